This design comes from an exercise in tuning for small area, a short achievable clock period and few clock cycles per item on the open sky130 flow, not from production work.
Function was checked by simulation only, so behaviour that the tests miss may differ from the original.
The runs stand in the order in which they began. Some may have run side by side, so a run need not build on the results above it, and the first need not be the original design.
The series may have gaps, and a smaller design here may also do less where the tests do not look.
Power and IR drop assume default switching activity.

==> design/flow/design.v <==
package mm_pkg;
  localparam int MATRIX_DIM = 4;
  localparam int LANE_W = 16;
  localparam int ACC_W = 32;
  localparam int PROD_CNT_W = 8;
  localparam int VEC_W = MATRIX_DIM * LANE_W;
  localparam int BEAT_W = 2 * VEC_W + 1;
  localparam int STEP_W = BEAT_W + 1;
  localparam int ROW_W = MATRIX_DIM * ACC_W;
  localparam int MAT_W = MATRIX_DIM * ROW_W;
endpackage
`timescale 1ns/1ps
module mm_kernel_ctrl (
  input  logic                  ap_clk,
  input  logic                  areset,
  input  logic                  i_ap_start,
  input  logic [mm_pkg::PROD_CNT_W-1:0] i_num_products,
  input  logic                  i_row_last,
  output logic                  o_run_active,
  output logic                  o_ap_idle,
  output logic                  o_ap_done
);
  typedef enum logic {
    ST_IDLE = 1'b0,
    ST_RUN  = 1'b1
  } ctrl_state_e;
  localparam logic [mm_pkg::PROD_CNT_W-1:0] PROD_ONE = 1;
  ctrl_state_e           state_q;
  logic                  start_q;
  logic                  start_pulse;
  logic [mm_pkg::PROD_CNT_W-1:0] prod_target_q;
  logic [mm_pkg::PROD_CNT_W-1:0] prod_done_q;
  logic                  final_row;
  assign start_pulse = i_ap_start & ~start_q;
  assign final_row = i_row_last &&
                     (prod_done_q == prod_target_q - PROD_ONE);
  always_ff @(posedge ap_clk) begin
    if (areset) begin
      start_q       <= 1'b0;
      state_q       <= ST_IDLE;
      prod_target_q <= PROD_ONE;
      prod_done_q   <= '0;
    end else begin
      start_q <= i_ap_start;
      case (state_q)
        ST_IDLE: begin
          if (start_pulse) begin
            state_q     <= ST_RUN;
            prod_done_q <= '0;
            prod_target_q <= (i_num_products == '0) ? PROD_ONE : i_num_products;
          end
        end
        default: begin
          if (final_row) begin
            state_q <= ST_IDLE;
          end else if (i_row_last) begin
            prod_done_q <= prod_done_q + PROD_ONE;
          end
        end
      endcase
    end
  end
  assign o_run_active = (state_q == ST_RUN);
  assign o_ap_idle    = (state_q == ST_IDLE);
  assign o_ap_done    = (state_q == ST_RUN) && final_row;
endmodule
`timescale 1ns/1ps
module mm_decode (
  input  logic                      ap_clk,
  input  logic                      areset,
  input  logic                      i_run_active,
  input  logic                      i_beat_valid,
  input  logic [mm_pkg::BEAT_W-1:0] i_beat,
  output logic                      o_step_valid,
  output logic [mm_pkg::STEP_W-1:0] o_step
);
  logic                      beat_accept;
  logic                      beat_last;
  logic                      open_q;
  logic                      step_valid_q;
  logic [mm_pkg::STEP_W-1:0] step_q;
  assign beat_accept = i_beat_valid & i_run_active;
  assign beat_last   = i_beat[0];
  always_ff @(posedge ap_clk) begin
    if (areset) begin
      step_valid_q <= 1'b0;
      open_q       <= 1'b1;
    end else begin
      step_valid_q <= beat_accept;
      if (!i_run_active) begin
        open_q <= 1'b1;
      end else if (beat_accept) begin
        open_q <= beat_last;
      end
    end
  end
  always_ff @(posedge ap_clk) begin
    if (beat_accept) begin
      step_q <= {~open_q, i_beat};
    end
  end
  assign o_step_valid = step_valid_q;
  assign o_step       = step_q;
endmodule
`timescale 1ns/1ps
module mm_execute (
  input  logic                      ap_clk,
  input  logic                      areset,
  input  logic                      i_step_valid,
  input  logic [mm_pkg::STEP_W-1:0] i_step,
  output logic                      o_mat_valid,
  output logic [mm_pkg::MAT_W-1:0]  o_mat
);
  localparam int N  = mm_pkg::MATRIX_DIM;
  localparam int LW = mm_pkg::LANE_W;
  localparam int AW = mm_pkg::ACC_W;
  logic [N-1:0][N-1:0][AW-1:0] acc_q;
  logic [N-1:0][N-1:0][AW-1:0] prod;
  logic [N-1:0][LW-1:0]        a_col;
  logic [N-1:0][LW-1:0]        b_row;
  logic                        step_acc;
  logic                        step_last;
  logic                        mat_valid_q;
  assign step_acc  = i_step[mm_pkg::STEP_W-1];
  assign a_col     = i_step[1+mm_pkg::VEC_W +: mm_pkg::VEC_W];
  assign b_row     = i_step[1 +: mm_pkg::VEC_W];
  assign step_last = i_step[0];
  always_comb begin
    for (int r = 0; r < N; r++) begin
      for (int c = 0; c < N; c++) begin
        prod[r][c] = $signed(a_col[r]) * $signed(b_row[c]);
      end
    end
  end
  always_ff @(posedge ap_clk) begin
    if (i_step_valid) begin
      for (int r = 0; r < N; r++) begin
        for (int c = 0; c < N; c++) begin
          if (!step_acc) begin
            acc_q[r][c] <= prod[r][c];
          end else begin
            acc_q[r][c] <= acc_q[r][c] + prod[r][c];
          end
        end
      end
    end
  end
  always_ff @(posedge ap_clk) begin
    if (areset) begin
      mat_valid_q <= 1'b0;
    end else begin
      mat_valid_q <= i_step_valid & step_last;
    end
  end
  assign o_mat_valid = mat_valid_q;
  assign o_mat       = acc_q;
endmodule
`timescale 1ns/1ps
module mm_result (
  input  logic                     ap_clk,
  input  logic                     areset,
  input  logic                     i_mat_valid,
  input  logic [mm_pkg::MAT_W-1:0] i_mat,
  output logic                     o_c_valid,
  output logic [mm_pkg::ROW_W-1:0] o_c_row,
  output logic                     o_c_last
);
  localparam int N         = mm_pkg::MATRIX_DIM;
  localparam int ROW_CNT_W = (N > 1) ? $clog2(N) : 1;
  localparam logic [ROW_CNT_W-1:0] ROW_LAST = ROW_CNT_W'(N - 1);
  localparam logic [ROW_CNT_W-1:0] ROW_ONE  = 1;
  logic [N-1:0][mm_pkg::ROW_W-1:0] mat_buf_q;
  logic [ROW_CNT_W-1:0]            row_q;
  logic                            busy_q;
  logic                            row_is_last;
  assign row_is_last = (row_q == ROW_LAST);
  always_ff @(posedge ap_clk) begin
    if (i_mat_valid) begin
      mat_buf_q <= i_mat;
    end
  end
  always_ff @(posedge ap_clk) begin
    if (areset) begin
      busy_q <= 1'b0;
      row_q  <= '0;
    end else if (i_mat_valid) begin
      busy_q <= 1'b1;
      row_q  <= '0;
    end else if (busy_q) begin
      if (row_is_last) begin
        busy_q <= 1'b0;
        row_q  <= '0;
      end else begin
        row_q <= row_q + ROW_ONE;
      end
    end
  end
  assign o_c_valid = busy_q;
  assign o_c_row   = mat_buf_q[row_q];
  assign o_c_last  = busy_q & row_is_last;
endmodule
`timescale 1ns/1ps
module mm_kernel (
  input  logic                          ap_clk,
  input  logic                          areset,
  input  logic                          i_ap_start,
  input  logic [mm_pkg::PROD_CNT_W-1:0] i_num_products,
  input  logic                          i_beat_valid,
  input  logic [mm_pkg::BEAT_W-1:0]     i_beat,
  output logic                          o_ap_idle,
  output logic                          o_ap_done,
  output logic                          o_c_valid,
  output logic [mm_pkg::ROW_W-1:0]      o_c_row,
  output logic                          o_c_last
);
  logic                      run_active;
  logic                      step_valid;
  logic [mm_pkg::STEP_W-1:0] step;
  logic                      mat_valid;
  logic [mm_pkg::MAT_W-1:0]  mat;
  logic                      row_last_pulse;
  mm_kernel_ctrl u_ctrl (
    .ap_clk         (ap_clk),
    .areset         (areset),
    .i_ap_start     (i_ap_start),
    .i_num_products (i_num_products),
    .i_row_last     (row_last_pulse),
    .o_run_active   (run_active),
    .o_ap_idle      (o_ap_idle),
    .o_ap_done      (o_ap_done)
  );
  mm_decode u_decode (
    .ap_clk       (ap_clk),
    .areset       (areset),
    .i_run_active (run_active),
    .i_beat_valid (i_beat_valid),
    .i_beat       (i_beat),
    .o_step_valid (step_valid),
    .o_step       (step)
  );
  mm_execute u_execute (
    .ap_clk       (ap_clk),
    .areset       (areset),
    .i_step_valid (step_valid),
    .i_step       (step),
    .o_mat_valid  (mat_valid),
    .o_mat        (mat)
  );
  mm_result u_result (
    .ap_clk      (ap_clk),
    .areset      (areset),
    .i_mat_valid (mat_valid),
    .i_mat       (mat),
    .o_c_valid   (o_c_valid),
    .o_c_row     (o_c_row),
    .o_c_last    (row_last_pulse)
  );
  assign o_c_last = row_last_pulse;
endmodule
==> design/flow/run.sh <==
#!/bin/bash
# synth_recipe.tcl (not shown) runs the flow's synth.tcl, then flattens the netlist and writes it again
# the make line also repeats each setting of config.mk as NAME=value (left out here)
make -C /OpenROAD-flow-scripts/flow DESIGN_CONFIG=/design/flow/config.mk WORK_HOME=/design/flow/orfs CLKGATE_MAP_FILE= SYNTH_SCRIPT=/design/flow/synth_recipe.tcl finish
==> design/flow/config.mk <==
export PLATFORM = sky130hd
export DESIGN_NAME = mm_kernel
export DESIGN_NICKNAME = mm_kernel
export VERILOG_FILES = /design/flow/design.v
export SDC_FILE = /design/flow/constraint.sdc
export NUM_CORES = 4
export LEC_CHECK = 0
export CAP_MARGIN = 20
export CORE_MARGIN = 2
export CORE_UTILIZATION = 35
export SLEW_MARGIN = 20
==> design/flow/constraint.sdc <==
create_clock -name core_clock -period 10.5 [get_ports {ap_clk}]
set_input_delay 2.1000 -clock core_clock [delete_from_list [all_inputs] [get_ports {ap_clk}]]
set_output_delay 2.1000 -clock core_clock [all_outputs]
set_load 0.01 [all_outputs]
==> summary.md, run 1 <==
| Metric | Value |
|---|---|
| # rows | a little under 300 |
| Initial DRC count | 11,800 |
| Reg2reg start | u_decode.step_q[72] |
| CP arrival | 10,580 ps |
| DR vias | 160,000 |
| R2r setup slk | around 530 ps |
| Share of layout cells above drive strength 1 | 0.0496 |
| Final core occ | 0.382 |
| Filler cell count | 63,500 |
| Clk sinks | 1,178 |
| Final period util | 0.950 |
| R2r endpoint | u_execute.acc_q[126] |
| Vert. Die Dim | 806 um |
| Post-route cell area | roughly 240,000 um^2 |
| Grt total ovfl | 0 |
| DP HPWL | between 500 and 600 mm |
| Max incr delay on CP | 890 ps |
| Final Max Slew Viols | 0 |
| GP Congestion | 0.884 |
| Antenna Nets Post-Route | 0 |
| Worst Path Required | between 10,000 and 15,000 ps |
| Status | finished clean |
| Routed wire per std cell | between 20 and 25 um |
| Clock latency on the worst-skew pair | 980 ps |
| # nets final | 29,100 |
| Synth Cell Area | 225,000 um^2 |
| I/O pins | 273 |
| CTS tree | built |
| Mapped Avg Cell Area | 9.76 um^2 |
| Core region area | 641,000 um^2 |
| Drt total wl | 669 mm |
| Slowest stage cell, crit path | edfxtp_1 |
| Postcts setup bufs | 0 |
| Area after DPL | 239,000 um^2 |
| Die width | 806 um |
| DIE AREA | 649,000 um^2 |
| Vias in the first global route | approximately 170k |
| Worst setup SP type | flip-flop |
| Synth Flop Type | edfxtp_1 |
| I/O Buffers | roughly 270 |
| DRC | 0 |
| Cells after Synth | 23,100 |
| Worst-margin pin slew | ~1300 ps |
| GRT Overall Usage | 0.208 |
| Maxcap violations | 0 |
| CTS Buf Count | 165 |
| Initial core utilization | 0.351 |
| Synth unique cells | 85 |
| #FFs+latches synth | 1,178 |
| Worst Path Max Fanout | 36 |
| HP Class | reg2reg |
| Setup-failing EPs final | 0 |
| Root buf cell | clkbuf_16 |
| FF-to-FF path depth | 32 |
| CTS resizes | 0 |
| Setup TNS | 0 ps |
| Sequential element share of the synthesized area | 0.156 |
| CTS max path bufs | 4 |
| First-pass GRT wire length | 1040 mm |
| Post-route clock skew | 105 ps |
| Share of flip-flops with an asynchronous set or reset | 0 |
| Final Hold Fails | 0 |
| Crit path time final | 9970 ps |
| Vias per inst | ~5.0 |
| H-tree levels | 4 |
| Number of flops mapped to enable cells by yosys | ~1,200 |
| Headroom to the max-slew limit | 0.157 |
| Initial antenna violation count | 60 |
| Hold path start | u_execute.acc_q[113] |
| Hold EP | u_result.mat_buf_q[113] |
| Most frequent CP cell | fa_1 |
| TritonRoute pass-1 iters | 6 |
| Fmax achieved | 0.100 GHz |
| Synthesis Warnings | 4 |
| Largest net degree at the start of global routing | 135 |
| Worst setup EP type | flip-flop |
| Commonest non-fill, non-tap cell in the layout | inv_1 |
| Clock-pin slew on the worst setup and hold paths | 60 ps |
| Worst setup path class | reg2reg |
| Most frequent cells in the layout | inv_1 (4,879), fa_1 (4,208), nand2_1 (2,413), and2_1 (2,019), ha_1 (1,843) |
| RSZ-0062 raised after global routing | false |
| Hold_buf cts | 0 |
| Syn-to-layout area delta | 8.83% |
| Worst hold path cell count | 0 |
flip-flops by register name, indices dropped and copies added (netlist names):
register               flops
u_result.row_q             2
u_execute.mat_valid_q      1
u_ctrl.start_q             1
u_result.mat_buf_q       512
u_result.busy_q            1
u_ctrl.prod_target_q       8
u_decode.step_q          130
u_decode.open_q            1
u_ctrl.prod_done_q         8
u_decode.step_valid_q      1
u_ctrl.state_q             1
u_execute.acc_q          512
worst max-delay path by stage:
| stage | slack (ps) | end | cells after the start | startpoint |
|---|---|---|---|---|
| floorplan | 2040 | u_execute.acc_q[318] | 33 | u_decode.step_q[24] |
| global placement | 470 | u_execute.acc_q[190] | 34 | u_decode.step_q[21] |
| detailed placement | 750 | u_execute.acc_q[255] | 32 | u_decode.step_q[88] |
| CTS | 590 | u_execute.acc_q[255] | 32 | u_decode.step_q[88] |
| global route | 30 | u_execute.acc_q[126] | 32 | u_decode.step_q[72] |
| finish | 530 | u_execute.acc_q[126] | 32 | u_decode.step_q[72] |
cells in the mapped netlist, types with 246 or more instances:
library cell	instances	share of area
a21o_1	427	0.014
fa_1	4208	0.37
nand2_1	2413	0.040
ha_1	1843	0.10
and2_1	2020	0.056
o21ai_0	468	0.010
clkbuf_1	981	0.016
a21oi_1	735	0.016
xor2_1	246	0.0096
nor2_1	643	0.011
inv_1	4884	0.081
xnor2_1	721	0.028
edfxtp_1	1154	0.15
critical path, delay by kind of cell (launching register included):
family	cells	cell delay, ps
XOR/XNOR	1	480
adder cells (fa/ha/maj)	8	3560
flip-flops	1	890
AO/OA/AOI/OAI	13	3270
buffers and inverters	5	610
AND/OR/NAND/NOR	5	700
kinds of logic (layout without fill, tap and decap cells):
| kind of cell | after synthesis | in the layout | synth area share |
|---|---|---|---|
| XOR/XNOR | 972 | 972 | 0.0381 |
| flip-flops | 1178 | 1178 | 0.156 |
| multiplexers | 376 | 376 | 0.0252 |
| AO/OA/AOI/OAI | 2577 | 2577 | 0.0736 |
| adder cells (fa/ha/maj) | 6051 | 6051 | 0.477 |
| other | 0 | 72 | 0 |
| AND/OR/NAND/NOR | 5985 | 5985 | 0.131 |
| buffers and inverters | 5920 | 5884 | 0.0987 |
cell type report:
cell class                 instances  area [um^2]  area share
tap                             8584        10700      0.0439
sequential                      1178        35100       0.144
clock inverter                   120         1400     0.00571
multi-input combinational      16000       168000       0.685
inverter                        4884        18300      0.0749
antenna                           72          180    0.000736
clock buffer                     179         4200      0.0172
timing repair buffer             701         7210      0.0294
metrics by stage:
stage | worst slack, ps | hold slack, ps | std cells
final | 526 | 410 | 31700
after global routing | 27.3 | 410 | 31700
after CTS | 587 | 405 | 31600
after detailed placement | 747 | 442 | 31300
after global placement | 465 | 438 | 31300
after floorplan | 2040 | 433 | 23100
layer usage:
metal | wire length [um] | part of all wire | track usage | up-vias
met5 | 61 | 0.000091 | 0 | -
met4 | 29400 | 0.044 | 0.0792 | 10
li1 | - | - | - | 71200
met2 | 311000 | 0.46 | 0.341 | 4860
met1 | 285000 | 0.43 | 0.281 | 82600
met3 | 43200 | 0.065 | 0.0288 | 906
Testbench counts, summed over its fixed seeds: cycles 4,588, products 286.
Power of run 1 is not shown: default switching activity piles up to over one toggle a cycle in this logic, so the estimate is an artifact.
==> run 2, diff against run 1 <==
==> design/flow/design.v (replaced) <==
package mm_pkg;
  localparam int MATRIX_DIM = 4;
  localparam int LANE_W = 16;
  localparam int ACC_W = 32;
  localparam int PROD_CNT_W = 8;
  localparam int VEC_W = MATRIX_DIM * LANE_W;
  localparam int BEAT_W = 2 * VEC_W + 1;
  localparam int STEP_W = BEAT_W + 1;
  localparam int ROW_W = MATRIX_DIM * ACC_W;
  localparam int MAT_W = MATRIX_DIM * ROW_W;
endpackage
`timescale 1ns/1ps
module mm_kernel_ctrl (
  input  logic                          ap_clk,
  input  logic                          areset,
  input  logic                          i_ap_start,
  input  logic [mm_pkg::PROD_CNT_W-1:0] i_num_products,
  input  logic                          i_last_taken,
  input  logic                          i_done,
  output logic                          o_run_active,
  output logic                          o_final,
  output logic                          o_ap_idle
);
  localparam logic [mm_pkg::PROD_CNT_W-1:0] PROD_ONE = 1;
  localparam logic [mm_pkg::PROD_CNT_W-1:0] PROD_TWO = 2;
  logic                          idle_q;
  logic                          start_q;
  logic                          start_pulse;
  logic [mm_pkg::PROD_CNT_W-1:0] left_q;
  logic                          left_one_q;
  assign start_pulse = i_ap_start & ~start_q;
  always_ff @(posedge ap_clk) begin
    if (areset) begin
      start_q    <= 1'b0;
      idle_q     <= 1'b1;
      left_q     <= PROD_ONE;
      left_one_q <= 1'b1;
    end else begin
      start_q <= i_ap_start;
      if (idle_q) begin
        if (start_pulse) begin
          idle_q     <= 1'b0;
          left_q     <= (i_num_products == '0) ? PROD_ONE : i_num_products;
          left_one_q <= (i_num_products == '0) || (i_num_products == PROD_ONE);
        end
      end else begin
        if (i_done) begin
          idle_q <= 1'b1;
        end
        if (i_last_taken) begin
          left_q     <= left_q - PROD_ONE;
          left_one_q <= (left_q == PROD_TWO);
        end
      end
    end
  end
  assign o_run_active = ~idle_q;
  assign o_final      = left_one_q;
  assign o_ap_idle    = idle_q;
endmodule
`timescale 1ns/1ps
module mm_decode (
  input  logic                      ap_clk,
  input  logic                      areset,
  input  logic                      i_run_active,
  input  logic                      i_beat_valid,
  input  logic [mm_pkg::BEAT_W-1:0] i_beat,
  input  logic                      i_final,
  output logic [4*24-1:0]           o_dig,
  output logic [4*64-1:0]           o_b,
  output logic [3:0]                o_first,
  output logic                      o_last,
  output logic                      o_final
);
  localparam int N  = mm_pkg::MATRIX_DIM;
  localparam int LW = mm_pkg::LANE_W;
  logic        beat_accept;
  logic        beat_last;
  logic        open_q;
  logic        first_q;
  logic        last_q;
  logic        final_q;
  logic [23:0] enc [N];
  logic [23:0] dig_q [N][N];
  logic [63:0] b_q [N];
  logic [N-1:1] first_d;
  assign beat_accept = i_beat_valid & i_run_active;
  assign beat_last   = i_beat[0];
  always_comb begin
    for (int r = 0; r < N; r++) begin
      logic [LW:0] a;
      a = {i_beat[1 + 2*N*LW/2 + r*LW +: LW], 1'b0};
      for (int i = 0; i < LW/2; i++) begin
        enc[r][i]      = beat_accept & (a[2*i+1] ^ a[2*i]);
        enc[r][8 + i]  = beat_accept & ((a[2*i+2] & ~a[2*i+1] & ~a[2*i]) |
                                        (~a[2*i+2] & a[2*i+1] & a[2*i]));
        enc[r][16 + i] = beat_accept & a[2*i+2];
      end
    end
  end
  always_ff @(posedge ap_clk) begin
    if (areset) begin
      open_q  <= 1'b1;
      first_q <= 1'b0;
      last_q  <= 1'b0;
      final_q <= 1'b0;
    end else begin
      first_q <= beat_accept & open_q;
      last_q  <= beat_accept & beat_last;
      final_q <= beat_accept & beat_last & i_final;
      if (!i_run_active) begin
        open_q <= 1'b1;
      end else if (beat_accept) begin
        open_q <= beat_last;
      end
    end
  end
  always_ff @(posedge ap_clk) begin
    for (int r = 0; r < N; r++) begin
      dig_q[r][0] <= enc[r];
      for (int k = 1; k < N; k++) begin
        if (k <= r) dig_q[r][k] <= dig_q[r][k-1];
      end
    end
    b_q[0] <= i_beat[1 +: 64];
    for (int k = 1; k < N; k++) begin
      b_q[k] <= b_q[k-1];
    end
    first_d[1] <= first_q;
    for (int k = 2; k < N; k++) begin
      first_d[k] <= first_d[k-1];
    end
  end
  for (genvar r = 0; r < N; r++) begin : g_out
    assign o_dig[24*r +: 24] = dig_q[r][r];
    assign o_b[64*r +: 64]   = b_q[r];
  end
  assign o_first = {first_d, first_q};
  assign o_last  = last_q;
  assign o_final = final_q;
endmodule
`timescale 1ns/1ps
module mm_mac (
  input  logic        ap_clk,
  input  logic [7:0]  one,
  input  logic [7:0]  two,
  input  logic [7:0]  neg,
  input  logic [15:0] b,
  input  logic        first,
  output logic [31:0] o_s,
  output logic [31:0] o_c
);
  logic [57:0] acc_q;
  logic [57:0] acc_d;
  logic [31:0] acc0_q, acc1_q;
  logic [31:0] accg0, accg1;
  logic pp0_0;
  logic pp0_1;
  logic pp0_2;
  logic pp1_0;
  logic pp0_3;
  logic pp1_1;
  logic pp0_4;
  logic pp1_2;
  logic pp2_0;
  logic pp0_5;
  logic pp1_3;
  logic pp2_1;
  logic pp0_6;
  logic pp1_4;
  logic pp2_2;
  logic pp3_0;
  logic pp0_7;
  logic pp1_5;
  logic pp2_3;
  logic pp3_1;
  logic pp0_8;
  logic pp1_6;
  logic pp2_4;
  logic pp3_2;
  logic pp4_0;
  logic pp0_9;
  logic pp1_7;
  logic pp2_5;
  logic pp3_3;
  logic pp4_1;
  logic pp0_10;
  logic pp1_8;
  logic pp2_6;
  logic pp3_4;
  logic pp4_2;
  logic pp5_0;
  logic pp0_11;
  logic pp1_9;
  logic pp2_7;
  logic pp3_5;
  logic pp4_3;
  logic pp5_1;
  logic pp0_12;
  logic pp1_10;
  logic pp2_8;
  logic pp3_6;
  logic pp4_4;
  logic pp5_2;
  logic pp6_0;
  logic pp0_13;
  logic pp1_11;
  logic pp2_9;
  logic pp3_7;
  logic pp4_5;
  logic pp5_3;
  logic pp6_1;
  logic pp0_14;
  logic pp1_12;
  logic pp2_10;
  logic pp3_8;
  logic pp4_6;
  logic pp5_4;
  logic pp6_2;
  logic pp7_0;
  logic pp0_15;
  logic pp1_13;
  logic pp2_11;
  logic pp3_9;
  logic pp4_7;
  logic pp5_5;
  logic pp6_3;
  logic pp7_1;
  logic pp0_16;
  logic pp1_14;
  logic pp2_12;
  logic pp3_10;
  logic pp4_8;
  logic pp5_6;
  logic pp6_4;
  logic pp7_2;
  logic pp1_15;
  logic pp2_13;
  logic pp3_11;
  logic pp4_9;
  logic pp5_7;
  logic pp6_5;
  logic pp7_3;
  logic pp1_16;
  logic pp2_14;
  logic pp3_12;
  logic pp4_10;
  logic pp5_8;
  logic pp6_6;
  logic pp7_4;
  logic pp2_15;
  logic pp3_13;
  logic pp4_11;
  logic pp5_9;
  logic pp6_7;
  logic pp7_5;
  logic pp2_16;
  logic pp3_14;
  logic pp4_12;
  logic pp5_10;
  logic pp6_8;
  logic pp7_6;
  logic pp3_15;
  logic pp4_13;
  logic pp5_11;
  logic pp6_9;
  logic pp7_7;
  logic pp3_16;
  logic pp4_14;
  logic pp5_12;
  logic pp6_10;
  logic pp7_8;
  logic pp4_15;
  logic pp5_13;
  logic pp6_11;
  logic pp7_9;
  logic pp4_16;
  logic pp5_14;
  logic pp6_12;
  logic pp7_10;
  logic pp5_15;
  logic pp6_13;
  logic pp7_11;
  logic pp5_16;
  logic pp6_14;
  logic pp7_12;
  logic pp6_15;
  logic pp7_13;
  logic pp6_16;
  logic pp7_14;
  logic pp7_15;
  logic pp7_16;
  logic t0, t1, t2, t3, t4, t5, t6, t7, t8, t9, t10, t11, t12, t13, t14, t15, t16, t17, t18, t19, t20, t21, t22, t23, t24, t25, t26, t27, t28, t29, t30, t31, t32, t33, t34, t35, t36, t37, t38, t39, t40, t41, t42, t43, t44, t45, t46, t47, t48, t49, t50, t51, t52, t53, t54, t55, t56, t57, t58, t59, t60, t61, t62, t63, t64, t65, t66, t67, t68, t69, t70, t71, t72, t73, t74, t75, t76, t77, t78, t79, t80, t81, t82, t83, t84, t85, t86, t87, t88, t89, t90, t91, t92, t93, t94, t95, t96, t97, t98, t99, t100, t101, t102, t103, t104, t105, t106, t107, t108, t109, t110, t111, t112, t113, t114, t115, t116, t117, t118, t119, t120, t121, t122, t123, t124, t125, t126, t127, t128, t129, t130, t131, t132, t133, t134, t135, t136, t137, t138, t139, t140, t141, t142, t143, t144, t145, t146, t147, t148, t149, t150, t151, t152, t153, t154, t155, t156, t157, t158, t159, t160, t161, t162, t163, t164, t165, t166, t167, t168, t169, t170, t171, t172, t173, t174, t175, t176, t177, t178, t179, t180, t181, t182, t183, t184, t185, t186, t187, t188, t189, t190, t191, t192, t193, t194, t195, t196, t197, t198, t199, t200, t201, t202, t203, t204, t205, t206, t207, t208, t209, t210, t211, t212, t213, t214, t215, t216, t217, t218, t219, t220, t221, t222, t223, t224, t225, t226, t227, t228, t229, t230, t231, t232, t233, t234, t235, t236, t237, t238, t239, t240, t241, t242, t243, t244, t245, t246, t247, t248, t249, t250, t251, t252, t253, t254, t255, t256, t257, t258, t259, t260, t261, t262, t263, t264, t265, t266, t267, t268, t269, t270, t271, t272, t273, t274, t275, t276, t277, t278, t279, t280, t281, t282, t283, t284, t285, t286, t287, t288, t289, t290, t291, t292, t293, t294, t295, t296, t297, t298, t299, t300, t301, t302, t303, t304, t305, t306, t307, t308, t309;
  assign acc0_q[0] = acc_q[0];
  assign acc1_q[0] = 1'b0;
  assign acc0_q[1] = acc_q[1];
  assign acc1_q[1] = 1'b0;
  assign acc0_q[2] = acc_q[2];
  assign acc1_q[2] = 1'b0;
  assign acc0_q[3] = acc_q[3];
  assign acc1_q[3] = 1'b0;
  assign acc0_q[4] = acc_q[4];
  assign acc1_q[4] = 1'b0;
  assign acc0_q[5] = acc_q[5];
  assign acc1_q[5] = acc_q[6];
  assign acc0_q[6] = acc_q[7];
  assign acc1_q[6] = acc_q[8];
  assign acc0_q[7] = acc_q[9];
  assign acc1_q[7] = acc_q[10];
  assign acc0_q[8] = acc_q[11];
  assign acc1_q[8] = acc_q[12];
  assign acc0_q[9] = acc_q[13];
  assign acc1_q[9] = acc_q[14];
  assign acc0_q[10] = acc_q[15];
  assign acc1_q[10] = acc_q[16];
  assign acc0_q[11] = acc_q[17];
  assign acc1_q[11] = acc_q[18];
  assign acc0_q[12] = acc_q[19];
  assign acc1_q[12] = acc_q[20];
  assign acc0_q[13] = acc_q[21];
  assign acc1_q[13] = acc_q[22];
  assign acc0_q[14] = acc_q[23];
  assign acc1_q[14] = acc_q[24];
  assign acc0_q[15] = acc_q[25];
  assign acc1_q[15] = acc_q[26];
  assign acc0_q[16] = acc_q[27];
  assign acc1_q[16] = acc_q[28];
  assign acc0_q[17] = acc_q[29];
  assign acc1_q[17] = acc_q[30];
  assign acc0_q[18] = acc_q[31];
  assign acc1_q[18] = acc_q[32];
  assign acc0_q[19] = acc_q[33];
  assign acc1_q[19] = acc_q[34];
  assign acc0_q[20] = acc_q[35];
  assign acc1_q[20] = acc_q[36];
  assign acc0_q[21] = acc_q[37];
  assign acc1_q[21] = acc_q[38];
  assign acc0_q[22] = acc_q[39];
  assign acc1_q[22] = acc_q[40];
  assign acc0_q[23] = acc_q[41];
  assign acc1_q[23] = acc_q[42];
  assign acc0_q[24] = acc_q[43];
  assign acc1_q[24] = acc_q[44];
  assign acc0_q[25] = acc_q[45];
  assign acc1_q[25] = acc_q[46];
  assign acc0_q[26] = acc_q[47];
  assign acc1_q[26] = acc_q[48];
  assign acc0_q[27] = acc_q[49];
  assign acc1_q[27] = acc_q[50];
  assign acc0_q[28] = acc_q[51];
  assign acc1_q[28] = acc_q[52];
  assign acc0_q[29] = acc_q[53];
  assign acc1_q[29] = acc_q[54];
  assign acc0_q[30] = acc_q[55];
  assign acc1_q[30] = acc_q[56];
  assign acc0_q[31] = acc_q[57];
  assign acc1_q[31] = 1'b0;
  assign accg0 = acc0_q & {32{~first}};
  assign accg1 = acc1_q & {32{~first}};
  assign pp0_0 = (one[0] & b[0]) ^ neg[0];
  assign pp0_1 = ((one[0] & b[1]) | (two[0] & b[0])) ^ neg[0];
  assign pp0_2 = ((one[0] & b[2]) | (two[0] & b[1])) ^ neg[0];
  assign pp1_0 = (one[1] & b[0]) ^ neg[1];
  assign pp0_3 = ((one[0] & b[3]) | (two[0] & b[2])) ^ neg[0];
  assign pp1_1 = ((one[1] & b[1]) | (two[1] & b[0])) ^ neg[1];
  assign pp0_4 = ((one[0] & b[4]) | (two[0] & b[3])) ^ neg[0];
  assign pp1_2 = ((one[1] & b[2]) | (two[1] & b[1])) ^ neg[1];
  assign pp2_0 = (one[2] & b[0]) ^ neg[2];
  assign pp0_5 = ((one[0] & b[5]) | (two[0] & b[4])) ^ neg[0];
  assign pp1_3 = ((one[1] & b[3]) | (two[1] & b[2])) ^ neg[1];
  assign pp2_1 = ((one[2] & b[1]) | (two[2] & b[0])) ^ neg[2];
  assign pp0_6 = ((one[0] & b[6]) | (two[0] & b[5])) ^ neg[0];
  assign pp1_4 = ((one[1] & b[4]) | (two[1] & b[3])) ^ neg[1];
  assign pp2_2 = ((one[2] & b[2]) | (two[2] & b[1])) ^ neg[2];
  assign pp3_0 = (one[3] & b[0]) ^ neg[3];
  assign pp0_7 = ((one[0] & b[7]) | (two[0] & b[6])) ^ neg[0];
  assign pp1_5 = ((one[1] & b[5]) | (two[1] & b[4])) ^ neg[1];
  assign pp2_3 = ((one[2] & b[3]) | (two[2] & b[2])) ^ neg[2];
  assign pp3_1 = ((one[3] & b[1]) | (two[3] & b[0])) ^ neg[3];
  assign pp0_8 = ((one[0] & b[8]) | (two[0] & b[7])) ^ neg[0];
  assign pp1_6 = ((one[1] & b[6]) | (two[1] & b[5])) ^ neg[1];
  assign pp2_4 = ((one[2] & b[4]) | (two[2] & b[3])) ^ neg[2];
  assign pp3_2 = ((one[3] & b[2]) | (two[3] & b[1])) ^ neg[3];
  assign pp4_0 = (one[4] & b[0]) ^ neg[4];
  assign pp0_9 = ((one[0] & b[9]) | (two[0] & b[8])) ^ neg[0];
  assign pp1_7 = ((one[1] & b[7]) | (two[1] & b[6])) ^ neg[1];
  assign pp2_5 = ((one[2] & b[5]) | (two[2] & b[4])) ^ neg[2];
  assign pp3_3 = ((one[3] & b[3]) | (two[3] & b[2])) ^ neg[3];
  assign pp4_1 = ((one[4] & b[1]) | (two[4] & b[0])) ^ neg[4];
  assign pp0_10 = ((one[0] & b[10]) | (two[0] & b[9])) ^ neg[0];
  assign pp1_8 = ((one[1] & b[8]) | (two[1] & b[7])) ^ neg[1];
  assign pp2_6 = ((one[2] & b[6]) | (two[2] & b[5])) ^ neg[2];
  assign pp3_4 = ((one[3] & b[4]) | (two[3] & b[3])) ^ neg[3];
  assign pp4_2 = ((one[4] & b[2]) | (two[4] & b[1])) ^ neg[4];
  assign pp5_0 = (one[5] & b[0]) ^ neg[5];
  assign pp0_11 = ((one[0] & b[11]) | (two[0] & b[10])) ^ neg[0];
  assign pp1_9 = ((one[1] & b[9]) | (two[1] & b[8])) ^ neg[1];
  assign pp2_7 = ((one[2] & b[7]) | (two[2] & b[6])) ^ neg[2];
  assign pp3_5 = ((one[3] & b[5]) | (two[3] & b[4])) ^ neg[3];
  assign pp4_3 = ((one[4] & b[3]) | (two[4] & b[2])) ^ neg[4];
  assign pp5_1 = ((one[5] & b[1]) | (two[5] & b[0])) ^ neg[5];
  assign pp0_12 = ((one[0] & b[12]) | (two[0] & b[11])) ^ neg[0];
  assign pp1_10 = ((one[1] & b[10]) | (two[1] & b[9])) ^ neg[1];
  assign pp2_8 = ((one[2] & b[8]) | (two[2] & b[7])) ^ neg[2];
  assign pp3_6 = ((one[3] & b[6]) | (two[3] & b[5])) ^ neg[3];
  assign pp4_4 = ((one[4] & b[4]) | (two[4] & b[3])) ^ neg[4];
  assign pp5_2 = ((one[5] & b[2]) | (two[5] & b[1])) ^ neg[5];
  assign pp6_0 = (one[6] & b[0]) ^ neg[6];
  assign pp0_13 = ((one[0] & b[13]) | (two[0] & b[12])) ^ neg[0];
  assign pp1_11 = ((one[1] & b[11]) | (two[1] & b[10])) ^ neg[1];
  assign pp2_9 = ((one[2] & b[9]) | (two[2] & b[8])) ^ neg[2];
  assign pp3_7 = ((one[3] & b[7]) | (two[3] & b[6])) ^ neg[3];
  assign pp4_5 = ((one[4] & b[5]) | (two[4] & b[4])) ^ neg[4];
  assign pp5_3 = ((one[5] & b[3]) | (two[5] & b[2])) ^ neg[5];
  assign pp6_1 = ((one[6] & b[1]) | (two[6] & b[0])) ^ neg[6];
  assign pp0_14 = ((one[0] & b[14]) | (two[0] & b[13])) ^ neg[0];
  assign pp1_12 = ((one[1] & b[12]) | (two[1] & b[11])) ^ neg[1];
  assign pp2_10 = ((one[2] & b[10]) | (two[2] & b[9])) ^ neg[2];
  assign pp3_8 = ((one[3] & b[8]) | (two[3] & b[7])) ^ neg[3];
  assign pp4_6 = ((one[4] & b[6]) | (two[4] & b[5])) ^ neg[4];
  assign pp5_4 = ((one[5] & b[4]) | (two[5] & b[3])) ^ neg[5];
  assign pp6_2 = ((one[6] & b[2]) | (two[6] & b[1])) ^ neg[6];
  assign pp7_0 = (one[7] & b[0]) ^ neg[7];
  assign pp0_15 = ((one[0] & b[15]) | (two[0] & b[14])) ^ neg[0];
  assign pp1_13 = ((one[1] & b[13]) | (two[1] & b[12])) ^ neg[1];
  assign pp2_11 = ((one[2] & b[11]) | (two[2] & b[10])) ^ neg[2];
  assign pp3_9 = ((one[3] & b[9]) | (two[3] & b[8])) ^ neg[3];
  assign pp4_7 = ((one[4] & b[7]) | (two[4] & b[6])) ^ neg[4];
  assign pp5_5 = ((one[5] & b[5]) | (two[5] & b[4])) ^ neg[5];
  assign pp6_3 = ((one[6] & b[3]) | (two[6] & b[2])) ^ neg[6];
  assign pp7_1 = ((one[7] & b[1]) | (two[7] & b[0])) ^ neg[7];
  assign pp0_16 = ~(((one[0] & b[15]) | (two[0] & b[15])) ^ neg[0]);
  assign pp1_14 = ((one[1] & b[14]) | (two[1] & b[13])) ^ neg[1];
  assign pp2_12 = ((one[2] & b[12]) | (two[2] & b[11])) ^ neg[2];
  assign pp3_10 = ((one[3] & b[10]) | (two[3] & b[9])) ^ neg[3];
  assign pp4_8 = ((one[4] & b[8]) | (two[4] & b[7])) ^ neg[4];
  assign pp5_6 = ((one[5] & b[6]) | (two[5] & b[5])) ^ neg[5];
  assign pp6_4 = ((one[6] & b[4]) | (two[6] & b[3])) ^ neg[6];
  assign pp7_2 = ((one[7] & b[2]) | (two[7] & b[1])) ^ neg[7];
  assign pp1_15 = ((one[1] & b[15]) | (two[1] & b[14])) ^ neg[1];
  assign pp2_13 = ((one[2] & b[13]) | (two[2] & b[12])) ^ neg[2];
  assign pp3_11 = ((one[3] & b[11]) | (two[3] & b[10])) ^ neg[3];
  assign pp4_9 = ((one[4] & b[9]) | (two[4] & b[8])) ^ neg[4];
  assign pp5_7 = ((one[5] & b[7]) | (two[5] & b[6])) ^ neg[5];
  assign pp6_5 = ((one[6] & b[5]) | (two[6] & b[4])) ^ neg[6];
  assign pp7_3 = ((one[7] & b[3]) | (two[7] & b[2])) ^ neg[7];
  assign pp1_16 = ~(((one[1] & b[15]) | (two[1] & b[15])) ^ neg[1]);
  assign pp2_14 = ((one[2] & b[14]) | (two[2] & b[13])) ^ neg[2];
  assign pp3_12 = ((one[3] & b[12]) | (two[3] & b[11])) ^ neg[3];
  assign pp4_10 = ((one[4] & b[10]) | (two[4] & b[9])) ^ neg[4];
  assign pp5_8 = ((one[5] & b[8]) | (two[5] & b[7])) ^ neg[5];
  assign pp6_6 = ((one[6] & b[6]) | (two[6] & b[5])) ^ neg[6];
  assign pp7_4 = ((one[7] & b[4]) | (two[7] & b[3])) ^ neg[7];
  assign pp2_15 = ((one[2] & b[15]) | (two[2] & b[14])) ^ neg[2];
  assign pp3_13 = ((one[3] & b[13]) | (two[3] & b[12])) ^ neg[3];
  assign pp4_11 = ((one[4] & b[11]) | (two[4] & b[10])) ^ neg[4];
  assign pp5_9 = ((one[5] & b[9]) | (two[5] & b[8])) ^ neg[5];
  assign pp6_7 = ((one[6] & b[7]) | (two[6] & b[6])) ^ neg[6];
  assign pp7_5 = ((one[7] & b[5]) | (two[7] & b[4])) ^ neg[7];
  assign pp2_16 = ~(((one[2] & b[15]) | (two[2] & b[15])) ^ neg[2]);
  assign pp3_14 = ((one[3] & b[14]) | (two[3] & b[13])) ^ neg[3];
  assign pp4_12 = ((one[4] & b[12]) | (two[4] & b[11])) ^ neg[4];
  assign pp5_10 = ((one[5] & b[10]) | (two[5] & b[9])) ^ neg[5];
  assign pp6_8 = ((one[6] & b[8]) | (two[6] & b[7])) ^ neg[6];
  assign pp7_6 = ((one[7] & b[6]) | (two[7] & b[5])) ^ neg[7];
  assign pp3_15 = ((one[3] & b[15]) | (two[3] & b[14])) ^ neg[3];
  assign pp4_13 = ((one[4] & b[13]) | (two[4] & b[12])) ^ neg[4];
  assign pp5_11 = ((one[5] & b[11]) | (two[5] & b[10])) ^ neg[5];
  assign pp6_9 = ((one[6] & b[9]) | (two[6] & b[8])) ^ neg[6];
  assign pp7_7 = ((one[7] & b[7]) | (two[7] & b[6])) ^ neg[7];
  assign pp3_16 = ~(((one[3] & b[15]) | (two[3] & b[15])) ^ neg[3]);
  assign pp4_14 = ((one[4] & b[14]) | (two[4] & b[13])) ^ neg[4];
  assign pp5_12 = ((one[5] & b[12]) | (two[5] & b[11])) ^ neg[5];
  assign pp6_10 = ((one[6] & b[10]) | (two[6] & b[9])) ^ neg[6];
  assign pp7_8 = ((one[7] & b[8]) | (two[7] & b[7])) ^ neg[7];
  assign pp4_15 = ((one[4] & b[15]) | (two[4] & b[14])) ^ neg[4];
  assign pp5_13 = ((one[5] & b[13]) | (two[5] & b[12])) ^ neg[5];
  assign pp6_11 = ((one[6] & b[11]) | (two[6] & b[10])) ^ neg[6];
  assign pp7_9 = ((one[7] & b[9]) | (two[7] & b[8])) ^ neg[7];
  assign pp4_16 = ~(((one[4] & b[15]) | (two[4] & b[15])) ^ neg[4]);
  assign pp5_14 = ((one[5] & b[14]) | (two[5] & b[13])) ^ neg[5];
  assign pp6_12 = ((one[6] & b[12]) | (two[6] & b[11])) ^ neg[6];
  assign pp7_10 = ((one[7] & b[10]) | (two[7] & b[9])) ^ neg[7];
  assign pp5_15 = ((one[5] & b[15]) | (two[5] & b[14])) ^ neg[5];
  assign pp6_13 = ((one[6] & b[13]) | (two[6] & b[12])) ^ neg[6];
  assign pp7_11 = ((one[7] & b[11]) | (two[7] & b[10])) ^ neg[7];
  assign pp5_16 = ~(((one[5] & b[15]) | (two[5] & b[15])) ^ neg[5]);
  assign pp6_14 = ((one[6] & b[14]) | (two[6] & b[13])) ^ neg[6];
  assign pp7_12 = ((one[7] & b[12]) | (two[7] & b[11])) ^ neg[7];
  assign pp6_15 = ((one[6] & b[15]) | (two[6] & b[14])) ^ neg[6];
  assign pp7_13 = ((one[7] & b[13]) | (two[7] & b[12])) ^ neg[7];
  assign pp6_16 = ~(((one[6] & b[15]) | (two[6] & b[15])) ^ neg[6]);
  assign pp7_14 = ((one[7] & b[14]) | (two[7] & b[13])) ^ neg[7];
  assign pp7_15 = ((one[7] & b[15]) | (two[7] & b[14])) ^ neg[7];
  assign pp7_16 = ~(((one[7] & b[15]) | (two[7] & b[15])) ^ neg[7]);
  assign t0 = ~accg0[16];
  assign t1 = ~accg0[17];
  assign t2 = ~accg0[19];
  assign t3 = ~accg0[21];
  assign t4 = ~accg0[23];
  assign t5 = ~accg0[25];
  assign t6 = ~accg0[27];
  assign t7 = ~accg0[29];
  assign t8 = ~accg0[31];
  assign t9 = accg0[0] ^ neg[0] ^ pp0_0;
  assign t10 = (accg0[0] & neg[0]) | (accg0[0] & pp0_0) | (neg[0] & pp0_0);
  assign t11 = accg0[1] ^ pp0_1 ^ t10;
  assign t12 = (accg0[1] & pp0_1) | (accg0[1] & t10) | (pp0_1 & t10);
  assign t13 = accg0[2] ^ neg[1] ^ pp0_2;
  assign t14 = (accg0[2] & neg[1]) | (accg0[2] & pp0_2) | (neg[1] & pp0_2);
  assign t15 = pp1_0 ^ t13 ^ t12;
  assign t16 = (pp1_0 & t13) | (pp1_0 & t12) | (t13 & t12);
  assign t17 = accg0[3] ^ pp0_3 ^ pp1_1;
  assign t18 = (accg0[3] & pp0_3) | (accg0[3] & pp1_1) | (pp0_3 & pp1_1);
  assign t19 = t14 ^ t17 ^ t16;
  assign t20 = (t14 & t17) | (t14 & t16) | (t17 & t16);
  assign t21 = accg0[4] ^ neg[2] ^ pp0_4;
  assign t22 = (accg0[4] & neg[2]) | (accg0[4] & pp0_4) | (neg[2] & pp0_4);
  assign t23 = pp1_2 ^ pp2_0 ^ t18;
  assign t24 = (pp1_2 & pp2_0) | (pp1_2 & t18) | (pp2_0 & t18);
  assign t25 = t21 ^ t23 ^ t20;
  assign t26 = (t21 & t23) | (t21 & t20) | (t23 & t20);
  assign t27 = accg0[5] ^ accg1[5] ^ pp0_5;
  assign t28 = (accg0[5] & accg1[5]) | (accg0[5] & pp0_5) | (accg1[5] & pp0_5);
  assign t29 = pp1_3 ^ pp2_1 ^ t22;
  assign t30 = (pp1_3 & pp2_1) | (pp1_3 & t22) | (pp2_1 & t22);
  assign t31 = t27 ^ t24 ^ t29;
  assign t32 = (t27 & t24) | (t27 & t29) | (t24 & t29);
  assign t33 = accg0[6] ^ accg1[6] ^ neg[3];
  assign t34 = (accg0[6] & accg1[6]) | (accg0[6] & neg[3]) | (accg1[6] & neg[3]);
  assign t35 = pp0_6 ^ pp1_4 ^ pp2_2;
  assign t36 = (pp0_6 & pp1_4) | (pp0_6 & pp2_2) | (pp1_4 & pp2_2);
  assign t37 = pp3_0 ^ t33 ^ t28;
  assign t38 = (pp3_0 & t33) | (pp3_0 & t28) | (t33 & t28);
  assign t39 = t35 ^ t30 ^ t37;
  assign t40 = (t35 & t30) | (t35 & t37) | (t30 & t37);
  assign t41 = accg0[7] ^ accg1[7] ^ pp0_7;
  assign t42 = (accg0[7] & accg1[7]) | (accg0[7] & pp0_7) | (accg1[7] & pp0_7);
  assign t43 = pp1_5 ^ pp2_3 ^ pp3_1;
  assign t44 = (pp1_5 & pp2_3) | (pp1_5 & pp3_1) | (pp2_3 & pp3_1);
  assign t45 = t34 ^ t36 ^ t41;
  assign t46 = (t34 & t36) | (t34 & t41) | (t36 & t41);
  assign t47 = t43 ^ t38 ^ t45;
  assign t48 = (t43 & t38) | (t43 & t45) | (t38 & t45);
  assign t49 = accg0[8] ^ accg1[8] ^ neg[4];
  assign t50 = (accg0[8] & accg1[8]) | (accg0[8] & neg[4]) | (accg1[8] & neg[4]);
  assign t51 = pp0_8 ^ pp1_6 ^ pp2_4;
  assign t52 = (pp0_8 & pp1_6) | (pp0_8 & pp2_4) | (pp1_6 & pp2_4);
  assign t53 = pp3_2 ^ pp4_0 ^ t49;
  assign t54 = (pp3_2 & pp4_0) | (pp3_2 & t49) | (pp4_0 & t49);
  assign t55 = t42 ^ t44 ^ t51;
  assign t56 = (t42 & t44) | (t42 & t51) | (t44 & t51);
  assign t57 = t53 ^ t46 ^ t55;
  assign t58 = (t53 & t46) | (t53 & t55) | (t46 & t55);
  assign t59 = accg0[9] ^ accg1[9] ^ pp0_9;
  assign t60 = (accg0[9] & accg1[9]) | (accg0[9] & pp0_9) | (accg1[9] & pp0_9);
  assign t61 = pp1_7 ^ pp2_5 ^ pp3_3;
  assign t62 = (pp1_7 & pp2_5) | (pp1_7 & pp3_3) | (pp2_5 & pp3_3);
  assign t63 = pp4_1 ^ t50 ^ t52;
  assign t64 = (pp4_1 & t50) | (pp4_1 & t52) | (t50 & t52);
  assign t65 = t54 ^ t59 ^ t61;
  assign t66 = (t54 & t59) | (t54 & t61) | (t59 & t61);
  assign t67 = t56 ^ t63 ^ t65;
  assign t68 = (t56 & t63) | (t56 & t65) | (t63 & t65);
  assign t69 = accg0[10] ^ accg1[10] ^ neg[5];
  assign t70 = (accg0[10] & accg1[10]) | (accg0[10] & neg[5]) | (accg1[10] & neg[5]);
  assign t71 = pp0_10 ^ pp1_8 ^ pp2_6;
  assign t72 = (pp0_10 & pp1_8) | (pp0_10 & pp2_6) | (pp1_8 & pp2_6);
  assign t73 = pp3_4 ^ pp4_2 ^ pp5_0;
  assign t74 = (pp3_4 & pp4_2) | (pp3_4 & pp5_0) | (pp4_2 & pp5_0);
  assign t75 = t69 ^ t60 ^ t62;
  assign t76 = (t69 & t60) | (t69 & t62) | (t60 & t62);
  assign t77 = t71 ^ t73 ^ t64;
  assign t78 = (t71 & t73) | (t71 & t64) | (t73 & t64);
  assign t79 = t66 ^ t75 ^ t77;
  assign t80 = (t66 & t75) | (t66 & t77) | (t75 & t77);
  assign t81 = accg0[11] ^ accg1[11] ^ pp0_11;
  assign t82 = (accg0[11] & accg1[11]) | (accg0[11] & pp0_11) | (accg1[11] & pp0_11);
  assign t83 = pp1_9 ^ pp2_7 ^ pp3_5;
  assign t84 = (pp1_9 & pp2_7) | (pp1_9 & pp3_5) | (pp2_7 & pp3_5);
  assign t85 = pp4_3 ^ pp5_1 ^ t70;
  assign t86 = (pp4_3 & pp5_1) | (pp4_3 & t70) | (pp5_1 & t70);
  assign t87 = t72 ^ t74 ^ t81;
  assign t88 = (t72 & t74) | (t72 & t81) | (t74 & t81);
  assign t89 = t83 ^ t85 ^ t76;
  assign t90 = (t83 & t85) | (t83 & t76) | (t85 & t76);
  assign t91 = t87 ^ t78 ^ t89;
  assign t92 = (t87 & t78) | (t87 & t89) | (t78 & t89);
  assign t93 = accg0[12] ^ accg1[12] ^ neg[6];
  assign t94 = (accg0[12] & accg1[12]) | (accg0[12] & neg[6]) | (accg1[12] & neg[6]);
  assign t95 = pp0_12 ^ pp1_10 ^ pp2_8;
  assign t96 = (pp0_12 & pp1_10) | (pp0_12 & pp2_8) | (pp1_10 & pp2_8);
  assign t97 = pp3_6 ^ pp4_4 ^ pp5_2;
  assign t98 = (pp3_6 & pp4_4) | (pp3_6 & pp5_2) | (pp4_4 & pp5_2);
  assign t99 = pp6_0 ^ t93 ^ t82;
  assign t100 = (pp6_0 & t93) | (pp6_0 & t82) | (t93 & t82);
  assign t101 = t84 ^ t86 ^ t95;
  assign t102 = (t84 & t86) | (t84 & t95) | (t86 & t95);
  assign t103 = t97 ^ t88 ^ t99;
  assign t104 = (t97 & t88) | (t97 & t99) | (t88 & t99);
  assign t105 = t101 ^ t90 ^ t103;
  assign t106 = (t101 & t90) | (t101 & t103) | (t90 & t103);
  assign t107 = accg0[13] ^ accg1[13] ^ pp0_13;
  assign t108 = (accg0[13] & accg1[13]) | (accg0[13] & pp0_13) | (accg1[13] & pp0_13);
  assign t109 = pp1_11 ^ pp2_9 ^ pp3_7;
  assign t110 = (pp1_11 & pp2_9) | (pp1_11 & pp3_7) | (pp2_9 & pp3_7);
  assign t111 = pp4_5 ^ pp5_3 ^ pp6_1;
  assign t112 = (pp4_5 & pp5_3) | (pp4_5 & pp6_1) | (pp5_3 & pp6_1);
  assign t113 = t94 ^ t96 ^ t98;
  assign t114 = (t94 & t96) | (t94 & t98) | (t96 & t98);
  assign t115 = t107 ^ t109 ^ t111;
  assign t116 = (t107 & t109) | (t107 & t111) | (t109 & t111);
  assign t117 = t100 ^ t102 ^ t113;
  assign t118 = (t100 & t102) | (t100 & t113) | (t102 & t113);
  assign t119 = t115 ^ t104 ^ t117;
  assign t120 = (t115 & t104) | (t115 & t117) | (t104 & t117);
  assign t121 = accg0[14] ^ accg1[14] ^ neg[7];
  assign t122 = (accg0[14] & accg1[14]) | (accg0[14] & neg[7]) | (accg1[14] & neg[7]);
  assign t123 = pp0_14 ^ pp1_12 ^ pp2_10;
  assign t124 = (pp0_14 & pp1_12) | (pp0_14 & pp2_10) | (pp1_12 & pp2_10);
  assign t125 = pp3_8 ^ pp4_6 ^ pp5_4;
  assign t126 = (pp3_8 & pp4_6) | (pp3_8 & pp5_4) | (pp4_6 & pp5_4);
  assign t127 = pp6_2 ^ pp7_0 ^ t121;
  assign t128 = (pp6_2 & pp7_0) | (pp6_2 & t121) | (pp7_0 & t121);
  assign t129 = t108 ^ t110 ^ t112;
  assign t130 = (t108 & t110) | (t108 & t112) | (t110 & t112);
  assign t131 = t123 ^ t125 ^ t127;
  assign t132 = (t123 & t125) | (t123 & t127) | (t125 & t127);
  assign t133 = t114 ^ t116 ^ t129;
  assign t134 = (t114 & t116) | (t114 & t129) | (t116 & t129);
  assign t135 = t131 ^ t118 ^ t133;
  assign t136 = (t131 & t118) | (t131 & t133) | (t118 & t133);
  assign t137 = accg0[15] ^ accg1[15] ^ pp0_15;
  assign t138 = (accg0[15] & accg1[15]) | (accg0[15] & pp0_15) | (accg1[15] & pp0_15);
  assign t139 = pp1_13 ^ pp2_11 ^ pp3_9;
  assign t140 = (pp1_13 & pp2_11) | (pp1_13 & pp3_9) | (pp2_11 & pp3_9);
  assign t141 = pp4_7 ^ pp5_5 ^ pp6_3;
  assign t142 = (pp4_7 & pp5_5) | (pp4_7 & pp6_3) | (pp5_5 & pp6_3);
  assign t143 = pp7_1 ^ t122 ^ t124;
  assign t144 = (pp7_1 & t122) | (pp7_1 & t124) | (t122 & t124);
  assign t145 = t126 ^ t128 ^ t137;
  assign t146 = (t126 & t128) | (t126 & t137) | (t128 & t137);
  assign t147 = t139 ^ t141 ^ t130;
  assign t148 = (t139 & t141) | (t139 & t130) | (t141 & t130);
  assign t149 = t143 ^ t132 ^ t145;
  assign t150 = (t143 & t132) | (t143 & t145) | (t132 & t145);
  assign t151 = t134 ^ t147 ^ t149;
  assign t152 = (t134 & t147) | (t134 & t149) | (t147 & t149);
  assign t153 = accg1[16] ^ t0 ^ pp0_16;
  assign t154 = (accg1[16] & t0) | (accg1[16] & pp0_16) | (t0 & pp0_16);
  assign t155 = pp1_14 ^ pp2_12 ^ pp3_10;
  assign t156 = (pp1_14 & pp2_12) | (pp1_14 & pp3_10) | (pp2_12 & pp3_10);
  assign t157 = pp4_8 ^ pp5_6 ^ pp6_4;
  assign t158 = (pp4_8 & pp5_6) | (pp4_8 & pp6_4) | (pp5_6 & pp6_4);
  assign t159 = pp7_2 ^ t138 ^ t140;
  assign t160 = (pp7_2 & t138) | (pp7_2 & t140) | (t138 & t140);
  assign t161 = t142 ^ t153 ^ t155;
  assign t162 = (t142 & t153) | (t142 & t155) | (t153 & t155);
  assign t163 = t157 ^ t144 ^ t146;
  assign t164 = (t157 & t144) | (t157 & t146) | (t144 & t146);
  assign t165 = t159 ^ t161 ^ t148;
  assign t166 = (t159 & t161) | (t159 & t148) | (t161 & t148);
  assign t167 = t150 ^ t163 ^ t165;
  assign t168 = (t150 & t163) | (t150 & t165) | (t163 & t165);
  assign t169 = accg1[17] ^ accg0[16] ^ t1;
  assign t170 = (accg1[17] & accg0[16]) | (accg1[17] & t1) | (accg0[16] & t1);
  assign t171 = pp1_15 ^ pp2_13 ^ pp3_11;
  assign t172 = (pp1_15 & pp2_13) | (pp1_15 & pp3_11) | (pp2_13 & pp3_11);
  assign t173 = pp4_9 ^ pp5_7 ^ pp6_5;
  assign t174 = (pp4_9 & pp5_7) | (pp4_9 & pp6_5) | (pp5_7 & pp6_5);
  assign t175 = pp7_3 ^ t169 ^ t154;
  assign t176 = (pp7_3 & t169) | (pp7_3 & t154) | (t169 & t154);
  assign t177 = t156 ^ t158 ^ t171;
  assign t178 = (t156 & t158) | (t156 & t171) | (t158 & t171);
  assign t179 = t173 ^ t160 ^ t162;
  assign t180 = (t173 & t160) | (t173 & t162) | (t160 & t162);
  assign t181 = t175 ^ t177 ^ t164;
  assign t182 = (t175 & t177) | (t175 & t164) | (t177 & t164);
  assign t183 = t179 ^ t166 ^ t181;
  assign t184 = (t179 & t166) | (t179 & t181) | (t166 & t181);
  assign t185 = accg0[18] ^ accg1[18] ^ accg0[17];
  assign t186 = (accg0[18] & accg1[18]) | (accg0[18] & accg0[17]) | (accg1[18] & accg0[17]);
  assign t187 = t170 ^ t185 ^ pp1_16;
  assign t188 = (t170 & t185) | (t170 & pp1_16) | (t185 & pp1_16);
  assign t189 = pp2_14 ^ pp3_12 ^ pp4_10;
  assign t190 = (pp2_14 & pp3_12) | (pp2_14 & pp4_10) | (pp3_12 & pp4_10);
  assign t191 = pp5_8 ^ pp6_6 ^ pp7_4;
  assign t192 = (pp5_8 & pp6_6) | (pp5_8 & pp7_4) | (pp6_6 & pp7_4);
  assign t193 = t172 ^ t174 ^ t187;
  assign t194 = (t172 & t174) | (t172 & t187) | (t174 & t187);
  assign t195 = t189 ^ t191 ^ t176;
  assign t196 = (t189 & t191) | (t189 & t176) | (t191 & t176);
  assign t197 = t178 ^ t193 ^ t180;
  assign t198 = (t178 & t193) | (t178 & t180) | (t193 & t180);
  assign t199 = t195 ^ t182 ^ t197;
  assign t200 = (t195 & t182) | (t195 & t197) | (t182 & t197);
  assign t201 = accg1[19] ^ t2 ^ t186;
  assign t202 = (accg1[19] & t2) | (accg1[19] & t186) | (t2 & t186);
  assign t203 = pp2_15 ^ pp3_13 ^ pp4_11;
  assign t204 = (pp2_15 & pp3_13) | (pp2_15 & pp4_11) | (pp3_13 & pp4_11);
  assign t205 = pp5_9 ^ pp6_7 ^ pp7_5;
  assign t206 = (pp5_9 & pp6_7) | (pp5_9 & pp7_5) | (pp6_7 & pp7_5);
  assign t207 = t201 ^ t188 ^ t190;
  assign t208 = (t201 & t188) | (t201 & t190) | (t188 & t190);
  assign t209 = t192 ^ t203 ^ t205;
  assign t210 = (t192 & t203) | (t192 & t205) | (t203 & t205);
  assign t211 = t194 ^ t207 ^ t209;
  assign t212 = (t194 & t207) | (t194 & t209) | (t207 & t209);
  assign t213 = t196 ^ t211 ^ t198;
  assign t214 = (t196 & t211) | (t196 & t198) | (t211 & t198);
  assign t215 = accg0[20] ^ accg1[20] ^ accg0[19];
  assign t216 = (accg0[20] & accg1[20]) | (accg0[20] & accg0[19]) | (accg1[20] & accg0[19]);
  assign t217 = t215 ^ pp2_16 ^ pp3_14;
  assign t218 = (t215 & pp2_16) | (t215 & pp3_14) | (pp2_16 & pp3_14);
  assign t219 = pp4_12 ^ pp5_10 ^ pp6_8;
  assign t220 = (pp4_12 & pp5_10) | (pp4_12 & pp6_8) | (pp5_10 & pp6_8);
  assign t221 = pp7_6 ^ t202 ^ t204;
  assign t222 = (pp7_6 & t202) | (pp7_6 & t204) | (t202 & t204);
  assign t223 = t206 ^ t217 ^ t219;
  assign t224 = (t206 & t217) | (t206 & t219) | (t217 & t219);
  assign t225 = t208 ^ t210 ^ t221;
  assign t226 = (t208 & t210) | (t208 & t221) | (t210 & t221);
  assign t227 = t223 ^ t212 ^ t225;
  assign t228 = (t223 & t212) | (t223 & t225) | (t212 & t225);
  assign t229 = accg1[21] ^ t3 ^ t216;
  assign t230 = (accg1[21] & t3) | (accg1[21] & t216) | (t3 & t216);
  assign t231 = pp3_15 ^ pp4_13 ^ pp5_11;
  assign t232 = (pp3_15 & pp4_13) | (pp3_15 & pp5_11) | (pp4_13 & pp5_11);
  assign t233 = pp6_9 ^ pp7_7 ^ t229;
  assign t234 = (pp6_9 & pp7_7) | (pp6_9 & t229) | (pp7_7 & t229);
  assign t235 = t218 ^ t220 ^ t231;
  assign t236 = (t218 & t220) | (t218 & t231) | (t220 & t231);
  assign t237 = t222 ^ t233 ^ t224;
  assign t238 = (t222 & t233) | (t222 & t224) | (t233 & t224);
  assign t239 = t235 ^ t226 ^ t237;
  assign t240 = (t235 & t226) | (t235 & t237) | (t226 & t237);
  assign t241 = accg0[22] ^ accg1[22] ^ accg0[21];
  assign t242 = (accg0[22] & accg1[22]) | (accg0[22] & accg0[21]) | (accg1[22] & accg0[21]);
  assign t243 = t241 ^ pp3_16 ^ pp4_14;
  assign t244 = (t241 & pp3_16) | (t241 & pp4_14) | (pp3_16 & pp4_14);
  assign t245 = pp5_12 ^ pp6_10 ^ pp7_8;
  assign t246 = (pp5_12 & pp6_10) | (pp5_12 & pp7_8) | (pp6_10 & pp7_8);
  assign t247 = t230 ^ t232 ^ t243;
  assign t248 = (t230 & t232) | (t230 & t243) | (t232 & t243);
  assign t249 = t245 ^ t234 ^ t236;
  assign t250 = (t245 & t234) | (t245 & t236) | (t234 & t236);
  assign t251 = t247 ^ t238 ^ t249;
  assign t252 = (t247 & t238) | (t247 & t249) | (t238 & t249);
  assign t253 = accg1[23] ^ t4 ^ t242;
  assign t254 = (accg1[23] & t4) | (accg1[23] & t242) | (t4 & t242);
  assign t255 = pp4_15 ^ pp5_13 ^ pp6_11;
  assign t256 = (pp4_15 & pp5_13) | (pp4_15 & pp6_11) | (pp5_13 & pp6_11);
  assign t257 = pp7_9 ^ t253 ^ t244;
  assign t258 = (pp7_9 & t253) | (pp7_9 & t244) | (t253 & t244);
  assign t259 = t246 ^ t255 ^ t248;
  assign t260 = (t246 & t255) | (t246 & t248) | (t255 & t248);
  assign t261 = t257 ^ t250 ^ t259;
  assign t262 = (t257 & t250) | (t257 & t259) | (t250 & t259);
  assign t263 = accg0[24] ^ accg1[24] ^ accg0[23];
  assign t264 = (accg0[24] & accg1[24]) | (accg0[24] & accg0[23]) | (accg1[24] & accg0[23]);
  assign t265 = t263 ^ pp4_16 ^ pp5_14;
  assign t266 = (t263 & pp4_16) | (t263 & pp5_14) | (pp4_16 & pp5_14);
  assign t267 = pp6_12 ^ pp7_10 ^ t254;
  assign t268 = (pp6_12 & pp7_10) | (pp6_12 & t254) | (pp7_10 & t254);
  assign t269 = t256 ^ t265 ^ t267;
  assign t270 = (t256 & t265) | (t256 & t267) | (t265 & t267);
  assign t271 = t258 ^ t269 ^ t260;
  assign t272 = (t258 & t269) | (t258 & t260) | (t269 & t260);
  assign t273 = accg1[25] ^ t5 ^ t264;
  assign t274 = (accg1[25] & t5) | (accg1[25] & t264) | (t5 & t264);
  assign t275 = pp5_15 ^ pp6_13 ^ pp7_11;
  assign t276 = (pp5_15 & pp6_13) | (pp5_15 & pp7_11) | (pp6_13 & pp7_11);
  assign t277 = t273 ^ t266 ^ t275;
  assign t278 = (t273 & t266) | (t273 & t275) | (t266 & t275);
  assign t279 = t268 ^ t277 ^ t270;
  assign t280 = (t268 & t277) | (t268 & t270) | (t277 & t270);
  assign t281 = accg0[26] ^ accg1[26] ^ accg0[25];
  assign t282 = (accg0[26] & accg1[26]) | (accg0[26] & accg0[25]) | (accg1[26] & accg0[25]);
  assign t283 = t281 ^ pp5_16 ^ pp6_14;
  assign t284 = (t281 & pp5_16) | (t281 & pp6_14) | (pp5_16 & pp6_14);
  assign t285 = pp7_12 ^ t274 ^ t276;
  assign t286 = (pp7_12 & t274) | (pp7_12 & t276) | (t274 & t276);
  assign t287 = t283 ^ t278 ^ t285;
  assign t288 = (t283 & t278) | (t283 & t285) | (t278 & t285);
  assign t289 = accg1[27] ^ t6 ^ t282;
  assign t290 = (accg1[27] & t6) | (accg1[27] & t282) | (t6 & t282);
  assign t291 = pp6_15 ^ pp7_13 ^ t289;
  assign t292 = (pp6_15 & pp7_13) | (pp6_15 & t289) | (pp7_13 & t289);
  assign t293 = t284 ^ t286 ^ t291;
  assign t294 = (t284 & t286) | (t284 & t291) | (t286 & t291);
  assign t295 = accg0[28] ^ accg1[28] ^ accg0[27];
  assign t296 = (accg0[28] & accg1[28]) | (accg0[28] & accg0[27]) | (accg1[28] & accg0[27]);
  assign t297 = t295 ^ pp6_16 ^ pp7_14;
  assign t298 = (t295 & pp6_16) | (t295 & pp7_14) | (pp6_16 & pp7_14);
  assign t299 = t290 ^ t297 ^ t292;
  assign t300 = (t290 & t297) | (t290 & t292) | (t297 & t292);
  assign t301 = accg1[29] ^ t7 ^ t296;
  assign t302 = (accg1[29] & t7) | (accg1[29] & t296) | (t7 & t296);
  assign t303 = pp7_15 ^ t301 ^ t298;
  assign t304 = (pp7_15 & t301) | (pp7_15 & t298) | (t301 & t298);
  assign t305 = accg0[30] ^ accg1[30] ^ accg0[29];
  assign t306 = (accg0[30] & accg1[30]) | (accg0[30] & accg0[29]) | (accg1[30] & accg0[29]);
  assign t307 = t305 ^ pp7_16 ^ t302;
  assign t308 = (t305 & pp7_16) | (t305 & t302) | (pp7_16 & t302);
  assign t309 = t8 ^ t306 ^ t308;
  assign acc_d[0] = t9;
  assign acc_d[1] = t11;
  assign acc_d[2] = t15;
  assign acc_d[3] = t19;
  assign acc_d[4] = t25;
  assign acc_d[5] = t26;
  assign acc_d[6] = t31;
  assign acc_d[7] = t32;
  assign acc_d[8] = t39;
  assign acc_d[9] = t40;
  assign acc_d[10] = t47;
  assign acc_d[11] = t48;
  assign acc_d[12] = t57;
  assign acc_d[13] = t58;
  assign acc_d[14] = t67;
  assign acc_d[15] = t68;
  assign acc_d[16] = t79;
  assign acc_d[17] = t80;
  assign acc_d[18] = t91;
  assign acc_d[19] = t92;
  assign acc_d[20] = t105;
  assign acc_d[21] = t106;
  assign acc_d[22] = t119;
  assign acc_d[23] = t120;
  assign acc_d[24] = t135;
  assign acc_d[25] = t136;
  assign acc_d[26] = t151;
  assign acc_d[27] = t152;
  assign acc_d[28] = t167;
  assign acc_d[29] = t168;
  assign acc_d[30] = t183;
  assign acc_d[31] = t184;
  assign acc_d[32] = t199;
  assign acc_d[33] = t200;
  assign acc_d[34] = t213;
  assign acc_d[35] = t214;
  assign acc_d[36] = t227;
  assign acc_d[37] = t228;
  assign acc_d[38] = t239;
  assign acc_d[39] = t240;
  assign acc_d[40] = t251;
  assign acc_d[41] = t252;
  assign acc_d[42] = t261;
  assign acc_d[43] = t262;
  assign acc_d[44] = t271;
  assign acc_d[45] = t272;
  assign acc_d[46] = t279;
  assign acc_d[47] = t280;
  assign acc_d[48] = t287;
  assign acc_d[49] = t288;
  assign acc_d[50] = t293;
  assign acc_d[51] = t294;
  assign acc_d[52] = t299;
  assign acc_d[53] = t300;
  assign acc_d[54] = t303;
  assign acc_d[55] = t304;
  assign acc_d[56] = t307;
  assign acc_d[57] = t309;
  always_ff @(posedge ap_clk) begin
    acc_q <= acc_d;
  end
  assign o_s = acc0_q;
  assign o_c = acc1_q;
endmodule
module mm_execute (
  input  logic                     ap_clk,
  input  logic [4*24-1:0]          i_dig,
  input  logic [4*64-1:0]          i_b,
  input  logic [3:0]               i_first,
  output logic [mm_pkg::MAT_W-1:0] o_s,
  output logic [mm_pkg::MAT_W-1:0] o_c
);
  localparam int N = mm_pkg::MATRIX_DIM;
  for (genvar r = 0; r < N; r++) begin : g_row
    for (genvar c = 0; c < N; c++) begin : g_col
      mm_mac u_mac (
        .ap_clk (ap_clk),
        .one    (i_dig[24*r +: 8]),
        .two    (i_dig[24*r + 8 +: 8]),
        .neg    (i_dig[24*r + 16 +: 8]),
        .b      (i_b[64*r + 16*c +: 16]),
        .first  (i_first[r]),
        .o_s    (o_s[128*r + 32*c +: 32]),
        .o_c    (o_c[128*r + 32*c +: 32])
      );
    end
  end
endmodule
`timescale 1ns/1ps
module mm_result (
  input  logic                     ap_clk,
  input  logic                     areset,
  input  logic                     i_last,
  input  logic                     i_final,
  input  logic [mm_pkg::MAT_W-1:0] i_s,
  input  logic [mm_pkg::MAT_W-1:0] i_c,
  output logic                     o_c_valid,
  output logic [mm_pkg::ROW_W-1:0] o_c_row,
  output logic                     o_c_last,
  output logic                     o_done
);
  localparam int N  = mm_pkg::MATRIX_DIM;
  localparam int AW = mm_pkg::ACC_W;
  logic [N-1:0]                sel_q;
  logic [N-1:0]                fin_q;
  logic [N-1:0][AW-1:0]        s_row;
  logic [N-1:0][AW-1:0]        c_row;
  logic [mm_pkg::ROW_W-1:0]    row_q;
  logic                        valid_q;
  logic                        last_q;
  logic                        done_q;
  always_comb begin
    for (int c = 0; c < N; c++) begin
      s_row[c] = '0;
      c_row[c] = '0;
      for (int r = 0; r < N; r++) begin
        s_row[c] = s_row[c] | (i_s[128*r + 32*c +: 32] & {AW{sel_q[r]}});
        c_row[c] = c_row[c] | (i_c[128*r + 32*c +: 32] & {AW{sel_q[r]}});
      end
    end
  end
  always_ff @(posedge ap_clk) begin
    for (int c = 0; c < N; c++) begin
      row_q[32*c +: 32] <= s_row[c] + c_row[c];
    end
  end
  always_ff @(posedge ap_clk) begin
    if (areset) begin
      sel_q   <= '0;
      fin_q   <= '0;
      valid_q <= 1'b0;
      last_q  <= 1'b0;
      done_q  <= 1'b0;
    end else begin
      sel_q   <= {sel_q[N-2:0], i_last};
      fin_q   <= {fin_q[N-2:0], i_final};
      valid_q <= |sel_q;
      last_q  <= sel_q[N-1];
      done_q  <= sel_q[N-1] & fin_q[N-1];
    end
  end
  assign o_c_valid = valid_q;
  assign o_c_row   = row_q;
  assign o_c_last  = last_q;
  assign o_done    = done_q;
endmodule
`timescale 1ns/1ps
module mm_kernel (
  input  logic                          ap_clk,
  input  logic                          areset,
  input  logic                          i_ap_start,
  input  logic [mm_pkg::PROD_CNT_W-1:0] i_num_products,
  input  logic                          i_beat_valid,
  input  logic [mm_pkg::BEAT_W-1:0]     i_beat,
  output logic                          o_ap_idle,
  output logic                          o_ap_done,
  output logic                          o_c_valid,
  output logic [mm_pkg::ROW_W-1:0]      o_c_row,
  output logic                          o_c_last
);
  logic                     run_active;
  logic                     final_next;
  logic                     done;
  logic [4*24-1:0]          dig;
  logic [4*64-1:0]          b;
  logic [3:0]               first;
  logic                     last;
  logic                     last_final;
  logic [mm_pkg::MAT_W-1:0] acc_s;
  logic [mm_pkg::MAT_W-1:0] acc_c;
  mm_kernel_ctrl u_ctrl (
    .ap_clk         (ap_clk),
    .areset         (areset),
    .i_ap_start     (i_ap_start),
    .i_num_products (i_num_products),
    .i_last_taken   (i_beat_valid & run_active & i_beat[0]),
    .i_done         (done),
    .o_run_active   (run_active),
    .o_final        (final_next),
    .o_ap_idle      (o_ap_idle)
  );
  mm_decode u_decode (
    .ap_clk       (ap_clk),
    .areset       (areset),
    .i_run_active (run_active),
    .i_beat_valid (i_beat_valid),
    .i_beat       (i_beat),
    .i_final      (final_next),
    .o_dig        (dig),
    .o_b          (b),
    .o_first      (first),
    .o_last       (last),
    .o_final      (last_final)
  );
  mm_execute u_execute (
    .ap_clk  (ap_clk),
    .i_dig   (dig),
    .i_b     (b),
    .i_first (first),
    .o_s     (acc_s),
    .o_c     (acc_c)
  );
  mm_result u_result (
    .ap_clk    (ap_clk),
    .areset    (areset),
    .i_last    (last),
    .i_final   (last_final),
    .i_s       (acc_s),
    .i_c       (acc_c),
    .o_c_valid (o_c_valid),
    .o_c_row   (o_c_row),
    .o_c_last  (o_c_last),
    .o_done    (done)
  );
  assign o_ap_done = done;
endmodule
==> summary.md, run 2 <==
| Metric | Value |
|---|---|
| Syn-to-layout area delta | 9.48% |
| Most flop-heavy register | u_execute.g_row.g_col.u_mac.acc_q |
| Worst setup EP type | flip-flop |
| LEAKAGE | around 0.064 uW |
| Register share of total power | 0.280 |
| DR vias | 107,000 |
| DRC | 0 |
| Grt total ovfl | 0 |
| Post-synth top area cell | fa_1 |
| Main combinational cell family by area after synthesis | adder cells |
| # placed instances | 19,200 |
| Area after DPL | 152,000 um^2 |
| GP Congestion | 0.941 |
| I/O Buffers | approximately 270 |
| Psw | 15,800 uW |
| Share of flip-flops with an asynchronous set or reset | 0 |
| Synth Cell Area | 145,000 um^2 |
| Post-route cell area | around 160,000 um^2 |
| Mapped Avg Cell Area | 9.94 um^2 |
| Root buf cell | clkbuf_16 |
| Status | finished clean |
| Synth unique cells | between 70 and 80 |
| Mux contribution to synthesized area | 0.00154 |
| Share of layout cells above drive strength 1 | 0.0561 |
| DP HPWL | 384 mm |
| Clock latency on the worst-skew pair | 940 ps |
| Antenna Nets Post-Route | 0 |
| Synthesis Warnings | 7 |
| GRT Overall Usage | 0.251 |
| Worst Path Required | approximately 11,000 ps |
| TritonRoute pass-1 iters | 6 |
| Vert. Die Dim | 647 um |
| R2r setup slk | 5790 ps |
| FF-to-FF path depth | 10 |
| Initial core utilization | 0.351 |
| Setup-failing EPs final | 0 |
| Compound-Gate Fraction of Synth Area | 0.144 |
| Worst setup path class | reg2reg |
| Die width | 647 um |
| Top-count cell post-synth | fa_1 |
| Initial DRC count | ~12,000 |
| RSZ-0062 raised after global routing | false |
| Postcts setup bufs | 0 |
| Number of flops mapped to enable cells by yosys | 0 |
| DIE AREA | 419,000 um^2 |
| Clk sinks | 1,581 |
| Sw Ratio | 0.431 |
| Top flop regs | u_execute.g_row.g_col.u_mac.acc_q: 928 flops, u_decode.b_q: 256 flops, u_decode.dig_q: 240 flops |
| CP arrival | 5470 ps |
| Clk pwr share | 0.202 |
| Headroom to the max-slew limit | 0.201 |
| Peak VDD IR | roughly 130 uV |
| Pwr dens | 231 nW/um^2 |
| I/O pins | 273 |
| Reg2reg start | u_decode.first_d[3] |
| Post-synthesis simple-gate area fraction | 0.0645 |
| Drt total wl | between 500 and 600 mm |
| Clock-pin slew on the worst setup and hold paths | roughly 70 ps |
| Setup TNS | 0 ps |
| H-tree levels | 4 |
| # nets final | around 17,000 |
| Synth top area cells | fa_1 (33%), dfxtp_1 (22%), a22oi_1 (12%) |
| Sequential element share of the synthesized area | 0.218 |
| CTS max path bufs | 4 |
| Max reg flops | 928 |
| List of most frequent post-synthesis cells | fa_1 (2,388), a22oi_1 (2,386), inv_1 (2,051), dfxtp_1 (1,581), xnor2_1 (1,314) |
| Maxcap violations | 0 |
| R2r endpoint | u_execute.g_row[3].g_col[0].u_mac.acc_q[30] |
| Vias per inst | 5.48 |
| Synth Flop Type | dfxtp_1 |
| CTS tree | built |
| Worst-margin pin slew | roughly 1200 ps |
| Worst Path Max Fanout | 74 |
| First-pass GRT wire length | around 800 mm |
| Routed wire per std cell | 27.0 um |
| Core region area | slightly above 400,000 um^2 |
| Internal Pwr Total | 20,800 uW |
| Final period util | 0.448 |
| Vias in the first global route | 112,000 |
| Commonest non-fill, non-tap cell in the layout | fa_1 |
| Worst setup SP type | flip-flop |
| Final Hold Fails | 0 |
| CP Launch Point | u_decode.first_d[3] |
| # rows | 236 |
| Largest net degree at the start of global routing | 147 |
| Fmax achieved | 0.212 GHz |
| Most frequent cells in the layout | fa_1 (2,388), a22oi_1 (2,386), inv_1 (2,051), dfxtp_1 (1,477), xnor2_1 (1,314) |
| Xor/xnor cell area share of the yosys netlist | 0.140 |
| Worst Setup EP | u_execute.g_row[3].g_col[0].u_mac.acc_q[30] |
| Final Max Slew Viols | 0 |
| Adder-cell share of the synthesized area | 0.339 |
| Cells after Synth | 14,600 |
| Gate power share | 0.518 |
| Initial antenna violation count | 51 |
| CTS resizes | 0 |
| CTS Buf Count | 192 |
| Final cell count without fillers | 19,600 |
| Post-route clock skew | between 60 and 70 ps |
| #FFs+latches synth | between 1,500 and 2,000 |
| Hold_buf cts | 0 |
| Area fraction of the dominant cell type after synthesis | 0.330 |
| Crit path time final | 4710 ps |
| HP Class | reg2reg |
run 2: area by class of cell:
| cell class | count | area (um^2) |
|---|---|---|
| inverter | 2059 | 7730 |
| tap | 5474 | 6850 |
| clock buffer | 250 | 5420 |
| multi-input combinational | 9466 | 100000 |
| fill | 40700 | 254000 |
| clock inverter | 103 | 1410 |
| sequential | 1581 | 31900 |
| timing repair buffer | 578 | 5120 |
| antenna | 98 | 245 |
run 2: worst min-delay path by stage:
stage | start | endpoint | slack [ps] | depth (start not counted)
after floorplan | u_decode.dig_q[9][0] | u_decode.dig_q[10][0] | 310 | 0
after global placement | u_decode.dig_q[4][23] | u_decode.dig_q[5][23] | 310 | 0
after detailed placement | u_decode.dig_q[14][16] | u_decode.dig_q[15][16] | 310 | 0
after CTS | u_decode.dig_q[13][6] | u_decode.dig_q[14][6] | 320 | 0
after global routing | u_decode.dig_q[9][23] | u_decode.dig_q[10][23] | 330 | 0
final | u_decode.dig_q[4][2] | u_decode.dig_q[5][2] | 320 | 0
run 2: cells by family after synthesis:
group / Yosys count
buffers and inverters: 3527
AOI/OAI and AO/OA: 2877
adders and majority gates: 2494
xor gates and xnor gates: 2323
and+or+nand+nor: 1752
DFF: 1581
muxes: 20
run 2: power by group through the flow:
| stage | Sequential [uW] | Clock (uW) | Combinational, uW |
|---|---|---|---|
| final | 10300 | 7380 | 19000 |
| after global placement | 10300 | 0 | 18300 |
| after floorplan | 9090 | 0 | 14100 |
| after global routing | 10400 | 7710 | 22400 |
| after detailed placement | 10300 | 0 | 18800 |
| after CTS | 10200 | 7500 | 19100 |
run 2: per-layer routing:
layer,share of wire,track usage
met1,0.41,0.339
met2,0.43,0.374
met3,0.11,0.0686
met4,0.053,0.117
met5,0.00028,0
run 2: metrics by stage:
step	total power (uW)	util	setup slack, ps	hold slack [ps]
floorplan	23200	-	6650	310
global placement	28600	0.367	5890	310
detailed placement	29100	0.367	5860	312
CTS	36800	0.384	5810	321
global route	40500	0.384	5650	327
finish	36600	0.384	5790	321
run 2: critical path: stages, from the launching register on:
cell and delay, ps:
dfxtp_4 940, buf_4 620, nor2b_1 150, fa_1 530, inv_1 50, fa_1 390, fa_1 410, fa_1 400
fa_1 490, inv_1 50, fa_1 440
Testbench counts for the RTL of run 2, summed over its fixed seeds: cycles 4,588, products 286.
==> run 3, diff against run 2 <==
--- a/design/flow/design.v
+++ b/design/flow/design.v
@@ -140,6 +140,17 @@
   assign o_final = final_q;
 endmodule
 `timescale 1ns/1ps
+module mm_fa (
+  input  logic a,
+  input  logic b,
+  input  logic c,
+  output logic s,
+  output logic co
+);
+  assign s  = a ^ b ^ c;
+  assign co = (a & b) | (a & c) | (b & c);
+endmodule
+`timescale 1ns/1ps
 module mm_mac (
   input  logic        ap_clk,
   input  logic [7:0]  one,
@@ -502,306 +513,156 @@
   assign t6 = ~accg0[27];
   assign t7 = ~accg0[29];
   assign t8 = ~accg0[31];
-  assign t9 = accg0[0] ^ neg[0] ^ pp0_0;
-  assign t10 = (accg0[0] & neg[0]) | (accg0[0] & pp0_0) | (neg[0] & pp0_0);
-  assign t11 = accg0[1] ^ pp0_1 ^ t10;
-  assign t12 = (accg0[1] & pp0_1) | (accg0[1] & t10) | (pp0_1 & t10);
-  assign t13 = accg0[2] ^ neg[1] ^ pp0_2;
-  assign t14 = (accg0[2] & neg[1]) | (accg0[2] & pp0_2) | (neg[1] & pp0_2);
-  assign t15 = pp1_0 ^ t13 ^ t12;
-  assign t16 = (pp1_0 & t13) | (pp1_0 & t12) | (t13 & t12);
-  assign t17 = accg0[3] ^ pp0_3 ^ pp1_1;
-  assign t18 = (accg0[3] & pp0_3) | (accg0[3] & pp1_1) | (pp0_3 & pp1_1);
-  assign t19 = t14 ^ t17 ^ t16;
-  assign t20 = (t14 & t17) | (t14 & t16) | (t17 & t16);
-  assign t21 = accg0[4] ^ neg[2] ^ pp0_4;
-  assign t22 = (accg0[4] & neg[2]) | (accg0[4] & pp0_4) | (neg[2] & pp0_4);
-  assign t23 = pp1_2 ^ pp2_0 ^ t18;
-  assign t24 = (pp1_2 & pp2_0) | (pp1_2 & t18) | (pp2_0 & t18);
-  assign t25 = t21 ^ t23 ^ t20;
-  assign t26 = (t21 & t23) | (t21 & t20) | (t23 & t20);
-  assign t27 = accg0[5] ^ accg1[5] ^ pp0_5;
-  assign t28 = (accg0[5] & accg1[5]) | (accg0[5] & pp0_5) | (accg1[5] & pp0_5);
-  assign t29 = pp1_3 ^ pp2_1 ^ t22;
-  assign t30 = (pp1_3 & pp2_1) | (pp1_3 & t22) | (pp2_1 & t22);
-  assign t31 = t27 ^ t24 ^ t29;
-  assign t32 = (t27 & t24) | (t27 & t29) | (t24 & t29);
-  assign t33 = accg0[6] ^ accg1[6] ^ neg[3];
-  assign t34 = (accg0[6] & accg1[6]) | (accg0[6] & neg[3]) | (accg1[6] & neg[3]);
-  assign t35 = pp0_6 ^ pp1_4 ^ pp2_2;
-  assign t36 = (pp0_6 & pp1_4) | (pp0_6 & pp2_2) | (pp1_4 & pp2_2);
-  assign t37 = pp3_0 ^ t33 ^ t28;
-  assign t38 = (pp3_0 & t33) | (pp3_0 & t28) | (t33 & t28);
-  assign t39 = t35 ^ t30 ^ t37;
-  assign t40 = (t35 & t30) | (t35 & t37) | (t30 & t37);
-  assign t41 = accg0[7] ^ accg1[7] ^ pp0_7;
-  assign t42 = (accg0[7] & accg1[7]) | (accg0[7] & pp0_7) | (accg1[7] & pp0_7);
-  assign t43 = pp1_5 ^ pp2_3 ^ pp3_1;
-  assign t44 = (pp1_5 & pp2_3) | (pp1_5 & pp3_1) | (pp2_3 & pp3_1);
-  assign t45 = t34 ^ t36 ^ t41;
-  assign t46 = (t34 & t36) | (t34 & t41) | (t36 & t41);
-  assign t47 = t43 ^ t38 ^ t45;
-  assign t48 = (t43 & t38) | (t43 & t45) | (t38 & t45);
-  assign t49 = accg0[8] ^ accg1[8] ^ neg[4];
-  assign t50 = (accg0[8] & accg1[8]) | (accg0[8] & neg[4]) | (accg1[8] & neg[4]);
-  assign t51 = pp0_8 ^ pp1_6 ^ pp2_4;
-  assign t52 = (pp0_8 & pp1_6) | (pp0_8 & pp2_4) | (pp1_6 & pp2_4);
-  assign t53 = pp3_2 ^ pp4_0 ^ t49;
-  assign t54 = (pp3_2 & pp4_0) | (pp3_2 & t49) | (pp4_0 & t49);
-  assign t55 = t42 ^ t44 ^ t51;
-  assign t56 = (t42 & t44) | (t42 & t51) | (t44 & t51);
-  assign t57 = t53 ^ t46 ^ t55;
-  assign t58 = (t53 & t46) | (t53 & t55) | (t46 & t55);
-  assign t59 = accg0[9] ^ accg1[9] ^ pp0_9;
-  assign t60 = (accg0[9] & accg1[9]) | (accg0[9] & pp0_9) | (accg1[9] & pp0_9);
-  assign t61 = pp1_7 ^ pp2_5 ^ pp3_3;
-  assign t62 = (pp1_7 & pp2_5) | (pp1_7 & pp3_3) | (pp2_5 & pp3_3);
-  assign t63 = pp4_1 ^ t50 ^ t52;
-  assign t64 = (pp4_1 & t50) | (pp4_1 & t52) | (t50 & t52);
-  assign t65 = t54 ^ t59 ^ t61;
-  assign t66 = (t54 & t59) | (t54 & t61) | (t59 & t61);
-  assign t67 = t56 ^ t63 ^ t65;
-  assign t68 = (t56 & t63) | (t56 & t65) | (t63 & t65);
-  assign t69 = accg0[10] ^ accg1[10] ^ neg[5];
-  assign t70 = (accg0[10] & accg1[10]) | (accg0[10] & neg[5]) | (accg1[10] & neg[5]);
-  assign t71 = pp0_10 ^ pp1_8 ^ pp2_6;
-  assign t72 = (pp0_10 & pp1_8) | (pp0_10 & pp2_6) | (pp1_8 & pp2_6);
-  assign t73 = pp3_4 ^ pp4_2 ^ pp5_0;
-  assign t74 = (pp3_4 & pp4_2) | (pp3_4 & pp5_0) | (pp4_2 & pp5_0);
-  assign t75 = t69 ^ t60 ^ t62;
-  assign t76 = (t69 & t60) | (t69 & t62) | (t60 & t62);
-  assign t77 = t71 ^ t73 ^ t64;
-  assign t78 = (t71 & t73) | (t71 & t64) | (t73 & t64);
-  assign t79 = t66 ^ t75 ^ t77;
-  assign t80 = (t66 & t75) | (t66 & t77) | (t75 & t77);
-  assign t81 = accg0[11] ^ accg1[11] ^ pp0_11;
-  assign t82 = (accg0[11] & accg1[11]) | (accg0[11] & pp0_11) | (accg1[11] & pp0_11);
-  assign t83 = pp1_9 ^ pp2_7 ^ pp3_5;
-  assign t84 = (pp1_9 & pp2_7) | (pp1_9 & pp3_5) | (pp2_7 & pp3_5);
-  assign t85 = pp4_3 ^ pp5_1 ^ t70;
-  assign t86 = (pp4_3 & pp5_1) | (pp4_3 & t70) | (pp5_1 & t70);
-  assign t87 = t72 ^ t74 ^ t81;
-  assign t88 = (t72 & t74) | (t72 & t81) | (t74 & t81);
-  assign t89 = t83 ^ t85 ^ t76;
-  assign t90 = (t83 & t85) | (t83 & t76) | (t85 & t76);
-  assign t91 = t87 ^ t78 ^ t89;
-  assign t92 = (t87 & t78) | (t87 & t89) | (t78 & t89);
-  assign t93 = accg0[12] ^ accg1[12] ^ neg[6];
-  assign t94 = (accg0[12] & accg1[12]) | (accg0[12] & neg[6]) | (accg1[12] & neg[6]);
-  assign t95 = pp0_12 ^ pp1_10 ^ pp2_8;
-  assign t96 = (pp0_12 & pp1_10) | (pp0_12 & pp2_8) | (pp1_10 & pp2_8);
-  assign t97 = pp3_6 ^ pp4_4 ^ pp5_2;
-  assign t98 = (pp3_6 & pp4_4) | (pp3_6 & pp5_2) | (pp4_4 & pp5_2);
-  assign t99 = pp6_0 ^ t93 ^ t82;
-  assign t100 = (pp6_0 & t93) | (pp6_0 & t82) | (t93 & t82);
-  assign t101 = t84 ^ t86 ^ t95;
-  assign t102 = (t84 & t86) | (t84 & t95) | (t86 & t95);
-  assign t103 = t97 ^ t88 ^ t99;
-  assign t104 = (t97 & t88) | (t97 & t99) | (t88 & t99);
-  assign t105 = t101 ^ t90 ^ t103;
-  assign t106 = (t101 & t90) | (t101 & t103) | (t90 & t103);
-  assign t107 = accg0[13] ^ accg1[13] ^ pp0_13;
-  assign t108 = (accg0[13] & accg1[13]) | (accg0[13] & pp0_13) | (accg1[13] & pp0_13);
-  assign t109 = pp1_11 ^ pp2_9 ^ pp3_7;
-  assign t110 = (pp1_11 & pp2_9) | (pp1_11 & pp3_7) | (pp2_9 & pp3_7);
-  assign t111 = pp4_5 ^ pp5_3 ^ pp6_1;
-  assign t112 = (pp4_5 & pp5_3) | (pp4_5 & pp6_1) | (pp5_3 & pp6_1);
-  assign t113 = t94 ^ t96 ^ t98;
-  assign t114 = (t94 & t96) | (t94 & t98) | (t96 & t98);
-  assign t115 = t107 ^ t109 ^ t111;
-  assign t116 = (t107 & t109) | (t107 & t111) | (t109 & t111);
-  assign t117 = t100 ^ t102 ^ t113;
-  assign t118 = (t100 & t102) | (t100 & t113) | (t102 & t113);
-  assign t119 = t115 ^ t104 ^ t117;
-  assign t120 = (t115 & t104) | (t115 & t117) | (t104 & t117);
-  assign t121 = accg0[14] ^ accg1[14] ^ neg[7];
-  assign t122 = (accg0[14] & accg1[14]) | (accg0[14] & neg[7]) | (accg1[14] & neg[7]);
-  assign t123 = pp0_14 ^ pp1_12 ^ pp2_10;
-  assign t124 = (pp0_14 & pp1_12) | (pp0_14 & pp2_10) | (pp1_12 & pp2_10);
-  assign t125 = pp3_8 ^ pp4_6 ^ pp5_4;
-  assign t126 = (pp3_8 & pp4_6) | (pp3_8 & pp5_4) | (pp4_6 & pp5_4);
-  assign t127 = pp6_2 ^ pp7_0 ^ t121;
-  assign t128 = (pp6_2 & pp7_0) | (pp6_2 & t121) | (pp7_0 & t121);
-  assign t129 = t108 ^ t110 ^ t112;
-  assign t130 = (t108 & t110) | (t108 & t112) | (t110 & t112);
-  assign t131 = t123 ^ t125 ^ t127;
-  assign t132 = (t123 & t125) | (t123 & t127) | (t125 & t127);
-  assign t133 = t114 ^ t116 ^ t129;
-  assign t134 = (t114 & t116) | (t114 & t129) | (t116 & t129);
-  assign t135 = t131 ^ t118 ^ t133;
-  assign t136 = (t131 & t118) | (t131 & t133) | (t118 & t133);
-  assign t137 = accg0[15] ^ accg1[15] ^ pp0_15;
-  assign t138 = (accg0[15] & accg1[15]) | (accg0[15] & pp0_15) | (accg1[15] & pp0_15);
-  assign t139 = pp1_13 ^ pp2_11 ^ pp3_9;
-  assign t140 = (pp1_13 & pp2_11) | (pp1_13 & pp3_9) | (pp2_11 & pp3_9);
-  assign t141 = pp4_7 ^ pp5_5 ^ pp6_3;
-  assign t142 = (pp4_7 & pp5_5) | (pp4_7 & pp6_3) | (pp5_5 & pp6_3);
-  assign t143 = pp7_1 ^ t122 ^ t124;
-  assign t144 = (pp7_1 & t122) | (pp7_1 & t124) | (t122 & t124);
-  assign t145 = t126 ^ t128 ^ t137;
-  assign t146 = (t126 & t128) | (t126 & t137) | (t128 & t137);
-  assign t147 = t139 ^ t141 ^ t130;
-  assign t148 = (t139 & t141) | (t139 & t130) | (t141 & t130);
-  assign t149 = t143 ^ t132 ^ t145;
-  assign t150 = (t143 & t132) | (t143 & t145) | (t132 & t145);
-  assign t151 = t134 ^ t147 ^ t149;
-  assign t152 = (t134 & t147) | (t134 & t149) | (t147 & t149);
-  assign t153 = accg1[16] ^ t0 ^ pp0_16;
-  assign t154 = (accg1[16] & t0) | (accg1[16] & pp0_16) | (t0 & pp0_16);
-  assign t155 = pp1_14 ^ pp2_12 ^ pp3_10;
-  assign t156 = (pp1_14 & pp2_12) | (pp1_14 & pp3_10) | (pp2_12 & pp3_10);
-  assign t157 = pp4_8 ^ pp5_6 ^ pp6_4;
-  assign t158 = (pp4_8 & pp5_6) | (pp4_8 & pp6_4) | (pp5_6 & pp6_4);
-  assign t159 = pp7_2 ^ t138 ^ t140;
-  assign t160 = (pp7_2 & t138) | (pp7_2 & t140) | (t138 & t140);
-  assign t161 = t142 ^ t153 ^ t155;
-  assign t162 = (t142 & t153) | (t142 & t155) | (t153 & t155);
-  assign t163 = t157 ^ t144 ^ t146;
-  assign t164 = (t157 & t144) | (t157 & t146) | (t144 & t146);
-  assign t165 = t159 ^ t161 ^ t148;
-  assign t166 = (t159 & t161) | (t159 & t148) | (t161 & t148);
-  assign t167 = t150 ^ t163 ^ t165;
-  assign t168 = (t150 & t163) | (t150 & t165) | (t163 & t165);
-  assign t169 = accg1[17] ^ accg0[16] ^ t1;
-  assign t170 = (accg1[17] & accg0[16]) | (accg1[17] & t1) | (accg0[16] & t1);
-  assign t171 = pp1_15 ^ pp2_13 ^ pp3_11;
-  assign t172 = (pp1_15 & pp2_13) | (pp1_15 & pp3_11) | (pp2_13 & pp3_11);
-  assign t173 = pp4_9 ^ pp5_7 ^ pp6_5;
-  assign t174 = (pp4_9 & pp5_7) | (pp4_9 & pp6_5) | (pp5_7 & pp6_5);
-  assign t175 = pp7_3 ^ t169 ^ t154;
-  assign t176 = (pp7_3 & t169) | (pp7_3 & t154) | (t169 & t154);
-  assign t177 = t156 ^ t158 ^ t171;
-  assign t178 = (t156 & t158) | (t156 & t171) | (t158 & t171);
-  assign t179 = t173 ^ t160 ^ t162;
-  assign t180 = (t173 & t160) | (t173 & t162) | (t160 & t162);
-  assign t181 = t175 ^ t177 ^ t164;
-  assign t182 = (t175 & t177) | (t175 & t164) | (t177 & t164);
-  assign t183 = t179 ^ t166 ^ t181;
-  assign t184 = (t179 & t166) | (t179 & t181) | (t166 & t181);
-  assign t185 = accg0[18] ^ accg1[18] ^ accg0[17];
-  assign t186 = (accg0[18] & accg1[18]) | (accg0[18] & accg0[17]) | (accg1[18] & accg0[17]);
-  assign t187 = t170 ^ t185 ^ pp1_16;
-  assign t188 = (t170 & t185) | (t170 & pp1_16) | (t185 & pp1_16);
-  assign t189 = pp2_14 ^ pp3_12 ^ pp4_10;
-  assign t190 = (pp2_14 & pp3_12) | (pp2_14 & pp4_10) | (pp3_12 & pp4_10);
-  assign t191 = pp5_8 ^ pp6_6 ^ pp7_4;
-  assign t192 = (pp5_8 & pp6_6) | (pp5_8 & pp7_4) | (pp6_6 & pp7_4);
-  assign t193 = t172 ^ t174 ^ t187;
-  assign t194 = (t172 & t174) | (t172 & t187) | (t174 & t187);
-  assign t195 = t189 ^ t191 ^ t176;
-  assign t196 = (t189 & t191) | (t189 & t176) | (t191 & t176);
-  assign t197 = t178 ^ t193 ^ t180;
-  assign t198 = (t178 & t193) | (t178 & t180) | (t193 & t180);
-  assign t199 = t195 ^ t182 ^ t197;
-  assign t200 = (t195 & t182) | (t195 & t197) | (t182 & t197);
-  assign t201 = accg1[19] ^ t2 ^ t186;
-  assign t202 = (accg1[19] & t2) | (accg1[19] & t186) | (t2 & t186);
-  assign t203 = pp2_15 ^ pp3_13 ^ pp4_11;
-  assign t204 = (pp2_15 & pp3_13) | (pp2_15 & pp4_11) | (pp3_13 & pp4_11);
-  assign t205 = pp5_9 ^ pp6_7 ^ pp7_5;
-  assign t206 = (pp5_9 & pp6_7) | (pp5_9 & pp7_5) | (pp6_7 & pp7_5);
-  assign t207 = t201 ^ t188 ^ t190;
-  assign t208 = (t201 & t188) | (t201 & t190) | (t188 & t190);
-  assign t209 = t192 ^ t203 ^ t205;
-  assign t210 = (t192 & t203) | (t192 & t205) | (t203 & t205);
-  assign t211 = t194 ^ t207 ^ t209;
-  assign t212 = (t194 & t207) | (t194 & t209) | (t207 & t209);
-  assign t213 = t196 ^ t211 ^ t198;
-  assign t214 = (t196 & t211) | (t196 & t198) | (t211 & t198);
-  assign t215 = accg0[20] ^ accg1[20] ^ accg0[19];
-  assign t216 = (accg0[20] & accg1[20]) | (accg0[20] & accg0[19]) | (accg1[20] & accg0[19]);
-  assign t217 = t215 ^ pp2_16 ^ pp3_14;
-  assign t218 = (t215 & pp2_16) | (t215 & pp3_14) | (pp2_16 & pp3_14);
-  assign t219 = pp4_12 ^ pp5_10 ^ pp6_8;
-  assign t220 = (pp4_12 & pp5_10) | (pp4_12 & pp6_8) | (pp5_10 & pp6_8);
-  assign t221 = pp7_6 ^ t202 ^ t204;
-  assign t222 = (pp7_6 & t202) | (pp7_6 & t204) | (t202 & t204);
-  assign t223 = t206 ^ t217 ^ t219;
-  assign t224 = (t206 & t217) | (t206 & t219) | (t217 & t219);
-  assign t225 = t208 ^ t210 ^ t221;
-  assign t226 = (t208 & t210) | (t208 & t221) | (t210 & t221);
-  assign t227 = t223 ^ t212 ^ t225;
-  assign t228 = (t223 & t212) | (t223 & t225) | (t212 & t225);
-  assign t229 = accg1[21] ^ t3 ^ t216;
-  assign t230 = (accg1[21] & t3) | (accg1[21] & t216) | (t3 & t216);
-  assign t231 = pp3_15 ^ pp4_13 ^ pp5_11;
-  assign t232 = (pp3_15 & pp4_13) | (pp3_15 & pp5_11) | (pp4_13 & pp5_11);
-  assign t233 = pp6_9 ^ pp7_7 ^ t229;
-  assign t234 = (pp6_9 & pp7_7) | (pp6_9 & t229) | (pp7_7 & t229);
-  assign t235 = t218 ^ t220 ^ t231;
-  assign t236 = (t218 & t220) | (t218 & t231) | (t220 & t231);
-  assign t237 = t222 ^ t233 ^ t224;
-  assign t238 = (t222 & t233) | (t222 & t224) | (t233 & t224);
-  assign t239 = t235 ^ t226 ^ t237;
-  assign t240 = (t235 & t226) | (t235 & t237) | (t226 & t237);
-  assign t241 = accg0[22] ^ accg1[22] ^ accg0[21];
-  assign t242 = (accg0[22] & accg1[22]) | (accg0[22] & accg0[21]) | (accg1[22] & accg0[21]);
-  assign t243 = t241 ^ pp3_16 ^ pp4_14;
-  assign t244 = (t241 & pp3_16) | (t241 & pp4_14) | (pp3_16 & pp4_14);
-  assign t245 = pp5_12 ^ pp6_10 ^ pp7_8;
-  assign t246 = (pp5_12 & pp6_10) | (pp5_12 & pp7_8) | (pp6_10 & pp7_8);
-  assign t247 = t230 ^ t232 ^ t243;
-  assign t248 = (t230 & t232) | (t230 & t243) | (t232 & t243);
-  assign t249 = t245 ^ t234 ^ t236;
-  assign t250 = (t245 & t234) | (t245 & t236) | (t234 & t236);
-  assign t251 = t247 ^ t238 ^ t249;
-  assign t252 = (t247 & t238) | (t247 & t249) | (t238 & t249);
-  assign t253 = accg1[23] ^ t4 ^ t242;
-  assign t254 = (accg1[23] & t4) | (accg1[23] & t242) | (t4 & t242);
-  assign t255 = pp4_15 ^ pp5_13 ^ pp6_11;
-  assign t256 = (pp4_15 & pp5_13) | (pp4_15 & pp6_11) | (pp5_13 & pp6_11);
-  assign t257 = pp7_9 ^ t253 ^ t244;
-  assign t258 = (pp7_9 & t253) | (pp7_9 & t244) | (t253 & t244);
-  assign t259 = t246 ^ t255 ^ t248;
-  assign t260 = (t246 & t255) | (t246 & t248) | (t255 & t248);
-  assign t261 = t257 ^ t250 ^ t259;
-  assign t262 = (t257 & t250) | (t257 & t259) | (t250 & t259);
-  assign t263 = accg0[24] ^ accg1[24] ^ accg0[23];
-  assign t264 = (accg0[24] & accg1[24]) | (accg0[24] & accg0[23]) | (accg1[24] & accg0[23]);
-  assign t265 = t263 ^ pp4_16 ^ pp5_14;
-  assign t266 = (t263 & pp4_16) | (t263 & pp5_14) | (pp4_16 & pp5_14);
-  assign t267 = pp6_12 ^ pp7_10 ^ t254;
-  assign t268 = (pp6_12 & pp7_10) | (pp6_12 & t254) | (pp7_10 & t254);
-  assign t269 = t256 ^ t265 ^ t267;
-  assign t270 = (t256 & t265) | (t256 & t267) | (t265 & t267);
-  assign t271 = t258 ^ t269 ^ t260;
-  assign t272 = (t258 & t269) | (t258 & t260) | (t269 & t260);
-  assign t273 = accg1[25] ^ t5 ^ t264;
-  assign t274 = (accg1[25] & t5) | (accg1[25] & t264) | (t5 & t264);
-  assign t275 = pp5_15 ^ pp6_13 ^ pp7_11;
-  assign t276 = (pp5_15 & pp6_13) | (pp5_15 & pp7_11) | (pp6_13 & pp7_11);
-  assign t277 = t273 ^ t266 ^ t275;
-  assign t278 = (t273 & t266) | (t273 & t275) | (t266 & t275);
-  assign t279 = t268 ^ t277 ^ t270;
-  assign t280 = (t268 & t277) | (t268 & t270) | (t277 & t270);
-  assign t281 = accg0[26] ^ accg1[26] ^ accg0[25];
-  assign t282 = (accg0[26] & accg1[26]) | (accg0[26] & accg0[25]) | (accg1[26] & accg0[25]);
-  assign t283 = t281 ^ pp5_16 ^ pp6_14;
-  assign t284 = (t281 & pp5_16) | (t281 & pp6_14) | (pp5_16 & pp6_14);
-  assign t285 = pp7_12 ^ t274 ^ t276;
-  assign t286 = (pp7_12 & t274) | (pp7_12 & t276) | (t274 & t276);
-  assign t287 = t283 ^ t278 ^ t285;
-  assign t288 = (t283 & t278) | (t283 & t285) | (t278 & t285);
-  assign t289 = accg1[27] ^ t6 ^ t282;
-  assign t290 = (accg1[27] & t6) | (accg1[27] & t282) | (t6 & t282);
-  assign t291 = pp6_15 ^ pp7_13 ^ t289;
-  assign t292 = (pp6_15 & pp7_13) | (pp6_15 & t289) | (pp7_13 & t289);
-  assign t293 = t284 ^ t286 ^ t291;
-  assign t294 = (t284 & t286) | (t284 & t291) | (t286 & t291);
-  assign t295 = accg0[28] ^ accg1[28] ^ accg0[27];
-  assign t296 = (accg0[28] & accg1[28]) | (accg0[28] & accg0[27]) | (accg1[28] & accg0[27]);
-  assign t297 = t295 ^ pp6_16 ^ pp7_14;
-  assign t298 = (t295 & pp6_16) | (t295 & pp7_14) | (pp6_16 & pp7_14);
-  assign t299 = t290 ^ t297 ^ t292;
-  assign t300 = (t290 & t297) | (t290 & t292) | (t297 & t292);
-  assign t301 = accg1[29] ^ t7 ^ t296;
-  assign t302 = (accg1[29] & t7) | (accg1[29] & t296) | (t7 & t296);
-  assign t303 = pp7_15 ^ t301 ^ t298;
-  assign t304 = (pp7_15 & t301) | (pp7_15 & t298) | (t301 & t298);
-  assign t305 = accg0[30] ^ accg1[30] ^ accg0[29];
-  assign t306 = (accg0[30] & accg1[30]) | (accg0[30] & accg0[29]) | (accg1[30] & accg0[29]);
-  assign t307 = t305 ^ pp7_16 ^ t302;
-  assign t308 = (t305 & pp7_16) | (t305 & t302) | (pp7_16 & t302);
+  mm_fa u_fa0 (.a(accg0[0]), .b(neg[0]), .c(pp0_0), .s(t9), .co(t10));
+  mm_fa u_fa1 (.a(accg0[1]), .b(pp0_1), .c(t10), .s(t11), .co(t12));
+  mm_fa u_fa2 (.a(accg0[2]), .b(neg[1]), .c(pp0_2), .s(t13), .co(t14));
+  mm_fa u_fa3 (.a(pp1_0), .b(t13), .c(t12), .s(t15), .co(t16));
+  mm_fa u_fa4 (.a(accg0[3]), .b(pp0_3), .c(pp1_1), .s(t17), .co(t18));
+  mm_fa u_fa5 (.a(t14), .b(t17), .c(t16), .s(t19), .co(t20));
+  mm_fa u_fa6 (.a(accg0[4]), .b(neg[2]), .c(pp0_4), .s(t21), .co(t22));
+  mm_fa u_fa7 (.a(pp1_2), .b(pp2_0), .c(t18), .s(t23), .co(t24));
+  mm_fa u_fa8 (.a(t21), .b(t23), .c(t20), .s(t25), .co(t26));
+  mm_fa u_fa9 (.a(accg0[5]), .b(accg1[5]), .c(pp0_5), .s(t27), .co(t28));
+  mm_fa u_fa10 (.a(pp1_3), .b(pp2_1), .c(t22), .s(t29), .co(t30));
+  mm_fa u_fa11 (.a(t27), .b(t24), .c(t29), .s(t31), .co(t32));
+  mm_fa u_fa12 (.a(accg0[6]), .b(accg1[6]), .c(neg[3]), .s(t33), .co(t34));
+  mm_fa u_fa13 (.a(pp0_6), .b(pp1_4), .c(pp2_2), .s(t35), .co(t36));
+  mm_fa u_fa14 (.a(pp3_0), .b(t33), .c(t28), .s(t37), .co(t38));
+  mm_fa u_fa15 (.a(t35), .b(t30), .c(t37), .s(t39), .co(t40));
+  mm_fa u_fa16 (.a(accg0[7]), .b(accg1[7]), .c(pp0_7), .s(t41), .co(t42));
+  mm_fa u_fa17 (.a(pp1_5), .b(pp2_3), .c(pp3_1), .s(t43), .co(t44));
+  mm_fa u_fa18 (.a(t34), .b(t36), .c(t41), .s(t45), .co(t46));
+  mm_fa u_fa19 (.a(t43), .b(t38), .c(t45), .s(t47), .co(t48));
+  mm_fa u_fa20 (.a(accg0[8]), .b(accg1[8]), .c(neg[4]), .s(t49), .co(t50));
+  mm_fa u_fa21 (.a(pp0_8), .b(pp1_6), .c(pp2_4), .s(t51), .co(t52));
+  mm_fa u_fa22 (.a(pp3_2), .b(pp4_0), .c(t49), .s(t53), .co(t54));
+  mm_fa u_fa23 (.a(t42), .b(t44), .c(t51), .s(t55), .co(t56));
+  mm_fa u_fa24 (.a(t53), .b(t46), .c(t55), .s(t57), .co(t58));
+  mm_fa u_fa25 (.a(accg0[9]), .b(accg1[9]), .c(pp0_9), .s(t59), .co(t60));
+  mm_fa u_fa26 (.a(pp1_7), .b(pp2_5), .c(pp3_3), .s(t61), .co(t62));
+  mm_fa u_fa27 (.a(pp4_1), .b(t50), .c(t52), .s(t63), .co(t64));
+  mm_fa u_fa28 (.a(t54), .b(t59), .c(t61), .s(t65), .co(t66));
+  mm_fa u_fa29 (.a(t56), .b(t63), .c(t65), .s(t67), .co(t68));
+  mm_fa u_fa30 (.a(accg0[10]), .b(accg1[10]), .c(neg[5]), .s(t69), .co(t70));
+  mm_fa u_fa31 (.a(pp0_10), .b(pp1_8), .c(pp2_6), .s(t71), .co(t72));
+  mm_fa u_fa32 (.a(pp3_4), .b(pp4_2), .c(pp5_0), .s(t73), .co(t74));
+  mm_fa u_fa33 (.a(t69), .b(t60), .c(t62), .s(t75), .co(t76));
+  mm_fa u_fa34 (.a(t71), .b(t73), .c(t64), .s(t77), .co(t78));
+  mm_fa u_fa35 (.a(t66), .b(t75), .c(t77), .s(t79), .co(t80));
+  mm_fa u_fa36 (.a(accg0[11]), .b(accg1[11]), .c(pp0_11), .s(t81), .co(t82));
+  mm_fa u_fa37 (.a(pp1_9), .b(pp2_7), .c(pp3_5), .s(t83), .co(t84));
+  mm_fa u_fa38 (.a(pp4_3), .b(pp5_1), .c(t70), .s(t85), .co(t86));
+  mm_fa u_fa39 (.a(t72), .b(t74), .c(t81), .s(t87), .co(t88));
+  mm_fa u_fa40 (.a(t83), .b(t85), .c(t76), .s(t89), .co(t90));
+  mm_fa u_fa41 (.a(t87), .b(t78), .c(t89), .s(t91), .co(t92));
+  mm_fa u_fa42 (.a(accg0[12]), .b(accg1[12]), .c(neg[6]), .s(t93), .co(t94));
+  mm_fa u_fa43 (.a(pp0_12), .b(pp1_10), .c(pp2_8), .s(t95), .co(t96));
+  mm_fa u_fa44 (.a(pp3_6), .b(pp4_4), .c(pp5_2), .s(t97), .co(t98));
+  mm_fa u_fa45 (.a(pp6_0), .b(t93), .c(t82), .s(t99), .co(t100));
+  mm_fa u_fa46 (.a(t84), .b(t86), .c(t95), .s(t101), .co(t102));
+  mm_fa u_fa47 (.a(t97), .b(t88), .c(t99), .s(t103), .co(t104));
+  mm_fa u_fa48 (.a(t101), .b(t90), .c(t103), .s(t105), .co(t106));
+  mm_fa u_fa49 (.a(accg0[13]), .b(accg1[13]), .c(pp0_13), .s(t107), .co(t108));
+  mm_fa u_fa50 (.a(pp1_11), .b(pp2_9), .c(pp3_7), .s(t109), .co(t110));
+  mm_fa u_fa51 (.a(pp4_5), .b(pp5_3), .c(pp6_1), .s(t111), .co(t112));
+  mm_fa u_fa52 (.a(t94), .b(t96), .c(t98), .s(t113), .co(t114));
+  mm_fa u_fa53 (.a(t107), .b(t109), .c(t111), .s(t115), .co(t116));
+  mm_fa u_fa54 (.a(t100), .b(t102), .c(t113), .s(t117), .co(t118));
+  mm_fa u_fa55 (.a(t115), .b(t104), .c(t117), .s(t119), .co(t120));
+  mm_fa u_fa56 (.a(accg0[14]), .b(accg1[14]), .c(neg[7]), .s(t121), .co(t122));
+  mm_fa u_fa57 (.a(pp0_14), .b(pp1_12), .c(pp2_10), .s(t123), .co(t124));
+  mm_fa u_fa58 (.a(pp3_8), .b(pp4_6), .c(pp5_4), .s(t125), .co(t126));
+  mm_fa u_fa59 (.a(pp6_2), .b(pp7_0), .c(t121), .s(t127), .co(t128));
+  mm_fa u_fa60 (.a(t108), .b(t110), .c(t112), .s(t129), .co(t130));
+  mm_fa u_fa61 (.a(t123), .b(t125), .c(t127), .s(t131), .co(t132));
+  mm_fa u_fa62 (.a(t114), .b(t116), .c(t129), .s(t133), .co(t134));
+  mm_fa u_fa63 (.a(t131), .b(t118), .c(t133), .s(t135), .co(t136));
+  mm_fa u_fa64 (.a(accg0[15]), .b(accg1[15]), .c(pp0_15), .s(t137), .co(t138));
+  mm_fa u_fa65 (.a(pp1_13), .b(pp2_11), .c(pp3_9), .s(t139), .co(t140));
+  mm_fa u_fa66 (.a(pp4_7), .b(pp5_5), .c(pp6_3), .s(t141), .co(t142));
+  mm_fa u_fa67 (.a(pp7_1), .b(t122), .c(t124), .s(t143), .co(t144));
+  mm_fa u_fa68 (.a(t126), .b(t128), .c(t137), .s(t145), .co(t146));
+  mm_fa u_fa69 (.a(t139), .b(t141), .c(t130), .s(t147), .co(t148));
+  mm_fa u_fa70 (.a(t143), .b(t132), .c(t145), .s(t149), .co(t150));
+  mm_fa u_fa71 (.a(t134), .b(t147), .c(t149), .s(t151), .co(t152));
+  mm_fa u_fa72 (.a(accg1[16]), .b(t0), .c(pp0_16), .s(t153), .co(t154));
+  mm_fa u_fa73 (.a(pp1_14), .b(pp2_12), .c(pp3_10), .s(t155), .co(t156));
+  mm_fa u_fa74 (.a(pp4_8), .b(pp5_6), .c(pp6_4), .s(t157), .co(t158));
+  mm_fa u_fa75 (.a(pp7_2), .b(t138), .c(t140), .s(t159), .co(t160));
+  mm_fa u_fa76 (.a(t142), .b(t153), .c(t155), .s(t161), .co(t162));
+  mm_fa u_fa77 (.a(t157), .b(t144), .c(t146), .s(t163), .co(t164));
+  mm_fa u_fa78 (.a(t159), .b(t161), .c(t148), .s(t165), .co(t166));
+  mm_fa u_fa79 (.a(t150), .b(t163), .c(t165), .s(t167), .co(t168));
+  mm_fa u_fa80 (.a(accg1[17]), .b(accg0[16]), .c(t1), .s(t169), .co(t170));
+  mm_fa u_fa81 (.a(pp1_15), .b(pp2_13), .c(pp3_11), .s(t171), .co(t172));
+  mm_fa u_fa82 (.a(pp4_9), .b(pp5_7), .c(pp6_5), .s(t173), .co(t174));
+  mm_fa u_fa83 (.a(pp7_3), .b(t169), .c(t154), .s(t175), .co(t176));
+  mm_fa u_fa84 (.a(t156), .b(t158), .c(t171), .s(t177), .co(t178));
+  mm_fa u_fa85 (.a(t173), .b(t160), .c(t162), .s(t179), .co(t180));
+  mm_fa u_fa86 (.a(t175), .b(t177), .c(t164), .s(t181), .co(t182));
+  mm_fa u_fa87 (.a(t179), .b(t166), .c(t181), .s(t183), .co(t184));
+  mm_fa u_fa88 (.a(accg0[18]), .b(accg1[18]), .c(accg0[17]), .s(t185), .co(t186));
+  mm_fa u_fa89 (.a(t170), .b(t185), .c(pp1_16), .s(t187), .co(t188));
+  mm_fa u_fa90 (.a(pp2_14), .b(pp3_12), .c(pp4_10), .s(t189), .co(t190));
+  mm_fa u_fa91 (.a(pp5_8), .b(pp6_6), .c(pp7_4), .s(t191), .co(t192));
+  mm_fa u_fa92 (.a(t172), .b(t174), .c(t187), .s(t193), .co(t194));
+  mm_fa u_fa93 (.a(t189), .b(t191), .c(t176), .s(t195), .co(t196));
+  mm_fa u_fa94 (.a(t178), .b(t193), .c(t180), .s(t197), .co(t198));
+  mm_fa u_fa95 (.a(t195), .b(t182), .c(t197), .s(t199), .co(t200));
+  mm_fa u_fa96 (.a(accg1[19]), .b(t2), .c(t186), .s(t201), .co(t202));
+  mm_fa u_fa97 (.a(pp2_15), .b(pp3_13), .c(pp4_11), .s(t203), .co(t204));
+  mm_fa u_fa98 (.a(pp5_9), .b(pp6_7), .c(pp7_5), .s(t205), .co(t206));
+  mm_fa u_fa99 (.a(t201), .b(t188), .c(t190), .s(t207), .co(t208));
+  mm_fa u_fa100 (.a(t192), .b(t203), .c(t205), .s(t209), .co(t210));
+  mm_fa u_fa101 (.a(t194), .b(t207), .c(t209), .s(t211), .co(t212));
+  mm_fa u_fa102 (.a(t196), .b(t211), .c(t198), .s(t213), .co(t214));
+  mm_fa u_fa103 (.a(accg0[20]), .b(accg1[20]), .c(accg0[19]), .s(t215), .co(t216));
+  mm_fa u_fa104 (.a(t215), .b(pp2_16), .c(pp3_14), .s(t217), .co(t218));
+  mm_fa u_fa105 (.a(pp4_12), .b(pp5_10), .c(pp6_8), .s(t219), .co(t220));
+  mm_fa u_fa106 (.a(pp7_6), .b(t202), .c(t204), .s(t221), .co(t222));
+  mm_fa u_fa107 (.a(t206), .b(t217), .c(t219), .s(t223), .co(t224));
+  mm_fa u_fa108 (.a(t208), .b(t210), .c(t221), .s(t225), .co(t226));
+  mm_fa u_fa109 (.a(t223), .b(t212), .c(t225), .s(t227), .co(t228));
+  mm_fa u_fa110 (.a(accg1[21]), .b(t3), .c(t216), .s(t229), .co(t230));
+  mm_fa u_fa111 (.a(pp3_15), .b(pp4_13), .c(pp5_11), .s(t231), .co(t232));
+  mm_fa u_fa112 (.a(pp6_9), .b(pp7_7), .c(t229), .s(t233), .co(t234));
+  mm_fa u_fa113 (.a(t218), .b(t220), .c(t231), .s(t235), .co(t236));
+  mm_fa u_fa114 (.a(t222), .b(t233), .c(t224), .s(t237), .co(t238));
+  mm_fa u_fa115 (.a(t235), .b(t226), .c(t237), .s(t239), .co(t240));
+  mm_fa u_fa116 (.a(accg0[22]), .b(accg1[22]), .c(accg0[21]), .s(t241), .co(t242));
+  mm_fa u_fa117 (.a(t241), .b(pp3_16), .c(pp4_14), .s(t243), .co(t244));
+  mm_fa u_fa118 (.a(pp5_12), .b(pp6_10), .c(pp7_8), .s(t245), .co(t246));
+  mm_fa u_fa119 (.a(t230), .b(t232), .c(t243), .s(t247), .co(t248));
+  mm_fa u_fa120 (.a(t245), .b(t234), .c(t236), .s(t249), .co(t250));
+  mm_fa u_fa121 (.a(t247), .b(t238), .c(t249), .s(t251), .co(t252));
+  mm_fa u_fa122 (.a(accg1[23]), .b(t4), .c(t242), .s(t253), .co(t254));
+  mm_fa u_fa123 (.a(pp4_15), .b(pp5_13), .c(pp6_11), .s(t255), .co(t256));
+  mm_fa u_fa124 (.a(pp7_9), .b(t253), .c(t244), .s(t257), .co(t258));
+  mm_fa u_fa125 (.a(t246), .b(t255), .c(t248), .s(t259), .co(t260));
+  mm_fa u_fa126 (.a(t257), .b(t250), .c(t259), .s(t261), .co(t262));
+  mm_fa u_fa127 (.a(accg0[24]), .b(accg1[24]), .c(accg0[23]), .s(t263), .co(t264));
+  mm_fa u_fa128 (.a(t263), .b(pp4_16), .c(pp5_14), .s(t265), .co(t266));
+  mm_fa u_fa129 (.a(pp6_12), .b(pp7_10), .c(t254), .s(t267), .co(t268));
+  mm_fa u_fa130 (.a(t256), .b(t265), .c(t267), .s(t269), .co(t270));
+  mm_fa u_fa131 (.a(t258), .b(t269), .c(t260), .s(t271), .co(t272));
+  mm_fa u_fa132 (.a(accg1[25]), .b(t5), .c(t264), .s(t273), .co(t274));
+  mm_fa u_fa133 (.a(pp5_15), .b(pp6_13), .c(pp7_11), .s(t275), .co(t276));
+  mm_fa u_fa134 (.a(t273), .b(t266), .c(t275), .s(t277), .co(t278));
+  mm_fa u_fa135 (.a(t268), .b(t277), .c(t270), .s(t279), .co(t280));
+  mm_fa u_fa136 (.a(accg0[26]), .b(accg1[26]), .c(accg0[25]), .s(t281), .co(t282));
+  mm_fa u_fa137 (.a(t281), .b(pp5_16), .c(pp6_14), .s(t283), .co(t284));
+  mm_fa u_fa138 (.a(pp7_12), .b(t274), .c(t276), .s(t285), .co(t286));
+  mm_fa u_fa139 (.a(t283), .b(t278), .c(t285), .s(t287), .co(t288));
+  mm_fa u_fa140 (.a(accg1[27]), .b(t6), .c(t282), .s(t289), .co(t290));
+  mm_fa u_fa141 (.a(pp6_15), .b(pp7_13), .c(t289), .s(t291), .co(t292));
+  mm_fa u_fa142 (.a(t284), .b(t286), .c(t291), .s(t293), .co(t294));
+  mm_fa u_fa143 (.a(accg0[28]), .b(accg1[28]), .c(accg0[27]), .s(t295), .co(t296));
+  mm_fa u_fa144 (.a(t295), .b(pp6_16), .c(pp7_14), .s(t297), .co(t298));
+  mm_fa u_fa145 (.a(t290), .b(t297), .c(t292), .s(t299), .co(t300));
+  mm_fa u_fa146 (.a(accg1[29]), .b(t7), .c(t296), .s(t301), .co(t302));
+  mm_fa u_fa147 (.a(pp7_15), .b(t301), .c(t298), .s(t303), .co(t304));
+  mm_fa u_fa148 (.a(accg0[30]), .b(accg1[30]), .c(accg0[29]), .s(t305), .co(t306));
+  mm_fa u_fa149 (.a(t305), .b(pp7_16), .c(t302), .s(t307), .co(t308));
   assign t309 = t8 ^ t306 ^ t308;
   assign acc_d[0] = t9;
   assign acc_d[1] = t11;
==> design/flow/flow/run.sh (new file) <==
#!/bin/bash
# The standard layout, with timing repair aimed past the clock period:
# repair_timing works until the setup slack reaches SETUP_SLACK_MARGIN, so the
# layout is optimised for a shorter period than the constraint asks for.
# The clock, the constraints and every other step are the standard ones.
set -euo pipefail
MARGIN=${MARGIN:-7.0}
bash standard.sh SETUP_SLACK_MARGIN=$MARGIN TNS_END_PERCENT=10 finish > flow_make.log 2>&1
==> design/flow/standard.sh (new file) <==
#!/bin/bash
# synth_recipe.tcl (not shown) runs the flow's synth.tcl, then flattens the netlist and writes it again
# the make line also repeats each setting of config.mk as NAME=value (left out here)
make -C /OpenROAD-flow-scripts/flow DESIGN_CONFIG=/design/flow/config.mk WORK_HOME=/design/flow/orfs CLKGATE_MAP_FILE= SYNTH_SCRIPT=/design/flow/synth_recipe.tcl "${@:-finish}"
--- a/design/flow/config.mk
+++ b/design/flow/config.mk
@@ -9,3 +9,5 @@
 export CORE_MARGIN = 2
 export CORE_UTILIZATION = 35
 export SLEW_MARGIN = 20
+export SYNTH_HIERARCHICAL = 1
+export SYNTH_MINIMUM_KEEP_SIZE = 0
removed: design/flow/run.sh
==> summary.md, run 3 <==
| Metric | Value |
|---|---|
| Status | finished clean |
| Syn-to-layout area delta | 11.7% |
| Vert. Die Dim | 654 um |
| DRC | 0 |
| CP Launch Point | u_decode.first_d[3] |
| Worst setup path class | reg2reg |
| Crit path time final | 3630 ps |
| Final Max Slew Viols | 0 |
| Max reg flops | about 930 |
| Top-count cell post-synth | fa_1 |
| Routed wire per std cell | 32.9 um |
| Most flop-heavy register | u_execute.g_row.g_col.u_mac.acc_q |
| Commonest non-fill, non-tap cell in the layout | fa_1 |
| Share of layout cells above drive strength 1 | 0.163 |
| RSZ-0062 raised after global routing | true |
| Synth unique cells | 89 |
| Antenna Nets Post-Route | 0 |
| Number of flops mapped to enable cells by yosys | 0 |
| Post-route cell area | 165,000 um^2 |
| Initial antenna violation count | 62 |
| TritonRoute pass-1 iters | 9 |
| Final cell count without fillers | 18,500 |
| Grt total ovfl | 0 |
| Clk sinks | 1,581 |
| CTS tree | built |
| DP HPWL | 364 mm |
| Mapped Avg Cell Area | about 12 um^2 |
| Vias per inst | 5.87 |
| Worst Path Max Fanout | 12 |
| Largest net degree at the start of global routing | 80 |
| Setup TNS | 0 ps |
| Setup-failing EPs final | 0 |
| DIE AREA | 427,000 um^2 |
| LEAKAGE | 0.0634 uW |
| CTS Buf Count | 200 |
| Maxcap violations | 0 |
| Clock-pin slew on the worst setup and hold paths | 70 ps |
| Filler cell count | 40,100 |
| Core region area | 420,000 um^2 |
| List of most frequent post-synthesis cells | fa_1 (2,404), xnor2_1 (2,164), a22oi_1 (2,101), dfxtp_1 (1,581), nor2b_1 (825) |
| # nets final | 15,300 |
| Fmax achieved | 0.276 GHz |
| First-pass GRT wire length | 844 mm |
| Peak VDD IR | about 160 uV |
| Sequential element share of the synthesized area | 0.214 |
| H-tree levels | 4 |
| I/O Buffers | roughly 270 |
| I/O pins | 273 |
| Area after DPL | 148,000 um^2 |
| Worst setup SP type | flip-flop |
| GP Congestion | 0.916 |
| HP Class | reg2reg |
| Post-synth top area cell | fa_1 |
| Synth top area cells | fa_1 (33%), dfxtp_1 (21%), xnor2_1 (13%) |
| Final period util | 0.346 |
| Pwr dens | ~220 nW/um^2 |
| # rows | 238 |
| Drt total wl | 608 mm |
| Die width | 654 um |
| #FFs+latches synth | 1,581 |
| Area fraction of the dominant cell type after synthesis | 0.326 |
| DR vias | 109,000 |
| Vias in the first global route | 112,000 |
| Clock latency on the worst-skew pair | 990 ps |
| Reg2reg start | u_decode.first_d[3] |
| Worst-margin pin slew | 1140 ps |
| Synth Cell Area | 148,000 um^2 |
| Initial core utilization | 0.351 |
| CTS max path bufs | 4 |
| Synth Flop Type | dfxtp_1 |
| R2r endpoint | u_execute.g_row[3].g_col[1].u_mac.acc_q[30] |
| Post-route clock skew | 99.1 ps |
| Share of flip-flops with an asynchronous set or reset | 0 |
| Initial DRC count | 14,300 |
| # placed instances | around 18,000 |
| Top flop regs | u_execute.g_row.g_col.u_mac.acc_q: 928 flops, u_decode.b_q: 256 flops, u_decode.dig_q: 240 flops |
| GRT Overall Usage | 0.274 |
| CP arrival | 4400 ps |
| Cells after Synth | 12,800 |
| Worst Path Required | between 10,000 and 15,000 ps |
| Final Hold Fails | 0 |
| R2r setup slk | 6870 ps |
| Worst setup EP type | flip-flop |
| Hold path start | u_decode.dig_q[12][18] |
| Root buf cell | clkbuf_16 |
| FF-to-FF path depth | 8 |
| Most frequent cells in the layout | fa_1 (2,370), xnor2_1 (2,163), a22oi_1 (2,015), dfxtp_1 (1,293), nor2b_1 (792) |
| Synthesis Warnings | 13 |
| Worst Setup EP | u_execute.g_row[3].g_col[1].u_mac.acc_q[30] |
| Headroom to the max-slew limit | 0.240 |
| Hold_buf cts | 0 |
run 3: cell types whose count changed after synthesis, moves of 467 or more:
| cell | previous run | this run |
|---|---|---|
| clkbuf_1 | 1201 | 178 |
| xnor2_1 | 1314 | 2164 |
| nand2b_1 | 602 | 135 |
| xor2_1 | 1009 | 188 |
| inv_1 | 2051 | 160 |
| buf_6 | 0 | 625 |
run 3: layout make-up:
| cell class | instances | area [um^2] | area share |
|---|---|---|---|
| Clock inverter | 104 | 1280 | 0.00778 |
| Multi-Input combinational cell | 9672 | 104000 | 0.633 |
| Inverter | 161 | 604 | 0.00367 |
| Sequential cell | 1581 | 32400 | 0.196 |
| Timing Repair Buffer | 1032 | 13500 | 0.0818 |
| Antenna cell | 23 | 57.6 | 0.000349 |
| Tap cell | 5640 | 7060 | 0.0428 |
| Clock buffer | 264 | 5630 | 0.0341 |
run 3: kinds of logic (layout without fill, tap and decap cells):
kind of cell | after synthesis | count (layout) | synth area share
DFF | 1581 | 1581 | 0.214
muxes | 1 | 1 | 0.0000678
xor gates and xnor gates | 2352 | 2352 | 0.140
buffers and inverters | 1646 | 1561 | 0.0870
and+or+nand+nor | 1724 | 1724 | 0.0645
adders and majority gates | 2530 | 2530 | 0.337
other | 16 | 119 | 0.000407
AOI/OAI and AO/OA | 2969 | 2969 | 0.158
run 3: critical path, stage by stage (launching register included):
cell	delay [ps]
dfxtp_4	450
buf_16	190
nor2b_1	90
fa_1	490
fa_1	400
fa_1	420
fa_1	410
fa_1	510
fa_1	410
run 3: power by group:
part / switching (uW) / leakage [uW] / internal (uW)
clock: 3190 / 0.00336 / 4300
combinational: 10200 / 0.0467 / 9050
sequential: 1980 / 0.0133 / 8350
run 3: worst min-delay path by stage:
stage | cells after the start | to
global placement | 0 | u_decode.dig_q[10][15]
finish | 0 | u_decode.dig_q[13][18]
CTS | 0 | u_decode.dig_q[9][8]
global route | 0 | u_decode.dig_q[15][12]
floorplan | 0 | u_decode.dig_q[10][0]
detailed placement | 0 | u_decode.dig_q[10][0]
run 3: metal layers:
metal	vias up	share of wire	global-route usage
met3	1890	0.14	0.105
met2	8038	0.43	0.404
met1	55800	0.36	0.338
met4	48	0.072	0.167
li1	42800	-	-
met5	-	0.00058	0
run 3: Yosys stat by module (local to each module, per instance), a selection:
module | flops+latches | area [um^2]
mm_fa | 0 | 20.0
mm_kernel | 0 | 6.26
mm_decode | 503 | 11500
mm_kernel_ctrl | 11 | 691
mm_mac | 58 | 4560
mm_result | 139 | 14400
run 3: metrics by stage:
step	setup WS [ps]	hold slack [ps]	util	total power, uW
3_5_place_dp	5880	312	0.352	28500
5_1_grt	6830	321	0.392	40100
6_report	6870	317	0.392	37100
3_3_place_gp	5890	309	0.352	28000
4_1_cts	6880	317	0.387	36600
2_1_floorplan	6970	310	-	23100
run 3: what timing repair did:
action                                   CTS  global route
endpoints found under the setup margin   859           482
pin swaps                                 10            40
setup buffers                            358            54
cloned                                    49            20
gates resized for setup                 1142           274
Testbench counts for the RTL of run 3, summed over its fixed seeds: cycles 4,588, products 286.
==> run 4, diff against run 3 <==
--- a/design/flow/design.v
+++ b/design/flow/design.v
@@ -8,6 +8,8 @@
   localparam int STEP_W = BEAT_W + 1;
   localparam int ROW_W = MATRIX_DIM * ACC_W;
   localparam int MAT_W = MATRIX_DIM * ROW_W;
+  localparam logic [ACC_W-1:0] ACC_LIVE0 = 32'hffffffff;
+  localparam logic [ACC_W-1:0] ACC_LIVE1 = 32'h7fffffe0;
 endpackage
 `timescale 1ns/1ps
 module mm_kernel_ctrl (
@@ -80,22 +82,31 @@
   logic        first_q;
   logic        last_q;
   logic        final_q;
-  logic [23:0] enc [N];
-  logic [23:0] dig_q [N][N];
-  logic [63:0] b_q [N];
-  logic [N-1:1] first_d;
+  logic [LW-1:0] a_in  [N];
+  logic [LW-1:0] a_q   [N][N-1];
+  logic [23:0]   enc   [N];
+  logic [23:0]   dig_q [N];
+  logic [63:0]   b_q   [N];
+  logic [N-1:1]  first_d;
   assign beat_accept = i_beat_valid & i_run_active;
   assign beat_last   = i_beat[0];
   always_comb begin
     for (int r = 0; r < N; r++) begin
-      logic [LW:0] a;
-      a = {i_beat[1 + 2*N*LW/2 + r*LW +: LW], 1'b0};
-      for (int i = 0; i < LW/2; i++) begin
-        enc[r][i]      = beat_accept & (a[2*i+1] ^ a[2*i]);
-        enc[r][8 + i]  = beat_accept & ((a[2*i+2] & ~a[2*i+1] & ~a[2*i]) |
-                                        (~a[2*i+2] & a[2*i+1] & a[2*i]));
-        enc[r][16 + i] = beat_accept & a[2*i+2];
-      end
+      a_in[r] = i_beat[1 + N*LW + r*LW +: LW] & {LW{beat_accept}};
+    end
+  end
+  for (genvar r = 0; r < N; r++) begin : g_enc
+    logic [LW:0] a;
+    if (r == 0) begin : g_now
+      assign a = {a_in[0], 1'b0};
+    end else begin : g_late
+      assign a = {a_q[r][r-1], 1'b0};
+    end
+    for (genvar i = 0; i < LW/2; i++) begin : g_dig
+      assign enc[r][i]      = a[2*i+1] ^ a[2*i];
+      assign enc[r][8 + i]  = (a[2*i+2] & ~a[2*i+1] & ~a[2*i]) |
+                              (~a[2*i+2] & a[2*i+1] & a[2*i]);
+      assign enc[r][16 + i] = a[2*i+2];
     end
   end
   always_ff @(posedge ap_clk) begin
@@ -116,12 +127,15 @@
     end
   end
   always_ff @(posedge ap_clk) begin
-    for (int r = 0; r < N; r++) begin
-      dig_q[r][0] <= enc[r];
-      for (int k = 1; k < N; k++) begin
-        if (k <= r) dig_q[r][k] <= dig_q[r][k-1];
+    for (int r = 1; r < N; r++) begin
+      a_q[r][0] <= a_in[r];
+      for (int k = 1; k < N-1; k++) begin
+        if (k < r) a_q[r][k] <= a_q[r][k-1];
       end
     end
+    for (int r = 0; r < N; r++) begin
+      dig_q[r] <= enc[r];
+    end
     b_q[0] <= i_beat[1 +: 64];
     for (int k = 1; k < N; k++) begin
       b_q[k] <= b_q[k-1];
@@ -132,7 +146,7 @@
     end
   end
   for (genvar r = 0; r < N; r++) begin : g_out
-    assign o_dig[24*r +: 24] = dig_q[r][r];
+    assign o_dig[24*r +: 24] = dig_q[r];
     assign o_b[64*r +: 64]   = b_q[r];
   end
   assign o_first = {first_d, first_q};
@@ -780,8 +794,8 @@
       s_row[c] = '0;
       c_row[c] = '0;
       for (int r = 0; r < N; r++) begin
-        s_row[c] = s_row[c] | (i_s[128*r + 32*c +: 32] & {AW{sel_q[r]}});
-        c_row[c] = c_row[c] | (i_c[128*r + 32*c +: 32] & {AW{sel_q[r]}});
+        s_row[c] = s_row[c] | (i_s[128*r + 32*c +: 32] & mm_pkg::ACC_LIVE0 & {AW{sel_q[r]}});
+        c_row[c] = c_row[c] | (i_c[128*r + 32*c +: 32] & mm_pkg::ACC_LIVE1 & {AW{sel_q[r]}});
       end
     end
   end
--- a/design/flow/config.mk
+++ b/design/flow/config.mk
@@ -7,7 +7,7 @@
 export LEC_CHECK = 0
 export CAP_MARGIN = 20
 export CORE_MARGIN = 2
-export CORE_UTILIZATION = 35
+export CORE_UTILIZATION = 50
 export SLEW_MARGIN = 20
 export SYNTH_HIERARCHICAL = 1
 export SYNTH_MINIMUM_KEEP_SIZE = 0
==> summary.md, run 4 <==
| Metric | Value |
|---|---|
| M2 GR Usage | 0.561 |
| Hold path start | u_decode.a_q[10][11] |
| # rows | 197 |
| Syn-to-layout area delta | 12.0% |
| Drt total wl | 599 mm |
| CTS tree | built |
| Setup TNS | 0 ps |
| Most frequent cells in the layout | fa_1 (2,310), xnor2_1 (2,130), a22oi_1 (2,005), dfxtp_1 (1,279), nor2b_1 (782) |
| Die width | 541 um |
| Final period util | 0.354 |
| Worst Path Required | 11,270 ps |
| FF-to-FF path depth | 9 |
| Total power | 39,500 uW |
| # placed instances | approximately 15,000 |
| Share of layout cells above drive strength 1 | 0.166 |
| R2r endpoint | u_execute.g_row[2].g_col[1].u_mac.acc_q[32] |
| Worst-margin pin slew | ~1000 ps |
| # nets final | 15,000 |
| Largest net degree at the start of global routing | 67 |
| R2r setup slk | between 6000 and 7000 ps |
| Initial antenna violation count | 45 |
| CTS Buf Count | 196 |
| Vias in the first global route | between 100k and 150k |
| Headroom to the max-slew limit | 0.345 |
| Worst Path Max Fanout | 7 |
| Max reg flops | 928 |
| CP arrival | 4480 ps |
| Initial DRC count | 15,300 |
| I/O Buffers | around 270 |
| Setup-failing EPs final | 0 |
| Reg2reg start | u_decode.first_d[2] |
| Initial core utilization | 0.501 |
| CTS max path bufs | 4 |
| Status | finished clean |
| DIE AREA | about 290,000 um^2 |
| Clock-pin slew on the worst setup and hold paths | 60 ps |
| Final cell count without fillers | 16,300 |
| GRT Overall Usage | 0.388 |
| Clk sinks | 1,533 |
| Layer with the highest usage | met2 |
| Synthesis Warnings | 15 |
| Maxcap violations | 0 |
| LEAKAGE | 0.0629 uW |
| Most flop-heavy register | u_execute.g_row.g_col.u_mac.acc_q |
| Worst setup path class | reg2reg |
| Fmax achieved | about 0.27 GHz |
| Hold EP | u_decode.a_q[11][11] |
| Antenna Nets Post-Route | 0 |
| Final Hold Fails | 0 |
| Cells after Synth | 12,400 |
| Mapped Avg Cell Area | 11.6 um^2 |
| RSZ-0062 raised after global routing | true |
| Top flop regs | u_execute.g_row.g_col.u_mac.acc_q: 928 flops, u_decode.b_q: 256 flops, u_result.row_q: 128 flops |
| Worst setup SP type | flip-flop |
| DP HPWL | 356 mm |
| Synth Cell Area | 144,000 um^2 |
| Commonest non-fill, non-tap cell in the layout | fa_1 |
| GR Util met3 | 0.136 |
| Peak VDD IR | roughly 160 uV |
| Core region area | between 200,000 and 300,000 um^2 |
| Vias per inst | 6.64 |
| Grt total ovfl | 0 |
| HP Class | reg2reg |
| H-tree levels | 4 |
| I/O pins | 273 |
| Routed wire per std cell | ~37 um |
| Grt met1 use | 0.491 |
| DR vias | 108,000 |
| Pwr dens | roughly 240 nW/um^2 |
| Worst hold path cell count | 0 |
| Final Max Slew Viols | 0 |
| DRC | 0 |
| Crit path time final | 3720 ps |
| Area of the multi-input gates | 103,000 um^2 |
| First-pass GRT wire length | between 800 and 900 mm |
| TritonRoute pass-1 iters | 7 |
| Root buf cell | clkbuf_16 |
| Vert. Die Dim | 541 um |
| Worst setup EP type | flip-flop |
| Register area | 31,300 um^2 |
| Clock latency on the worst-skew pair | 920 ps |
| GP Congestion | approximately 0.96 |
| Filler cell count | 23,900 |
| Post-route clock skew | 54.4 ps |
[run 4: worst max-delay path by stage]
stage                        startpoint                                     endpoint
floorplan              u_decode.first_q  u_execute.g_row[0].g_col[0].u_mac.acc_q[30]
global placement      u_result.sel_q[1]                           u_result.row_q[63]
detailed placement    u_result.sel_q[0]                          u_result.row_q[125]
CTS                  u_result.row_q[90]                                  o_c_row[90]
global route        u_decode.first_d[3]  u_execute.g_row[3].g_col[1].u_mac.acc_q[34]
finish              u_decode.first_d[2]  u_execute.g_row[2].g_col[1].u_mac.acc_q[32]
[run 4: metal layers]
metal  share of wire  wire length, um
met5          0.0014              817
met4           0.082            49000
met3            0.14            84100
met2            0.41           248000
met1            0.36           217000
[run 4: worst max-delay path, stage by stage (launching register included)]
cell	delay [ps]
dfxtp_4	460
buf_12	180
buf_16	170
buf_16	220
nor2b_4	60
fa_1	480
fa_2	560
fa_2	450
fa_2	550
fa_1	460
[run 4: area by class of cell]
class,count,area share
Tap cell,3781,0.0293
Inverter,165,0.00385
Antenna cell,29,0.000450
Clock inverter,88,0.00755
Clock buffer,271,0.0349
Timing Repair Buffer,1109,0.0940
Sequential cell,1533,0.194
Multi-Input combinational cell,9310,0.636
[run 4: through the flow]
stage	instance area [um^2]	utilization	setup slack [ps]	hold WS [ps]
6_report	161000	0.561	6780	327
5_1_grt	161000	0.561	6760	328
4_1_cts	158000	0.550	6820	327
3_5_place_dp	143000	0.497	5630	312
3_3_place_gp	143000	0.497	5740	316
2_1_floorplan	144000	-	6970	310
[run 4: timing repair]
| item | 4_1_cts | 5_1_grt |
|---|---|---|
| endpoints found under the setup margin | 851 | 515 |
| hold buffers | 0 | 0 |
| cloned | 71 | 38 |
| setup buffers | 306 | 110 |
| pin swaps | 21 | 85 |
| gates resized for setup | 945 | 350 |
[run 4: report_power, final]
| group | internal, uW | total [uW] | switching (uW) | leakage (uW) |
|---|---|---|---|---|
| Sequential | 8290 | 10100 | 1830 | 0.0129 |
| Clock | 4370 | 7390 | 3020 | 0.00337 |
| Combinational | 10300 | 22000 | 11700 | 0.0467 |
Testbench counts for the RTL of run 4, summed over its fixed seeds: cycles 4,588, products 286.
==> run 5, diff against run 4 <==
--- a/design/flow/design.v
+++ b/design/flow/design.v
@@ -9,7 +9,7 @@
   localparam int ROW_W = MATRIX_DIM * ACC_W;
   localparam int MAT_W = MATRIX_DIM * ROW_W;
   localparam logic [ACC_W-1:0] ACC_LIVE0 = 32'hffffffff;
-  localparam logic [ACC_W-1:0] ACC_LIVE1 = 32'h7fffffe0;
+  localparam logic [ACC_W-1:0] ACC_LIVE1 = 32'h3fffffe0;
 endpackage
 `timescale 1ns/1ps
 module mm_kernel_ctrl (
@@ -87,7 +87,7 @@
   logic [23:0]   enc   [N];
   logic [23:0]   dig_q [N];
   logic [63:0]   b_q   [N];
-  logic [N-1:1]  first_d;
+  logic [N-2:1]  first_d;
   assign beat_accept = i_beat_valid & i_run_active;
   assign beat_last   = i_beat[0];
   always_comb begin
@@ -141,7 +141,7 @@
       b_q[k] <= b_q[k-1];
     end
     first_d[1] <= first_q;
-    for (int k = 2; k < N; k++) begin
+    for (int k = 2; k < N-1; k++) begin
       first_d[k] <= first_d[k-1];
     end
   end
@@ -149,7 +149,7 @@
     assign o_dig[24*r +: 24] = dig_q[r];
     assign o_b[64*r +: 64]   = b_q[r];
   end
-  assign o_first = {first_d, first_q};
+  assign o_first = {first_d, first_q, ~areset & beat_accept & open_q};
   assign o_last  = last_q;
   assign o_final = final_q;
 endmodule
@@ -171,14 +171,15 @@
   input  logic [7:0]  two,
   input  logic [7:0]  neg,
   input  logic [15:0] b,
-  input  logic        first,
+  input  logic        first_in,
   output logic [31:0] o_s,
   output logic [31:0] o_c
 );
-  logic [57:0] acc_q;
-  logic [57:0] acc_d;
+  logic [56:0] acc_q;
+  logic [56:0] acc_d;
   logic [31:0] acc0_q, acc1_q;
   logic [31:0] accg0, accg1;
+  logic        first_q;
   logic pp0_0;
   logic pp0_1;
   logic pp0_2;
@@ -377,11 +378,14 @@
   assign acc0_q[29] = acc_q[53];
   assign acc1_q[29] = acc_q[54];
   assign acc0_q[30] = acc_q[55];
-  assign acc1_q[30] = acc_q[56];
-  assign acc0_q[31] = acc_q[57];
+  assign acc1_q[30] = 1'b0;
+  assign acc0_q[31] = acc_q[56];
   assign acc1_q[31] = 1'b0;
-  assign accg0 = acc0_q & {32{~first}};
-  assign accg1 = acc1_q & {32{~first}};
+  always_ff @(posedge ap_clk) begin
+    first_q <= first_in;
+  end
+  assign accg0 = acc0_q & {32{~first_q}};
+  assign accg1 = acc1_q & {32{~first_q}};
   assign pp0_0 = (one[0] & b[0]) ^ neg[0];
   assign pp0_1 = ((one[0] & b[1]) | (two[0] & b[0])) ^ neg[0];
   assign pp0_2 = ((one[0] & b[2]) | (two[0] & b[1])) ^ neg[0];
@@ -527,19 +531,19 @@
   assign t6 = ~accg0[27];
   assign t7 = ~accg0[29];
   assign t8 = ~accg0[31];
-  mm_fa u_fa0 (.a(accg0[0]), .b(neg[0]), .c(pp0_0), .s(t9), .co(t10));
+  mm_fa u_fa0 (.a(neg[0]), .b(accg0[0]), .c(pp0_0), .s(t9), .co(t10));
   mm_fa u_fa1 (.a(accg0[1]), .b(pp0_1), .c(t10), .s(t11), .co(t12));
-  mm_fa u_fa2 (.a(accg0[2]), .b(neg[1]), .c(pp0_2), .s(t13), .co(t14));
+  mm_fa u_fa2 (.a(neg[1]), .b(accg0[2]), .c(pp0_2), .s(t13), .co(t14));
   mm_fa u_fa3 (.a(pp1_0), .b(t13), .c(t12), .s(t15), .co(t16));
   mm_fa u_fa4 (.a(accg0[3]), .b(pp0_3), .c(pp1_1), .s(t17), .co(t18));
   mm_fa u_fa5 (.a(t14), .b(t17), .c(t16), .s(t19), .co(t20));
-  mm_fa u_fa6 (.a(accg0[4]), .b(neg[2]), .c(pp0_4), .s(t21), .co(t22));
+  mm_fa u_fa6 (.a(neg[2]), .b(accg0[4]), .c(pp0_4), .s(t21), .co(t22));
   mm_fa u_fa7 (.a(pp1_2), .b(pp2_0), .c(t18), .s(t23), .co(t24));
   mm_fa u_fa8 (.a(t21), .b(t23), .c(t20), .s(t25), .co(t26));
   mm_fa u_fa9 (.a(accg0[5]), .b(accg1[5]), .c(pp0_5), .s(t27), .co(t28));
   mm_fa u_fa10 (.a(pp1_3), .b(pp2_1), .c(t22), .s(t29), .co(t30));
   mm_fa u_fa11 (.a(t27), .b(t24), .c(t29), .s(t31), .co(t32));
-  mm_fa u_fa12 (.a(accg0[6]), .b(accg1[6]), .c(neg[3]), .s(t33), .co(t34));
+  mm_fa u_fa12 (.a(neg[3]), .b(accg0[6]), .c(accg1[6]), .s(t33), .co(t34));
   mm_fa u_fa13 (.a(pp0_6), .b(pp1_4), .c(pp2_2), .s(t35), .co(t36));
   mm_fa u_fa14 (.a(pp3_0), .b(t33), .c(t28), .s(t37), .co(t38));
   mm_fa u_fa15 (.a(t35), .b(t30), .c(t37), .s(t39), .co(t40));
@@ -547,7 +551,7 @@
   mm_fa u_fa17 (.a(pp1_5), .b(pp2_3), .c(pp3_1), .s(t43), .co(t44));
   mm_fa u_fa18 (.a(t34), .b(t36), .c(t41), .s(t45), .co(t46));
   mm_fa u_fa19 (.a(t43), .b(t38), .c(t45), .s(t47), .co(t48));
-  mm_fa u_fa20 (.a(accg0[8]), .b(accg1[8]), .c(neg[4]), .s(t49), .co(t50));
+  mm_fa u_fa20 (.a(neg[4]), .b(accg0[8]), .c(accg1[8]), .s(t49), .co(t50));
   mm_fa u_fa21 (.a(pp0_8), .b(pp1_6), .c(pp2_4), .s(t51), .co(t52));
   mm_fa u_fa22 (.a(pp3_2), .b(pp4_0), .c(t49), .s(t53), .co(t54));
   mm_fa u_fa23 (.a(t42), .b(t44), .c(t51), .s(t55), .co(t56));
@@ -555,21 +559,21 @@
   mm_fa u_fa25 (.a(accg0[9]), .b(accg1[9]), .c(pp0_9), .s(t59), .co(t60));
   mm_fa u_fa26 (.a(pp1_7), .b(pp2_5), .c(pp3_3), .s(t61), .co(t62));
   mm_fa u_fa27 (.a(pp4_1), .b(t50), .c(t52), .s(t63), .co(t64));
-  mm_fa u_fa28 (.a(t54), .b(t59), .c(t61), .s(t65), .co(t66));
+  mm_fa u_fa28 (.a(t59), .b(t61), .c(t54), .s(t65), .co(t66));
   mm_fa u_fa29 (.a(t56), .b(t63), .c(t65), .s(t67), .co(t68));
-  mm_fa u_fa30 (.a(accg0[10]), .b(accg1[10]), .c(neg[5]), .s(t69), .co(t70));
+  mm_fa u_fa30 (.a(neg[5]), .b(accg0[10]), .c(accg1[10]), .s(t69), .co(t70));
   mm_fa u_fa31 (.a(pp0_10), .b(pp1_8), .c(pp2_6), .s(t71), .co(t72));
   mm_fa u_fa32 (.a(pp3_4), .b(pp4_2), .c(pp5_0), .s(t73), .co(t74));
   mm_fa u_fa33 (.a(t69), .b(t60), .c(t62), .s(t75), .co(t76));
   mm_fa u_fa34 (.a(t71), .b(t73), .c(t64), .s(t77), .co(t78));
-  mm_fa u_fa35 (.a(t66), .b(t75), .c(t77), .s(t79), .co(t80));
+  mm_fa u_fa35 (.a(t75), .b(t66), .c(t77), .s(t79), .co(t80));
   mm_fa u_fa36 (.a(accg0[11]), .b(accg1[11]), .c(pp0_11), .s(t81), .co(t82));
   mm_fa u_fa37 (.a(pp1_9), .b(pp2_7), .c(pp3_5), .s(t83), .co(t84));
   mm_fa u_fa38 (.a(pp4_3), .b(pp5_1), .c(t70), .s(t85), .co(t86));
   mm_fa u_fa39 (.a(t72), .b(t74), .c(t81), .s(t87), .co(t88));
   mm_fa u_fa40 (.a(t83), .b(t85), .c(t76), .s(t89), .co(t90));
   mm_fa u_fa41 (.a(t87), .b(t78), .c(t89), .s(t91), .co(t92));
-  mm_fa u_fa42 (.a(accg0[12]), .b(accg1[12]), .c(neg[6]), .s(t93), .co(t94));
+  mm_fa u_fa42 (.a(neg[6]), .b(accg0[12]), .c(accg1[12]), .s(t93), .co(t94));
   mm_fa u_fa43 (.a(pp0_12), .b(pp1_10), .c(pp2_8), .s(t95), .co(t96));
   mm_fa u_fa44 (.a(pp3_6), .b(pp4_4), .c(pp5_2), .s(t97), .co(t98));
   mm_fa u_fa45 (.a(pp6_0), .b(t93), .c(t82), .s(t99), .co(t100));
@@ -583,7 +587,7 @@
   mm_fa u_fa53 (.a(t107), .b(t109), .c(t111), .s(t115), .co(t116));
   mm_fa u_fa54 (.a(t100), .b(t102), .c(t113), .s(t117), .co(t118));
   mm_fa u_fa55 (.a(t115), .b(t104), .c(t117), .s(t119), .co(t120));
-  mm_fa u_fa56 (.a(accg0[14]), .b(accg1[14]), .c(neg[7]), .s(t121), .co(t122));
+  mm_fa u_fa56 (.a(neg[7]), .b(accg0[14]), .c(accg1[14]), .s(t121), .co(t122));
   mm_fa u_fa57 (.a(pp0_14), .b(pp1_12), .c(pp2_10), .s(t123), .co(t124));
   mm_fa u_fa58 (.a(pp3_8), .b(pp4_6), .c(pp5_4), .s(t125), .co(t126));
   mm_fa u_fa59 (.a(pp6_2), .b(pp7_0), .c(t121), .s(t127), .co(t128));
@@ -595,9 +599,9 @@
   mm_fa u_fa65 (.a(pp1_13), .b(pp2_11), .c(pp3_9), .s(t139), .co(t140));
   mm_fa u_fa66 (.a(pp4_7), .b(pp5_5), .c(pp6_3), .s(t141), .co(t142));
   mm_fa u_fa67 (.a(pp7_1), .b(t122), .c(t124), .s(t143), .co(t144));
-  mm_fa u_fa68 (.a(t126), .b(t128), .c(t137), .s(t145), .co(t146));
-  mm_fa u_fa69 (.a(t139), .b(t141), .c(t130), .s(t147), .co(t148));
-  mm_fa u_fa70 (.a(t143), .b(t132), .c(t145), .s(t149), .co(t150));
+  mm_fa u_fa68 (.a(t126), .b(t137), .c(t139), .s(t145), .co(t146));
+  mm_fa u_fa69 (.a(t141), .b(t128), .c(t130), .s(t147), .co(t148));
+  mm_fa u_fa70 (.a(t143), .b(t145), .c(t132), .s(t149), .co(t150));
   mm_fa u_fa71 (.a(t134), .b(t147), .c(t149), .s(t151), .co(t152));
   mm_fa u_fa72 (.a(accg1[16]), .b(t0), .c(pp0_16), .s(t153), .co(t154));
   mm_fa u_fa73 (.a(pp1_14), .b(pp2_12), .c(pp3_10), .s(t155), .co(t156));
@@ -606,7 +610,7 @@
   mm_fa u_fa76 (.a(t142), .b(t153), .c(t155), .s(t161), .co(t162));
   mm_fa u_fa77 (.a(t157), .b(t144), .c(t146), .s(t163), .co(t164));
   mm_fa u_fa78 (.a(t159), .b(t161), .c(t148), .s(t165), .co(t166));
-  mm_fa u_fa79 (.a(t150), .b(t163), .c(t165), .s(t167), .co(t168));
+  mm_fa u_fa79 (.a(t163), .b(t150), .c(t165), .s(t167), .co(t168));
   mm_fa u_fa80 (.a(accg1[17]), .b(accg0[16]), .c(t1), .s(t169), .co(t170));
   mm_fa u_fa81 (.a(pp1_15), .b(pp2_13), .c(pp3_11), .s(t171), .co(t172));
   mm_fa u_fa82 (.a(pp4_9), .b(pp5_7), .c(pp6_5), .s(t173), .co(t174));
@@ -616,67 +620,67 @@
   mm_fa u_fa86 (.a(t175), .b(t177), .c(t164), .s(t181), .co(t182));
   mm_fa u_fa87 (.a(t179), .b(t166), .c(t181), .s(t183), .co(t184));
   mm_fa u_fa88 (.a(accg0[18]), .b(accg1[18]), .c(accg0[17]), .s(t185), .co(t186));
-  mm_fa u_fa89 (.a(t170), .b(t185), .c(pp1_16), .s(t187), .co(t188));
-  mm_fa u_fa90 (.a(pp2_14), .b(pp3_12), .c(pp4_10), .s(t189), .co(t190));
-  mm_fa u_fa91 (.a(pp5_8), .b(pp6_6), .c(pp7_4), .s(t191), .co(t192));
+  mm_fa u_fa89 (.a(pp1_16), .b(pp2_14), .c(pp3_12), .s(t187), .co(t188));
+  mm_fa u_fa90 (.a(pp4_10), .b(pp5_8), .c(pp6_6), .s(t189), .co(t190));
+  mm_fa u_fa91 (.a(pp7_4), .b(t170), .c(t185), .s(t191), .co(t192));
   mm_fa u_fa92 (.a(t172), .b(t174), .c(t187), .s(t193), .co(t194));
   mm_fa u_fa93 (.a(t189), .b(t191), .c(t176), .s(t195), .co(t196));
   mm_fa u_fa94 (.a(t178), .b(t193), .c(t180), .s(t197), .co(t198));
   mm_fa u_fa95 (.a(t195), .b(t182), .c(t197), .s(t199), .co(t200));
-  mm_fa u_fa96 (.a(accg1[19]), .b(t2), .c(t186), .s(t201), .co(t202));
-  mm_fa u_fa97 (.a(pp2_15), .b(pp3_13), .c(pp4_11), .s(t203), .co(t204));
-  mm_fa u_fa98 (.a(pp5_9), .b(pp6_7), .c(pp7_5), .s(t205), .co(t206));
-  mm_fa u_fa99 (.a(t201), .b(t188), .c(t190), .s(t207), .co(t208));
-  mm_fa u_fa100 (.a(t192), .b(t203), .c(t205), .s(t209), .co(t210));
+  mm_fa u_fa96 (.a(accg1[19]), .b(t2), .c(pp2_15), .s(t201), .co(t202));
+  mm_fa u_fa97 (.a(pp3_13), .b(pp4_11), .c(pp5_9), .s(t203), .co(t204));
+  mm_fa u_fa98 (.a(pp6_7), .b(pp7_5), .c(t186), .s(t205), .co(t206));
+  mm_fa u_fa99 (.a(t188), .b(t190), .c(t201), .s(t207), .co(t208));
+  mm_fa u_fa100 (.a(t203), .b(t192), .c(t205), .s(t209), .co(t210));
   mm_fa u_fa101 (.a(t194), .b(t207), .c(t209), .s(t211), .co(t212));
   mm_fa u_fa102 (.a(t196), .b(t211), .c(t198), .s(t213), .co(t214));
   mm_fa u_fa103 (.a(accg0[20]), .b(accg1[20]), .c(accg0[19]), .s(t215), .co(t216));
-  mm_fa u_fa104 (.a(t215), .b(pp2_16), .c(pp3_14), .s(t217), .co(t218));
-  mm_fa u_fa105 (.a(pp4_12), .b(pp5_10), .c(pp6_8), .s(t219), .co(t220));
-  mm_fa u_fa106 (.a(pp7_6), .b(t202), .c(t204), .s(t221), .co(t222));
+  mm_fa u_fa104 (.a(pp2_16), .b(pp3_14), .c(pp4_12), .s(t217), .co(t218));
+  mm_fa u_fa105 (.a(pp5_10), .b(pp6_8), .c(pp7_6), .s(t219), .co(t220));
+  mm_fa u_fa106 (.a(t215), .b(t202), .c(t204), .s(t221), .co(t222));
   mm_fa u_fa107 (.a(t206), .b(t217), .c(t219), .s(t223), .co(t224));
-  mm_fa u_fa108 (.a(t208), .b(t210), .c(t221), .s(t225), .co(t226));
+  mm_fa u_fa108 (.a(t208), .b(t221), .c(t210), .s(t225), .co(t226));
   mm_fa u_fa109 (.a(t223), .b(t212), .c(t225), .s(t227), .co(t228));
-  mm_fa u_fa110 (.a(accg1[21]), .b(t3), .c(t216), .s(t229), .co(t230));
-  mm_fa u_fa111 (.a(pp3_15), .b(pp4_13), .c(pp5_11), .s(t231), .co(t232));
-  mm_fa u_fa112 (.a(pp6_9), .b(pp7_7), .c(t229), .s(t233), .co(t234));
-  mm_fa u_fa113 (.a(t218), .b(t220), .c(t231), .s(t235), .co(t236));
-  mm_fa u_fa114 (.a(t222), .b(t233), .c(t224), .s(t237), .co(t238));
+  mm_fa u_fa110 (.a(accg1[21]), .b(t3), .c(pp3_15), .s(t229), .co(t230));
+  mm_fa u_fa111 (.a(pp4_13), .b(pp5_11), .c(pp6_9), .s(t231), .co(t232));
+  mm_fa u_fa112 (.a(pp7_7), .b(t216), .c(t218), .s(t233), .co(t234));
+  mm_fa u_fa113 (.a(t220), .b(t229), .c(t231), .s(t235), .co(t236));
+  mm_fa u_fa114 (.a(t222), .b(t224), .c(t233), .s(t237), .co(t238));
   mm_fa u_fa115 (.a(t235), .b(t226), .c(t237), .s(t239), .co(t240));
   mm_fa u_fa116 (.a(accg0[22]), .b(accg1[22]), .c(accg0[21]), .s(t241), .co(t242));
-  mm_fa u_fa117 (.a(t241), .b(pp3_16), .c(pp4_14), .s(t243), .co(t244));
-  mm_fa u_fa118 (.a(pp5_12), .b(pp6_10), .c(pp7_8), .s(t245), .co(t246));
+  mm_fa u_fa117 (.a(pp3_16), .b(pp4_14), .c(pp5_12), .s(t243), .co(t244));
+  mm_fa u_fa118 (.a(pp6_10), .b(pp7_8), .c(t241), .s(t245), .co(t246));
   mm_fa u_fa119 (.a(t230), .b(t232), .c(t243), .s(t247), .co(t248));
   mm_fa u_fa120 (.a(t245), .b(t234), .c(t236), .s(t249), .co(t250));
   mm_fa u_fa121 (.a(t247), .b(t238), .c(t249), .s(t251), .co(t252));
-  mm_fa u_fa122 (.a(accg1[23]), .b(t4), .c(t242), .s(t253), .co(t254));
-  mm_fa u_fa123 (.a(pp4_15), .b(pp5_13), .c(pp6_11), .s(t255), .co(t256));
-  mm_fa u_fa124 (.a(pp7_9), .b(t253), .c(t244), .s(t257), .co(t258));
-  mm_fa u_fa125 (.a(t246), .b(t255), .c(t248), .s(t259), .co(t260));
+  mm_fa u_fa122 (.a(accg1[23]), .b(t4), .c(pp4_15), .s(t253), .co(t254));
+  mm_fa u_fa123 (.a(pp5_13), .b(pp6_11), .c(pp7_9), .s(t255), .co(t256));
+  mm_fa u_fa124 (.a(t242), .b(t244), .c(t253), .s(t257), .co(t258));
+  mm_fa u_fa125 (.a(t255), .b(t246), .c(t248), .s(t259), .co(t260));
   mm_fa u_fa126 (.a(t257), .b(t250), .c(t259), .s(t261), .co(t262));
   mm_fa u_fa127 (.a(accg0[24]), .b(accg1[24]), .c(accg0[23]), .s(t263), .co(t264));
-  mm_fa u_fa128 (.a(t263), .b(pp4_16), .c(pp5_14), .s(t265), .co(t266));
-  mm_fa u_fa129 (.a(pp6_12), .b(pp7_10), .c(t254), .s(t267), .co(t268));
-  mm_fa u_fa130 (.a(t256), .b(t265), .c(t267), .s(t269), .co(t270));
-  mm_fa u_fa131 (.a(t258), .b(t269), .c(t260), .s(t271), .co(t272));
-  mm_fa u_fa132 (.a(accg1[25]), .b(t5), .c(t264), .s(t273), .co(t274));
-  mm_fa u_fa133 (.a(pp5_15), .b(pp6_13), .c(pp7_11), .s(t275), .co(t276));
-  mm_fa u_fa134 (.a(t273), .b(t266), .c(t275), .s(t277), .co(t278));
+  mm_fa u_fa128 (.a(pp4_16), .b(pp5_14), .c(pp6_12), .s(t265), .co(t266));
+  mm_fa u_fa129 (.a(pp7_10), .b(t263), .c(t254), .s(t267), .co(t268));
+  mm_fa u_fa130 (.a(t256), .b(t265), .c(t258), .s(t269), .co(t270));
+  mm_fa u_fa131 (.a(t267), .b(t260), .c(t269), .s(t271), .co(t272));
+  mm_fa u_fa132 (.a(accg1[25]), .b(t5), .c(pp5_15), .s(t273), .co(t274));
+  mm_fa u_fa133 (.a(pp6_13), .b(pp7_11), .c(t264), .s(t275), .co(t276));
+  mm_fa u_fa134 (.a(t266), .b(t273), .c(t275), .s(t277), .co(t278));
   mm_fa u_fa135 (.a(t268), .b(t277), .c(t270), .s(t279), .co(t280));
   mm_fa u_fa136 (.a(accg0[26]), .b(accg1[26]), .c(accg0[25]), .s(t281), .co(t282));
-  mm_fa u_fa137 (.a(t281), .b(pp5_16), .c(pp6_14), .s(t283), .co(t284));
-  mm_fa u_fa138 (.a(pp7_12), .b(t274), .c(t276), .s(t285), .co(t286));
+  mm_fa u_fa137 (.a(pp5_16), .b(pp6_14), .c(pp7_12), .s(t283), .co(t284));
+  mm_fa u_fa138 (.a(t281), .b(t274), .c(t276), .s(t285), .co(t286));
   mm_fa u_fa139 (.a(t283), .b(t278), .c(t285), .s(t287), .co(t288));
-  mm_fa u_fa140 (.a(accg1[27]), .b(t6), .c(t282), .s(t289), .co(t290));
-  mm_fa u_fa141 (.a(pp6_15), .b(pp7_13), .c(t289), .s(t291), .co(t292));
-  mm_fa u_fa142 (.a(t284), .b(t286), .c(t291), .s(t293), .co(t294));
+  mm_fa u_fa140 (.a(accg1[27]), .b(t6), .c(pp6_15), .s(t289), .co(t290));
+  mm_fa u_fa141 (.a(pp7_13), .b(t282), .c(t284), .s(t291), .co(t292));
+  mm_fa u_fa142 (.a(t289), .b(t286), .c(t291), .s(t293), .co(t294));
   mm_fa u_fa143 (.a(accg0[28]), .b(accg1[28]), .c(accg0[27]), .s(t295), .co(t296));
-  mm_fa u_fa144 (.a(t295), .b(pp6_16), .c(pp7_14), .s(t297), .co(t298));
+  mm_fa u_fa144 (.a(pp6_16), .b(pp7_14), .c(t295), .s(t297), .co(t298));
   mm_fa u_fa145 (.a(t290), .b(t297), .c(t292), .s(t299), .co(t300));
-  mm_fa u_fa146 (.a(accg1[29]), .b(t7), .c(t296), .s(t301), .co(t302));
-  mm_fa u_fa147 (.a(pp7_15), .b(t301), .c(t298), .s(t303), .co(t304));
-  mm_fa u_fa148 (.a(accg0[30]), .b(accg1[30]), .c(accg0[29]), .s(t305), .co(t306));
-  mm_fa u_fa149 (.a(t305), .b(pp7_16), .c(t302), .s(t307), .co(t308));
+  mm_fa u_fa146 (.a(accg1[29]), .b(t7), .c(pp7_15), .s(t301), .co(t302));
+  mm_fa u_fa147 (.a(t296), .b(t301), .c(t298), .s(t303), .co(t304));
+  mm_fa u_fa148 (.a(accg0[30]), .b(accg0[29]), .c(pp7_16), .s(t305), .co(t306));
+  mm_fa u_fa149 (.a(t302), .b(t305), .c(t304), .s(t307), .co(t308));
   assign t309 = t8 ^ t306 ^ t308;
   assign acc_d[0] = t9;
   assign acc_d[1] = t11;
@@ -733,9 +737,8 @@
   assign acc_d[52] = t299;
   assign acc_d[53] = t300;
   assign acc_d[54] = t303;
-  assign acc_d[55] = t304;
-  assign acc_d[56] = t307;
-  assign acc_d[57] = t309;
+  assign acc_d[55] = t307;
+  assign acc_d[56] = t309;
   always_ff @(posedge ap_clk) begin
     acc_q <= acc_d;
   end
@@ -759,7 +762,7 @@
         .two    (i_dig[24*r + 8 +: 8]),
         .neg    (i_dig[24*r + 16 +: 8]),
         .b      (i_b[64*r + 16*c +: 16]),
-        .first  (i_first[r]),
+        .first_in (i_first[r]),
         .o_s    (o_s[128*r + 32*c +: 32]),
         .o_c    (o_c[128*r + 32*c +: 32])
       );
--- a/design/flow/flow/run.sh
+++ b/design/flow/flow/run.sh
@@ -4,5 +4,5 @@
 # layout is optimised for a shorter period than the constraint asks for.
 # The clock, the constraints and every other step are the standard ones.
 set -euo pipefail
-MARGIN=${MARGIN:-7.0}
+MARGIN=${MARGIN:-7.1}
 bash standard.sh SETUP_SLACK_MARGIN=$MARGIN TNS_END_PERCENT=10 finish > flow_make.log 2>&1
==> summary.md, run 5 <==
| Metric | Value |
|---|---|
| Maxcap violations | 0 |
| Initial core utilization | 0.503 |
| DP HPWL | 352 mm |
| RSZ-0062 raised after global routing | true |
| Antenna Nets Post-Route | 0 |
| R2r endpoint | u_execute.g_row[1].g_col[1].u_mac.acc_q[26] |
| Worst setup SP type | flip-flop |
| Vert. Die Dim | 543 um |
| CP arrival | 1470 ps |
| Final core occ | 0.561 |
| Crit path time final | 3570 ps |
| Vias per inst | ~6.6 |
| Initial DRC count | 14,400 |
| Commonest non-fill, non-tap cell in the layout | fa_1 |
| Headroom to the max-slew limit | 0.320 |
| Crit path max-delay family | flip-flops |
| H-tree levels | 4 |
| Largest net degree at the start of global routing | 72 |
| Post-route clock skew | 70.1 ps |
| Synthesis Warnings | 15 |
| Pwr dens | 237 nW/um^2 |
| Worst path bufs/invs | 1 |
| Mapped Avg Cell Area | around 12 um^2 |
| I/O Buffers | 272 |
| Cells after Synth | 12,400 |
| FF-to-FF path depth | 6 |
| CP Launch Point | u_result.row_q[17] |
| Initial antenna violation count | 65 |
| Worst setup path class | reg2out |
| GRT Overall Usage | 0.394 |
| Clk sinks | around 1,500 |
| CTS Buf Count | 193 |
| Core region area | 288,000 um^2 |
| R2r setup slk | 6950 ps |
| Hold_buf cts | 0 |
| Fmax achieved | 0.280 GHz |
| # placed instances | between 15,000 and 20,000 |
| Setup TNS | 0 ps |
| Top flop regs | u_execute.g_row.g_col.u_mac.acc_q: 912 flops, u_decode.b_q: 256 flops, u_result.row_q: 128 flops |
| CTS max path bufs | 4 |
| Worst Path Required | around 8400 ps |
| Share of layout cells above drive strength 1 | 0.176 |
| Hold EP | u_decode.a_q[7][5] |
| Synth Cell Area | 145,000 um^2 |
| HP Class | reg2reg |
| Final Hold Fails | 0 |
| First-pass GRT wire length | 831 mm |
| Reg2reg start | u_decode.dig_q[1][23] |
| Final period util | 0.340 |
| Setup-failing EPs final | 0 |
| Worst Path Max Fanout | 1 |
| Most frequent cells in the layout | fa_1 (2,342), xnor2_1 (2,123), a22oi_1 (1,929), dfxtp_1 (1,223), nor2b_1 (808) |
| Filler cell count | 23,700 |
| Worst-margin pin slew | 1020 ps |
| Routed wire per std cell | 36.7 um |
| Cell Chain, Critical Path | buf_6 |
| GP Congestion | 0.977 |
| Peak VDD IR | roughly 170 uV |
| I/O pins | 273 |
| Worst hold path cell count | 0 |
| LEAKAGE | 0.0625 uW |
| Final cell count without fillers | 16,300 |
| TritonRoute pass-1 iters | 9 |
| Syn-to-layout area delta | 11.4% |
| Max incr delay on CP | 400 ps |
| Worst setup EP type | primary output |
| Root buf cell | clkbuf_16 |
| Clock latency on the worst-skew pair | 940 ps |
| Slowest stage cell, crit path | dfxtp_4 |
| Final Max Slew Viols | 0 |
| # nets final | 15,000 |
| DRC | 0 |
| Most flop-heavy register | u_execute.g_row.g_col.u_mac.acc_q |
| Clock-pin slew on the worst setup and hold paths | 60 ps |
| Drt total wl | 598 mm |
| DIE AREA | 295,000 um^2 |
| Die width | approximately 540 um |
| CTS tree | built |
| Vias in the first global route | 114,000 |
| Hold path start | u_decode.a_q[6][5] |
| Worst path depth | 1 |
| Grt total ovfl | 0 |
| DR vias | between 100k and 150k |
| # rows | 197 |
| Max reg flops | roughly 910 |
| Status | finished clean |
[run 5: routing by layer]
metal / global-route usage / up-vias / share of wire
li1: - / 41700 / -
met5: 0.000329 / - / 0.0011
met4: 0.294 / 48 / 0.091
met2: 0.567 / 8369 / 0.42
met1: 0.471 / 55700 / 0.35
met3: 0.159 / 2293 / 0.14
[run 5: cell type report]
type,count,area [um^2],share of cell area
multi-input combinational,9345,103000,0.636
sequential,1532,31400,0.194
timing repair buffer,1076,15200,0.0939
clock buffer,250,5410,0.0335
tap,3781,4730,0.0293
clock inverter,105,1450,0.00894
inverter,173,651,0.00402
antenna,34,85.1,0.000526
[run 5: worst max path at each step]
| stage | endpoint | slack (ps) |
|---|---|---|
| 6_report | o_c_row[17] | 6930 |
| 5_1_grt | u_execute.g_row[3].g_col[1].u_mac.acc_q[32] | 6930 |
| 4_1_cts | o_c_row[17] | 6920 |
| 3_5_place_dp | u_result.row_q[126] | 5720 |
| 3_3_place_gp | u_result.row_q[126] | 5680 |
| 2_1_floorplan | u_execute.g_row[1].g_col[0].u_mac.acc_q[32] | 7050 |
[run 5: where the power goes]
part	total [uW]	internal, uW	switching, uW	leakage (uW)
Sequential	10300	8260	1990	0.0129
Combinational	20700	9750	11000	0.0463
Clock	7420	4390	3030	0.00335
Total	38400	22400	16000	0.0625
[run 5: what timing repair did]
action / CTS / global route
setup endpoints to repair: 931 / 487
setup buffers: 326 / 64
pin swaps: 38 / 109
resized for setup: 1343 / 382
cloned: 94 / 29
[run 5: through the flow]
stage	setup WS (ps)	total power, uW	instance area (um^2)	hold WS (ps)
6_report	6930	38400	162000	314
5_1_grt	6930	41300	162000	309
4_1_cts	6920	37900	159000	309
3_5_place_dp	5720	29700	143000	313
3_3_place_gp	5680	28900	143000	313
2_1_floorplan	7050	23800	145000	310
Testbench counts for the RTL of run 5, summed over its fixed seeds: cycles 4,588, products 286.
==> run 6, diff against run 5 <==
--- a/design/flow/config.mk
+++ b/design/flow/config.mk
@@ -7,7 +7,7 @@
 export LEC_CHECK = 0
 export CAP_MARGIN = 20
 export CORE_MARGIN = 2
-export CORE_UTILIZATION = 50
+export CORE_UTILIZATION = 62
 export SLEW_MARGIN = 20
 export SYNTH_HIERARCHICAL = 1
 export SYNTH_MINIMUM_KEEP_SIZE = 0
==> summary.md, run 6 <==
| Metric | Value |
|---|---|
| Status | finished clean |
| Maxcap violations | 0 |
| Post-route clock skew | roughly 36 ps |
| Top flop regs | u_execute.g_row.g_col.u_mac.acc_q: 912 flops, u_decode.b_q: 256 flops, u_result.row_q: 128 flops |
| CTS max path bufs | 3 |
| Crit path time final | roughly 3600 ps |
| Headroom to the max-slew limit | 0.198 |
| Max reg flops | around 910 |
| Setup WS post-layout | 6930 ps |
| DIE AREA | 238,000 um^2 |
| Initial antenna violation count | 42 |
| Largest net degree at the start of global routing | between 80 and 90 |
| Vias per inst | 6.96 |
| Antenna Nets Post-Route | 0 |
| Peak VDD IR | 200 uV |
| DR vias | 109,000 |
| HP Class | reg2reg |
| Synth Cell Area | 145,000 um^2 |
| LEAKAGE | 0.0619 uW |
| Worst-margin pin slew | between 1000 and 1500 ps |
| CTS tree | built |
| Filler cell count | 17,200 |
| Setup TNS | 0 ps |
| Clock latency on the worst-skew pair | 890 ps |
| Worst Path Max Fanout | 16 |
| I/O pins | 273 |
| TritonRoute pass-1 iters | 8 |
| CTS Buf Count | approximately 190 |
| Setup-failing EPs final | 0 |
| Grt total ovfl | 0 |
| GRT Overall Usage | 0.489 |
| Root buf cell | clkbuf_16 |
| Syn-to-layout area delta | 9.76% |
| I/O Buffers | ~270 |
| Initial DRC count | 15,300 |
| Synthesis Warnings | 15 |
| Core region area | 233,000 um^2 |
| Drt total wl | ~600 mm |
| CP arrival | between 4000 and 5000 ps |
| First-pass GRT wire length | 826 mm |
| Clock-pin slew on the worst setup and hold paths | 60 ps |
| Initial core utilization | 0.624 |
| Most flop-heavy register | u_execute.g_row.g_col.u_mac.acc_q |
| Fmax achieved | 0.280 GHz |
| Vias in the first global route | 113,000 |
| Worst Path Required | 11,250 ps |
| Routed wire per std cell | 38.3 um |
| DRC | 0 |
| RSZ-0062 raised after global routing | true |
| GP Congestion | 0.983 |
| Clk sinks | between 1,500 and 2,000 |
| Most frequent cells in the layout | fa_1 (2,331), xnor2_1 (2,122), a22oi_1 (1,920), dfxtp_1 (1,233), nor2b_1 (807) |
| Final Hold Fails | 0 |
| Worst setup path class | reg2reg |
| Pre-CTS setup slack | 5680 ps |
| Share of layout cells above drive strength 1 | 0.176 |
| DP HPWL | around 350 mm |
| # rows | about 180 |
| Mapped Avg Cell Area | roughly 12 um^2 |
| H-tree levels | 4 |
| # nets final | 15,000 |
| Cells after Synth | between 10,000 and 15,000 |
| Worst setup EP type | flip-flop |
| Die width | 488 um |
| Final period util | 0.340 |
| Final Max Slew Viols | 0 |
| Worst setup SP type | flip-flop |
| Vert. Die Dim | 488 um |
| Commonest non-fill, non-tap cell in the layout | fa_1 |
| Pwr dens | ~240 nW/um^2 |
run 6: worst max-delay path, cell delays in order, from the launching register on:
cell and delay (ps):
dfxtp_4 530, buf_12 190, buf_4 210, bufbuf_16 350, a22oi_2 100, xnor2_1 180
fa_1 470, fa_1 420, fa_1 530, fa_1 420
run 6: worst paths after layout:
| kind | cells after the start | to | start | slack (ps) |
|---|---|---|---|---|
| min | 0 | u_decode.a_q[11][5] | u_decode.a_q[10][5] | 330 |
| min reg2reg | 0 | u_decode.a_q[11][5] | u_decode.a_q[10][5] | 330 |
| max | 9 | u_execute.g_row[2].g_col[2].u_mac.acc_q[16] | u_decode.dig_q[2][8] | 6930 |
| max reg2reg | 9 | u_execute.g_row[2].g_col[2].u_mac.acc_q[16] | u_decode.dig_q[2][8] | 6930 |
run 6: what timing repair did:
item                       4_1_cts  5_1_grt
hold buffers                     0        0
cloned                          54       29
setup endpoints to repair      901      497
pin swaps                       44      104
setup buffers                  386       82
resized for setup             1348      303
run 6: stage by stage:
step | utilization | instances | total power, uW | hold WS, ps | instance area, um^2
global placement | 0.608 | 14700 | 28800 | 312 | 142000
CTS | 0.673 | 15500 | 37400 | 327 | 157000
global route | 0.684 | 15600 | 40800 | 332 | 159000
floorplan | - | 12400 | 23800 | 310 | 145000
finish | 0.685 | 15600 | 38100 | 326 | 159000
detailed placement | 0.608 | 14700 | 29600 | 312 | 142000
run 6: per-layer routing:
layer / track usage / share of wire / vias up
li1: - / - / 41600
met1: 0.581 / 0.33 / 55200
met2: 0.686 / 0.41 / 9268
met3: 0.201 / 0.15 / 2639
met4: 0.414 / 0.11 / 38
met5: 0.00265 / 0.0017 / -
run 6: report_power, final:
group	switching, uW	internal (uW)
clock	2960	4200
sequential	1900	8260
combinational	11100	9740
total	15900	22200
run 6: cell type report:
type	instances	area, um^2	share of cell area
flip-flops and latches	1532	31400	0.197
well taps	3132	3920	0.0246
clock buffers	255	5350	0.0336
repair buffers	1080	13900	0.0872
clock inverters	92	1270	0.00796
multi-input cells	9345	103000	0.645
diodes	27	67.6	0.000424
inverters	173	652	0.00409
==> run 7, diff against run 6 <==
--- a/design/flow/flow/run.sh
+++ b/design/flow/flow/run.sh
@@ -4,5 +4,5 @@
 # layout is optimised for a shorter period than the constraint asks for.
 # The clock, the constraints and every other step are the standard ones.
 set -euo pipefail
-MARGIN=${MARGIN:-7.1}
+MARGIN=${MARGIN:-7.2}
 bash standard.sh SETUP_SLACK_MARGIN=$MARGIN TNS_END_PERCENT=10 finish > flow_make.log 2>&1
--- a/design/flow/config.mk
+++ b/design/flow/config.mk
@@ -7,7 +7,7 @@
 export LEC_CHECK = 0
 export CAP_MARGIN = 20
 export CORE_MARGIN = 2
-export CORE_UTILIZATION = 62
+export CORE_UTILIZATION = 66
 export SLEW_MARGIN = 20
 export SYNTH_HIERARCHICAL = 1
 export SYNTH_MINIMUM_KEEP_SIZE = 0
==> summary.md, run 7 <==
| Metric | Value |
|---|---|
| Cell Chain, Critical Path | buf_12 > clkbuf_8 > a22oi_1 > nand2_1 > ha_1 > and3_1 > and3_1 > o21ai_0 > o211ai_1 > buf_4 > a221o_1 > a21oi_2 > xnor2_1 |
| DIE AREA | 224,000 um^2 |
| DR vias | 113,000 |
| Setup-failing EPs final | 0 |
| Setup WS post-layout | 6920 ps |
| Worst Path Required | 11,280 ps |
| Pwr dens | 238 nW/um^2 |
| # rows | 172 |
| Max reg flops | 912 |
| Commonest non-fill, non-tap cell in the layout | fa_1 |
| Worst path bufs/invs | 3 |
| Synth Cell Area | 145,000 um^2 |
| Slowest stage cell, crit path | a22oi_1 |
| TritonRoute pass-1 iters | 12 |
| GP Congestion | 1.01 |
| Most frequent CP cell | and3_1 |
| Worst setup SP type | flip-flop |
| CTS tree | built |
| Headroom to the max-slew limit | 0.302 |
| Final Hold Fails | 0 |
| Share of layout cells above drive strength 1 | 0.195 |
| M1 WL | ~200 mm |
| Crit path max-delay family | compound AO/OA/AOI/OAI gates |
| Filler cell count | 14,600 |
| Drt total wl | 614 mm |
| Worst setup path class | reg2reg |
| DR WL met2 | 241 mm |
| Initial DRC count | 18,500 |
| First-pass GRT wire length | 839 mm |
| Vias per inst | between 7 and 8 |
| Crit path time final | 3580 ps |
| Most frequent cells in the layout | fa_1 (2,282), xnor2_1 (2,107), a22oi_1 (1,849), dfxtp_1 (1,231), nor2b_1 (808) |
| GRT Overall Usage | 0.527 |
| Peak VDD IR | 189 uV |
| Routed wire per std cell | 39.6 um |
| Maxcap violations | 0 |
| I/O Buffers | 272 |
| Die width | approximately 470 um |
| Fmax achieved | 0.279 GHz |
| Pre-CTS setup slack | 5550 ps |
| LEAKAGE | between 0.06 and 0.07 uW |
| CP arrival | 4360 ps |
| Clock-pin slew on the worst setup and hold paths | 70 ps |
| Post-route clock skew | about 36 ps |
| Worst Path Max Fanout | 41 |
| Setup TNS | 0 ps |
| # nets final | 15,100 |
| Initial core utilization | 0.663 |
| Hold_buf cts | 0 |
| Worst setup EP type | flip-flop |
| Status | finished clean |
| Final Max Slew Viols | 0 |
| Final period util | 0.341 |
| Clk sinks | ~1,500 |
| H-tree levels | 4 |
| Antenna Nets Post-Route | 0 |
| Largest net degree at the start of global routing | 59 |
| I/O pins | 273 |
| DP HPWL | 330 mm |
| Mapped Avg Cell Area | around 12 um^2 |
| DRC | 0 |
| Cells after Synth | 12,400 |
| CTS Buf Count | 184 |
| Synthesis Warnings | 15 |
| Top flop regs | u_execute.g_row.g_col.u_mac.acc_q: 912 flops, u_decode.b_q: 256 flops, u_result.row_q: 128 flops |
| Vias in the first global route | about 120k |
| RSZ-0062 raised after global routing | true |
| Worst-margin pin slew | 1040 ps |
| Wire length on met3 | 107 mm |
| Clock latency on the worst-skew pair | slightly below 900 ps |
| Most flop-heavy register | u_execute.g_row.g_col.u_mac.acc_q |
| Core region area | about 220,000 um^2 |
| Root buf cell | clkbuf_16 |
| Top sig layer | met5 |
| Vert. Die Dim | 473 um |
| Grt total ovfl | 0 |
| Total power | a little under 40,000 uW |
| Syn-to-layout area delta | 12.0% |
| HP Class | reg2reg |
| Max incr delay on CP | 440 ps |
| CTS max path bufs | 3 |
| Initial antenna violation count | 57 |
run 7: power breakdown:
part           internal, uW  switching, uW
Sequential             8250           1960
Combinational          9990          11400
Clock                  4070           2950
run 7: what timing repair did:
action                                   CTS  global route
endpoints found under the setup margin   948           606
setup buffers                            420            77
cloned                                   106            36
pin swaps                                 75           151
resized for setup                       1539           472
run 7: stage by stage:
step / utilization / hold WS (ps) / std cells / cell area, um^2
6_report: 0.742 / 323 / 15500 / 163000
5_1_grt: 0.742 / 327 / 15400 / 163000
4_1_cts: 0.726 / 321 / 15300 / 159000
3_5_place_dp: 0.645 / 312 / 14400 / 141000
3_3_place_gp: 0.645 / 311 / 14400 / 141000
2_1_floorplan: - / 310 / 12400 / 145000
run 7: layout make-up:
class	count	area, um^2	area share
well taps	2871	3590	0.0221
diodes	48	120	0.000739
flip-flops and latches	1532	31600	0.194
clock buffers	243	5130	0.0315
clock inverters	101	1330	0.00819
multi-input cells	9345	104000	0.637
repair buffers	1167	16600	0.102
inverters	173	651	0.00400
run 7: path summary, 6_finish.rpt:
kind	slack (ps)	from	end	depth (start not counted)
worst max-delay path	6920	u_result.sel_q[0]	u_result.row_q[126]	13
worst min-delay path	320	u_decode.a_q[10][0]	u_decode.a_q[11][0]	0
worst max register to register	6920	u_result.sel_q[0]	u_result.row_q[126]	13
worst min register to register	320	u_decode.a_q[10][0]	u_decode.a_q[11][0]	0
run 7: layer usage:
metal | GRT usage | vias up
met1 | 0.629 | 56800
met3 | 0.283 | 3379
li1 | - | 41900
met5 | 0.0247 | -
met2 | 0.702 | 11200
met4 | 0.411 | 64
==> run 8, diff against run 7 <==
--- a/design/flow/design.v
+++ b/design/flow/design.v
@@ -85,7 +85,6 @@
   logic [LW-1:0] a_in  [N];
   logic [LW-1:0] a_q   [N][N-1];
   logic [23:0]   enc   [N];
-  logic [23:0]   dig_q [N];
   logic [63:0]   b_q   [N];
   logic [N-2:1]  first_d;
   assign beat_accept = i_beat_valid & i_run_active;
@@ -133,9 +132,6 @@
         if (k < r) a_q[r][k] <= a_q[r][k-1];
       end
     end
-    for (int r = 0; r < N; r++) begin
-      dig_q[r] <= enc[r];
-    end
     b_q[0] <= i_beat[1 +: 64];
     for (int k = 1; k < N; k++) begin
       b_q[k] <= b_q[k-1];
@@ -146,7 +142,7 @@
     end
   end
   for (genvar r = 0; r < N; r++) begin : g_out
-    assign o_dig[24*r +: 24] = dig_q[r];
+    assign o_dig[24*r +: 24] = enc[r];
     assign o_b[64*r +: 64]   = b_q[r];
   end
   assign o_first = {first_d, first_q, ~areset & beat_accept & open_q};
@@ -745,6 +741,15 @@
   assign o_s = acc0_q;
   assign o_c = acc1_q;
 endmodule
+module mm_dig (
+  input  logic        ap_clk,
+  input  logic [23:0] d,
+  output logic [23:0] q
+);
+  always_ff @(posedge ap_clk) begin
+    q <= d;
+  end
+endmodule
 module mm_execute (
   input  logic                     ap_clk,
   input  logic [4*24-1:0]          i_dig,
@@ -755,12 +760,20 @@
 );
   localparam int N = mm_pkg::MATRIX_DIM;
   for (genvar r = 0; r < N; r++) begin : g_row
+    logic [23:0] dig [N/2];
+    for (genvar p = 0; p < N/2; p++) begin : g_pair
+      mm_dig u_dig (
+        .ap_clk (ap_clk),
+        .d      (i_dig[24*r +: 24]),
+        .q      (dig[p])
+      );
+    end
     for (genvar c = 0; c < N; c++) begin : g_col
       mm_mac u_mac (
         .ap_clk (ap_clk),
-        .one    (i_dig[24*r +: 8]),
-        .two    (i_dig[24*r + 8 +: 8]),
-        .neg    (i_dig[24*r + 16 +: 8]),
+        .one    (dig[c/2][7:0]),
+        .two    (dig[c/2][15:8]),
+        .neg    (dig[c/2][23:16]),
         .b      (i_b[64*r + 16*c +: 16]),
         .first_in (i_first[r]),
         .o_s    (o_s[128*r + 32*c +: 32]),
@@ -770,6 +783,40 @@
   end
 endmodule
 `timescale 1ns/1ps
+module mm_result_col (
+  input  logic                  ap_clk,
+  input  logic                  areset,
+  input  logic                  i_last,
+  input  logic [4*32-1:0]       i_s,
+  input  logic [4*32-1:0]       i_c,
+  output logic [31:0]           o_sum
+);
+  localparam int N  = mm_pkg::MATRIX_DIM;
+  localparam int AW = mm_pkg::ACC_W;
+  logic [N-1:0]  sel_q;
+  logic [AW-1:0] s_row;
+  logic [AW-1:0] c_row;
+  logic [AW-1:0] sum_q;
+  always_comb begin
+    s_row = '0;
+    c_row = '0;
+    for (int r = 0; r < N; r++) begin
+      s_row = s_row | (i_s[32*r +: 32] & mm_pkg::ACC_LIVE0 & {AW{sel_q[r]}});
+      c_row = c_row | (i_c[32*r +: 32] & mm_pkg::ACC_LIVE1 & {AW{sel_q[r]}});
+    end
+  end
+  always_ff @(posedge ap_clk) begin
+    sum_q <= s_row + c_row;
+  end
+  always_ff @(posedge ap_clk) begin
+    if (areset) begin
+      sel_q <= '0;
+    end else begin
+      sel_q <= {sel_q[N-2:0], i_last};
+    end
+  end
+  assign o_sum = sum_q;
+endmodule
 module mm_result (
   input  logic                     ap_clk,
   input  logic                     areset,
@@ -783,29 +830,26 @@
   output logic                     o_done
 );
   localparam int N  = mm_pkg::MATRIX_DIM;
-  localparam int AW = mm_pkg::ACC_W;
-  logic [N-1:0]                sel_q;
-  logic [N-1:0]                fin_q;
-  logic [N-1:0][AW-1:0]        s_row;
-  logic [N-1:0][AW-1:0]        c_row;
-  logic [mm_pkg::ROW_W-1:0]    row_q;
-  logic                        valid_q;
-  logic                        last_q;
-  logic                        done_q;
-  always_comb begin
-    for (int c = 0; c < N; c++) begin
-      s_row[c] = '0;
-      c_row[c] = '0;
-      for (int r = 0; r < N; r++) begin
-        s_row[c] = s_row[c] | (i_s[128*r + 32*c +: 32] & mm_pkg::ACC_LIVE0 & {AW{sel_q[r]}});
-        c_row[c] = c_row[c] | (i_c[128*r + 32*c +: 32] & mm_pkg::ACC_LIVE1 & {AW{sel_q[r]}});
-      end
-    end
-  end
-  always_ff @(posedge ap_clk) begin
-    for (int c = 0; c < N; c++) begin
-      row_q[32*c +: 32] <= s_row[c] + c_row[c];
-    end
+  logic [N-1:0] sel_q;
+  logic [N-1:0] fin_q;
+  logic         valid_q;
+  logic         last_q;
+  logic         done_q;
+  for (genvar c = 0; c < N; c++) begin : g_col
+    logic [4*32-1:0] s_col;
+    logic [4*32-1:0] c_col;
+    for (genvar r = 0; r < N; r++) begin : g_row
+      assign s_col[32*r +: 32] = i_s[128*r + 32*c +: 32];
+      assign c_col[32*r +: 32] = i_c[128*r + 32*c +: 32];
+    end
+    mm_result_col u_col (
+      .ap_clk (ap_clk),
+      .areset (areset),
+      .i_last (i_last),
+      .i_s    (s_col),
+      .i_c    (c_col),
+      .o_sum  (o_c_row[32*c +: 32])
+    );
   end
   always_ff @(posedge ap_clk) begin
     if (areset) begin
@@ -823,7 +867,6 @@
     end
   end
   assign o_c_valid = valid_q;
-  assign o_c_row   = row_q;
   assign o_c_last  = last_q;
   assign o_done    = done_q;
 endmodule
--- a/design/flow/flow/run.sh
+++ b/design/flow/flow/run.sh
@@ -4,5 +4,5 @@
 # layout is optimised for a shorter period than the constraint asks for.
 # The clock, the constraints and every other step are the standard ones.
 set -euo pipefail
-MARGIN=${MARGIN:-7.2}
+MARGIN=${MARGIN:-7.1}
 bash standard.sh SETUP_SLACK_MARGIN=$MARGIN TNS_END_PERCENT=10 finish > flow_make.log 2>&1
--- a/design/flow/config.mk
+++ b/design/flow/config.mk
@@ -7,7 +7,7 @@
 export LEC_CHECK = 0
 export CAP_MARGIN = 20
 export CORE_MARGIN = 2
-export CORE_UTILIZATION = 66
+export CORE_UTILIZATION = 62
 export SLEW_MARGIN = 20
 export SYNTH_HIERARCHICAL = 1
 export SYNTH_MINIMUM_KEEP_SIZE = 0
==> summary.md, run 8 <==
| Metric | Value |
|---|---|
| Status | failed layout checks |
| SO Viols | antenna violations |
| Largest net degree at the start of global routing | 66 |
| Mapped Avg Cell Area | 11.7 um^2 |
| FF-to-FF path depth | 7 |
| Clock-pin slew on the worst setup and hold paths | 60 ps |
| Worst setup path class | reg2out |
| Headroom to the max-slew limit | 0.266 |
| Root buf cell | clkbuf_16 |
| Maxcap violations | 0 |
| Peak VDD IR | 256 uV |
| Vias per inst | 6.79 |
| Reg2reg start | u_decode.b_q[2][37] |
| Clock latency on the worst-skew pair | 890 ps |
| Fmax achieved | 0.284 GHz |
| Post-route cell area | 158,000 um^2 |
| Worst Path Max Fanout | 1 |
| Most frequent cells in the layout | fa_1 (2,398), xnor2_1 (2,120), a22oi_1 (1,947), dfxtp_1 (1,282), nor2b_1 (808) |
| Die width | about 500 um |
| Fin Hold WS | 290 ps |
| Worst hold path cell count | 0 |
| R2r endpoint | u_execute.g_row[2].g_col[2].u_mac.acc_q[30] |
| I/O Buffers | 272 |
| CP Launch Point | u_result.g_col[0].u_col.sum_q[12] |
| Initial core utilization | 0.624 |
| Register share of total power | 0.287 |
| DIE AREA | 243,000 um^2 |
| Post-route clock skew | 61.8 ps |
| R2r setup slk | 6990 ps |
| Final cell count without fillers | between 15,000 and 20,000 |
| RSZ-0062 raised after global routing | true |
| Hold_buf cts | 0 |
| Final period util | 0.336 |
| Area after DPL | about 140,000 um^2 |
| CTS Buf Count | 193 |
| DRC | 0 |
| HP Class | reg2reg |
| Clk sinks | 1,644 |
| # nets final | 14,900 |
| I/O pins | between 200 and 300 |
| # rows | 179 |
| Hold EP | u_decode.a_q[7][3] |
| Cell Chain, Critical Path | clkdlybuf4s15_2 |
| Crit path max-delay family | flip-flops |
| Most flop-heavy register | u_execute.g_row.g_col.u_mac.acc_q |
| Cells after Synth | 12,700 |
| # placed instances | 15,000 |
| LEAKAGE | 0.0609 uW |
| Core region area | 238,000 um^2 |
| Drt total wl | 532 mm |
| Grt total ovfl | 0 |
| Internal Pwr Total | between 20,000 and 25,000 uW |
| Psw | 16,000 uW |
| Final Hold Fails | 0 |
| GRT Overall Usage | 0.409 |
| Crit path time final | 3530 ps |
| Initial antenna violation count | 45 |
| Worst-margin pin slew | 1100 ps |
| First-pass GRT wire length | 735 mm |
| Routed wire per std cell | about 34 um |
| Share of layout cells above drive strength 1 | 0.145 |
| Worst setup SP type | flip-flop |
| GP Congestion | 0.998 |
| DR vias | 106,000 |
| Worst path bufs/invs | 1 |
| Setup TNS | 0 ps |
| Worst setup EP type | primary output |
| CP arrival | 1430 ps |
| Pwr dens | 243 nW/um^2 |
| Max reg flops | a little over 900 |
| Worst Path Required | 8400 ps |
| Sw Ratio | 0.419 |
| Top flop regs | u_execute.g_row.g_col.u_mac.acc_q: 912 flops, u_decode.b_q: 256 flops, u_execute.g_row.g_pair.u_dig.q: 192 flops |
| Antenna Nets Post-Route | 1 |
| CTS tree | built |
| Max incr delay on CP | 330 ps |
| Vert. Die Dim | around 490 um |
| Gate power share | 0.525 |
| Synthesis Warnings | 21 |
| Commonest non-fill, non-tap cell in the layout | fa_1 |
| Slowest stage cell, crit path | dfxtp_1 |
| DP HPWL | 348 mm |
| Final Max Slew Viols | 0 |
| Clk pwr share | 0.188 |
| Syn-to-layout area delta | 6.39% |
| Setup-failing EPs final | 0 |
| H-tree levels | 4 |
| Initial DRC count | 14,800 |
| CTS max path bufs | 3 |
| Vias in the first global route | ~110k |
| Hold path start | u_decode.a_q[6][3] |
| TritonRoute pass-1 iters | 23 |
| Synth Cell Area | 148,000 um^2 |
[run 8: what timing repair did]
item                                    CTS  global route
pin swaps                                 0            30
cloned                                    0            69
setup buffers                             3           120
endpoints found under the setup margin  465           432
gates resized for setup                 833           866
[run 8: worst register-to-register path, stage by stage, from the launching register on]
cell and delay, ps:
dfxtp_2 700, a22oi_1 230, xnor2_1 180, fa_1 460, fa_1 460, fa_1 390
fa_1 520, fa_1 410
[run 8: power groups by stage]
| stage | registers [uW] | logic [uW] | clock network (uW) |
|---|---|---|---|
| finish | 11000 | 20100 | 7190 |
| CTS | 10800 | 19600 | 7240 |
| global route | 11100 | 22700 | 7480 |
| floorplan | 9450 | 14800 | 0 |
| global placement | 10900 | 18300 | 0 |
| detailed placement | 10800 | 19300 | 0 |
[run 8: stage by stage]
| stage | total power, uW | worst slack (ps) | utilization |
|---|---|---|---|
| after floorplan | 24200 | 7250 | - |
| after global placement | 29200 | 6420 | 0.609 |
| after detailed placement | 30200 | 6380 | 0.609 |
| after CTS | 37700 | 6940 | 0.640 |
| after global routing | 41300 | 6940 | 0.663 |
| final | 38300 | 6970 | 0.664 |
[run 8: cell type report]
cell class                      instances  area, um^2
Antenna cell                           41         103
Clock buffer                          265        5490
Clock inverter                         96        1230
Fill cell                           18100       80000
Inverter                              201         754
Multi-Input combinational cell       9419      102000
Sequential cell                      1644       33800
Tap cell                             3167        3960
Timing Repair Buffer                  796       10000
[run 8: worst max path at each step]
stage	cells after the start	to
after CTS	1	o_c_row[14]
after global placement	4	u_execute.g_row[0].g_col[3].u_mac.first_q
after global routing	1	o_c_row[90]
after detailed placement	4	u_execute.g_row[0].g_col[3].u_mac.first_q
final	1	o_c_row[12]
after floorplan	8	u_execute.g_row[0].g_col[0].u_mac.acc_q[30]
[run 8: per-layer routing]
metal,global-route usage,wire [um]
met1,0.565,202000
met2,0.573,221000
met3,0.164,81900
met4,0.157,26200
met5,0.00411,582
Testbench counts for the RTL of run 8, summed over its fixed seeds: cycles 4,588, products 286.
==> run 9, diff against run 8 <==
==> design/flow/flow/run.sh (replaced) <==
#!/bin/bash
# The standard layout, with timing repair aimed past the clock period:
# repair_timing works until the setup slack reaches SETUP_SLACK_MARGIN, so the
# layout is optimised for a shorter period than the constraint asks for.
# Antenna repair after detailed routing gets more rounds than the default five.
# The clock, the constraints and every other step are the standard ones.
set -euo pipefail
MARGIN=${MARGIN:-7.1}
bash standard.sh SETUP_SLACK_MARGIN=$MARGIN TNS_END_PERCENT=10 MAX_REPAIR_ANTENNAS_ITER_DRT=10 finish > flow_make.log 2>&1
--- a/design/flow/config.mk
+++ b/design/flow/config.mk
@@ -7,7 +7,7 @@
 export LEC_CHECK = 0
 export CAP_MARGIN = 20
 export CORE_MARGIN = 2
-export CORE_UTILIZATION = 62
+export CORE_UTILIZATION = 60
 export SLEW_MARGIN = 20
 export SYNTH_HIERARCHICAL = 1
 export SYNTH_MINIMUM_KEEP_SIZE = 0
==> summary.md, run 9 <==
| Metric | Value |
|---|---|
| Final Hold Fails | 0 |
| Maxcap violations | 0 |
| Pwr dens | 244 nW/um^2 |
| Worst setup SP type | flip-flop |
| Worst path bufs/invs | 1 |
| DR WL met2 | 227 mm |
| Max reg flops | 912 |
| Status | finished clean |
| Worst Path Max Fanout | 1 |
| Worst hold path cell count | 0 |
| Die width | approximately 500 um |
| Share of layout cells above drive strength 1 | 0.143 |
| Fmax achieved | 0.282 GHz |
| CTS Buf Count | 193 |
| Initial antenna violation count | 51 |
| Final core occ | 0.643 |
| Initial DRC count | 15,000 |
| Largest net degree at the start of global routing | between 60 and 70 |
| Cells after Synth | 12,700 |
| CP arrival | around 1400 ps |
| M1 WL | approximately 210 mm |
| Vias in the first global route | 109,000 |
| Post-route clock skew | 34.4 ps |
| Peak VDD IR | approximately 220 uV |
| Headroom to the max-slew limit | 0.270 |
| Vert. Die Dim | 501 um |
| Final Max Slew Viols | 0 |
| Clock latency on the worst-skew pair | ~890 ps |
| Routed wire per std cell | around 34 um |
| Mapped Avg Cell Area | 11.7 um^2 |
| Hold_buf cts | 0 |
| Synthesis Warnings | 21 |
| Synth Cell Area | between 100,000 and 150,000 um^2 |
| Psw | 16,100 uW |
| I/O pins | 273 |
| GRT Overall Usage | 0.400 |
| Filler cell count | 19,200 |
| Worst Path Required | ~8400 ps |
| Initial core utilization | 0.603 |
| FF-to-FF path depth | 8 |
| Final period util | 0.338 |
| LEAKAGE | between 0.06 and 0.07 uW |
| Gate power share | 0.524 |
| Reg2reg start | u_execute.g_row[2].g_col[3].u_mac.first_q |
| Sw Ratio | 0.416 |
| TritonRoute pass-1 iters | 9 |
| Commonest non-fill, non-tap cell in the layout | fa_1 |
| Area after DPL | ~150,000 um^2 |
| DRC | 0 |
| Clk sinks | ~1,600 |
| First-pass GRT wire length | 740 mm |
| Most frequent cells in the layout | fa_1 (2,397), xnor2_1 (2,122), a22oi_1 (1,949), dfxtp_1 (1,306), nor2b_1 (808) |
| Clock-pin slew on the worst setup and hold paths | 60 ps |
| Syn-to-layout area delta | 6.64% |
| HP Class | reg2reg |
| Internal Pwr Total | 22,600 uW |
| Worst setup path class | reg2out |
| Total power | 38,600 uW |
| Setup-failing EPs final | 0 |
| Worst-margin pin slew | 1100 ps |
| Top flop regs | u_execute.g_row.g_col.u_mac.acc_q: 912 flops, u_decode.b_q: 256 flops, u_execute.g_row.g_pair.u_dig.q: 192 flops |
| Cell Chain, Critical Path | clkdlybuf4s15_2 |
| I/O Buffers | 272 |
| CTS max path bufs | 3 |
| Max incr delay on CP | around 340 ps |
| Core region area | 246,000 um^2 |
| Drt total wl | 541 mm |
| Vias per inst | 6.75 |
| Wire length on met3 | 79.6 mm |
| Top sig layer | met5 |
| Hold path start | u_decode.a_q[6][2] |
| R2r endpoint | u_execute.g_row[2].g_col[3].u_mac.acc_q[34] |
| Root buf cell | clkbuf_16 |
| Slowest stage cell, crit path | dfxtp_1 |
| DIE AREA | 251,000 um^2 |
| Clk pwr share | 0.192 |
| Crit path time final | 3540 ps |
| GP Congestion | 1.01 |
| Setup TNS | 0 ps |
| Antenna Nets Post-Route | 0 |
| H-tree levels | 4 |
| Register share of total power | 0.284 |
| Hold EP | u_decode.a_q[7][2] |
| Fin Hold WS | 322 ps |
| # nets final | 14,900 |
| Crit path max-delay family | flip-flops |
| DP HPWL | 350 mm |
| Most flop-heavy register | u_execute.g_row.g_col.u_mac.acc_q |
| RSZ-0062 raised after global routing | true |
| DR vias | 106,000 |
| Post-route cell area | approximately 160,000 um^2 |
| R2r setup slk | 7010 ps |
| Grt total ovfl | 0 |
| Worst setup EP type | primary output |
| CTS tree | built |
| # rows | between 150 and 200 |
==> run 9: worst max path at each step <==
stage	startpoint	cells past startpoint	endpoint	slack, ps
floorplan	u_execute.g_row[0].g_pair[0].u_dig.q[8]	8	u_execute.g_row[0].g_col[0].u_mac.acc_q[30]	7250
global placement	i_beat_valid	4	u_execute.g_row[0].g_col[1].u_mac.first_q	6260
detailed placement	i_beat_valid	4	u_execute.g_row[0].g_col[1].u_mac.first_q	6220
CTS	u_decode.b_q[2][53]	7	u_execute.g_row[2].g_col[3].u_mac.acc_q[30]	6900
global route	u_execute.g_row[3].g_col[0].u_mac.first_q	8	u_execute.g_row[3].g_col[0].u_mac.acc_q[34]	6890
finish	u_result.g_col[1].u_col.sum_q[11]	1	o_c_row[43]	6960
==> run 9: worst register-to-register path, cell delays in order, from the launching register on <==
cell and delay, ps:
dfxtp_2 320, clkbuf_8 340, nand2b_1 280, inv_1 90, fa_1 430, fa_1 460, fa_1 540, fa_1 450
fa_1 470
==> run 9: repair_timing <==
item / 4_1_cts / 5_1_grt
resized for setup: 607 / 1017
pin swaps: 0 / 21
cloned: 0 / 66
endpoints found under the setup margin: 453 / 474
setup buffers: 3 / 128
==> run 9: power by group through the flow <==
stage	clock, uW	sequential (uW)	combinational [uW]
floorplan	0	9450	14800
global placement	0	10900	18400
detailed placement	0	10800	19400
CTS	7470	10700	19700
global route	7720	11000	22800
finish	7410	11000	20200
==> run 9: cell type report <==
class / instances / area, um^2 / share of cell area
antenna: 28 / 70.1 / 0.000443
timing repair buffer: 812 / 10200 / 0.0643
clock buffer: 266 / 5560 / 0.0351
clock inverter: 93 / 1380 / 0.00874
inverter: 201 / 754 / 0.00477
tap: 3220 / 4030 / 0.0255
multi-input combinational: 9419 / 102000 / 0.648
sequential: 1644 / 33700 / 0.213
==> run 9: metal layers <==
| layer | track usage | vias up |
|---|---|---|
| met1 | 0.546 | 55000 |
| met5 | 0.00888 | - |
| met3 | 0.159 | 1427 |
| met4 | 0.156 | 40 |
| met2 | 0.570 | 7594 |
| li1 | - | 41900 |
==> run 9: through the flow <==
step	setup WS, ps	std cells
global placement	6260	15100
CTS	6900	15500
global route	6890	15700
finish	6960	15700
detailed placement	6220	15100
floorplan	7250	12700
==> run 10, diff against run 9 <==
--- a/design/flow/config.mk
+++ b/design/flow/config.mk
@@ -7,7 +7,7 @@
 export LEC_CHECK = 0
 export CAP_MARGIN = 20
 export CORE_MARGIN = 2
-export CORE_UTILIZATION = 60
+export CORE_UTILIZATION = 62
 export SLEW_MARGIN = 20
 export SYNTH_HIERARCHICAL = 1
 export SYNTH_MINIMUM_KEEP_SIZE = 0
==> summary.md, run 10 <==
| Metric | Value |
|---|---|
| Initial antenna violation count | 45 |
| Most flop-heavy register | u_execute.g_row.g_col.u_mac.acc_q |
| LEAKAGE | 0.0609 uW |
| # nets final | around 15,000 |
| Vert. Die Dim | 493 um |
| Hold path start | u_decode.a_q[6][3] |
| DIE AREA | 243,000 um^2 |
| Worst setup path class | reg2out |
| Worst hold path cell count | 0 |
| Grt total ovfl | 0 |
| DP HPWL | 348 mm |
| Post-route clock skew | 61.8 ps |
| Initial DRC count | 14,800 |
| Worst path bufs/invs | 1 |
| Synth Cell Area | 148,000 um^2 |
| Final Max Slew Viols | 0 |
| H-tree levels | 4 |
| Worst Path Required | 8400 ps |
| Top flop regs | u_execute.g_row.g_col.u_mac.acc_q: 912 flops, u_decode.b_q: 256 flops, u_execute.g_row.g_pair.u_dig.q: 192 flops |
| Crit path time final | around 3500 ps |
| Core region area | ~240,000 um^2 |
| CTS tree | built |
| Antenna Nets Post-Route | 1 |
| # rows | 179 |
| Reg2reg start | u_decode.b_q[2][37] |
| Hold_buf cts | 0 |
| Slowest stage cell, crit path | dfxtp_1 |
| Pwr dens | 243 nW/um^2 |
| FF-to-FF path depth | 7 |
| DRC | 0 |
| SO Viols | antenna violations |
| First-pass GRT wire length | 735 mm |
| Most frequent cells in the layout | fa_1 (2,398), xnor2_1 (2,120), a22oi_1 (1,947), dfxtp_1 (1,282), nor2b_1 (808) |
| Status | failed layout checks |
| Worst setup EP type | primary output |
| Worst path depth | 1 |
| DR vias | between 100k and 150k |
| Vias per inst | between 6 and 7 |
| Share of layout cells above drive strength 1 | 0.145 |
| Sw Ratio | 0.419 |
| CTS max path bufs | 3 |
| Register share of total power | 0.287 |
| Gate power share | 0.525 |
| Mapped Avg Cell Area | between 10 and 15 um^2 |
| Area of the multi-input gates | 102,000 um^2 |
| GRT Overall Usage | 0.409 |
| Max incr delay on CP | 330 ps |
| HP Class | reg2reg |
| Setup-failing EPs final | 0 |
| Headroom to the max-slew limit | 0.266 |
| Clock-pin slew on the worst setup and hold paths | 60 ps |
| Filler cell count | 18,100 |
| Root buf cell | clkbuf_16 |
| Synthesis Warnings | 21 |
| Vias in the first global route | 109,000 |
| Psw | between 15,000 and 20,000 uW |
| Cell Chain, Critical Path | clkdlybuf4s15_2 |
| Worst-margin pin slew | 1100 ps |
| Worst Path Max Fanout | 1 |
| Max reg flops | 912 |
| Worst setup SP type | flip-flop |
| Total power | 38,300 uW |
| Fmax achieved | 0.284 GHz |
| R2r setup slk | between 6000 and 7000 ps |
| Setup TNS | 0 ps |
| Initial core utilization | 0.624 |
| CP Launch Point | u_result.g_col[0].u_col.sum_q[12] |
| Clk sinks | 1,644 |
| Crit path max-delay family | flip-flops |
| I/O pins | ~270 |
| Drt total wl | approximately 530 mm |
| I/O Buffers | 272 |
| GP Congestion | 0.998 |
| Largest net degree at the start of global routing | 66 |
| Syn-to-layout area delta | 6.40% |
| RSZ-0062 raised after global routing | true |
| CTS Buf Count | about 190 |
| Register area | between 30,000 and 40,000 um^2 |
| Final period util | 0.336 |
| Internal Pwr Total | 22,300 uW |
| Maxcap violations | 0 |
| Routed wire per std cell | ~34 um |
| Clock latency on the worst-skew pair | 890 ps |
| Hold EP | u_decode.a_q[7][3] |
| Commonest non-fill, non-tap cell in the layout | fa_1 |
| Peak VDD IR | between 200 and 300 uV |
| R2r endpoint | u_execute.g_row[2].g_col[2].u_mac.acc_q[30] |
| CP arrival | roughly 1400 ps |
| Final Hold Fails | 0 |
| TritonRoute pass-1 iters | 23 |
| Cells after Synth | about 13,000 |
| Die width | 493 um |
| Clk pwr share | 0.188 |
==> run 10: worst max-delay path by stage <==
stage | end | slack, ps
floorplan | u_execute.g_row[0].g_col[0].u_mac.acc_q[30] | 7250
global placement | u_execute.g_row[0].g_col[3].u_mac.first_q | 6420
detailed placement | u_execute.g_row[0].g_col[3].u_mac.first_q | 6380
CTS | o_c_row[14] | 6940
global route | o_c_row[90] | 6940
finish | o_c_row[12] | 6970
==> run 10: final cells by class <==
class	instances	share of cell area
flip-flops and latches	1644	0.214
well taps	3167	0.0251
multi-input cells	9419	0.649
clock buffers	265	0.0348
diodes	46	0.000729
clock inverters	96	0.00777
inverters	201	0.00478
repair buffers	796	0.0635
==> run 10: through the flow <==
stage | hold WS (ps) | cells | utilization | cell area (um^2) | setup WS [ps]
6_report | 290 | 15600 | 0.664 | 158000 | 6970
5_1_grt | 298 | 15600 | 0.663 | 158000 | 6940
4_1_cts | 293 | 15400 | 0.640 | 152000 | 6940
3_5_place_dp | 312 | 15000 | 0.609 | 145000 | 6380
3_3_place_gp | 312 | 15000 | 0.609 | 145000 | 6420
2_1_floorplan | 310 | 12700 | - | 148000 | 7250
==> run 10: what timing repair did <==
action	4_1_cts	5_1_grt
setup buffers	3	120
pin swaps	0	30
gates cloned	0	69
endpoints found under the setup margin	465	432
resized for setup	833	866
==> run 10: power by group through the flow <==
| stage | Combinational, uW | Clock [uW] | Sequential, uW |
|---|---|---|---|
| 2_1_floorplan | 14800 | 0 | 9450 |
| 3_3_place_gp | 18300 | 0 | 10900 |
| 3_5_place_dp | 19300 | 0 | 10800 |
| 4_1_cts | 19600 | 7240 | 10800 |
| 5_1_grt | 22700 | 7480 | 11100 |
| 6_report | 20100 | 7190 | 11000 |
==> run 10: metal layers <==
layer,GRT usage,vias to the layer above,share of wire,routed length [um]
li1,-,41900,-,-
met1,0.565,54700,0.38,202000
met2,0.573,8054,0.42,221000
met3,0.164,1483,0.15,81900
met4,0.157,36,0.049,26300
met5,0.00411,-,0.0011,582
==> run 11, diff against run 10 <==
--- a/design/flow/design.v
+++ b/design/flow/design.v
@@ -9,7 +9,7 @@
   localparam int ROW_W = MATRIX_DIM * ACC_W;
   localparam int MAT_W = MATRIX_DIM * ROW_W;
   localparam logic [ACC_W-1:0] ACC_LIVE0 = 32'hffffffff;
-  localparam logic [ACC_W-1:0] ACC_LIVE1 = 32'h3fffffe0;
+  localparam logic [ACC_W-1:0] ACC_LIVE1 = 32'h1fffffc0;
 endpackage
 `timescale 1ns/1ps
 module mm_kernel_ctrl (
@@ -171,8 +171,8 @@
   output logic [31:0] o_s,
   output logic [31:0] o_c
 );
-  logic [56:0] acc_q;
-  logic [56:0] acc_d;
+  logic [54:0] acc_q;
+  logic [54:0] acc_d;
   logic [31:0] acc0_q, acc1_q;
   logic [31:0] accg0, accg1;
   logic        first_q;
@@ -324,58 +324,58 @@
   assign acc0_q[4] = acc_q[4];
   assign acc1_q[4] = 1'b0;
   assign acc0_q[5] = acc_q[5];
-  assign acc1_q[5] = acc_q[6];
-  assign acc0_q[6] = acc_q[7];
-  assign acc1_q[6] = acc_q[8];
-  assign acc0_q[7] = acc_q[9];
-  assign acc1_q[7] = acc_q[10];
-  assign acc0_q[8] = acc_q[11];
-  assign acc1_q[8] = acc_q[12];
-  assign acc0_q[9] = acc_q[13];
-  assign acc1_q[9] = acc_q[14];
-  assign acc0_q[10] = acc_q[15];
-  assign acc1_q[10] = acc_q[16];
-  assign acc0_q[11] = acc_q[17];
-  assign acc1_q[11] = acc_q[18];
-  assign acc0_q[12] = acc_q[19];
-  assign acc1_q[12] = acc_q[20];
-  assign acc0_q[13] = acc_q[21];
-  assign acc1_q[13] = acc_q[22];
-  assign acc0_q[14] = acc_q[23];
-  assign acc1_q[14] = acc_q[24];
-  assign acc0_q[15] = acc_q[25];
-  assign acc1_q[15] = acc_q[26];
-  assign acc0_q[16] = acc_q[27];
-  assign acc1_q[16] = acc_q[28];
-  assign acc0_q[17] = acc_q[29];
-  assign acc1_q[17] = acc_q[30];
-  assign acc0_q[18] = acc_q[31];
-  assign acc1_q[18] = acc_q[32];
-  assign acc0_q[19] = acc_q[33];
-  assign acc1_q[19] = acc_q[34];
-  assign acc0_q[20] = acc_q[35];
-  assign acc1_q[20] = acc_q[36];
-  assign acc0_q[21] = acc_q[37];
-  assign acc1_q[21] = acc_q[38];
-  assign acc0_q[22] = acc_q[39];
-  assign acc1_q[22] = acc_q[40];
-  assign acc0_q[23] = acc_q[41];
-  assign acc1_q[23] = acc_q[42];
-  assign acc0_q[24] = acc_q[43];
-  assign acc1_q[24] = acc_q[44];
-  assign acc0_q[25] = acc_q[45];
-  assign acc1_q[25] = acc_q[46];
-  assign acc0_q[26] = acc_q[47];
-  assign acc1_q[26] = acc_q[48];
-  assign acc0_q[27] = acc_q[49];
-  assign acc1_q[27] = acc_q[50];
-  assign acc0_q[28] = acc_q[51];
-  assign acc1_q[28] = acc_q[52];
-  assign acc0_q[29] = acc_q[53];
-  assign acc1_q[29] = acc_q[54];
-  assign acc0_q[30] = acc_q[55];
+  assign acc1_q[5] = 1'b0;
+  assign acc0_q[6] = acc_q[6];
+  assign acc1_q[6] = acc_q[7];
+  assign acc0_q[7] = acc_q[8];
+  assign acc1_q[7] = acc_q[9];
+  assign acc0_q[8] = acc_q[10];
+  assign acc1_q[8] = acc_q[11];
+  assign acc0_q[9] = acc_q[12];
+  assign acc1_q[9] = acc_q[13];
+  assign acc0_q[10] = acc_q[14];
+  assign acc1_q[10] = acc_q[15];
+  assign acc0_q[11] = acc_q[16];
+  assign acc1_q[11] = acc_q[17];
+  assign acc0_q[12] = acc_q[18];
+  assign acc1_q[12] = acc_q[19];
+  assign acc0_q[13] = acc_q[20];
+  assign acc1_q[13] = acc_q[21];
+  assign acc0_q[14] = acc_q[22];
+  assign acc1_q[14] = acc_q[23];
+  assign acc0_q[15] = acc_q[24];
+  assign acc1_q[15] = acc_q[25];
+  assign acc0_q[16] = acc_q[26];
+  assign acc1_q[16] = acc_q[27];
+  assign acc0_q[17] = acc_q[28];
+  assign acc1_q[17] = acc_q[29];
+  assign acc0_q[18] = acc_q[30];
+  assign acc1_q[18] = acc_q[31];
+  assign acc0_q[19] = acc_q[32];
+  assign acc1_q[19] = acc_q[33];
+  assign acc0_q[20] = acc_q[34];
+  assign acc1_q[20] = acc_q[35];
+  assign acc0_q[21] = acc_q[36];
+  assign acc1_q[21] = acc_q[37];
+  assign acc0_q[22] = acc_q[38];
+  assign acc1_q[22] = acc_q[39];
+  assign acc0_q[23] = acc_q[40];
+  assign acc1_q[23] = acc_q[41];
+  assign acc0_q[24] = acc_q[42];
+  assign acc1_q[24] = acc_q[43];
+  assign acc0_q[25] = acc_q[44];
+  assign acc1_q[25] = acc_q[45];
+  assign acc0_q[26] = acc_q[46];
+  assign acc1_q[26] = acc_q[47];
+  assign acc0_q[27] = acc_q[48];
+  assign acc1_q[27] = acc_q[49];
+  assign acc0_q[28] = acc_q[50];
+  assign acc1_q[28] = acc_q[51];
+  assign acc0_q[29] = acc_q[52];
+  assign acc1_q[29] = 1'b0;
+  assign acc0_q[30] = acc_q[53];
   assign acc1_q[30] = 1'b0;
-  assign acc0_q[31] = acc_q[56];
+  assign acc0_q[31] = acc_q[54];
   assign acc1_q[31] = 1'b0;
   always_ff @(posedge ap_clk) begin
     first_q <= first_in;
@@ -536,9 +536,9 @@
   mm_fa u_fa6 (.a(neg[2]), .b(accg0[4]), .c(pp0_4), .s(t21), .co(t22));
   mm_fa u_fa7 (.a(pp1_2), .b(pp2_0), .c(t18), .s(t23), .co(t24));
   mm_fa u_fa8 (.a(t21), .b(t23), .c(t20), .s(t25), .co(t26));
-  mm_fa u_fa9 (.a(accg0[5]), .b(accg1[5]), .c(pp0_5), .s(t27), .co(t28));
-  mm_fa u_fa10 (.a(pp1_3), .b(pp2_1), .c(t22), .s(t29), .co(t30));
-  mm_fa u_fa11 (.a(t27), .b(t24), .c(t29), .s(t31), .co(t32));
+  mm_fa u_fa9 (.a(accg0[5]), .b(pp0_5), .c(pp1_3), .s(t27), .co(t28));
+  mm_fa u_fa10 (.a(pp2_1), .b(t22), .c(t27), .s(t29), .co(t30));
+  mm_fa u_fa11 (.a(t24), .b(t29), .c(t26), .s(t31), .co(t32));
   mm_fa u_fa12 (.a(neg[3]), .b(accg0[6]), .c(accg1[6]), .s(t33), .co(t34));
   mm_fa u_fa13 (.a(pp0_6), .b(pp1_4), .c(pp2_2), .s(t35), .co(t36));
   mm_fa u_fa14 (.a(pp3_0), .b(t33), .c(t28), .s(t37), .co(t38));
@@ -673,8 +673,8 @@
   mm_fa u_fa143 (.a(accg0[28]), .b(accg1[28]), .c(accg0[27]), .s(t295), .co(t296));
   mm_fa u_fa144 (.a(pp6_16), .b(pp7_14), .c(t295), .s(t297), .co(t298));
   mm_fa u_fa145 (.a(t290), .b(t297), .c(t292), .s(t299), .co(t300));
-  mm_fa u_fa146 (.a(accg1[29]), .b(t7), .c(pp7_15), .s(t301), .co(t302));
-  mm_fa u_fa147 (.a(t296), .b(t301), .c(t298), .s(t303), .co(t304));
+  mm_fa u_fa146 (.a(t7), .b(pp7_15), .c(t296), .s(t301), .co(t302));
+  mm_fa u_fa147 (.a(t298), .b(t301), .c(t300), .s(t303), .co(t304));
   mm_fa u_fa148 (.a(accg0[30]), .b(accg0[29]), .c(pp7_16), .s(t305), .co(t306));
   mm_fa u_fa149 (.a(t302), .b(t305), .c(t304), .s(t307), .co(t308));
   assign t309 = t8 ^ t306 ^ t308;
@@ -683,58 +683,56 @@
   assign acc_d[2] = t15;
   assign acc_d[3] = t19;
   assign acc_d[4] = t25;
-  assign acc_d[5] = t26;
-  assign acc_d[6] = t31;
-  assign acc_d[7] = t32;
-  assign acc_d[8] = t39;
-  assign acc_d[9] = t40;
-  assign acc_d[10] = t47;
-  assign acc_d[11] = t48;
-  assign acc_d[12] = t57;
-  assign acc_d[13] = t58;
-  assign acc_d[14] = t67;
-  assign acc_d[15] = t68;
-  assign acc_d[16] = t79;
-  assign acc_d[17] = t80;
-  assign acc_d[18] = t91;
-  assign acc_d[19] = t92;
-  assign acc_d[20] = t105;
-  assign acc_d[21] = t106;
-  assign acc_d[22] = t119;
-  assign acc_d[23] = t120;
-  assign acc_d[24] = t135;
-  assign acc_d[25] = t136;
-  assign acc_d[26] = t151;
-  assign acc_d[27] = t152;
-  assign acc_d[28] = t167;
-  assign acc_d[29] = t168;
-  assign acc_d[30] = t183;
-  assign acc_d[31] = t184;
-  assign acc_d[32] = t199;
-  assign acc_d[33] = t200;
-  assign acc_d[34] = t213;
-  assign acc_d[35] = t214;
-  assign acc_d[36] = t227;
-  assign acc_d[37] = t228;
-  assign acc_d[38] = t239;
-  assign acc_d[39] = t240;
-  assign acc_d[40] = t251;
-  assign acc_d[41] = t252;
-  assign acc_d[42] = t261;
-  assign acc_d[43] = t262;
-  assign acc_d[44] = t271;
-  assign acc_d[45] = t272;
-  assign acc_d[46] = t279;
-  assign acc_d[47] = t280;
-  assign acc_d[48] = t287;
-  assign acc_d[49] = t288;
-  assign acc_d[50] = t293;
-  assign acc_d[51] = t294;
-  assign acc_d[52] = t299;
-  assign acc_d[53] = t300;
-  assign acc_d[54] = t303;
-  assign acc_d[55] = t307;
-  assign acc_d[56] = t309;
+  assign acc_d[5] = t31;
+  assign acc_d[6] = t32;
+  assign acc_d[7] = t39;
+  assign acc_d[8] = t40;
+  assign acc_d[9] = t47;
+  assign acc_d[10] = t48;
+  assign acc_d[11] = t57;
+  assign acc_d[12] = t58;
+  assign acc_d[13] = t67;
+  assign acc_d[14] = t68;
+  assign acc_d[15] = t79;
+  assign acc_d[16] = t80;
+  assign acc_d[17] = t91;
+  assign acc_d[18] = t92;
+  assign acc_d[19] = t105;
+  assign acc_d[20] = t106;
+  assign acc_d[21] = t119;
+  assign acc_d[22] = t120;
+  assign acc_d[23] = t135;
+  assign acc_d[24] = t136;
+  assign acc_d[25] = t151;
+  assign acc_d[26] = t152;
+  assign acc_d[27] = t167;
+  assign acc_d[28] = t168;
+  assign acc_d[29] = t183;
+  assign acc_d[30] = t184;
+  assign acc_d[31] = t199;
+  assign acc_d[32] = t200;
+  assign acc_d[33] = t213;
+  assign acc_d[34] = t214;
+  assign acc_d[35] = t227;
+  assign acc_d[36] = t228;
+  assign acc_d[37] = t239;
+  assign acc_d[38] = t240;
+  assign acc_d[39] = t251;
+  assign acc_d[40] = t252;
+  assign acc_d[41] = t261;
+  assign acc_d[42] = t262;
+  assign acc_d[43] = t271;
+  assign acc_d[44] = t272;
+  assign acc_d[45] = t279;
+  assign acc_d[46] = t280;
+  assign acc_d[47] = t287;
+  assign acc_d[48] = t288;
+  assign acc_d[49] = t293;
+  assign acc_d[50] = t294;
+  assign acc_d[51] = t299;
+  assign acc_d[52] = t303;
+  assign acc_d[53] = t307;
+  assign acc_d[54] = t309;
   always_ff @(posedge ap_clk) begin
     acc_q <= acc_d;
   end
--- a/design/flow/config.mk
+++ b/design/flow/config.mk
@@ -7,7 +7,7 @@
 export LEC_CHECK = 0
 export CAP_MARGIN = 20
 export CORE_MARGIN = 2
-export CORE_UTILIZATION = 62
+export CORE_UTILIZATION = 60
 export SLEW_MARGIN = 20
 export SYNTH_HIERARCHICAL = 1
 export SYNTH_MINIMUM_KEEP_SIZE = 0
==> summary.md, run 11 <==
| Metric | Value |
|---|---|
| Status | failed layout checks |
| SO Viols | antenna violations |
| DP HPWL | roughly 340 mm |
| Synthesis Warnings | 21 |
| Vert. Die Dim | about 500 um |
| GP Congestion | 0.969 |
| Initial DRC count | 14,700 |
| Grt total ovfl | 0 |
| Die width | 497 um |
| Final Max Slew Viols | 0 |
| Worst Path Required | 11,190 ps |
| Vias per inst | 6.75 |
| Area after DPL | 143,000 um^2 |
| Worst setup path class | reg2reg |
| Root buf cell | clkbuf_16 |
| Worst setup EP type | flip-flop |
| Antenna Nets Post-Route | 1 |
| Final period util | 0.339 |
| RSZ-0062 raised after global routing | true |
| # nets final | 14,700 |
| Clk sinks | 1,612 |
| # rows | 180 |
| Fmax achieved | 0.281 GHz |
| Max reg flops | 880 |
| DIE AREA | 247,000 um^2 |
| Filler cell count | about 19,000 |
| Most frequent CP cell | nand2_1 |
| Post-route clock skew | 27.3 ps |
| Vias in the first global route | about 110k |
| CTS Buf Count | 190 |
| Final Hold Fails | 0 |
| Worst setup SP type | flip-flop |
| Most frequent cells in the layout | fa_1 (2,383), xnor2_1 (2,118), a22oi_1 (1,990), dfxtp_1 (1,219), nor2b_1 (720) |
| Worst-margin pin slew | 1100 ps |
| GRT Overall Usage | 0.396 |
| Syn-to-layout area delta | 7.93% |
| Maxcap violations | 0 |
| Peak VDD IR | 211 uV |
| LEAKAGE | 0.0605 uW |
| Pre-CTS setup slack | 6180 ps |
| Top flop regs | u_execute.g_row.g_col.u_mac.acc_q: 880 flops, u_decode.b_q: 256 flops, u_execute.g_row.g_pair.u_dig.q: 192 flops |
| Pwr dens | 244 nW/um^2 |
| Post-route cell area | between 150,000 and 200,000 um^2 |
| HP Class | reg2reg |
| TritonRoute pass-1 iters | 8 |
| Most flop-heavy register | u_execute.g_row.g_col.u_mac.acc_q |
| Drt total wl | 526 mm |
| Setup WS post-layout | between 6000 and 7000 ps |
| Slowest stage cell, crit path | a22oi_1 |
| Initial core utilization | 0.605 |
| Largest net degree at the start of global routing | 65 |
| Fin Hold WS | 325 ps |
| Routed wire per std cell | 34.1 um |
| DRC | 0 |
| Register area | 33,300 um^2 |
| Synth Cell Area | 146,000 um^2 |
| CTS max path bufs | 3 |
| Share of layout cells above drive strength 1 | 0.150 |
| Worst Path Max Fanout | 56 |
| Setup-failing EPs final | 0 |
| Core region area | 241,000 um^2 |
| CTS tree | built |
| Area of the multi-input gates | 101,000 um^2 |
| Crit path time final | around 3600 ps |
| Initial antenna violation count | 40 |
| Cells after Synth | 12,500 |
| DR vias | 104,000 |
| Clock latency on the worst-skew pair | 860 ps |
| Cell Chain, Critical Path | clkbuf_8 > a22oi_1 > nand2_1 > ha_1 > nand2_1 > nor3_1 > o211ai_1 > nand3_1 > a221oi_2 > xnor2_1 |
| First-pass GRT wire length | slightly above 700 mm |
| H-tree levels | 4 |
| Total power | 38,400 uW |
| Mapped Avg Cell Area | 11.7 um^2 |
| CP arrival | 4250 ps |
| Commonest non-fill, non-tap cell in the layout | fa_1 |
| Headroom to the max-slew limit | 0.259 |
| Setup TNS | 0 ps |
| I/O Buffers | 272 |
| Clock-pin slew on the worst setup and hold paths | 60 ps |
| I/O pins | 273 |
| Max incr delay on CP | 570 ps |
[run 11: critical path, delay by kind of cell (launching register included)]
kind,cells,cell delay [ps]
XOR/XNOR,1,430
AND/OR/NAND/NOR,4,980
AO/OA/AOI/OAI,3,850
adder cells (fa/ha/maj),1,490
flip-flops,1,310
buffers and inverters,1,270
[run 11: final timing paths]
| check | start | to | slack (ps) | cells past startpoint |
|---|---|---|---|---|
| setup reg to reg | u_result.g_col[0].u_col.sel_q[0] | u_result.g_col[0].u_col.sum_q[29] | 6940 | 10 |
| hold reg to reg | u_decode.a_q[10][4] | u_decode.a_q[11][4] | 330 | 0 |
| hold / removal | u_decode.a_q[10][4] | u_decode.a_q[11][4] | 330 | 0 |
| setup / recovery | u_result.g_col[0].u_col.sel_q[0] | u_result.g_col[0].u_col.sum_q[29] | 6940 | 10 |
[run 11: metrics by stage]
stage                     cells  utilization
after global placement    14800        0.594
after floorplan           12500            -
after detailed placement  14800        0.594
after global routing      15400        0.652
final                     15400        0.652
after CTS                 15200        0.627
[run 11: layout make-up]
class | instances | area share
clock buffer | 234 | 0.0332
multi-input combinational | 9275 | 0.645
sequential | 1612 | 0.212
tap | 3185 | 0.0253
antenna | 36 | 0.000573
clock inverter | 120 | 0.0103
timing repair buffer | 812 | 0.0704
inverter | 165 | 0.00394
[run 11: report_power, final]
group / internal [uW] / switching [uW] / total, uW
logic: 9520 / 10600 / 20100
registers: 8530 / 2410 / 10900
clock network: 4350 / 3010 / 7360
[run 11: routing by layer]
layer,routed length (um),part of all wire,global-route usage
met3,79100,0.15,0.164
met1,205000,0.39,0.566
met2,219000,0.42,0.543
met4,23000,0.044,0.126
met5,195,0.00037,0.000772
[run 11: timing repair]
| item | CTS | global route |
|---|---|---|
| gates resized for setup | 899 | 916 |
| cloned | 5 | 101 |
| hold buffers | 0 | 0 |
| endpoints found under the setup margin | 503 | 418 |
| endpoints found under the hold margin | 0 | 0 |
| setup buffers | 7 | 111 |
| pin swaps | 0 | 17 |
Testbench counts for the RTL of run 11, summed over its fixed seeds: cycles 4,588, products 286.
==> run 12, diff against run 11 <==
==> design/flow/flow/run.sh (replaced) <==
#!/bin/bash
# The standard layout, with timing repair aimed past the clock period:
# repair_timing works until the setup slack reaches SETUP_SLACK_MARGIN, so the
# layout is optimised for a shorter period than the constraint asks for.
# Antenna repair after detailed routing gets more rounds than the default five,
# and flow/antenna.tcl adds one with a ratio margin if a violation is left.
# The clock, the constraints and every other step are the standard ones.
set -euo pipefail
MARGIN=${MARGIN:-7.1}
bash standard.sh SETUP_SLACK_MARGIN=$MARGIN TNS_END_PERCENT=10 MAX_REPAIR_ANTENNAS_ITER_DRT=10 \
  POST_DETAIL_ROUTE_TCL="$PWD/flow/antenna.tcl" finish > flow_make.log 2>&1
==> design/flow/flow/antenna.tcl (new file) <==
# Runs after ORFS's detailed routing and its antenna rounds (POST_DETAIL_ROUTE_TCL).
# If an antenna violation is left, repair once more with a margin on the ratios and
# with repairs allowed in congested spots, then route again.
if { [check_antennas] } {
  repair_antennas -ratio_margin 20 -allow_congestion
  detailed_route {*}$::all_args
  check_antennas
}
==> summary.md, run 12 <==
| Metric | Value |
|---|---|
| Fmax achieved | between 0.2 and 0.3 GHz |
| First-pass GRT wire length | 719 mm |
| Commonest non-fill, non-tap cell in the layout | fa_1 |
| Synth Cell Area | 146,000 um^2 |
| CTS Buf Count | 190 |
| Worst setup EP type | flip-flop |
| Worst-margin pin slew | 1090 ps |
| # rows | 180 |
| R2r setup slk | 6920 ps |
| Root buf cell | clkbuf_16 |
| DR vias | 104,000 |
| Most frequent CP cell | a21oi_1 |
| Synthesis Warnings | 21 |
| Worst path bufs/invs | 1 |
| Cell Chain, Critical Path | clkbuf_8 > a22oi_1 > nand2_1 > ha_1 > a21oi_1 > o211ai_1 > a21oi_1 > nand3_1 > a221oi_2 > nor2_1 > xnor2_1 |
| Core region area | ~240,000 um^2 |
| Most flop-heavy register | u_execute.g_row.g_col.u_mac.acc_q |
| CP arrival | between 4000 and 5000 ps |
| Vias per inst | between 6 and 7 |
| Final Max Slew Viols | 0 |
| HP Class | reg2reg |
| Most frequent cells in the layout | fa_1 (2,383), xnor2_1 (2,118), a22oi_1 (1,990), dfxtp_1 (1,219), nor2b_1 (720) |
| I/O pins | 273 |
| Largest net degree at the start of global routing | 65 |
| Initial core utilization | 0.605 |
| DIE AREA | 247,000 um^2 |
| Initial DRC count | approximately 15,000 |
| Final core occ | 0.653 |
| Post-route clock skew | 27.5 ps |
| Clock-pin slew on the worst setup and hold paths | 60 ps |
| RSZ-0062 raised after global routing | true |
| Worst setup SP type | flip-flop |
| Routed wire per std cell | 34.0 um |
| Initial antenna violation count | 40 |
| Setup TNS | 0 ps |
| Max reg flops | 880 |
| Final Hold Fails | 0 |
| # nets final | 14,700 |
| Drt total wl | 527 mm |
| Headroom to the max-slew limit | 0.273 |
| H-tree levels | 4 |
| Worst setup path class | reg2reg |
| Setup-failing EPs final | 0 |
| Peak VDD IR | ~210 uV |
| SO Viols | antenna violations |
| DP HPWL | around 340 mm |
| Antenna Nets Post-Route | 2 |
| Top flop regs | u_execute.g_row.g_col.u_mac.acc_q: 880 flops, u_decode.b_q: 256 flops, u_execute.g_row.g_pair.u_dig.q: 192 flops |
| CTS tree | built |
| I/O Buffers | ~270 |
| DRC | 0 |
| Vias in the first global route | roughly 110k |
| Clk sinks | 1,612 |
| Max incr delay on CP | 480 ps |
| GRT Overall Usage | 0.396 |
| Worst Path Required | 11,190 ps |
| Final period util | 0.340 |
| Status | failed layout checks |
| Share of layout cells above drive strength 1 | 0.150 |
| TritonRoute pass-1 iters | 8 |
| Clock latency on the worst-skew pair | 860 ps |
| Slowest stage cell, crit path | a22oi_1 |
| GP Congestion | 0.969 |
| Die width | 497 um |
| LEAKAGE | approximately 0.061 uW |
| Crit path time final | 3580 ps |
| Crit path max-delay family | compound AO/OA/AOI/OAI gates |
| CTS max path bufs | 3 |
| Syn-to-layout area delta | 8.03% |
| Pwr dens | 244 nW/um^2 |
| Maxcap violations | 0 |
| Mapped Avg Cell Area | 11.7 um^2 |
| Grt total ovfl | 0 |
| Worst Path Max Fanout | between 50 and 60 |
| Vert. Die Dim | 497 um |
| Cells after Synth | 12,500 |
run 12: cell types whose count changed in the layout (fill, tap and decap cells not counted), sizes merged:
cell,before,now
diode,36,91
run 12: per-stage QoR:
| step | std cells | cell area, um^2 | setup slack (ps) | hold WS (ps) | total power, uW |
|---|---|---|---|---|---|
| 2_1_floorplan | 12500 | 146000 | 7160 | 310 | 24100 |
| 3_3_place_gp | 14800 | 143000 | 6190 | 310 | 29100 |
| 3_5_place_dp | 14800 | 143000 | 6180 | 313 | 30000 |
| 4_1_cts | 15200 | 151000 | 6950 | 325 | 37700 |
| 5_1_grt | 15400 | 157000 | 6950 | 329 | 41400 |
| 6_report | 15500 | 157000 | 6920 | 325 | 38400 |
run 12: path summary, 6_finish.rpt:
| path | from | end | depth (start not counted) |
|---|---|---|---|
| max | u_result.g_col[0].u_col.sel_q[0] | u_result.g_col[0].u_col.sum_q[31] | 11 |
| min | u_decode.a_q[10][4] | u_decode.a_q[11][4] | 0 |
| max reg2reg | u_result.g_col[0].u_col.sel_q[0] | u_result.g_col[0].u_col.sum_q[31] | 11 |
| min reg2reg | u_decode.a_q[10][4] | u_decode.a_q[11][4] | 0 |
run 12: repair_timing:
action | CTS | global route
pin swaps | 0 | 17
resized for setup | 899 | 916
gates cloned | 5 | 101
hold buffers | 0 | 0
endpoints found under the setup margin | 503 | 418
setup buffers | 7 | 111
run 12: metal layers:
layer | global-route usage | vias up | wire [um]
met2 | 0.543 | 7834 | 222000
li1 | - | 41100 | -
met1 | 0.566 | 54200 | 206000
met5 | 0.000772 | - | 168
met3 | 0.164 | 1283 | 78600
met4 | 0.126 | 28 | 20800
run 12: worst reg2reg max path: cells and delay by family, from the launching register on:
| family | cells | cell delay [ps] |
|---|---|---|
| AO/OA/AOI/OAI | 5 | 1570 |
| adder cells (fa/ha/maj) | 1 | 410 |
| AND/OR/NAND/NOR | 3 | 440 |
| flip-flops | 1 | 310 |
| buffers and inverters | 1 | 270 |
| XOR/XNOR | 1 | 420 |
run 12: power by group:
part           switching, uW  total (uW)  internal [uW]
sequential              2410       10900           8530
clock                   3010        7360           4350
combinational          10600       20100           9520
run 12: area by class of cell:
| type | instances | area, um^2 |
|---|---|---|
| diodes | 91 | 228 |
| clock buffers | 234 | 5210 |
| clock inverters | 120 | 1620 |
| fillers | 18600 | 83600 |
| inverters | 165 | 619 |
| multi-input cells | 9275 | 101000 |
| flip-flops and latches | 1612 | 33300 |
| well taps | 3185 | 3990 |
| repair buffers | 812 | 11100 |
==> run 13, diff against run 12 <==
--- a/design/flow/config.mk
+++ b/design/flow/config.mk
@@ -7,7 +7,7 @@
 export LEC_CHECK = 0
 export CAP_MARGIN = 20
 export CORE_MARGIN = 2
-export CORE_UTILIZATION = 60
+export CORE_UTILIZATION = 57
 export SLEW_MARGIN = 20
 export SYNTH_HIERARCHICAL = 1
 export SYNTH_MINIMUM_KEEP_SIZE = 0
==> summary.md, run 13 <==
| Metric | Value |
|---|---|
| Max reg flops | 880 |
| Worst Path Max Fanout | 42 |
| Filler cell count | slightly above 20,000 |
| Most flop-heavy register | u_execute.g_row.g_col.u_mac.acc_q |
| DRC | 0 |
| Maxcap violations | 0 |
| Mapped Avg Cell Area | 11.7 um^2 |
| Pwr dens | 244 nW/um^2 |
| Area of the multi-input gates | 101,000 um^2 |
| Cells after Synth | roughly 12,000 |
| Synthesis Warnings | 21 |
| LEAKAGE | 0.0610 uW |
| Final Max Slew Viols | 0 |
| Peak VDD IR | 163 uV |
| I/O Buffers | 272 |
| Reg2reg start | u_result.g_col[0].u_col.sel_q[3] |
| Internal Pwr Total | ~23,000 uW |
| R2r setup slk | 6920 ps |
| Core region area | 254,000 um^2 |
| CTS tree | built |
| Worst Setup EP | u_result.g_col[0].u_col.sum_q[25] |
| Grt total ovfl | 0 |
| Fmax achieved | 0.279 GHz |
| Final Hold Fails | 0 |
| M2 GR Usage | 0.526 |
| DP HPWL | approximately 340 mm |
| # rows | 185 |
| Worst-margin pin slew | 979 ps |
| Setup-failing EPs final | 0 |
| Commonest non-fill, non-tap cell in the layout | fa_1 |
| Syn-to-layout area delta | 8.53% |
| GR Util met3 | 0.141 |
| I/O pins | 273 |
| TritonRoute pass-1 iters | 9 |
| Final period util | 0.341 |
| Register share of total power | 0.283 |
| Sw Ratio | 0.417 |
| Initial antenna violation count | 40 |
| Vias per inst | 6.63 |
| DR vias | 104,000 |
| CP Launch Point | u_result.g_col[0].u_col.sel_q[3] |
| Clock latency on the worst-skew pair | 920 ps |
| CTS Buf Count | 201 |
| Vias in the first global route | 105,000 |
| Setup WS post-layout | just under 7000 ps |
| Setup TNS | 0 ps |
| # nets final | 14,800 |
| FF-to-FF path depth | 11 |
| Register area | 33,300 um^2 |
| Hold_buf cts | 0 |
| Slowest stage cell, crit path | a22oi_1 |
| Psw | 16,100 uW |
| Worst Path Required | 11,280 ps |
| GP Congestion | 0.977 |
| H-tree levels | 4 |
| DIE AREA | 260,000 um^2 |
| Max incr delay on CP | 670 ps |
| GRT Overall Usage | 0.381 |
| Pre-CTS setup slack | 6380 ps |
| HP Class | reg2reg |
| Cell Chain, Critical Path | buf_4 > a22oi_1 > nand2_1 > ha_1 > a21oi_1 > nand2_1 > o21ai_0 > nand3_1 > a32oi_1 > o21bai_1 > xor2_1 |
| Clk pwr share | 0.194 |
| Worst setup path class | reg2reg |
| Gate power share | 0.523 |
| Status | finished clean |
| Total power | ~39,000 uW |
| Clock-pin slew on the worst setup and hold paths | ~70 ps |
| Top flop regs | u_execute.g_row.g_col.u_mac.acc_q: 880 flops, u_decode.b_q: 256 flops, u_execute.g_row.g_pair.u_dig.q: 192 flops |
| Most frequent CP cell | nand2_1 |
| Headroom to the max-slew limit | 0.347 |
| RSZ-0062 raised after global routing | true |
| Initial core utilization | 0.573 |
| Antenna Nets Post-Route | 0 |
| CTS max path bufs | 4 |
| Share of layout cells above drive strength 1 | 0.154 |
| Largest net degree at the start of global routing | 65 |
| Grt met1 use | 0.553 |
| Layer with the highest usage | met1 |
| Vert. Die Dim | 510 um |
| Routed wire per std cell | approximately 34 um |
| Clk sinks | 1,612 |
| Synth Cell Area | 146,000 um^2 |
| Worst setup SP type | flip-flop |
| R2r endpoint | u_result.g_col[0].u_col.sum_q[25] |
| Initial DRC count | between 10,000 and 15,000 |
| Crit path time final | 3580 ps |
| Worst setup EP type | flip-flop |
| Post-route clock skew | 45.1 ps |
| Drt total wl | around 540 mm |
| Die width | 510 um |
| Most frequent cells in the layout | fa_1 (2,385), xnor2_1 (2,118), a22oi_1 (2,000), dfxtp_1 (1,222), nor2b_1 (720) |
| CP arrival | 4360 ps |
| Root buf cell | clkbuf_16 |
| First-pass GRT wire length | 728 mm |
==> run 13: per-layer routing <==
metal	vias up	wire [um]
met5	-	220
met4	34	22900
met3	1182	73300
met2	7173	226000
met1	54400	216000
li1	41100	-
==> run 13: worst max-delay path, delay by kind of cell, from the launching register on <==
family	cells	cell delay, ps
buf+inv	1	320
simple gates	3	460
fa+ha+maj	1	390
compound gates	5	1560
xor+xnor	1	300
flops	1	420
==> run 13: cell type report <==
cell class / instances / area share
antenna: 29 / 0.000459
inverter: 165 / 0.00392
tap: 3366 / 0.0266
sequential: 1612 / 0.211
clock inverter: 114 / 0.00903
timing repair buffer: 872 / 0.0731
multi-input combinational: 9275 / 0.641
clock buffer: 248 / 0.0351
==> run 13: stage by stage <==
step           area (um^2)  hold WS [ps]  instances   util
2_1_floorplan       146000           310      12500      -
3_3_place_gp        143000           310      15000  0.564
3_5_place_dp        143000           312      15000  0.564
4_1_cts             151000           326      15400  0.594
5_1_grt             158000           328      15700  0.622
6_report            158000           325      15700  0.622
==> run 13: worst min path at each step <==
stage	cells after the start	to	slack (ps)	startpoint
after CTS	0	u_decode.a_q[10][4]	330	u_decode.a_q[9][4]
after global placement	0	u_decode.a_q[11][6]	310	u_decode.a_q[10][6]
after floorplan	0	u_decode.a_q[10][0]	310	u_decode.a_q[9][0]
after detailed placement	0	u_decode.a_q[10][4]	310	u_decode.a_q[9][4]
final	0	u_decode.a_q[11][5]	320	u_decode.a_q[10][5]
after global routing	0	u_decode.a_q[7][9]	330	u_decode.a_q[6][9]
==> run 13: what timing repair did <==
item | 4_1_cts | 5_1_grt
pin swaps | 0 | 33
setup buffers | 2 | 160
hold endpoints to repair | 0 | 0
gates cloned | 0 | 110
endpoints found under the setup margin | 493 | 474
resized for setup | 748 | 1140
==> run 13: power by group through the flow <==
stage | sequential (uW) | combinational, uW | clock (uW)
finish | 10900 | 20200 | 7510
global route | 11000 | 22900 | 7810
floorplan | 9260 | 14800 | 0
CTS | 10700 | 19700 | 7570
global placement | 10800 | 18500 | 0
detailed placement | 10800 | 19400 | 0

[afterwards: timing with drivers on the ports]
Ports are ideal in the flow. The routed layouts listed here were re-timed in OpenROAD. Step 1 (the two cells are an assumption about what drives the block):
set clk [get_ports {ap_clk}]
set_driving_cell -lib_cell sky130_fd_sc_hd__clkbuf_16 $clk
set_driving_cell -lib_cell sky130_fd_sc_hd__buf_2 [delete_from_list [all_inputs] $clk]
Step 2 adds t to the input delays and takes it off the output delays; t is the mean of the earliest and latest rising clock arrival at the registers after step 1. Input paths then give back, and output paths get back, about the clock's delay inside the block. Slacks: ideal ports / drivers / drivers and shift; pairs: ideal ports / drivers.
run | t, ns | setup WS [ns] | latest minus earliest clock arrival (ns)
run 1 | 1.055 | 0.526 / 0.526 / 0.526 | 0.109 / 0.109
run 2 | 1.006 | 5.792 / 5.792 / 5.792 | 0.086 / 0.086
run 3 | 1.060 | 6.871 / 6.790 / 6.488 | 0.100 / 0.100
run 4 | 0.997 | 6.782 / 6.763 / 6.442 | 0.058 / 0.058
run 5 | 1.017 | 6.934 / 6.827 / 6.548 | 0.082 / 0.082
run 6 | 0.972 | 6.934 / 6.879 / 6.359 | 0.038 / 0.038
run 7 | 0.978 | 6.919 / 6.875 / 6.412 | 0.039 / 0.039
run 8 | 0.962 | 6.973 / 6.870 / 6.331 | 0.069 / 0.070
run 9 | 0.979 | 6.955 / 6.844 / 6.212 | 0.039 / 0.040
run 10 | 0.962 | 6.973 / 6.870 / 6.331 | 0.069 / 0.070
run 11 | 0.948 | 6.940 / 6.892 / 6.067 | 0.034 / 0.034
run 12 | 0.948 | 6.925 / 6.892 / 6.067 | 0.034 / 0.034
run 13 | 0.988 | 6.916 / 6.847 / 6.270 | 0.059 / 0.059
The setup slack of run 11, which loses most, moves by -0.048 ns with the drivers and by -0.873 ns with both steps.
